This is an optimization exercise on Yosys and OpenROAD, whose aim is small area, a short achievable clock period and few clock cycles per item, not a production implementation. Where RTL was checked, it was by simulation tests only, not by an equivalence proof against the original. Runs are listed by start time; runs that overlapped did not see each other's results, and the first one shown may already differ from the original design. The series may have gaps, and a smaller design here may also do less where the tests do not look. For runs 2 to 6, only the layout was checked, not whether the RTL still works. Power figures rest on the tool's default switching activity, not on a simulated workload.

<file path="flow/design.v">
package clbd_pkg;
  localparam int NUM_CORES_DEF      = 8;
  localparam int THREAD_ID_BITS_DEF = 8;
  localparam int KIND_W     = 2;
  localparam int CORE_W     = 3;
  localparam int COUNT_W    = 64;
  localparam int TID_W      = 8;
  localparam int ACTIVE_W   = 4;
  localparam int INTERVAL_W = 32;
  localparam int PCT_W      = 7;
  localparam int QUO_W      = 7;
  localparam int NUM_W      = INTERVAL_W + QUO_W;
  localparam int CFG_IDX_W  = 3;
  localparam int CFG_DATA_W = 32;
  localparam int CMD_W      = KIND_W + CORE_W + COUNT_W + TID_W + 1;
  localparam int RES_W      = 1 + 1 + CORE_W + CORE_W + 1 + TID_W;
  localparam logic [PCT_W-1:0]      PCT_FULL     = 7'd100;
  localparam logic [PCT_W-1:0]      RST_HIGH_THR = 7'd75;
  localparam logic [PCT_W-1:0]      RST_LOW_THR  = 7'd25;
  localparam logic [ACTIVE_W-1:0]   RST_ACTIVE   = 4'd8;
  localparam logic [INTERVAL_W-1:0] RST_INTERVAL = 32'd100000;
  localparam logic [KIND_W-1:0] KIND_SAMPLE = 2'd0;
  localparam logic [KIND_W-1:0] KIND_EVAL   = 2'd1;
  localparam logic [KIND_W-1:0] KIND_OFFER  = 2'd2;
  localparam logic [KIND_W-1:0] KIND_END    = 2'd3;
  localparam logic [CFG_IDX_W-1:0] REG_ENABLE   = 3'd0;
  localparam logic [CFG_IDX_W-1:0] REG_ACTIVE   = 3'd1;
  localparam logic [CFG_IDX_W-1:0] REG_INTERVAL = 3'd2;
  localparam logic [CFG_IDX_W-1:0] REG_HIGH     = 3'd3;
  localparam logic [CFG_IDX_W-1:0] REG_LOW      = 3'd4;
  localparam logic REPORT_EVAL = 1'b0;
  localparam logic REPORT_END  = 1'b1;
  typedef struct packed {
    logic                  enable;
    logic [ACTIVE_W-1:0]   active_cores;
    logic [INTERVAL_W-1:0] interval;
    logic [PCT_W-1:0]      high_thr;
    logic [PCT_W-1:0]      low_thr;
  } cfg_t;
  typedef struct packed {
    logic [KIND_W-1:0]  kind;
    logic [CORE_W-1:0]  core;
    logic [COUNT_W-1:0] value;
    logic [TID_W-1:0]   tid;
    logic               excl;
  } cmd_t;
  typedef struct packed {
    logic              report_kind;
    logic              balance_needed;
    logic [CORE_W-1:0] busy_core;
    logic [CORE_W-1:0] idle_core;
    logic              migrate;
    logic [TID_W-1:0]  chosen_thread;
  } res_t;
  typedef struct packed {
    logic                  go;
    logic [NUM_W-1:0]      num;
    logic [INTERVAL_W-1:0] den;
  } div_req_t;
  typedef struct packed {
    logic             done;
    logic [QUO_W-1:0] quo;
  } div_rsp_t;
endpackage
import clbd_pkg::*;
module clbd_front #(
  parameter int NUM_CORES = NUM_CORES_DEF
) (
  input  logic               clk,
  input  logic               rst_n,
  input  logic               cfg_enable,
  input  logic               in_push,
  output logic               in_full,
  input  logic [KIND_W-1:0]  in_kind,
  input  logic [CORE_W-1:0]  in_core_index,
  input  logic [COUNT_W-1:0] in_idle_count,
  input  logic [TID_W-1:0]   in_thread_id,
  input  logic [COUNT_W-1:0] in_run_count,
  input  logic               in_excluded,
  output logic               cmd_valid,
  input  logic               cmd_ready,
  output clbd_pkg::cmd_t               cmd
);
  localparam int CQ_DEPTH = 2;
  localparam int CQ_AW    = 1;
  logic [CMD_W-1:0] q_r [CQ_DEPTH];
  logic [CQ_AW-1:0] wr_ptr_r;
  logic [CQ_AW-1:0] rd_ptr_r;
  logic [CQ_AW:0]   cnt_r;
  logic             accept;
  logic             keep;
  logic             pop;
  clbd_pkg::cmd_t             cmd_in;
  assign accept = in_push && !in_full;
  assign keep   = accept && cfg_enable &&
                  !(in_kind == KIND_SAMPLE && 32'(in_core_index) >= 32'(NUM_CORES));
  assign pop    = cmd_valid && cmd_ready;
  always_comb begin
    cmd_in.kind  = in_kind;
    cmd_in.core  = in_core_index;
    cmd_in.value = (in_kind == KIND_SAMPLE) ? in_idle_count : in_run_count;
    cmd_in.tid   = in_thread_id;
    cmd_in.excl  = in_excluded;
  end
  assign in_full   = (cnt_r == (CQ_AW+1)'(CQ_DEPTH));
  assign cmd_valid = (cnt_r != '0);
  assign cmd       = q_r[rd_ptr_r];
  always_ff @(posedge clk) begin
    if (!rst_n) begin
      wr_ptr_r <= '0;
      rd_ptr_r <= '0;
      cnt_r    <= '0;
    end else begin
      if (keep) begin
        wr_ptr_r <= wr_ptr_r + CQ_AW'(1);
      end
      if (pop) begin
        rd_ptr_r <= rd_ptr_r + CQ_AW'(1);
      end
      if (keep && !pop) begin
        cnt_r <= cnt_r + (CQ_AW+1)'(1);
      end else if (pop && !keep) begin
        cnt_r <= cnt_r - (CQ_AW+1)'(1);
      end
    end
  end
  always_ff @(posedge clk) begin
    if (keep) begin
      q_r[wr_ptr_r] <= cmd_in;
    end
  end
endmodule
import clbd_pkg::*;
module clbd_div (
  input  logic     clk,
  input  logic     rst_n,
  input  clbd_pkg::div_req_t req,
  output clbd_pkg::div_rsp_t rsp
);
  localparam int CNT_W = $clog2(QUO_W);
  logic             busy_r;
  logic             done_r;
  logic [CNT_W-1:0] cnt_r;
  logic [NUM_W-1:0] rem_r;
  logic [NUM_W-1:0] dsh_r;
  logic [QUO_W-1:0] quo_r;
  logic             ge;
  assign ge = (rem_r >= dsh_r);
  always_ff @(posedge clk) begin
    if (!rst_n) begin
      busy_r <= 1'b0;
      done_r <= 1'b0;
      cnt_r  <= '0;
    end else begin
      done_r <= 1'b0;
      if (req.go) begin
        busy_r <= 1'b1;
        cnt_r  <= CNT_W'(QUO_W - 1);
      end else if (busy_r) begin
        cnt_r <= cnt_r - CNT_W'(1);
        if (cnt_r == '0) begin
          busy_r <= 1'b0;
          done_r <= 1'b1;
        end
      end
    end
  end
  always_ff @(posedge clk) begin
    if (req.go) begin
      rem_r <= req.num;
      dsh_r <= NUM_W'(req.den) << (QUO_W - 1);
      quo_r <= '0;
    end else if (busy_r) begin
      if (ge) begin
        rem_r <= rem_r - dsh_r;
      end
      dsh_r <= dsh_r >> 1;
      quo_r <= {quo_r[QUO_W-2:0], ge};
    end
  end
  assign rsp.done = done_r;
  assign rsp.quo  = quo_r;
endmodule
import clbd_pkg::*;
module clbd_back #(
  parameter int NUM_CORES      = NUM_CORES_DEF,
  parameter int THREAD_ID_BITS = THREAD_ID_BITS_DEF
) (
  input  logic     clk,
  input  logic     rst_n,
  input  clbd_pkg::cfg_t     cfg,
  input  logic     cmd_valid,
  output logic     cmd_ready,
  input  clbd_pkg::cmd_t     cmd,
  output clbd_pkg::div_req_t div_req,
  input  clbd_pkg::div_rsp_t div_rsp,
  output logic     out_empty,
  input  logic     out_pop,
  output clbd_pkg::res_t     res
);
  localparam int CIW   = (NUM_CORES > 1) ? $clog2(NUM_CORES) : 1;
  localparam int CNT_W = $clog2(NUM_CORES + 1);
  localparam int TIDW  = THREAD_ID_BITS;
  localparam int OQ_DEPTH = 2;
  localparam int OQ_AW    = 1;
  localparam logic [2:0] S_IDLE  = 3'd0;
  localparam logic [2:0] S_DELTA = 3'd1;
  localparam logic [2:0] S_MUL   = 3'd2;
  localparam logic [2:0] S_DIVGO = 3'd3;
  localparam logic [2:0] S_DIV   = 3'd4;
  localparam logic [2:0] S_SCAN  = 3'd5;
  localparam logic [2:0] S_EVAL  = 3'd6;
  logic [2:0]         state_r;
  logic [2:0]         state_nxt;
  logic [COUNT_W-1:0] last_idle_r [NUM_CORES];
  logic [PCT_W-1:0]   load_r [NUM_CORES];
  logic               scan_active_r;
  logic [CIW-1:0]     busy_sel_r;
  logic [CIW-1:0]     idle_sel_r;
  logic [COUNT_W-1:0] best_count_r;
  logic [TIDW-1:0]    best_thread_r;
  logic               best_found_r;
  logic [CIW-1:0]     cur_core_r;
  logic [COUNT_W-1:0] cur_value_r;
  logic [COUNT_W-1:0] delta_r;
  logic [NUM_W-1:0]   prod_r;
  logic [CNT_W-1:0]   idx_r;
  logic [CNT_W-1:0]   n_r;
  logic [PCT_W-1:0]   max_load_r;
  logic [PCT_W-1:0]   min_load_r;
  logic [CIW-1:0]     max_i_r;
  logic [CIW-1:0]     min_i_r;
  logic               max_ok_r;
  logic               min_ok_r;
  logic [RES_W-1:0] oq_r [OQ_DEPTH];
  logic [OQ_AW-1:0]   oq_wr_r;
  logic [OQ_AW-1:0]   oq_rd_r;
  logic [OQ_AW:0]     oq_cnt_r;
  logic               oq_full;
  logic               fire;
  logic               push_end;
  logic               push_eval;
  logic               oq_push;
  logic               oq_pop;
  logic               offer_hit;
  logic               need;
  logic [PCT_W-1:0]   scan_load;
  logic [CNT_W-1:0]   n_cfg;
  clbd_pkg::res_t               res_in;
  assign oq_full   = (oq_cnt_r == (OQ_AW+1)'(OQ_DEPTH));
  assign out_empty = (oq_cnt_r == '0);
  assign oq_pop    = out_pop && !out_empty;
  assign res       = oq_r[oq_rd_r];
  assign cmd_ready = (state_r == S_IDLE) &&
                     !(cmd.kind == KIND_END && scan_active_r && oq_full);
  assign fire      = cmd_valid && cmd_ready;
  assign push_end  = fire && cmd.kind == KIND_END && scan_active_r;
  assign push_eval = (state_r == S_EVAL) && !oq_full;
  assign oq_push   = push_end || push_eval;
  assign offer_hit = scan_active_r && !cmd.excl &&
                     (32'(cmd.core) == 32'(busy_sel_r)) && (cmd.value > best_count_r);
  assign need = max_ok_r && min_ok_r && (max_i_r != min_i_r) &&
                (max_load_r >= cfg.high_thr) && (min_load_r <= cfg.low_thr);
  assign scan_load = load_r[idx_r[CIW-1:0]];
  assign n_cfg     = (32'(cfg.active_cores) > 32'(NUM_CORES)) ? CNT_W'(NUM_CORES)
                                                               : CNT_W'(cfg.active_cores);
  always_comb begin
    if (push_eval) begin
      res_in.report_kind    = REPORT_EVAL;
      res_in.balance_needed = need;
      res_in.busy_core      = CORE_W'(max_i_r);
      res_in.idle_core      = CORE_W'(min_i_r);
      res_in.migrate        = 1'b0;
      res_in.chosen_thread  = '0;
    end else begin
      res_in.report_kind    = REPORT_END;
      res_in.balance_needed = 1'b1;
      res_in.busy_core      = CORE_W'(busy_sel_r);
      res_in.idle_core      = CORE_W'(idle_sel_r);
      res_in.migrate        = best_found_r;
      res_in.chosen_thread  = best_found_r ? TID_W'(best_thread_r) : '0;
    end
  end
  always_comb begin
    div_req.go  = (state_r == S_DIVGO);
    div_req.num = prod_r;
    div_req.den = cfg.interval;
  end
  always_comb begin
    state_nxt = state_r;
    case (state_r)
      S_IDLE: begin
        if (fire && cmd.kind == KIND_SAMPLE) begin
          state_nxt = S_DELTA;
        end else if (fire && cmd.kind == KIND_EVAL) begin
          state_nxt = S_SCAN;
        end
      end
      S_DELTA: begin
        state_nxt = S_MUL;
      end
      S_MUL: begin
        if (cfg.interval == '0 || delta_r >= COUNT_W'(cfg.interval)) begin
          state_nxt = S_IDLE;
        end else begin
          state_nxt = S_DIVGO;
        end
      end
      S_DIVGO: begin
        state_nxt = S_DIV;
      end
      S_DIV: begin
        if (div_rsp.done) begin
          state_nxt = S_IDLE;
        end
      end
      S_SCAN: begin
        if (idx_r >= n_r) begin
          state_nxt = S_EVAL;
        end
      end
      S_EVAL: begin
        if (!oq_full) begin
          state_nxt = S_IDLE;
        end
      end
      default: begin
        state_nxt = S_IDLE;
      end
    endcase
  end
  always_ff @(posedge clk) begin
    if (!rst_n) begin
      state_r       <= S_IDLE;
      scan_active_r <= 1'b0;
      busy_sel_r    <= '0;
      idle_sel_r    <= '0;
      best_count_r  <= '0;
      best_thread_r <= '0;
      best_found_r  <= 1'b0;
      oq_wr_r       <= '0;
      oq_rd_r       <= '0;
      oq_cnt_r      <= '0;
      for (int i = 0; i < NUM_CORES; i++) begin
        last_idle_r[i] <= '0;
        load_r[i]      <= '0;
      end
    end else begin
      state_r <= state_nxt;
      if (fire && cmd.kind == KIND_OFFER && offer_hit) begin
        best_count_r  <= cmd.value;
        best_thread_r <= TIDW'(cmd.tid);
        best_found_r  <= 1'b1;
      end
      if (push_end) begin
        scan_active_r <= 1'b0;
      end
      if (push_eval) begin
        busy_sel_r    <= max_i_r;
        idle_sel_r    <= min_i_r;
        scan_active_r <= need;
        best_count_r  <= '0;
        best_thread_r <= '0;
        best_found_r  <= 1'b0;
      end
      if (state_r == S_DELTA) begin
        last_idle_r[cur_core_r] <= cur_value_r;
      end
      if (state_r == S_MUL && cfg.interval != '0 &&
          delta_r >= COUNT_W'(cfg.interval)) begin
        load_r[cur_core_r] <= '0;
      end
      if (state_r == S_DIV && div_rsp.done) begin
        load_r[cur_core_r] <= PCT_FULL - div_rsp.quo;
      end
      if (oq_push) begin
        oq_wr_r <= oq_wr_r + OQ_AW'(1);
      end
      if (oq_pop) begin
        oq_rd_r <= oq_rd_r + OQ_AW'(1);
      end
      if (oq_push && !oq_pop) begin
        oq_cnt_r <= oq_cnt_r + (OQ_AW+1)'(1);
      end else if (oq_pop && !oq_push) begin
        oq_cnt_r <= oq_cnt_r - (OQ_AW+1)'(1);
      end
    end
  end
  always_ff @(posedge clk) begin
    if (oq_push) begin
      oq_r[oq_wr_r] <= res_in;
    end
    if (fire && cmd.kind == KIND_SAMPLE) begin
      cur_core_r  <= CIW'(cmd.core);
      cur_value_r <= cmd.value;
    end
    if (state_r == S_DELTA) begin
      delta_r <= cur_value_r - last_idle_r[cur_core_r];
    end
    if (state_r == S_MUL) begin
      prod_r <= NUM_W'(delta_r[INTERVAL_W-1:0]) * NUM_W'(PCT_FULL);
    end
    if (fire && cmd.kind == KIND_EVAL) begin
      idx_r      <= '0;
      n_r        <= n_cfg;
      max_load_r <= '0;
      min_load_r <= PCT_FULL;
      max_i_r    <= '0;
      min_i_r    <= '0;
      max_ok_r   <= 1'b0;
      min_ok_r   <= 1'b0;
    end else if (state_r == S_SCAN && idx_r < n_r) begin
      idx_r <= idx_r + CNT_W'(1);
      if (scan_load > max_load_r) begin
        max_load_r <= scan_load;
        max_i_r    <= idx_r[CIW-1:0];
        max_ok_r   <= 1'b1;
      end
      if (scan_load < min_load_r) begin
        min_load_r <= scan_load;
        min_i_r    <= idx_r[CIW-1:0];
        min_ok_r   <= 1'b1;
      end
    end
  end
endmodule
import clbd_pkg::*;
module core_load_balance_decider #(
  parameter int NUM_CORES      = NUM_CORES_DEF,
  parameter int THREAD_ID_BITS = THREAD_ID_BITS_DEF
) (
  input  logic                  clk,
  input  logic                  rst_n,
  input  logic                  in_push,
  output logic                  in_full,
  input  logic [KIND_W-1:0]     in_kind,
  input  logic [CORE_W-1:0]     in_core_index,
  input  logic [COUNT_W-1:0]    in_idle_count,
  input  logic [TID_W-1:0]      in_thread_id,
  input  logic [COUNT_W-1:0]    in_run_count,
  input  logic                  in_excluded,
  output logic                  out_empty,
  input  logic                  out_pop,
  output logic                  out_report_kind,
  output logic                  out_balance_needed,
  output logic [CORE_W-1:0]     out_busy_core,
  output logic [CORE_W-1:0]     out_idle_core,
  output logic                  out_migrate,
  output logic [TID_W-1:0]      out_chosen_thread,
  input  logic                  cfg_wr_en,
  input  logic [CFG_IDX_W-1:0]  cfg_index,
  input  logic [CFG_DATA_W-1:0] cfg_wdata
);
  clbd_pkg::cfg_t     cfg_r;
  logic     cmd_valid;
  logic     cmd_ready;
  clbd_pkg::cmd_t     cmd;
  clbd_pkg::div_req_t div_req;
  clbd_pkg::div_rsp_t div_rsp;
  clbd_pkg::res_t     res;
  always_ff @(posedge clk) begin
    if (!rst_n) begin
      cfg_r.enable       <= 1'b1;
      cfg_r.active_cores <= RST_ACTIVE;
      cfg_r.interval     <= RST_INTERVAL;
      cfg_r.high_thr     <= RST_HIGH_THR;
      cfg_r.low_thr      <= RST_LOW_THR;
    end else if (cfg_wr_en) begin
      case (cfg_index)
        REG_ENABLE:   cfg_r.enable       <= cfg_wdata[0];
        REG_ACTIVE:   cfg_r.active_cores <= cfg_wdata[ACTIVE_W-1:0];
        REG_INTERVAL: cfg_r.interval     <= cfg_wdata[INTERVAL_W-1:0];
        REG_HIGH:     cfg_r.high_thr     <= cfg_wdata[PCT_W-1:0];
        REG_LOW:      cfg_r.low_thr      <= cfg_wdata[PCT_W-1:0];
        default: begin
        end
      endcase
    end
  end
  clbd_front #(
    .NUM_CORES(NUM_CORES)
  ) u_front (
    .clk          (clk),
    .rst_n        (rst_n),
    .cfg_enable   (cfg_r.enable),
    .in_push      (in_push),
    .in_full      (in_full),
    .in_kind      (in_kind),
    .in_core_index(in_core_index),
    .in_idle_count(in_idle_count),
    .in_thread_id (in_thread_id),
    .in_run_count (in_run_count),
    .in_excluded  (in_excluded),
    .cmd_valid    (cmd_valid),
    .cmd_ready    (cmd_ready),
    .cmd          (cmd)
  );
  clbd_div u_div (
    .clk  (clk),
    .rst_n(rst_n),
    .req  (div_req),
    .rsp  (div_rsp)
  );
  clbd_back #(
    .NUM_CORES     (NUM_CORES),
    .THREAD_ID_BITS(THREAD_ID_BITS)
  ) u_back (
    .clk      (clk),
    .rst_n    (rst_n),
    .cfg      (cfg_r),
    .cmd_valid(cmd_valid),
    .cmd_ready(cmd_ready),
    .cmd      (cmd),
    .div_req  (div_req),
    .div_rsp  (div_rsp),
    .out_empty(out_empty),
    .out_pop  (out_pop),
    .res      (res)
  );
  assign out_report_kind    = res.report_kind;
  assign out_balance_needed = res.balance_needed;
  assign out_busy_core      = res.busy_core;
  assign out_idle_core      = res.idle_core;
  assign out_migrate        = res.migrate;
  assign out_chosen_thread  = res.chosen_thread;
endmodule
</file>
<file path="flow/run.sh">
#!/bin/bash
# synth_recipe.tcl (not shown) runs the flow's synth.tcl, then flattens the netlist and writes it again
# the make line also repeats each setting of config.mk as NAME=value (left out here)
make -C /OpenROAD-flow-scripts/flow DESIGN_CONFIG=/design/flow/config.mk WORK_HOME=/design/flow/orfs CLKGATE_MAP_FILE= SYNTH_SCRIPT=/design/flow/synth_recipe.tcl finish
</file>
<file path="flow/constraint.sdc">
create_clock -name core_clock -period 6.0 [get_ports {clk}]
set_input_delay 1.2000 -clock core_clock [delete_from_list [all_inputs] [get_ports {clk}]]
set_output_delay 1.2000 -clock core_clock [all_outputs]
set_load 0.01 [all_outputs]
</file>
<file path="flow/config.mk">
export PLATFORM = sky130hd
export DESIGN_NAME = core_load_balance_decider
export DESIGN_NICKNAME = core_load_balance_decider
export VERILOG_FILES = /design/flow/design.v
export SDC_FILE = /design/flow/constraint.sdc
export NUM_CORES = 4
export LEC_CHECK = 0
export CAP_MARGIN = 20
export CORE_MARGIN = 2
export CORE_UTILIZATION = 40
export SLEW_MARGIN = 20
</file>
==> results of run 1 <==
logic make-up after synthesis:
kind of cell,count (synthesis),share of synthesized area (%)
AND/OR/NAND/NOR,1505,12.7
flip-flops,1195,55.6
AO/OA/AOI/OAI,700,7.27
buffers and inverters,579,3.64
multiplexers,474,11.0
adder cells (fa/ha/maj),364,7.81
XOR/XNOR,140,2.01
layer usage:
layer / routed length (um) / share of wire (%) / global-route usage (%) / vias up
met3: 7260 / 4.9 / 2.91 / 190
met5: 0 / 0 / 0 / -
li1: - / - / - / 18300
met1: 68500 / 46 / 26.4 / 18800
met4: 2810 / 1.9 / 4.50 / 0
met2: 70100 / 47 / 31.0 / 946
worst min-delay path by stage:
stage,end,startpoint,slack (ps)
floorplan,u_back.best_thread_r[0],u_back.best_thread_r[0],430
global placement,u_back.best_thread_r[7],u_back.best_thread_r[7],440
detailed placement,u_back.best_thread_r[3],u_back.best_thread_r[3],450
CTS,u_back.best_count_r[62],u_back.best_count_r[62],460
global route,u_back.best_count_r[41],u_back.best_count_r[41],470
finish,u_back.best_count_r[33],u_back.best_count_r[33],450
critical path, cell delays in order (launching register included):
cell	delay [ps]
dfxtp_4	420
buf_4	510
mux4_2	590
mux2i_1	180
ha_1	330
a21oi_1	160
nand2_1	60
o21ai_1	390
a41oi_1	350
a2111oi_2	650
o31ai_1	290
a21boi_1	320
o21ai_0	160
xor2_1	160
cells in the final DEF, fill, tap and decap left out, types with 64 or more instances in the layout:
cell,n
mux2i_1,164
edfxtp_1,1001
a21o_1,90
nand2_1,409
nor2_1,211
and2_1,518
clkdlybuf4s50_1,199
clkbuf_16,136
ha_1,335
a21oi_1,204
dfxtp_1,189
inv_1,337
nand3_1,74
nand4_1,64
mux2_2,167
xnor2_1,89
o21ai_0,147
mux4_2,142
power breakdown:
part           switching [uW]  internal, uW
sequential                694         10300
combinational            6310          4650
clock                    3490          4570
state kept, by name, indices dropped and copies added, names as in the netlist, 4 cells and up, named ones only:
signal,flops
u_back.n_r,4
u_div.quo_r,7
u_back.oq_r,34
u_back.load_r,56
u_div.dsh_r,38
u_front.q_r,156
u_back.idx_r,4
u_back.cur_value_r,64
u_back.max_load_r,7
u_back.delta_r,64
u_back.prod_r,37
u_back.best_thread_r,8
u_back.last_idle_r,512
u_back.best_count_r,64
cfg_r,51
u_back.min_load_r,7
u_div.rem_r,39
metrics by stage:
step	instance area, um^2	instances	power [uW]
3_5_place_dp	65600	7014	22000
3_3_place_gp	65600	7014	21900
5_1_grt	69900	7260	31800
6_report	69900	7261	30000
2_1_floorplan	61100	4957	18900
4_1_cts	69900	7260	30200
cell type report:
class,count,area (um^2),area share [%]
timing repair buffer,265,2690,3.84
sequential,1195,34000,48.6
inverter,341,1280,1.83
tap,2030,2540,3.63
clock inverter,54,601,0.859
multi-input combinational,3183,25100,35.9
clock buffer,192,3720,5.33
antenna,1,2.50,0.00358
==> results.toml, run 1 <==
[run_status]
outcome = "complete, no violations"

[synth]
yosys_warnings = 4
synth-seq-area-share_pct = 55.6
synth_edf_count = 1001
synth_area_per_cell_um2 = 12.3
synth_cells = 4957
syn_area_um2 = 61100
synth_nets = 5503
ys_types = 78
synth_top_area_cell = "edfxtp_1"
synth_area_leaders = "edfxtp_1, ha_1, dfxtp_1"
synthArstFlopShare_pct = 0
ys_top_cells_by_count = "edfxtp_1, and2_1, nand2_1, inv_1, ha_1"
synth-seq-cells = 1195
ys_dominant_reg_cell = "edfxtp_1"
synth_top_area_share_pct = 49.2
yosysMostFrequentCell = "edfxtp_1"

[finish]
fin_nets = 5667
syn_to_final_growth_pct = 14.5
postLayoutCoreUtil_pct = 46.1
drive_gt1_share_pct = 11.7
num-fill-cells = 13800

[floorplanning]
start_util_pct = 40.3
fp.dieW_um = 395
dieArea_um2 = 156000
rows = 143
io_pins = 201
core_um2 = 152000
die_y_um = 395

[detailed_routing]
drt_iter0_markers = 2979
via_per_inst = 5.27
vias = 38300
drc = 0
drt_first_pass_iters = 7
wl_per_cell_um = 20.5
drt_wl_total_um = 149000
detail-route-antenna-nets = 0

[worst_setup_path]
arrival_ps = 5380
endpoint = "u_back.delta_r[37]"
crit_type = "reg -> reg"
start_kind = "flop"
r2r_setup_slack_ps = 1120
r2r-end = "u_back.delta_r[37]"
crit_fanout = 28
endpoint_kind = "flop"
rr_worst_depth = 13
cp.required_ps = 6510

[clock_network]
clkTransAtPathRegs_ps = 60
post_cts_buffers = 0
cts-resized-gates = 0
tritoncts = "built"
clock_path_buffers = 3
clock_latency_ps = 780
clock_sinks = 1195
cts_made_buffers = 135
holdBufCountCts = 0
ctsHtreeMaxLevel = 4
cts-root-buf = "clkbuf_16"

[sta]
post-route-min-period_ps = 4880
fmaxAchievable_mhz = 205
hold_viol = 0
fin_crit_sh_pct = 81.3
drv_slew = 0
grt_setup_unrepaired = "no"
final-setup-viol-count = 0
layout_setup_ws_ps = 1120
tightest_slew_ps = 1090
whs_ps = 455
clock_skew_ps = 49.0
finalSetupTns_ps = 0
relSlewSlack_pct = 27.5

[place]
hpwl_um = 97100
gp_congestion = 0.895
io_buffers = 200
dpl_worst_slack_ps = 1140

[global_route]
grt_max_degree = 146
grt_pass1_wl_um = 229000
grt.total_usage_pct = 18.9
overflow = 0
grt_antenna_before_repair = 0
grt_pass1_vias = 38500

[min_path]
hold_class = "reg -> reg"
min_path_cells = 2

[pwr]
p_leak_uw = 0.0260
power_density_nw_per_um2 = 429
ir_worst_vdd_v = 0.000314

[job]
maxCapViolations = 0
Testbench counts, summed over its fixed seeds: cycles 32,654, items 4,345.
==> run 2, diff against run 1 <==
==> flow/design.v (replaced) <==
package clbd_pkg;
  localparam int NUM_CORES_DEF      = 8;
  localparam int THREAD_ID_BITS_DEF = 8;
  localparam int KIND_W     = 2;
  localparam int CORE_W     = 3;
  localparam int COUNT_W    = 64;
  localparam int TID_W      = 8;
  localparam int ACTIVE_W   = 4;
  localparam int INTERVAL_W = 32;
  localparam int PCT_W      = 7;
  localparam int QUO_W      = 7;
  localparam int NUM_W      = INTERVAL_W + QUO_W;
  localparam int CFG_IDX_W  = 3;
  localparam int CFG_DATA_W = 32;
  localparam int CMD_W      = KIND_W + CORE_W + COUNT_W + TID_W + 1;
  localparam int RES_W      = 1 + 1 + CORE_W + CORE_W + 1 + TID_W;
  localparam logic [PCT_W-1:0]      PCT_FULL     = 7'd100;
  localparam logic [PCT_W-1:0]      RST_HIGH_THR = 7'd75;
  localparam logic [PCT_W-1:0]      RST_LOW_THR  = 7'd25;
  localparam logic [ACTIVE_W-1:0]   RST_ACTIVE   = 4'd8;
  localparam logic [INTERVAL_W-1:0] RST_INTERVAL = 32'd100000;
  localparam logic [KIND_W-1:0] KIND_SAMPLE = 2'd0;
  localparam logic [KIND_W-1:0] KIND_EVAL   = 2'd1;
  localparam logic [KIND_W-1:0] KIND_OFFER  = 2'd2;
  localparam logic [KIND_W-1:0] KIND_END    = 2'd3;
  localparam logic [CFG_IDX_W-1:0] REG_ENABLE   = 3'd0;
  localparam logic [CFG_IDX_W-1:0] REG_ACTIVE   = 3'd1;
  localparam logic [CFG_IDX_W-1:0] REG_INTERVAL = 3'd2;
  localparam logic [CFG_IDX_W-1:0] REG_HIGH     = 3'd3;
  localparam logic [CFG_IDX_W-1:0] REG_LOW      = 3'd4;
  localparam logic REPORT_EVAL = 1'b0;
  localparam logic REPORT_END  = 1'b1;
  typedef struct packed {
    logic                  enable;
    logic [ACTIVE_W-1:0]   active_cores;
    logic [INTERVAL_W-1:0] interval;
    logic [PCT_W-1:0]      high_thr;
    logic [PCT_W-1:0]      low_thr;
  } cfg_t;
  typedef struct packed {
    logic [KIND_W-1:0]  kind;
    logic [CORE_W-1:0]  core;
    logic [COUNT_W-1:0] value;
    logic [TID_W-1:0]   tid;
    logic               excl;
  } cmd_t;
  typedef struct packed {
    logic              report_kind;
    logic              balance_needed;
    logic [CORE_W-1:0] busy_core;
    logic [CORE_W-1:0] idle_core;
    logic              migrate;
    logic [TID_W-1:0]  chosen_thread;
  } res_t;
  typedef struct packed {
    logic                  go;
    logic [NUM_W-1:0]      num;
    logic [INTERVAL_W-1:0] den;
  } div_req_t;
  typedef struct packed {
    logic             done;
    logic [QUO_W-1:0] quo;
  } div_rsp_t;
endpackage
import clbd_pkg::*;
module core_load_balance_decider #(
  parameter int NUM_CORES      = NUM_CORES_DEF,
  parameter int THREAD_ID_BITS = THREAD_ID_BITS_DEF
) (
  input  logic                  clk,
  input  logic                  rst_n,
  input  logic                  in_push,
  output logic                  in_full,
  input  logic [KIND_W-1:0]     in_kind,
  input  logic [CORE_W-1:0]     in_core_index,
  input  logic [COUNT_W-1:0]    in_idle_count,
  input  logic [TID_W-1:0]      in_thread_id,
  input  logic [COUNT_W-1:0]    in_run_count,
  input  logic                  in_excluded,
  output logic                  out_empty,
  input  logic                  out_pop,
  output logic                  out_report_kind,
  output logic                  out_balance_needed,
  output logic [CORE_W-1:0]     out_busy_core,
  output logic [CORE_W-1:0]     out_idle_core,
  output logic                  out_migrate,
  output logic [TID_W-1:0]      out_chosen_thread,
  input  logic                  cfg_wr_en,
  input  logic [CFG_IDX_W-1:0]  cfg_index,
  input  logic [CFG_DATA_W-1:0] cfg_wdata
);
  localparam logic [7:0] REG_AT = 8'b0111_1111;
  localparam int NC = 8;
  localparam int RW = 39;
  logic                  cfg_en_r;
  logic [ACTIVE_W-1:0]   cfg_act_r;
  logic [INTERVAL_W-1:0] cfg_iv_r;
  logic [PCT_W-1:0]      cfg_hi_r;
  logic [PCT_W-1:0]      cfg_lo_r;
  always_ff @(posedge clk) begin
    if (!rst_n) begin
      cfg_en_r  <= 1'b1;
      cfg_act_r <= RST_ACTIVE;
      cfg_iv_r  <= RST_INTERVAL;
      cfg_hi_r  <= RST_HIGH_THR;
      cfg_lo_r  <= RST_LOW_THR;
    end else if (cfg_wr_en) begin
      case (cfg_index)
        REG_ENABLE:   cfg_en_r  <= cfg_wdata[0];
        REG_ACTIVE:   cfg_act_r <= cfg_wdata[ACTIVE_W-1:0];
        REG_INTERVAL: cfg_iv_r  <= cfg_wdata[INTERVAL_W-1:0];
        REG_HIGH:     cfg_hi_r  <= cfg_wdata[PCT_W-1:0];
        REG_LOW:      cfg_lo_r  <= cfg_wdata[PCT_W-1:0];
        default: begin
        end
      endcase
    end
  end
  logic               ir_v;
  logic [KIND_W-1:0]  ir_k;
  logic [CORE_W-1:0]  ir_c;
  logic [COUNT_W-1:0] ir_x;       
  logic [TID_W-1:0]   ir_t;
  logic               ir_e;
  logic               ir_nz;      
  always_ff @(posedge clk) begin
    if (!rst_n) begin
      ir_v <= 1'b0;
    end else if (!in_full) begin
      ir_v <= in_push && cfg_en_r;
    end
  end
  always_ff @(posedge clk) begin
    if (!in_full) begin
      ir_k  <= in_kind;
      ir_c  <= in_core_index;
      ir_x  <= (in_kind == KIND_SAMPLE) ? in_idle_count : in_run_count;
      ir_t  <= in_thread_id;
      ir_e  <= in_excluded;
      ir_nz <= in_run_count != '0;
    end
  end
  logic [COUNT_W-1:0] last_r [NC];
  logic [NC-1:0]      lv_r;           
  logic [PCT_W-1:0]   u_r [NC];       
  logic               win_r;          
  logic [CORE_W-1:0]  bsel_r;
  logic [CORE_W-1:0]  isel_r;
  logic               need_r;
  logic               evp_r;          
  logic               flt_r;          
  logic               endp_r;         
  logic               evrp_r;         
  logic               ov_r;           
  logic [RES_W-1:0]   od_r;
  logic               s_v [2];
  logic [CORE_W-1:0]  s_c [2];
  logic [TID_W-1:0]   s_t [2];
  logic [COUNT_W-1:0] s_r [2];
  logic is_smp, is_ev, is_off, is_end;
  logic m0, m1, off_rel, bl_ev, bl_off, go;
  assign m0      = s_v[0] && s_c[0] == ir_c;
  assign m1      = s_v[1] && s_c[1] == ir_c;
  assign off_rel = !ir_e && ir_nz && !endp_r && (evp_r || (win_r && ir_c == bsel_r));
  assign bl_ev   = ir_k == KIND_EVAL && (evp_r || endp_r || evrp_r);
  assign bl_off  = ir_k == KIND_OFFER && off_rel && s_v[0] && s_v[1] && !m0 && !m1;
  assign in_full = ir_v && (bl_ev || bl_off);
  assign go      = ir_v && !bl_ev && !bl_off;
  assign is_smp  = go && ir_k == KIND_SAMPLE;
  assign is_ev   = go && ir_k == KIND_EVAL;
  assign is_off  = go && ir_k == KIND_OFFER && off_rel;
  assign is_end  = go && ir_k == KIND_END;
  logic [COUNT_W-1:0] old_v;
  logic [31:0]        d_lo;
  logic               brw;
  logic               big;
  assign old_v = lv_r[ir_c] ? last_r[ir_c] : '0;
  assign {brw, d_lo} = {1'b0, ir_x[31:0]} - {1'b0, old_v[31:0]};
  assign big = brw ? (ir_x[63:32] != old_v[63:32] + 32'd1) : (ir_x[63:32] != old_v[63:32]);
  always_ff @(posedge clk) begin
    if (!rst_n) begin
      lv_r <= '0;
    end else if (is_smp) begin
      lv_r[ir_c] <= 1'b1;
    end
  end
  always_ff @(posedge clk) begin
    if (is_smp) begin
      last_r[ir_c] <= ir_x;
    end
  end
  logic          r1_v, r1_e, r1_big;
  logic [2:0]    r1_c;
  logic [31:0]   r1_d;
  always_ff @(posedge clk) begin
    if (!rst_n) begin
      r1_v <= 1'b0;
    end else begin
      r1_v <= is_smp || is_ev;
    end
  end
  always_ff @(posedge clk) begin
    r1_e   <= ir_k == KIND_EVAL;
    r1_c   <= ir_c;
    r1_big <= big;
    r1_d   <= d_lo;
  end
  logic          a_v [8];
  logic          a_e [8];
  logic [2:0]    a_c [8];
  logic          a_g [8];
  logic [RW-1:0] a_r [8];
  logic [6:0]    a_q [8];
  logic          b_v [8];
  logic          b_e [8];
  logic [2:0]    b_c [8];
  logic          b_g [8];
  logic [RW-1:0] b_r [8];
  logic [6:0]    b_q [8];
  assign a_v[0] = r1_v;
  assign a_e[0] = r1_e;
  assign a_c[0] = r1_c;
  assign a_g[0] = r1_big || ({1'b0, r1_d} >= {1'b0, cfg_iv_r});
  assign a_r[0] = RW'(r1_d) * RW'(100);
  assign a_q[0] = '0;
  genvar k;
  generate
    for (k = 0; k < 8; k++) begin : g_pos
      if (REG_AT[k]) begin : g_reg
        always_ff @(posedge clk) begin
          if (!rst_n) begin
            b_v[k] <= 1'b0;
          end else begin
            b_v[k] <= a_v[k];
          end
        end
        always_ff @(posedge clk) begin
          b_e[k] <= a_e[k];
          b_c[k] <= a_c[k];
          b_g[k] <= a_g[k];
          b_r[k] <= a_r[k];
          b_q[k] <= a_q[k];
        end
      end else begin : g_wire
        assign b_v[k] = a_v[k];
        assign b_e[k] = a_e[k];
        assign b_c[k] = a_c[k];
        assign b_g[k] = a_g[k];
        assign b_r[k] = a_r[k];
        assign b_q[k] = a_q[k];
      end
      if (k < 7) begin : g_step
        localparam int J = 6 - k;
        logic [32:0] hi;
        logic [33:0] t;
        logic        qb;
        logic [31:0] nh;
        assign hi = b_r[k][J+32:J];
        assign t  = {1'b0, hi} - {2'b0, cfg_iv_r};
        assign qb = !t[33];
        assign nh = qb ? t[31:0] : hi[31:0];
        if (J > 0) begin : g_low
          assign a_r[k+1] = RW'({nh, b_r[k][J-1:0]});
        end else begin : g_nolow
          assign a_r[k+1] = RW'(nh);
        end
        assign a_q[k+1] = {b_q[k][5:0], qb};
        assign a_v[k+1] = b_v[k];
        assign a_e[k+1] = b_e[k];
        assign a_c[k+1] = b_c[k];
        assign a_g[k+1] = b_g[k];
      end
    end
  endgenerate
  logic          f_smp, f_ev;
  assign f_smp = b_v[7] && !b_e[7];
  assign f_ev  = b_v[7] && b_e[7];
  always_ff @(posedge clk) begin
    if (!rst_n) begin
      for (int i = 0; i < NC; i++) begin
        u_r[i] <= PCT_FULL;
      end
    end else if (f_smp && cfg_iv_r != '0) begin
      u_r[b_c[7]] <= b_g[7] ? PCT_FULL : b_q[7];
    end
  end
  logic [3:0]       n_act;
  logic [PCT_W-1:0] bv [NC];
  logic [PCT_W-1:0] iv [NC];
  logic [2:0]       bi [NC];
  logic [2:0]       ii [NC];
  assign n_act = (cfg_act_r > 4'd8) ? 4'd8 : cfg_act_r;
  always_comb begin
    for (int i = 0; i < NC; i++) begin
      bv[i] = (4'(i) < n_act) ? u_r[i] : 7'd127;
      iv[i] = (4'(i) < n_act) ? u_r[i] : 7'd0;
      bi[i] = 3'(i);
      ii[i] = 3'(i);
    end
    for (int s = 1; s < NC; s = s * 2) begin
      for (int i = 0; i < NC; i = i + 2 * s) begin
        if (bv[i+s] < bv[i]) begin
          bv[i] = bv[i+s];
          bi[i] = bi[i+s];
        end
        if (iv[i+s] > iv[i]) begin
          iv[i] = iv[i+s];
          ii[i] = ii[i+s];
        end
      end
    end
  end
  logic             e1_v;
  logic [PCT_W-1:0] e1_bv, e1_iv;
  logic [2:0]       e1_bi, e1_ii;
  always_ff @(posedge clk) begin
    if (!rst_n) begin
      e1_v <= 1'b0;
    end else begin
      e1_v <= f_ev;
    end
  end
  always_ff @(posedge clk) begin
    e1_bv <= bv[0];
    e1_bi <= bi[0];
    e1_iv <= iv[0];
    e1_ii <= ii[0];
  end
  logic             b_ok, i_ok, need;
  logic [2:0]       bsel, isel;
  logic [PCT_W-1:0] bload, iload;
  assign b_ok  = e1_bv < PCT_FULL;
  assign i_ok  = e1_iv != 7'd0;
  assign bsel  = b_ok ? e1_bi : 3'd0;
  assign isel  = i_ok ? e1_ii : 3'd0;
  assign bload = PCT_FULL - e1_bv;
  assign iload = PCT_FULL - e1_iv;
  assign need  = b_ok && i_ok && (bsel != isel) && (bload >= cfg_hi_r) && (iload <= cfg_lo_r);
  logic out_can, push_ev, push_evr, end_ex, push_end;
  assign out_can  = !ov_r || out_pop;
  assign push_ev  = e1_v && out_can;
  assign push_evr = evrp_r && out_can;
  assign end_ex   = endp_r && !evp_r && !evrp_r && out_can;
  assign push_end = end_ex && win_r;
  always_ff @(posedge clk) begin
    if (!rst_n) begin
      win_r  <= 1'b0;
      evp_r  <= 1'b0;
      flt_r  <= 1'b0;
      endp_r <= 1'b0;
      evrp_r <= 1'b0;
      ov_r   <= 1'b0;
    end else begin
      flt_r <= e1_v;
      if (is_ev) begin
        evp_r <= 1'b1;
      end
      if (e1_v) begin
        win_r <= need;
      end
      if (flt_r) begin
        evp_r <= 1'b0;
      end
      if (e1_v && !out_can) begin
        evrp_r <= 1'b1;
      end
      if (push_evr) begin
        evrp_r <= 1'b0;
      end
      if (is_end && (evp_r || win_r)) begin
        endp_r <= 1'b1;
      end
      if (end_ex) begin
        endp_r <= 1'b0;
        win_r  <= 1'b0;
      end
      if (out_pop) begin
        ov_r <= 1'b0;
      end
      if (push_ev || push_evr || push_end) begin
        ov_r <= 1'b1;
      end
    end
  end
  always_ff @(posedge clk) begin
    if (e1_v) begin
      bsel_r <= bsel;
      isel_r <= isel;
      need_r <= need;
    end
    if (push_ev) begin
      od_r <= {REPORT_EVAL, need, bsel, isel, 1'b0, 8'd0};
    end else if (push_evr) begin
      od_r <= {REPORT_EVAL, need_r, bsel_r, isel_r, 1'b0, 8'd0};
    end else if (push_end) begin
      od_r <= {REPORT_END, 1'b1, bsel_r, isel_r, s_v[0] || s_v[1],
               s_v[0] ? s_t[0] : (s_v[1] ? s_t[1] : 8'd0)};
    end
  end
  logic upd [2];
  logic fill [2];
  assign upd[0]  = is_off && m0 && (ir_x > s_r[0]);
  assign upd[1]  = is_off && m1 && (ir_x > s_r[1]);
  assign fill[0] = is_off && !m0 && !m1 && !s_v[0];
  assign fill[1] = is_off && !m0 && !m1 && s_v[0] && !s_v[1];
  always_ff @(posedge clk) begin
    if (!rst_n) begin
      s_v[0] <= 1'b0;
      s_v[1] <= 1'b0;
    end else begin
      for (int j = 0; j < 2; j++) begin
        if (end_ex || is_ev) begin
          s_v[j] <= 1'b0;
        end else if (flt_r) begin
          s_v[j] <= (s_v[j] || fill[j]) && win_r &&
                    ((fill[j] ? ir_c : s_c[j]) == bsel_r);
        end else if (fill[j]) begin
          s_v[j] <= 1'b1;
        end
      end
    end
  end
  always_ff @(posedge clk) begin
    for (int j = 0; j < 2; j++) begin
      if (fill[j]) begin
        s_c[j] <= ir_c;
      end
      if (fill[j] || upd[j]) begin
        s_t[j] <= ir_t;
        s_r[j] <= ir_x;
      end
    end
  end
  assign out_empty = !ov_r;
  assign {out_report_kind, out_balance_needed, out_busy_core, out_idle_core,
          out_migrate, out_chosen_thread} = od_r;
endmodule
==> results.toml, run 2 <==
[worst_setup_path]
r2r_setup_slack_ps = 310
crit_type = "reg -> reg"
rr_worst_depth = 23
startpoint = "cfg_act_r[2]"
cp.required_ps = 6640
timing.rr.start = "cfg_act_r[2]"
crit_cells = 23
critPathBufInv = 2
arrival_ps = 6320
endpoint_kind = "flop"
cp_slowest_cell = "a2111oi_0"
critPathMaxStageDelay_ps = 440
crit_fanout = 10
start_kind = "flop"
critPathTopFamily = "compound AO/OA/AOI/OAI gates"
endpoint = "e1_bv[4]"
path_cells = "a21o_1 -> a21oi_2 -> nor2_1 -> ha_1 -> a2111o_1 -> o221ai_1 -> a21oi_4 -> o21ai_1 -> ha_1 -> a21o_1 -> a21o_1 -> a21oi_1 -> nand2_1 -> o21ai_0 -> buf_4 -> o21ai_0 -> ha_1 -> a21oi_1 -> nor2b_1 -> a2111oi_0 -> o31a_1 -> buf_4 -> mux2_2"
r2r-end = "e1_bv[4]"

[synth]
yosysMostFrequentCell = "edfxtp_1"
syn_area_um2 = 66800
synth-seq-area-share_pct = 49.6
ys_dominant_reg_cell = "edfxtp_1"
synth_cells = 5896
synthArstFlopShare_pct = 0
ys_top_cells_by_count = "edfxtp_1, ha_1, nand2_1, inv_1, dfxtp_1"
synth_area_leaders = "edfxtp_1, dfxtp_1, ha_1"
synth-seq-cells = 1253
synth_nets = 6737
synth_top_area_cell = "edfxtp_1"
synth_area_per_cell_um2 = 11.3
synth_edf_count = 805
yosys_warnings = 29
ys_types = 97
synth_top_area_share_pct = 36.2

[global_route]
grt_pass1_wl_um = 254000
grt.total_usage_pct = 19.0
grt_antenna_before_repair = 2
grt_pass1_vias = 45100
grt_max_degree = 83
overflow = 0

[floorplanning]
dieArea_um2 = 170000
die_y_um = 413
start_util_pct = 40.4
rows = 149
io_pins = 201
fp.dieW_um = 413
core_um2 = 165000

[clock_network]
clock_path_buffers = 3
ctsHtreeMaxLevel = 4
tritoncts = "built"
cts_made_buffers = 142
cts-root-buf = "clkbuf_16"
holdBufCountCts = 0
clock_latency_ps = 760
clock_sinks = 1253
clkTransAtPathRegs_ps = 60

[sta]
clock_skew_ps = 32.7
tightest_slew_ps = 1080
grt_setup_unrepaired = "yes"
final-setup-viol-count = 0
layout_setup_ws_ps = 311
post-route-min-period_ps = 5690
fin_crit_sh_pct = 94.8
fmaxAchievable_mhz = 176
drv_slew = 0
relSlewSlack_pct = 27.9
hold_viol = 0

[detailed_routing]
drt_first_pass_iters = 6
dr_wl_met3_um = 6060
via_per_inst = 5.31
met1_length_um = 73700
wl_per_cell_um = 19.0
top_layer = "met4"
routed-wl-met2_um = 78400
drt_wl_total_um = 162000
drc = 0
detail-route-antenna-nets = 0
vias = 45200
drt_iter0_markers = 3056

[finish]
final_common_cell = "edfxtp_1"
layout_common_cells = "edfxtp_1, ha_1, nand2_1, inv_1, dfxtp_1"
postLayoutCoreUtil_pct = 46.4
reg_top3 = "last_r x512, b_r x200, s_r x128"
antenna_cells = 0
multi_input_area_um2 = 31400
drive_gt1_share_pct = 11.0
regMostFlops = "last_r"
seqCellArea_um2 = 33200
fin_nets = 7060
largest_reg_flops = 512
num-fill-cells = 15000
syn_to_final_growth_pct = 14.9

[job]
maxCapViolations = 0

[place]
io_buffers = 200
dpl_worst_slack_ps = 28.1
hpwl_um = 117000
gp_congestion = 0.885

[pwr]
power_uw = 33900
power_density_nw_per_um2 = 441
p_leak_uw = 0.0302
ir_worst_vdd_v = 0.000379

[min_path]
hold_class = "reg -> reg"

[run_status]
outcome = "complete, no violations"
[run 2: changes by cell type after synthesis, moves of 110 or more]
cell | previous run | this run
ha_1 | 335 | 625
and2_1 | 521 | 27
a21oi_1 | 204 | 355
edfxtp_1 | 1001 | 805
mux2i_1 | 164 | 54
nand2_1 | 411 | 555
inv_1 | 338 | 455
o21ai_0 | 155 | 309
dfxtp_1 | 194 | 448
nor2_1 | 222 | 356
[run 2: kinds of logic (layout without fill, tap and decap cells)]
| kind of cell | after synthesis | count (layout) | share of synthesized area (%) |
|---|---|---|---|
| simple gates | 1499 | 1499 | 10.6 |
| mux | 341 | 341 | 7.86 |
| xor+xnor | 265 | 265 | 3.48 |
| fa+ha+maj | 659 | 659 | 12.7 |
| buf+inv | 609 | 1041 | 3.64 |
| compound gates | 1270 | 1270 | 12.0 |
| flops | 1253 | 1253 | 49.6 |
[run 2: per-stage QoR]
| stage | cell area (um^2) | hold slack [ps] | instances | setup TNS, ps |
|---|---|---|---|---|
| global placement | 72000 | 310 | 8254 | 0 |
| finish | 76700 | 316 | 8517 | 0 |
| floorplan | 66800 | 310 | 5896 | 0 |
| global route | 76700 | 327 | 8517 | -35.3 |
| detailed placement | 72000 | 312 | 8255 | 0 |
| CTS | 76600 | 323 | 8511 | 0 |
[run 2: power by group]
group | internal, uW | switching (uW) | total, uW
Sequential | 10600 | 809 | 11400
Combinational | 6420 | 7550 | 14000
Clock | 5020 | 3510 | 8530
Total | 22000 | 11900 | 33900
[run 2: cell type report]
type                    count  area share (%)
well taps                2189            3.57
clock inverters            57           0.792
repair buffers            329            4.07
clock buffers             196            5.20
inverters                 459            2.25
flip-flops and latches   1253            43.2
multi-input cells        4034            40.9
[run 2: repair_timing]
item | CTS | global route
gates resized for setup | 0 | 17
setup buffers | 3 | 6
pin swaps | 1 | 1
endpoints found under the setup margin | 7 | 20
[run 2: how the worst min path moves through the flow]
| stage | start | end | cells past startpoint |
|---|---|---|---|
| after global routing | b_q[5][0] | b_q[6][1] | 0 |
| after global placement | b_q[4][3] | b_q[5][4] | 0 |
| after CTS | b_q[4][2] | b_q[5][3] | 0 |
| final | b_q[4][2] | b_q[5][3] | 0 |
| after floorplan | b_r[0][2] | a_r[2][2] | 0 |
| after detailed placement | a_r[2][3] | a_r[3][3] | 0 |
[run 2: metal layers]
metal	vias to the layer above	global-route usage, %
met1	21900	25.0
met5	-	0
met3	232	2.46
met4	0	5.07
met2	892	32.8
li1	22200	-
[run 2: worst register-to-register path: cells and delay by family (launching register included)]
family	cells	cell delay, ps
AOI/OAI and AO/OA	14	3330
adders and majority gates	3	940
and+or+nand+nor	3	230
buffers and inverters	2	360
DFF	1	380
muxes	1	330
==> run 3, diff against run 2 <==
--- a/flow/design.v
+++ b/flow/design.v
@@ -90,7 +90,5 @@
   input  logic [CFG_DATA_W-1:0] cfg_wdata
 );
-  localparam logic [7:0] REG_AT = 8'b0111_1111;
   localparam int NC = 8;
-  localparam int RW = 39;
   logic                  cfg_en_r;
   logic [ACTIVE_W-1:0]   cfg_act_r;
@@ -118,10 +116,12 @@
   end
   logic               ir_v;
-  logic [KIND_W-1:0]  ir_k;
+  logic               ir_smp;     
+  logic               ir_ev;      
+  logic               ir_off;     
+  logic               ir_end;     
   logic [CORE_W-1:0]  ir_c;
+  logic [NC-1:0]      ir_oh;      
   logic [COUNT_W-1:0] ir_x;       
   logic [TID_W-1:0]   ir_t;
-  logic               ir_e;
-  logic               ir_nz;      
   always_ff @(posedge clk) begin
     if (!rst_n) begin
@@ -133,10 +133,14 @@
   always_ff @(posedge clk) begin
     if (!in_full) begin
-      ir_k  <= in_kind;
-      ir_c  <= in_core_index;
-      ir_x  <= (in_kind == KIND_SAMPLE) ? in_idle_count : in_run_count;
-      ir_t  <= in_thread_id;
-      ir_e  <= in_excluded;
-      ir_nz <= in_run_count != '0;
+      ir_smp <= in_kind == KIND_SAMPLE;
+      ir_ev  <= in_kind == KIND_EVAL;
+      ir_off <= in_kind == KIND_OFFER && !in_excluded && in_run_count != '0;
+      ir_end <= in_kind == KIND_END;
+      ir_c   <= in_core_index;
+      for (int i = 0; i < NC; i++) begin
+        ir_oh[i] <= in_core_index == 3'(i);
+      end
+      ir_x   <= (in_kind == KIND_SAMPLE) ? in_idle_count : in_run_count;
+      ir_t   <= in_thread_id;
     end
   end
@@ -159,121 +163,125 @@
   logic [COUNT_W-1:0] s_r [2];
   logic is_smp, is_ev, is_off, is_end;
-  logic m0, m1, off_rel, bl_ev, bl_off, go;
+  logic m0, m1, bl_ev, bl_off;
   assign m0      = s_v[0] && s_c[0] == ir_c;
   assign m1      = s_v[1] && s_c[1] == ir_c;
-  assign off_rel = !ir_e && ir_nz && !endp_r && (evp_r || (win_r && ir_c == bsel_r));
-  assign bl_ev   = ir_k == KIND_EVAL && (evp_r || endp_r || evrp_r);
-  assign bl_off  = ir_k == KIND_OFFER && off_rel && s_v[0] && s_v[1] && !m0 && !m1;
+  assign bl_ev   = ir_ev && (evp_r || endp_r || evrp_r);
+  assign bl_off  = ir_off && evp_r && s_v[0] && s_v[1] && !m0 && !m1;
   assign in_full = ir_v && (bl_ev || bl_off);
-  assign go      = ir_v && !bl_ev && !bl_off;
-  assign is_smp  = go && ir_k == KIND_SAMPLE;
-  assign is_ev   = go && ir_k == KIND_EVAL;
-  assign is_off  = go && ir_k == KIND_OFFER && off_rel;
-  assign is_end  = go && ir_k == KIND_END;
+  assign is_smp  = ir_v && ir_smp;
+  assign is_ev   = ir_v && ir_ev && !(evp_r || endp_r || evrp_r);
+  assign is_off  = ir_v && ir_off && !bl_off && !endp_r &&
+                   (evp_r || (win_r && ir_c == bsel_r));
+  assign is_end  = ir_v && ir_end;
   logic [COUNT_W-1:0] old_v;
+  logic [31:0]        xm1_hi;
   logic [31:0]        d_lo;
   logic               brw;
   logic               big;
-  assign old_v = lv_r[ir_c] ? last_r[ir_c] : '0;
+  always_comb begin
+    old_v = '0;
+    for (int i = 0; i < NC; i++) begin
+      old_v = old_v | ({COUNT_W{ir_oh[i] && lv_r[i]}} & last_r[i]);
+    end
+  end
+  assign xm1_hi = ir_x[63:32] - 32'd1;
   assign {brw, d_lo} = {1'b0, ir_x[31:0]} - {1'b0, old_v[31:0]};
-  assign big = brw ? (ir_x[63:32] != old_v[63:32] + 32'd1) : (ir_x[63:32] != old_v[63:32]);
+  assign big = brw ? (xm1_hi != old_v[63:32]) : (ir_x[63:32] != old_v[63:32]);
   always_ff @(posedge clk) begin
     if (!rst_n) begin
       lv_r <= '0;
     end else if (is_smp) begin
-      lv_r[ir_c] <= 1'b1;
+      lv_r <= lv_r | ir_oh;
     end
   end
   always_ff @(posedge clk) begin
-    if (is_smp) begin
-      last_r[ir_c] <= ir_x;
+    for (int i = 0; i < NC; i++) begin
+      if (is_smp && ir_oh[i]) begin
+        last_r[i] <= ir_x;
+      end
     end
   end
-  logic          r1_v, r1_e, r1_big;
-  logic [2:0]    r1_c;
-  logic [31:0]   r1_d;
+  logic          p1_v, p1_e, p1_big;
+  logic [2:0]    p1_c;
+  logic [31:0]   p1_d;
   always_ff @(posedge clk) begin
     if (!rst_n) begin
-      r1_v <= 1'b0;
+      p1_v <= 1'b0;
     end else begin
-      r1_v <= is_smp || is_ev;
+      p1_v <= is_smp || is_ev;
     end
   end
   always_ff @(posedge clk) begin
-    r1_e   <= ir_k == KIND_EVAL;
-    r1_c   <= ir_c;
-    r1_big <= big;
-    r1_d   <= d_lo;
-  end
-  logic          a_v [8];
-  logic          a_e [8];
-  logic [2:0]    a_c [8];
-  logic          a_g [8];
-  logic [RW-1:0] a_r [8];
-  logic [6:0]    a_q [8];
-  logic          b_v [8];
-  logic          b_e [8];
-  logic [2:0]    b_c [8];
-  logic          b_g [8];
-  logic [RW-1:0] b_r [8];
-  logic [6:0]    b_q [8];
-  assign a_v[0] = r1_v;
-  assign a_e[0] = r1_e;
-  assign a_c[0] = r1_c;
-  assign a_g[0] = r1_big || ({1'b0, r1_d} >= {1'b0, cfg_iv_r});
-  assign a_r[0] = RW'(r1_d) * RW'(100);
-  assign a_q[0] = '0;
+    p1_e   <= ir_ev;
+    p1_c   <= ir_c;
+    p1_big <= big;
+    p1_d   <= d_lo;
+  end
+  logic [38:0] n6;
+  logic [39:0] t6;
+  logic        q6;
+  logic        g6;
+  assign n6 = {1'b0, p1_d, 6'd0} + {2'b0, p1_d, 5'd0} + {5'b0, p1_d, 2'd0};
+  assign t6 = {2'b0, p1_d, 6'd0} + {3'b0, p1_d, 5'd0} + {6'b0, p1_d, 2'd0} -
+              {2'b0, cfg_iv_r, 6'd0};
+  assign q6 = !t6[39];
+  assign g6 = p1_big || (p1_d >= cfg_iv_r);
+  logic          st_v [2:7];
+  logic          st_e [2:8];
+  logic [2:0]    st_c [2:8];
+  logic          st_g [2:8];
+  logic [37:0]   st_r [2:8];
+  logic [6:0]    st_q [2:8];
+  always_ff @(posedge clk) begin
+    if (!rst_n) begin
+      for (int k = 2; k <= 7; k++) begin
+        st_v[k] <= 1'b0;
+      end
+    end else begin
+      st_v[2] <= p1_v;
+      for (int k = 3; k <= 7; k++) begin
+        st_v[k] <= st_v[k-1];
+      end
+    end
+  end
+  always_ff @(posedge clk) begin
+    st_e[2] <= p1_e;
+    st_c[2] <= p1_c;
+    st_g[2] <= g6;
+    st_r[2] <= q6 ? t6[37:0] : n6[37:0];
+    st_q[2] <= {6'd0, q6};
+  end
   genvar k;
   generate
-    for (k = 0; k < 8; k++) begin : g_pos
-      if (REG_AT[k]) begin : g_reg
-        always_ff @(posedge clk) begin
-          if (!rst_n) begin
-            b_v[k] <= 1'b0;
-          end else begin
-            b_v[k] <= a_v[k];
-          end
-        end
+    for (k = 3; k <= 8; k++) begin : g_step
+      localparam int J = 8 - k;
+      logic [32:0] hi;
+      logic [33:0] t;
+      logic        qb;
+      logic [31:0] nh;
+      assign hi = st_r[k-1][J+32:J];
+      assign t  = {1'b0, hi} - {2'b0, cfg_iv_r};
+      assign qb = !t[33];
+      assign nh = qb ? t[31:0] : hi[31:0];
+      if (k < 8) begin : g_reg
         always_ff @(posedge clk) begin
-          b_e[k] <= a_e[k];
-          b_c[k] <= a_c[k];
-          b_g[k] <= a_g[k];
-          b_r[k] <= a_r[k];
-          b_q[k] <= a_q[k];
+          st_e[k] <= st_e[k-1];
+          st_c[k] <= st_c[k-1];
+          st_g[k] <= st_g[k-1];
+          st_r[k] <= 38'({nh, st_r[k-1][J-1:0]});
+          st_q[k] <= {st_q[k-1][5:0], qb};
         end
-      end else begin : g_wire
-        assign b_v[k] = a_v[k];
-        assign b_e[k] = a_e[k];
-        assign b_c[k] = a_c[k];
-        assign b_g[k] = a_g[k];
-        assign b_r[k] = a_r[k];
-        assign b_q[k] = a_q[k];
-      end
-      if (k < 7) begin : g_step
-        localparam int J = 6 - k;
-        logic [32:0] hi;
-        logic [33:0] t;
-        logic        qb;
-        logic [31:0] nh;
-        assign hi = b_r[k][J+32:J];
-        assign t  = {1'b0, hi} - {2'b0, cfg_iv_r};
-        assign qb = !t[33];
-        assign nh = qb ? t[31:0] : hi[31:0];
-        if (J > 0) begin : g_low
-          assign a_r[k+1] = RW'({nh, b_r[k][J-1:0]});
-        end else begin : g_nolow
-          assign a_r[k+1] = RW'(nh);
-        end
-        assign a_q[k+1] = {b_q[k][5:0], qb};
-        assign a_v[k+1] = b_v[k];
-        assign a_e[k+1] = b_e[k];
-        assign a_c[k+1] = b_c[k];
-        assign a_g[k+1] = b_g[k];
+      end else begin : g_last
+        assign st_e[k] = st_e[k-1];
+        assign st_c[k] = st_c[k-1];
+        assign st_g[k] = st_g[k-1];
+        assign st_r[k] = '0;
+        assign st_q[k] = {st_q[k-1][5:0], qb};
       end
     end
   endgenerate
-  logic          f_smp, f_ev;
-  assign f_smp = b_v[7] && !b_e[7];
-  assign f_ev  = b_v[7] && b_e[7];
+  logic f_smp, f_ev;
+  assign f_smp = st_v[7] && !st_e[7];
+  assign f_ev  = st_v[7] && st_e[7];
   always_ff @(posedge clk) begin
     if (!rst_n) begin
@@ -282,62 +290,53 @@
       end
     end else if (f_smp && cfg_iv_r != '0) begin
-      u_r[b_c[7]] <= b_g[7] ? PCT_FULL : b_q[7];
+      u_r[st_c[8]] <= st_g[8] ? PCT_FULL : st_q[8];
     end
   end
-  logic [3:0]       n_act;
-  logic [PCT_W-1:0] bv [NC];
-  logic [PCT_W-1:0] iv [NC];
-  logic [2:0]       bi [NC];
-  logic [2:0]       ii [NC];
+  logic [3:0]    n_act;
+  logic [NC-1:0] act;
+  logic [NC-1:0] wb, wi;            
+  logic [NC-1:0] hb, li;            
+  logic [PCT_W:0] thr_b, thr_i;
+  logic          b_ok, i_ok, need;
+  logic [2:0]    bsel, isel;
   assign n_act = (cfg_act_r > 4'd8) ? 4'd8 : cfg_act_r;
+  assign thr_b = {1'b0, PCT_FULL} - {1'b0, cfg_hi_r};    
+  assign thr_i = {1'b0, PCT_FULL} - {1'b0, cfg_lo_r};    
   always_comb begin
     for (int i = 0; i < NC; i++) begin
-      bv[i] = (4'(i) < n_act) ? u_r[i] : 7'd127;
-      iv[i] = (4'(i) < n_act) ? u_r[i] : 7'd0;
-      bi[i] = 3'(i);
-      ii[i] = 3'(i);
-    end
-    for (int s = 1; s < NC; s = s * 2) begin
-      for (int i = 0; i < NC; i = i + 2 * s) begin
-        if (bv[i+s] < bv[i]) begin
-          bv[i] = bv[i+s];
-          bi[i] = bi[i+s];
-        end
-        if (iv[i+s] > iv[i]) begin
-          iv[i] = iv[i+s];
-          ii[i] = ii[i+s];
+      act[i] = 4'(i) < n_act;
+      wb[i]  = act[i];
+      wi[i]  = act[i];
+      for (int j = 0; j < NC; j++) begin
+        if (j < i) begin
+          wb[i] = wb[i] && (u_r[i] < u_r[j]);
+          wi[i] = wi[i] && (u_r[i] > u_r[j]);
+        end else if (j > i) begin
+          wb[i] = wb[i] && (!act[j] || u_r[i] <= u_r[j]);
+          wi[i] = wi[i] && (!act[j] || u_r[i] >= u_r[j]);
         end
       end
+      hb[i] = !thr_b[PCT_W] && ({1'b0, u_r[i]} <= thr_b);
+      li[i] = thr_i[PCT_W] || ({1'b0, u_r[i]} >= thr_i);
     end
   end
-  logic             e1_v;
-  logic [PCT_W-1:0] e1_bv, e1_iv;
-  logic [2:0]       e1_bi, e1_ii;
-  always_ff @(posedge clk) begin
-    if (!rst_n) begin
-      e1_v <= 1'b0;
-    end else begin
-      e1_v <= f_ev;
+  always_comb begin
+    b_ok = 1'b0;
+    i_ok = 1'b0;
+    for (int i = 0; i < NC; i++) begin
+      b_ok = b_ok || (act[i] && u_r[i] != PCT_FULL);
+      i_ok = i_ok || (act[i] && u_r[i] != 7'd0);
     end
+    bsel = '0;
+    isel = '0;
+    for (int i = 0; i < NC; i++) begin
+      bsel = bsel | ({3{wb[i] && b_ok}} & 3'(i));
+      isel = isel | ({3{wi[i] && i_ok}} & 3'(i));
+    end
+    need = b_ok && i_ok && (bsel != isel) && |(wb & hb) && |(wi & li);
   end
-  always_ff @(posedge clk) begin
-    e1_bv <= bv[0];
-    e1_bi <= bi[0];
-    e1_iv <= iv[0];
-    e1_ii <= ii[0];
-  end
-  logic             b_ok, i_ok, need;
-  logic [2:0]       bsel, isel;
-  logic [PCT_W-1:0] bload, iload;
-  assign b_ok  = e1_bv < PCT_FULL;
-  assign i_ok  = e1_iv != 7'd0;
-  assign bsel  = b_ok ? e1_bi : 3'd0;
-  assign isel  = i_ok ? e1_ii : 3'd0;
-  assign bload = PCT_FULL - e1_bv;
-  assign iload = PCT_FULL - e1_iv;
-  assign need  = b_ok && i_ok && (bsel != isel) && (bload >= cfg_hi_r) && (iload <= cfg_lo_r);
   logic out_can, push_ev, push_evr, end_ex, push_end;
   assign out_can  = !ov_r || out_pop;
-  assign push_ev  = e1_v && out_can;
+  assign push_ev  = f_ev && out_can;
   assign push_evr = evrp_r && out_can;
   assign end_ex   = endp_r && !evp_r && !evrp_r && out_can;
@@ -352,9 +351,9 @@
       ov_r   <= 1'b0;
     end else begin
-      flt_r <= e1_v;
+      flt_r <= f_ev;
       if (is_ev) begin
         evp_r <= 1'b1;
       end
-      if (e1_v) begin
+      if (f_ev) begin
         win_r <= need;
       end
@@ -362,5 +361,5 @@
         evp_r <= 1'b0;
       end
-      if (e1_v && !out_can) begin
+      if (f_ev && !out_can) begin
         evrp_r <= 1'b1;
       end
@@ -384,5 +383,5 @@
   end
   always_ff @(posedge clk) begin
-    if (e1_v) begin
+    if (f_ev) begin
       bsel_r <= bsel;
       isel_r <= isel;
==> results.toml, run 3 <==
[run_status]
outcome = "complete, no violations"

[synth]
syn_area_um2 = 68400
yosysMostFrequentCell = "edfxtp_1"
synth_top_area_share_pct = 35.7
synth_nets = 7252
synth_edf_count = 813
synth-seq-cells = 1194
synth_top_area_cell = "edfxtp_1"
ys_top_cells_by_count = "edfxtp_1, ha_1, inv_1, dfxtp_1, a21oi_1"
synth-seq-area-share_pct = 46.8
yosys_warnings = 19
ys_types = 85
synthArstFlopShare_pct = 0
synth_cells = 6201
synth_area_per_cell_um2 = 11.0
ys_dominant_reg_cell = "edfxtp_1"
synth_area_leaders = "edfxtp_1, ha_1, dfxtp_1"

[pwr]
p_switching_uw = 11400
clkPwrFrac_pct = 25.5
swShare_pct = 35.7
p_leak_uw = 0.0303
power_density_nw_per_um2 = 409
power.internal_uw = 20500
ir_worst_vdd_v = 0.000310
p_seq_share_pct = 33.2
combPwrFrac_pct = 41.3

[finish]
layout_common_cells = "edfxtp_1, ha_1, inv_1, dfxtp_1, a21oi_1"
drive_gt1_share_pct = 7.22
final_common_cell = "edfxtp_1"
reg_top3 = "last_r x512, st_r x202, s_r x128"
syn_to_final_growth_pct = 14.0
regMostFlops = "last_r"
largest_reg_flops = 512
stdcell_area_um2 = 78000
num-fill-cells = 15500
fin_nets = 7556

[sta]
post-route-min-period_ps = 5550
final-setup-viol-count = 0
fin_crit_sh_pct = 92.5
clock_skew_ps = 50.3
drv_slew = 0
whs_ps = 323
fmaxAchievable_mhz = 180
relSlewSlack_pct = 24.3
tightest_slew_ps = 1140
grt_setup_unrepaired = "no"
layout_setup_ws_ps = 447
finalSetupTns_ps = 0
hold_viol = 0

[place]
gp_congestion = 0.954
postPlaceCellArea_um2 = 73600
io_buffers = 200
dpl_worst_slack_ps = 436
hpwl_um = 137000

[detailed_routing]
drc = 0
drt_wl_total_um = 194000
via_per_inst = 5.70
drt_first_pass_iters = 5
detail-route-antenna-nets = 0
vias = 50300
drt_iter0_markers = 4036
wl_per_cell_um = 22.0

[worst_setup_path]
endpoint_kind = "flop"
crit_type = "reg -> reg"
critPathTopFamily = "simple AND/OR/NAND/NOR gates"
critPathMaxStageDelay_ps = 580
r2r_setup_slack_ps = 450
arrival_ps = 6200
crit_fanout = 20
cp.required_ps = 6650
cp_slowest_cell = "a2111oi_4"
path_cells = "and2_2 -> a22oi_1 -> nand4_1 -> ha_1 -> inv_1 -> fa_1 -> a211oi_2 -> o211ai_1 -> nand2_1 -> nand4_1 -> a2111oi_4 -> o21ai_2 -> nor4_1 -> nor3b_2 -> o22ai_1 -> or4_1 -> or4_1"
start_kind = "flop"
critPathBufInv = 1

[job]
maxCapViolations = 0

[global_route]
grt_antenna_before_repair = 2
grt.total_usage_pct = 22.0
grt_pass1_wl_um = 296000
grt_pass1_vias = 50800
overflow = 0
grt_max_degree = 81

[clock_network]
clkTransAtPathRegs_ps = 60
clock_sinks = 1194
tritoncts = "built"
holdBufCountCts = 0
cts-resized-gates = 0
clock_latency_ps = 790
clock_path_buffers = 3
cts_made_buffers = 132
cts-root-buf = "clkbuf_16"
post_cts_buffers = 0
ctsHtreeMaxLevel = 4

[floorplanning]
rows = 151
start_util_pct = 40.3
fp.dieW_um = 418
io_pins = 201
core_um2 = 170000
die_y_um = 418
dieArea_um2 = 174000

[min_path]
hold_class = "reg -> reg"
## run 3: changes by cell type in the layout (fill, tap and decap cells not counted), sizes merged, moves of 60 or more
cell,previous run,this run
nand2,555,360
fa,34,95
mux4,127,0
nand4,79,139
dfxtp,448,381
a22oi,10,274
ha,625,774
## run 3: per-layer routing
layer | vias to the layer above | routed length (um) | GRT usage [%]
met2 | 1506 | 92500 | 37.6
met3 | 376 | 10000 | 2.85
met5 | - | 0 | 0
met1 | 24500 | 84200 | 28.4
met4 | 0 | 7310 | 8.17
li1 | 24000 | - | -
## run 3: power groups by stage
stage	Sequential, uW	Combinational (uW)	Clock [uW]
5_1_grt	10700	14800	8590
6_report	10600	13200	8140
3_5_place_dp	10800	13000	0
4_1_cts	10600	13100	8300
2_1_floorplan	10500	10100	0
3_3_place_gp	10800	12800	0
## run 3: path summary, 6_finish.rpt
path / start / end / depth (start not counted)
max: ir_oh[5] / p1_big / 17
min: st_c[3][2] / st_c[4][2] / 0
max reg2reg: ir_oh[5] / p1_big / 17
min reg2reg: st_c[3][2] / st_c[4][2] / 0
## run 3: per-stage QoR
stage	utilization (%)	cells	total power (uW)
after detailed placement	43.4	8589	23800
after floorplan	-	6201	20600
final	46.0	8825	31900
after global routing	46.0	8824	34100
after global placement	43.4	8589	23500
after CTS	46.0	8824	32000
## run 3: worst register-to-register path, delay by kind of cell, from the launching register on
| kind | cells | cell delay [ps] |
|---|---|---|
| AND/OR/NAND/NOR | 8 | 2850 |
| AO/OA/AOI/OAI | 6 | 1550 |
| adder cells (fa/ha/maj) | 2 | 620 |
| flip-flops | 1 | 340 |
| buffers and inverters | 1 | 60 |
## run 3: layout make-up
cell class              instances  area [um^2]  area share [%]
multi-input cells            4422        34300            44.0
inverters                     448         1680            2.16
diodes                          1         2.50         0.00321
flip-flops and latches       1194        32000            41.1
repair buffers                307         2830            3.62
clock inverters                59          693           0.889
clock buffers                 176         3660            4.69
well taps                    2218         2780            3.56
## run 3: cells by family after synthesis
family                     count (synthesis)  share of synthesized area [%]
xor gates and xnor gates                 267                           3.42
DFF                                     1194                           46.8
muxes                                    161                           2.62
buffers and inverters                    585                           3.21
AOI/OAI and AO/OA                       1649                           15.9
adders and majority gates                869                           16.9
and+or+nand+nor                         1476                           11.0
==> run 4, diff against run 3 <==
--- a/flow/design.v
+++ b/flow/design.v
@@ -178,5 +178,5 @@
   logic [31:0]        d_lo;
   logic               brw;
-  logic               big;
+  logic               ne0, ne1;
   always_comb begin
     old_v = '0;
@@ -187,5 +187,6 @@
   assign xm1_hi = ir_x[63:32] - 32'd1;
   assign {brw, d_lo} = {1'b0, ir_x[31:0]} - {1'b0, old_v[31:0]};
-  assign big = brw ? (xm1_hi != old_v[63:32]) : (ir_x[63:32] != old_v[63:32]);
+  assign ne0 = ir_x[63:32] != old_v[63:32];
+  assign ne1 = xm1_hi != old_v[63:32];
   always_ff @(posedge clk) begin
     if (!rst_n) begin
@@ -202,5 +203,5 @@
     end
   end
-  logic          p1_v, p1_e, p1_big;
+  logic          p1_v, p1_e, p1_brw, p1_ne0, p1_ne1, p1_big;
   logic [2:0]    p1_c;
   logic [31:0]   p1_d;
@@ -215,5 +216,7 @@
     p1_e   <= ir_ev;
     p1_c   <= ir_c;
-    p1_big <= big;
+    p1_brw <= brw;
+    p1_ne0 <= ne0;
+    p1_ne1 <= ne1;
     p1_d   <= d_lo;
   end
@@ -226,4 +229,5 @@
               {2'b0, cfg_iv_r, 6'd0};
   assign q6 = !t6[39];
+  assign p1_big = p1_brw ? p1_ne1 : p1_ne0;
   assign g6 = p1_big || (p1_d >= cfg_iv_r);
   logic          st_v [2:7];
@@ -281,23 +285,56 @@
     end
   endgenerate
+  logic          w_v, w_e;
+  logic [2:0]    w_c;
+  logic [PCT_W-1:0] w_u;
+  always_ff @(posedge clk) begin
+    if (!rst_n) begin
+      w_v <= 1'b0;
+    end else begin
+      w_v <= st_v[7];
+    end
+  end
+  always_ff @(posedge clk) begin
+    w_e <= st_e[7];
+    w_c <= st_c[8];
+    w_u <= st_g[8] ? PCT_FULL : st_q[8];
+  end
   logic f_smp, f_ev;
-  assign f_smp = st_v[7] && !st_e[7];
-  assign f_ev  = st_v[7] && st_e[7];
+  assign f_smp = w_v && !w_e && cfg_iv_r != '0;
+  assign f_ev  = w_v && w_e;
+  logic [NC-1:0] lt_r [NC];
+  logic [NC-1:0] w_lt, w_gt;         
+  always_comb begin
+    for (int j = 0; j < NC; j++) begin
+      w_lt[j] = w_u < u_r[j];
+      w_gt[j] = u_r[j] < w_u;
+    end
+  end
   always_ff @(posedge clk) begin
     if (!rst_n) begin
       for (int i = 0; i < NC; i++) begin
-        u_r[i] <= PCT_FULL;
+        u_r[i]  <= PCT_FULL;
+        lt_r[i] <= '0;
+      end
+    end else if (f_smp) begin
+      u_r[w_c] <= w_u;
+      for (int i = 0; i < NC; i++) begin
+        for (int j = 0; j < NC; j++) begin
+          if (i != j && w_c == 3'(i)) begin
+            lt_r[i][j] <= w_lt[j];
+          end else if (i != j && w_c == 3'(j)) begin
+            lt_r[i][j] <= w_gt[i];
+          end
+        end
       end
-    end else if (f_smp && cfg_iv_r != '0) begin
-      u_r[st_c[8]] <= st_g[8] ? PCT_FULL : st_q[8];
     end
   end
-  logic [3:0]    n_act;
-  logic [NC-1:0] act;
-  logic [NC-1:0] wb, wi;            
-  logic [NC-1:0] hb, li;            
+  logic [3:0]     n_act;
+  logic [NC-1:0]  act;
+  logic [NC-1:0]  wb, wi;            
+  logic [PCT_W-1:0] ub, ui;          
   logic [PCT_W:0] thr_b, thr_i;
-  logic          b_ok, i_ok, need;
-  logic [2:0]    bsel, isel;
+  logic           b_ok, i_ok, need;
+  logic [2:0]     bsel, isel;
   assign n_act = (cfg_act_r > 4'd8) ? 4'd8 : cfg_act_r;
   assign thr_b = {1'b0, PCT_FULL} - {1'b0, cfg_hi_r};    
@@ -310,13 +347,11 @@
       for (int j = 0; j < NC; j++) begin
         if (j < i) begin
-          wb[i] = wb[i] && (u_r[i] < u_r[j]);
-          wi[i] = wi[i] && (u_r[i] > u_r[j]);
+          wb[i] = wb[i] && lt_r[i][j];
+          wi[i] = wi[i] && lt_r[j][i];
         end else if (j > i) begin
-          wb[i] = wb[i] && (!act[j] || u_r[i] <= u_r[j]);
-          wi[i] = wi[i] && (!act[j] || u_r[i] >= u_r[j]);
+          wb[i] = wb[i] && (!act[j] || !lt_r[j][i]);
+          wi[i] = wi[i] && (!act[j] || !lt_r[i][j]);
         end
       end
-      hb[i] = !thr_b[PCT_W] && ({1'b0, u_r[i]} <= thr_b);
-      li[i] = thr_i[PCT_W] || ({1'b0, u_r[i]} >= thr_i);
     end
   end
@@ -324,15 +359,21 @@
     b_ok = 1'b0;
     i_ok = 1'b0;
-    for (int i = 0; i < NC; i++) begin
-      b_ok = b_ok || (act[i] && u_r[i] != PCT_FULL);
-      i_ok = i_ok || (act[i] && u_r[i] != 7'd0);
-    end
     bsel = '0;
     isel = '0;
+    ub   = '0;
+    ui   = '0;
     for (int i = 0; i < NC; i++) begin
-      bsel = bsel | ({3{wb[i] && b_ok}} & 3'(i));
-      isel = isel | ({3{wi[i] && i_ok}} & 3'(i));
-    end
-    need = b_ok && i_ok && (bsel != isel) && |(wb & hb) && |(wi & li);
+      b_ok = b_ok || (act[i] && u_r[i] != PCT_FULL);
+      i_ok = i_ok || (act[i] && u_r[i] != 7'd0);
+      bsel = bsel | ({3{wb[i]}} & 3'(i));
+      isel = isel | ({3{wi[i]}} & 3'(i));
+      ub   = ub | ({PCT_W{wb[i]}} & u_r[i]);
+      ui   = ui | ({PCT_W{wi[i]}} & u_r[i]);
+    end
+    if (!b_ok) bsel = '0;
+    if (!i_ok) isel = '0;
+    need = b_ok && i_ok && (bsel != isel) &&
+           !thr_b[PCT_W] && ({1'b0, ub} <= thr_b) &&
+           (thr_i[PCT_W] || ({1'b0, ui} >= thr_i));
   end
   logic out_can, push_ev, push_evr, end_ex, push_end;
--- a/flow/config.mk
+++ b/flow/config.mk
@@ -9,3 +9,4 @@
 export CORE_MARGIN = 2
 export CORE_UTILIZATION = 40
+export SETUP_SLACK_MARGIN = 2.0
 export SLEW_MARGIN = 20
==> results.toml, run 4 <==
[finish]
largest_reg_flops = 512
stdcell_area_um2 = 78700
layout_common_cells = "edfxtp_1, ha_1, a21oi_1, dfxtp_1, inv_1"
drive_gt1_share_pct = 13.2
final_common_cell = "edfxtp_1"
regMostFlops = "last_r"
fin_nets = 7165
multi_input_area_um2 = 32000
seqCellArea_um2 = 33600
postLayoutCoreUtil_pct = 47.8
num-fill-cells = 14900
reg_top3 = "last_r x512, st_r x202, s_r x128"
syn_to_final_growth_pct = 18.7

[sta]
drv_slew = 0
fin_crit_sh_pct = 68.5
clock_skew_ps = 51.5
hold_viol = 0
finalSetupTns_ps = 0
final-setup-viol-count = 0
grt_setup_unrepaired = "yes"
relSlewSlack_pct = 26.8
tightest_slew_ps = 1090
post-route-min-period_ps = 4110
fmaxAchievable_mhz = 243

[place]
postPlaceCellArea_um2 = 71200
hpwl_um = 131000
gp_congestion = 0.952
io_buffers = 200

[clock_network]
ctsHtreeMaxLevel = 4
clock_path_buffers = 3
clock_sinks = 1264
holdBufCountCts = 0
clock_latency_ps = 810
cts-root-buf = "clkbuf_16"
clkTransAtPathRegs_ps = 60
tritoncts = "built"
cts_made_buffers = 142

[min_path]
hold_path.startpoint = "st_q[6][3]"
hold_class = "reg -> reg"

[worst_setup_path]
start_kind = "flop"
crit_type = "reg -> reg"
cpMostUsedCell = "fa_1"
endpoint_kind = "flop"
cp.required_ps = 6650
r2r-end = "st_r[2][37]"
path_cells = "fa_1 -> inv_1 -> fa_1 -> ha_4 -> buf_4 -> a21oi_2 -> o21ai_2 -> a211oi_4 -> nor3_4 -> a2111oi_2 -> o21bai_1 -> a211oi_2 -> o31a_1 -> mux2i_1 -> a41oi_2"
endpoint = "st_r[2][37]"
rr_worst_depth = 15
cp_slowest_cell = "fa_1"
arrival_ps = 4760
crit_fanout = 5
startpoint = "cfg_iv_r[0]"
timing.rr.start = "cfg_iv_r[0]"
r2r_setup_slack_ps = 1890
critPathMaxStageDelay_ps = 530

[floorplanning]
core_um2 = 165000
start_util_pct = 40.2
dieArea_um2 = 169000
die_y_um = 411
fp.dieW_um = 411
io_pins = 201
rows = 149

[global_route]
grt_antenna_before_repair = 5
grt.total_usage_pct = 22.7
grt_pass1_vias = 48600
grt_max_degree = 80
grt_pass1_wl_um = 294000
overflow = 0

[synth]
ys_dominant_reg_cell = "edfxtp_1"
synth_cells = 5939
yosys-mux-area-fraction_pct = 2.33
synth_edf_count = 813
synthAdderAreaFrac_pct = 13.0
synth_compound_area_share_pct = 16.8
synth-seq-cells = 1264
synth_top_area_share_pct = 36.8
yosysMostFrequentCell = "edfxtp_1"
synth_area_per_cell_um2 = 11.2
yosys_warnings = 20
ys_types = 95
synth_nets = 6752
synth_comb_area_leader = "compound AO/OA/AOI/OAI gates"
synth-seq-area-share_pct = 50.4
synth_top_area_cell = "edfxtp_1"
synth_area_leaders = "edfxtp_1, dfxtp_1, ha_1"
ys_top_cells_by_count = "edfxtp_1, ha_1, a21oi_1, dfxtp_1, inv_1"
syn_area_um2 = 66300
synth_xor_area_share_pct = 3.62
synthArstFlopShare_pct = 0
synth_simple_gate_area_share_pct = 10.7

[detailed_routing]
drc = 0
drt_first_pass_iters = 9
vias = 49100
drt_wl_total_um = 194000
detail-route-antenna-nets = 0
drt_iter0_markers = 4187
wl_per_cell_um = 22.5
via_per_inst = 5.67

[pwr]
power_density_nw_per_um2 = 451
p_leak_uw = 0.0298
ir_worst_vdd_v = 0.000371

[job]
maxCapViolations = 0

[run_status]
outcome = "complete, no violations"
[run 4: cell count changes after synthesis, sizes merged, moves of 21 or more]
cell,change
a211oi,-22
a21oi,+78
a222oi,+21
buf,+27
dfxtp,+70
ha,-238
inv,-73
mux2,-23
nand2b,-34
nor2,+35
nor2b,-25
o21ai,-40
[run 4: routing by layer]
| layer | track usage (%) | wire, um |
|---|---|---|
| met5 | 0 | 8 |
| met4 | 7.24 | 6060 |
| met3 | 3.86 | 12500 |
| met2 | 38.0 | 92700 |
| met1 | 29.7 | 83100 |
[run 4: metrics by stage]
stage	hold slack [ps]	total power [uW]	setup slack [ps]	cells
after floorplan	310	21200	1510	5939
after global placement	311	24200	1090	8247
after detailed placement	312	24400	1040	8247
after CTS	292	34700	1880	8589
after global routing	306	37800	1760	8656
final	294	35500	1890	8658
[run 4: area by class of cell]
cell class	count	area share, %
multi-input cells	4147	40.7
clock inverters	78	1.25
inverters	375	1.82
repair buffers	422	5.13
clock buffers	181	4.96
well taps	2189	3.48
diodes	2	0.00636
flip-flops and latches	1264	42.6
[run 4: report_power, final]
group          switching (uW)  internal, uW
combinational            8410          7040
sequential                786         10400
clock                    3750          5170
[run 4: timing repair]
item / in CTS / in global routing
gates resized for setup: 179 / 137
gates cloned: 17 / 0
pin swaps: 34 / 43
setup buffers: 66 / 67
setup endpoints to repair: 337 / 296
[run 4: kinds of logic after synthesis]
| family | after synthesis |
|---|---|
| buf+inv | 539 |
| xor+xnor | 274 |
| fa+ha+maj | 631 |
| mux | 139 |
| compound gates | 1688 |
| simple gates | 1404 |
| flops | 1264 |
[run 4: worst min-delay path by stage]
stage                 endpoint  slack [ps]  cells after the start
finish              st_q[7][4]         290                      0
global route        st_q[7][4]         310                      0
floorplan           st_c[2][0]         310                      0
global placement    st_q[7][5]         310                      0
CTS                 st_q[7][4]         290                      0
detailed placement  st_q[7][4]         310                      0
[run 4: critical path: cells and delay by family (launching register included)]
family | cells | cell delay [ps]
AOI/OAI and AO/OA | 8 | 1830
adders and majority gates | 3 | 1190
DFF | 1 | 370
muxes | 1 | 230
buffers and inverters | 2 | 200
and+or+nand+nor | 1 | 100
==> run 5, diff against run 4 <==
--- a/flow/config.mk
+++ b/flow/config.mk
@@ -9,4 +9,4 @@
 export CORE_MARGIN = 2
 export CORE_UTILIZATION = 40
-export SETUP_SLACK_MARGIN = 2.0
+export SETUP_SLACK_MARGIN = 2.8
 export SLEW_MARGIN = 20
==> results.toml, run 5 <==
[worst_setup_path]
start_kind = "flop"
crit_type = "reg -> reg"
crit_fanout = 7
cp.required_ps = 6650
arrival_ps = 4680
endpoint_kind = "flop"

[synth]
ys_dominant_reg_cell = "edfxtp_1"
yosys-mux-area-fraction_pct = 2.33
ys_top_cells_by_count = "edfxtp_1, ha_1, a21oi_1, dfxtp_1, inv_1"
synth_xor_area_share_pct = 3.62
synthArstFlopShare_pct = 0
ys_types = 95
synth_compound_area_share_pct = 16.8
synth_area_per_cell_um2 = 11.2
synth-seq-area-share_pct = 50.4
synth_cells = 5939
synthAdderAreaFrac_pct = 13.0
yosys_warnings = 20
synth_simple_gate_area_share_pct = 10.7
synth_area_leaders = "edfxtp_1, dfxtp_1, ha_1"
synth_top_area_cell = "edfxtp_1"
synth_comb_area_leader = "compound AO/OA/AOI/OAI gates"
syn_area_um2 = 66300
synth-seq-cells = 1264
synth_edf_count = 813
synth_top_area_share_pct = 36.8
synth_nets = 6752
yosysMostFrequentCell = "edfxtp_1"

[place]
hpwl_um = 131000
io_buffers = 200
gp_congestion = 0.924

[global_route]
grt_max_degree = 63
grt.total_usage_pct = 23.8
grt_antenna_before_repair = 5
grt_pass1_wl_um = 308000
overflow = 0
grt_pass1_vias = 50400

[sta]
tightest_slew_ps = 1150
relSlewSlack_pct = 22.6
hold_viol = 0
fin_crit_sh_pct = 67.1
finalSetupTns_ps = 0
fmaxAchievable_mhz = 248
drv_slew = 0
clock_skew_ps = 55.9
whs_ps = 321
post-route-min-period_ps = 4030
grt_setup_unrepaired = "yes"
final-setup-viol-count = 0

[detailed_routing]
drc = 0
drt_first_pass_iters = 12
wl_per_cell_um = 23.2
drt_iter0_markers = 4767
detail-route-antenna-nets = 0
via_per_inst = 5.71
drt_wl_total_um = 208000
vias = 51100

[finish]
syn_to_final_growth_pct = 26.9
reg_top3 = "last_r x512, st_r x202, s_r x128"
final_common_cell = "edfxtp_1"
fin_nets = 7461
drive_gt1_share_pct = 21.6
largest_reg_flops = 512
layout_common_cells = "edfxtp_1, ha_1, a21oi_1, dfxtp_1, buf_4"
regMostFlops = "last_r"

[pwr]
ir_worst_vdd_v = 0.000354
p_leak_uw = 0.0319
power_uw = 37400
power_density_nw_per_um2 = 445

[floorplanning]
rows = 149
io_pins = 201
core_um2 = 165000
fp.dieW_um = 411
start_util_pct = 40.2
die_y_um = 411
dieArea_um2 = 169000

[clock_network]
clock_path_buffers = 3
clock_sinks = 1264
clock_latency_ps = 820
cts-root-buf = "clkbuf_16"
cts_made_buffers = 141
clkTransAtPathRegs_ps = 60
tritoncts = "built"
ctsHtreeMaxLevel = 4

[job]
maxCapViolations = 0

[min_path]
hold_class = "reg -> reg"

[run_status]
outcome = "complete, no violations"
## run 5: cell counts after synthesis
No cell type changed its count.
## run 5: area by class of cell
type | count | area (um^2)
Fill cell | 14200 | 80700
Tap cell | 2189 | 2740
Timing Repair Buffer | 717 | 7580
Clock buffer | 192 | 3920
Multi-Input combinational cell | 4149 | 34100
Clock inverter | 61 | 722
Antenna cell | 1 | 2.50
Sequential cell | 1264 | 33600
Inverter | 375 | 1500
## run 5: path summary, 6_finish.rpt
path,from,end,slack [ps],cells past startpoint
setup reg to reg,p1_d[14],st_r[2][22],1970,16
hold reg to reg,st_r[4][2],st_r[5][2],320,0
setup / recovery,p1_d[14],st_r[2][22],1970,16
hold / removal,st_r[4][2],st_r[5][2],320,0
## run 5: cell families (layout without fill, tap and decap cells)
kind of cell	after synthesis	count (layout)
buf+inv	539	1345
xor+xnor	274	274
simple gates	1404	1408
compound gates	1688	1697
other cells	0	1
flops	1264	1264
mux	139	139
fa+ha+maj	631	631
## run 5: where the power goes
| group | total (uW) | internal (uW) | switching (uW) |
|---|---|---|---|
| logic | 17600 | 8330 | 9310 |
| clock network | 8610 | 4880 | 3730 |
| registers | 11200 | 10400 | 802 |
## run 5: per-stage QoR
step	instances	cell area [um^2]	utilization [%]	setup slack (ps)
after floorplan	5939	67300	-	1510
after global placement	8241	71600	43.4	1630
after detailed placement	8241	71600	43.4	1580
after CTS	8826	81900	49.7	1970
after global routing	8947	84100	51.1	1800
final	8948	84100	51.1	1970
## run 5: worst max-delay path, stage by stage (launching register included)
cell      delay [ps]
dfxtp_4          390
inv_1             90
fa_1             510
inv_1             80
fa_1             530
ha_4             340
nand2_2          100
nor3_4           180
a221o_1          230
a31oi_4           60
o21ai_2          200
a21boi_2         110
o21a_1           210
nor3_4           250
buf_6            160
buf_12           150
mux2_4           300
## run 5: what timing repair did
action	4_1_cts	5_1_grt
setup endpoints to repair	388	451
cloned	40	17
setup buffers	292	104
pin swaps	154	160
hold buffers	0	0
gates resized for setup	564	256
## run 5: routing by layer
layer	global-route usage (%)	part of all wire, %	wire length, um
met4	8.10	3.7	7710
met1	31.3	42	88200
met5	0	0.022	46
met3	3.56	6.1	12600
met2	40.0	48	99000
==> run 6, diff against run 5 <==
--- a/flow/design.v
+++ b/flow/design.v
@@ -163,13 +163,12 @@
   logic [COUNT_W-1:0] s_r [2];
   logic is_smp, is_ev, is_off, is_end;
-  logic m0, m1, bl_ev, bl_off;
+  logic m0, m1;
+  logic full_r;
+  assign in_full = full_r;
   assign m0      = s_v[0] && s_c[0] == ir_c;
   assign m1      = s_v[1] && s_c[1] == ir_c;
-  assign bl_ev   = ir_ev && (evp_r || endp_r || evrp_r);
-  assign bl_off  = ir_off && evp_r && s_v[0] && s_v[1] && !m0 && !m1;
-  assign in_full = ir_v && (bl_ev || bl_off);
   assign is_smp  = ir_v && ir_smp;
-  assign is_ev   = ir_v && ir_ev && !(evp_r || endp_r || evrp_r);
-  assign is_off  = ir_v && ir_off && !bl_off && !endp_r &&
+  assign is_ev   = ir_v && ir_ev && !full_r;
+  assign is_off  = ir_v && ir_off && !full_r && !endp_r &&
                    (evp_r || (win_r && ir_c == bsel_r));
   assign is_end  = ir_v && ir_end;
@@ -221,14 +220,25 @@
     p1_d   <= d_lo;
   end
-  logic [38:0] n6;
+  logic          m_v, m_e, m_g;
+  logic [2:0]    m_c;
+  logic [38:0]   m_n;
+  always_ff @(posedge clk) begin
+    if (!rst_n) begin
+      m_v <= 1'b0;
+    end else begin
+      m_v <= p1_v;
+    end
+  end
+  assign p1_big = p1_brw ? p1_ne1 : p1_ne0;
+  always_ff @(posedge clk) begin
+    m_e <= p1_e;
+    m_c <= p1_c;
+    m_g <= p1_big || (p1_d >= cfg_iv_r);
+    m_n <= 39'(p1_d) * 39'd100;
+  end
   logic [39:0] t6;
   logic        q6;
-  logic        g6;
-  assign n6 = {1'b0, p1_d, 6'd0} + {2'b0, p1_d, 5'd0} + {5'b0, p1_d, 2'd0};
-  assign t6 = {2'b0, p1_d, 6'd0} + {3'b0, p1_d, 5'd0} + {6'b0, p1_d, 2'd0} -
-              {2'b0, cfg_iv_r, 6'd0};
+  assign t6 = {1'b0, m_n} - {2'b0, cfg_iv_r, 6'd0};
   assign q6 = !t6[39];
-  assign p1_big = p1_brw ? p1_ne1 : p1_ne0;
-  assign g6 = p1_big || (p1_d >= cfg_iv_r);
   logic          st_v [2:7];
   logic          st_e [2:8];
@@ -243,5 +253,5 @@
       end
     end else begin
-      st_v[2] <= p1_v;
+      st_v[2] <= m_v;
       for (int k = 3; k <= 7; k++) begin
         st_v[k] <= st_v[k-1];
@@ -250,8 +260,8 @@
   end
   always_ff @(posedge clk) begin
-    st_e[2] <= p1_e;
-    st_c[2] <= p1_c;
-    st_g[2] <= g6;
-    st_r[2] <= q6 ? t6[37:0] : n6[37:0];
+    st_e[2] <= m_e;
+    st_c[2] <= m_c;
+    st_g[2] <= m_g;
+    st_r[2] <= q6 ? t6[37:0] : m_n[37:0];
     st_q[2] <= {6'd0, q6};
   end
@@ -383,4 +393,40 @@
   assign end_ex   = endp_r && !evp_r && !evrp_r && out_can;
   assign push_end = end_ex && win_r;
+  logic evp_d, endp_d, evrp_d, win_d, ov_d;
+  always_comb begin
+    evp_d  = evp_r;
+    endp_d = endp_r;
+    evrp_d = evrp_r;
+    win_d  = win_r;
+    ov_d   = ov_r;
+    if (is_ev) begin
+      evp_d = 1'b1;
+    end
+    if (f_ev) begin
+      win_d = need;
+    end
+    if (flt_r) begin
+      evp_d = 1'b0;
+    end
+    if (f_ev && !out_can) begin
+      evrp_d = 1'b1;
+    end
+    if (push_evr) begin
+      evrp_d = 1'b0;
+    end
+    if (is_end && (evp_r || win_r)) begin
+      endp_d = 1'b1;
+    end
+    if (end_ex) begin
+      endp_d = 1'b0;
+      win_d  = 1'b0;
+    end
+    if (out_pop) begin
+      ov_d = 1'b0;
+    end
+    if (push_ev || push_evr || push_end) begin
+      ov_d = 1'b1;
+    end
+  end
   always_ff @(posedge clk) begin
     if (!rst_n) begin
@@ -392,33 +438,10 @@
       ov_r   <= 1'b0;
     end else begin
-      flt_r <= f_ev;
-      if (is_ev) begin
-        evp_r <= 1'b1;
-      end
-      if (f_ev) begin
-        win_r <= need;
-      end
-      if (flt_r) begin
-        evp_r <= 1'b0;
-      end
-      if (f_ev && !out_can) begin
-        evrp_r <= 1'b1;
-      end
-      if (push_evr) begin
-        evrp_r <= 1'b0;
-      end
-      if (is_end && (evp_r || win_r)) begin
-        endp_r <= 1'b1;
-      end
-      if (end_ex) begin
-        endp_r <= 1'b0;
-        win_r  <= 1'b0;
-      end
-      if (out_pop) begin
-        ov_r <= 1'b0;
-      end
-      if (push_ev || push_evr || push_end) begin
-        ov_r <= 1'b1;
-      end
+      flt_r  <= f_ev;
+      evp_r  <= evp_d;
+      endp_r <= endp_d;
+      evrp_r <= evrp_d;
+      win_r  <= win_d;
+      ov_r   <= ov_d;
     end
   end
@@ -444,4 +467,18 @@
   assign fill[0] = is_off && !m0 && !m1 && !s_v[0];
   assign fill[1] = is_off && !m0 && !m1 && s_v[0] && !s_v[1];
+  logic              s_v_d [2];
+  logic [CORE_W-1:0] s_c_d [2];
+  always_comb begin
+    for (int j = 0; j < 2; j++) begin
+      s_c_d[j] = fill[j] ? ir_c : s_c[j];
+      if (end_ex || is_ev) begin
+        s_v_d[j] = 1'b0;
+      end else if (flt_r) begin
+        s_v_d[j] = (s_v[j] || fill[j]) && win_r && s_c_d[j] == bsel_r;
+      end else begin
+        s_v_d[j] = s_v[j] || fill[j];
+      end
+    end
+  end
   always_ff @(posedge clk) begin
     if (!rst_n) begin
@@ -449,21 +486,11 @@
       s_v[1] <= 1'b0;
     end else begin
-      for (int j = 0; j < 2; j++) begin
-        if (end_ex || is_ev) begin
-          s_v[j] <= 1'b0;
-        end else if (flt_r) begin
-          s_v[j] <= (s_v[j] || fill[j]) && win_r &&
-                    ((fill[j] ? ir_c : s_c[j]) == bsel_r);
-        end else if (fill[j]) begin
-          s_v[j] <= 1'b1;
-        end
-      end
+      s_v[0] <= s_v_d[0];
+      s_v[1] <= s_v_d[1];
     end
   end
   always_ff @(posedge clk) begin
     for (int j = 0; j < 2; j++) begin
-      if (fill[j]) begin
-        s_c[j] <= ir_c;
-      end
+      s_c[j] <= s_c_d[j];
       if (fill[j] || upd[j]) begin
         s_t[j] <= ir_t;
@@ -472,4 +499,19 @@
     end
   end
+  logic          nx_v, nx_ev, nx_off;
+  logic [CORE_W-1:0] nx_c;
+  assign nx_v   = full_r ? ir_v   : (in_push && cfg_en_r);
+  assign nx_ev  = full_r ? ir_ev  : (in_kind == KIND_EVAL);
+  assign nx_off = full_r ? ir_off : (in_kind == KIND_OFFER && !in_excluded && in_run_count != '0);
+  assign nx_c   = full_r ? ir_c   : in_core_index;
+  always_ff @(posedge clk) begin
+    if (!rst_n) begin
+      full_r <= 1'b0;
+    end else begin
+      full_r <= nx_v && ((nx_ev && (evp_d || endp_d || evrp_d)) ||
+                         (nx_off && evp_d && s_v_d[0] && s_v_d[1] &&
+                          s_c_d[0] != nx_c && s_c_d[1] != nx_c));
+    end
+  end
   assign out_empty = !ov_r;
   assign {out_report_kind, out_balance_needed, out_busy_core, out_idle_core,
--- a/flow/config.mk
+++ b/flow/config.mk
@@ -9,4 +9,4 @@
 export CORE_MARGIN = 2
 export CORE_UTILIZATION = 40
-export SETUP_SLACK_MARGIN = 2.8
+export SETUP_SLACK_MARGIN = 2.5
 export SLEW_MARGIN = 20
==> results.toml, run 6 <==
[run_status]
outcome = "complete, no violations"

[floorplanning]
rows = 150
start_util_pct = 40.2
dieArea_um2 = 171000
core_um2 = 167000
die_y_um = 414
io_pins = 201
fp.dieW_um = 414

[worst_setup_path]
crit_cells = 19
critPathMaxStageDelay_ps = 400
path_cells = "buf_6 -> nand2b_2 -> buf_4 -> buf_4 -> buf_4 -> and4_4 -> a22oi_1 -> nand3_1 -> ha_1 -> nor2b_1 -> o21a_1 -> o21a_1 -> o21a_1 -> o21ai_1 -> nand2b_1 -> a21oi_2 -> a41oi_2 -> a311o_1 -> a21oi_1"
crit_type = "reg -> reg"
cp.required_ps = 6640
endpoint_kind = "flop"
crit_fanout = 8
rr_worst_depth = 19
start_kind = "flop"
critPathTopFamily = "compound AO/OA/AOI/OAI gates"
cp_slowest_cell = "dfxtp_4"
startpoint = "cfg_act_r[3]"
critPathBufInv = 4
timing.rr.start = "cfg_act_r[3]"
arrival_ps = 4390

[synth]
ys_top_cells_by_count = "edfxtp_1, ha_1, dfxtp_1, inv_1, a21oi_1"
synth-seq-cells = 1308
synth_nets = 6842
synth_top_area_share_pct = 36.2
synth-seq-area-share_pct = 51.1
yosys_warnings = 22
yosysMostFrequentCell = "edfxtp_1"
synth_edf_count = 808
synth_top_area_cell = "edfxtp_1"
synth_area_per_cell_um2 = 11.1
synth_cells = 6038
synth_area_leaders = "edfxtp_1, dfxtp_1, ha_1"
ys_dominant_reg_cell = "edfxtp_1"
synthArstFlopShare_pct = 0
ys_types = 104
syn_area_um2 = 67100

[detailed_routing]
drt_iter0_markers = 4211
via_per_inst = 5.66
drc = 0
drt_wl_total_um = 200000
vias = 50300
detail-route-antenna-nets = 0
wl_per_cell_um = 22.5
drt_first_pass_iters = 9

[sta]
drv_slew = 0
fmaxAchievable_mhz = 266
clock_skew_ps = 45.8
hold_viol = 0
grt_setup_unrepaired = "yes"
relSlewSlack_pct = 25.4
post-route-min-period_ps = 3760
tightest_slew_ps = 1110
final-setup-viol-count = 0
fin_crit_sh_pct = 62.6
finalSetupTns_ps = 0

[global_route]
grt_max_degree = 96
met2_usage_pct = 39.0
grt_antenna_before_repair = 10
grtUsageMet1_pct = 29.5
grt_pass1_vias = 49400
overflow = 0
top_usage_layer = "met2"
grt_use_met3_pct = 3.06
grt.total_usage_pct = 22.8
grt_pass1_wl_um = 298000

[place]
postPlaceCellArea_um2 = 71900
hpwl_um = 129000
gp_congestion = 0.926
dp_cells = 8344
io_buffers = 200

[min_path]
hold_path.startpoint = "st_q[5][1]"
min_path_cells = 0
hold_class = "reg -> reg"

[pwr]
ir_worst_vdd_v = 0.000358
p_leak_uw = 0.0308
power_uw = 34500
power_density_nw_per_um2 = 426

[clock_network]
cts_made_buffers = 140
clock_latency_ps = 790
tritoncts = "built"
clock_sinks = 1308
ctsHtreeMaxLevel = 4
clkTransAtPathRegs_ps = 60
cts-root-buf = "clkbuf_16"
clock_path_buffers = 3

[finish]
fin_nets = 7375
drive_gt1_share_pct = 16.3
layout_common_cells = "edfxtp_1, ha_1, dfxtp_1, a21oi_1, inv_1"
final_common_cell = "edfxtp_1"
postLayoutCoreUtil_pct = 48.6
largest_reg_flops = 512
num-fill-cells = 14900
syn_to_final_growth_pct = 20.8
seqCellArea_um2 = 34400
regMostFlops = "last_r"
stdcell_area_um2 = 81100
reg_top3 = "last_r x512, st_r x202, s_r x128"
stdcell_count = 8895
multi_input_area_um2 = 32600

[job]
maxCapViolations = 0
==> run 6: per-layer routing <==
metal | vias to the layer above | wire length, um
li1 | 23700 | -
met1 | 24500 | 84500
met2 | 1726 | 96900
met3 | 367 | 11900
met4 | 2 | 6970
met5 | - | 13
==> run 6: path summary, 6_finish.rpt <==
path | to | slack [ps]
max | od_r[15] | 2240
min | st_q[6][2] | 320
max reg2reg | od_r[15] | 2240
min reg2reg | st_q[6][2] | 320
==> run 6: layout make-up <==
class | count | area share [%]
Tap cell | 2204 | 3.40
Timing Repair Buffer | 544 | 6.22
Clock inverter | 55 | 0.801
Multi-Input combinational cell | 4169 | 40.2
Sequential cell | 1308 | 42.4
Clock buffer | 202 | 4.94
Antenna cell | 5 | 0.0154
Inverter | 408 | 2.00
==> run 6: worst register-to-register path, stage by stage, from the launching register on <==
cell      delay (ps)
dfxtp_4          400
buf_6            150
nand2b_2         190
buf_4            180
buf_4            140
buf_4            130
and4_4           200
a22oi_1          140
nand3_1          160
ha_1             330
nor2b_1          140
o21a_1           170
o21a_1           180
o21a_1           180
o21ai_1          110
nand2b_1          90
a21oi_2          160
a41oi_2           50
a311o_1          390
a21oi_1          140
==> run 6: cells by family after synthesis <==
family | Yosys count | synth area share [%]
DFF | 1308 | 51.1
buffers and inverters | 586 | 3.49
adders and majority gates | 622 | 12.0
AOI/OAI and AO/OA | 1637 | 16.4
xor gates and xnor gates | 282 | 3.68
muxes | 124 | 2.17
and+or+nand+nor | 1479 | 11.2
==> run 6: timing repair <==
action | CTS | global route
setup endpoints to repair | 381 | 357
pin swaps | 105 | 94
gates resized for setup | 255 | 187
cloned | 23 | 4
hold buffers | 0 | 0
setup buffers | 193 | 69
hold endpoints to repair | 0 | 0
==> run 6: power by group <==
part	internal [uW]	switching (uW)	leakage [uW]
combinational	6610	7560	0.0170
sequential	10800	833	0.0116
clock	4990	3740	0.00226
==> run 6: per-stage QoR <==
| step | setup WS, ps | hold slack (ps) |
|---|---|---|
| 2_1_floorplan | 2200 | 310 |
| 3_3_place_gp | 1220 | 311 |
| 3_5_place_dp | 1320 | 312 |
| 4_1_cts | 2200 | 320 |
| 5_1_grt | 2120 | 328 |
| 6_report | 2240 | 316 |
==> run 7, diff against run 6 <==
--- a/flow/design.v
+++ b/flow/design.v
@@ -314,4 +314,5 @@
   assign f_ev  = w_v && w_e;
   logic [NC-1:0] lt_r [NC];
+  logic [NC-1:0] ufull_r, uzero_r;    
   logic [NC-1:0] w_lt, w_gt;         
   always_comb begin
@@ -327,6 +328,10 @@
         lt_r[i] <= '0;
       end
+      ufull_r <= '1;
+      uzero_r <= '0;
     end else if (f_smp) begin
       u_r[w_c] <= w_u;
+      ufull_r[w_c] <= w_u == PCT_FULL;
+      uzero_r[w_c] <= w_u == 7'd0;
       for (int i = 0; i < NC; i++) begin
         for (int j = 0; j < NC; j++) begin
@@ -340,17 +345,21 @@
     end
   end
-  logic [3:0]     n_act;
   logic [NC-1:0]  act;
   logic [NC-1:0]  wb, wi;            
   logic [PCT_W-1:0] ub, ui;          
-  logic [PCT_W:0] thr_b, thr_i;
   logic           b_ok, i_ok, need;
   logic [2:0]     bsel, isel;
-  assign n_act = (cfg_act_r > 4'd8) ? 4'd8 : cfg_act_r;
-  assign thr_b = {1'b0, PCT_FULL} - {1'b0, cfg_hi_r};    
-  assign thr_i = {1'b0, PCT_FULL} - {1'b0, cfg_lo_r};    
+  logic [NC-1:0]  act_r;
+  logic [PCT_W:0] thr_b_r, thr_i_r;
+  always_ff @(posedge clk) begin
+    for (int i = 0; i < NC; i++) begin
+      act_r[i] <= 4'(i) < cfg_act_r;
+    end
+    thr_b_r <= {1'b0, PCT_FULL} - {1'b0, cfg_hi_r};    
+    thr_i_r <= {1'b0, PCT_FULL} - {1'b0, cfg_lo_r};    
+  end
+  assign act = act_r;
   always_comb begin
     for (int i = 0; i < NC; i++) begin
-      act[i] = 4'(i) < n_act;
       wb[i]  = act[i];
       wi[i]  = act[i];
@@ -374,6 +383,6 @@
     ui   = '0;
     for (int i = 0; i < NC; i++) begin
-      b_ok = b_ok || (act[i] && u_r[i] != PCT_FULL);
-      i_ok = i_ok || (act[i] && u_r[i] != 7'd0);
+      b_ok = b_ok || (act[i] && !ufull_r[i]);
+      i_ok = i_ok || (act[i] && !uzero_r[i]);
       bsel = bsel | ({3{wb[i]}} & 3'(i));
       isel = isel | ({3{wi[i]}} & 3'(i));
@@ -384,6 +393,6 @@
     if (!i_ok) isel = '0;
     need = b_ok && i_ok && (bsel != isel) &&
-           !thr_b[PCT_W] && ({1'b0, ub} <= thr_b) &&
-           (thr_i[PCT_W] || ({1'b0, ui} >= thr_i));
+           !thr_b_r[PCT_W] && ({1'b0, ub} <= thr_b_r) &&
+           (thr_i_r[PCT_W] || ({1'b0, ui} >= thr_i_r));
   end
   logic out_can, push_ev, push_evr, end_ex, push_end;
@@ -509,5 +518,5 @@
       full_r <= 1'b0;
     end else begin
-      full_r <= nx_v && ((nx_ev && (evp_d || endp_d || evrp_d)) ||
+      full_r <= nx_v && ((nx_ev && (evp_d || evrp_d || (endp_d && ov_d))) ||
                          (nx_off && evp_d && s_v_d[0] && s_v_d[1] &&
                           s_c_d[0] != nx_c && s_c_d[1] != nx_c));
--- a/flow/config.mk
+++ b/flow/config.mk
@@ -8,5 +8,6 @@
 export CAP_MARGIN = 20
 export CORE_MARGIN = 2
-export CORE_UTILIZATION = 40
+export CORE_UTILIZATION = 50
+export PLACE_DENSITY = 0.65
 export SETUP_SLACK_MARGIN = 2.5
 export SLEW_MARGIN = 20
==> results.toml, run 7 <==
[synth]
yosys_warnings = 22
synth_top_area_share_pct = 35.6
ys_top_cells_by_count = "edfxtp_1, ha_1, dfxtp_1, inv_1, a21oi_1"
synth_nets = 6882
syn_area_um2 = 68200
synth_top_area_cell = "edfxtp_1"
synth-seq-area-share_pct = 51.4
synthArstFlopShare_pct = 0
synth_area_leaders = "edfxtp_1, dfxtp_1, ha_1"
synth_cells = 6072
ys_types = 89
yosysMostFrequentCell = "edfxtp_1"
synth_area_per_cell_um2 = 11.2
synth_edf_count = 808
ys_dominant_reg_cell = "edfxtp_1"
synth-seq-cells = 1348

[sta]
fin_crit_sh_pct = 63.3
tightest_slew_ps = 1110
finalSetupTns_ps = 0
fmaxAchievable_mhz = 263
hold_viol = 0
final-setup-viol-count = 0
layout_setup_ws_ps = 2200
post-route-min-period_ps = 3800
drv_slew = 0
grt_setup_unrepaired = "yes"
clock_skew_ps = 24.2
relSlewSlack_pct = 26.3

[worst_setup_path]
crit_type = "reg -> reg"
endpoint = "st_r[7][16]"
rr_worst_depth = 18
cp_slowest_cell = "a2111oi_4"
arrival_ps = 4460
critPathBufInv = 8
crit_fanout = 6
start_kind = "flop"
endpoint_kind = "flop"
timing.rr.start = "cfg_iv_r[1]"
r2r_setup_slack_ps = 2200
crit_cells = 18
r2r-end = "st_r[7][16]"
critPathMaxStageDelay_ps = 410
cp.required_ps = 6660
path_cells = "clkinvlp_4 -> buf_6 -> buf_6 -> buf_6 -> ha_4 -> nor2b_4 -> o31a_1 -> o31a_1 -> o211ai_1 -> a21o_1 -> a2111oi_4 -> o211ai_1 -> buf_4 -> a31oi_4 -> buf_6 -> buf_12 -> buf_16 -> mux2_4"
critPathTopFamily = "compound AO/OA/AOI/OAI gates"
cpMostUsedCell = "buf_6"
startpoint = "cfg_iv_r[1]"

[finish]
drive_gt1_share_pct = 19.1
layout_common_cells = "edfxtp_1, ha_1, dfxtp_1, inv_1, a21oi_1"
num-fill-cells = 10500
syn_to_final_growth_pct = 23.2
final_common_cell = "edfxtp_1"
regMostFlops = "last_r"
postLayoutCoreUtil_pct = 62.0
stdcell_count = 8593
largest_reg_flops = 512
reg_top3 = "last_r x512, st_r x202, s_r x128"
stdcell_area_um2 = 84000
fin_nets = 7501

[global_route]
grt_max_degree = 59
grt_use_met3_pct = 4.23
grt.total_usage_pct = 27.6
grt_antenna_before_repair = 6
met2_usage_pct = 46.1
grt_pass1_wl_um = 298000
overflow = 0
grtUsageMet1_pct = 36.6
grt_pass1_vias = 50300
top_usage_layer = "met2"

[pwr]
ir_worst_vdd_v = 0.000283
p_leak_uw = 0.0323
power_density_nw_per_um2 = 451

[floorplanning]
start_util_pct = 50.4
fp.dieW_um = 373
io_pins = 201
rows = 135
dieArea_um2 = 139000
core_um2 = 135000
die_y_um = 373

[min_path]
hold_class = "reg -> reg"

[detailed_routing]
drt_iter0_markers = 4676
drt_wl_total_um = 199000
vias = 51500
drc = 0
via_per_inst = 6.00
wl_per_cell_um = 23.2
detail-route-antenna-nets = 0
drt_first_pass_iters = 8

[place]
io_buffers = 200
dpl_worst_slack_ps = 1560
gp_congestion = 0.935
postPlaceCellArea_um2 = 72700
dp_cells = 7949
hpwl_um = 126000

[clock_network]
clkTransAtPathRegs_ps = 60
ctsHtreeMaxLevel = 4
clock_path_buffers = 3
clock_sinks = 1348
cts_made_buffers = 149
clock_latency_ps = 800
holdBufCountCts = 0
tritoncts = "built"
cts-root-buf = "clkbuf_16"

[run_status]
outcome = "complete, no violations"

[job]
maxCapViolations = 0
run 7: area by class of cell:
class                      count  area (um^2)  share of cell area [%]
inverter                     437         1720                    2.05
tap                         1781         2230                    2.65
clock inverter                66          846                    1.01
sequential                  1348        35200                    41.9
antenna                        1         2.50                 0.00298
timing repair buffer         622         6170                    7.34
multi-input combinational   4133        33700                    40.1
clock buffer                 205         4120                    4.91
run 7: per-stage QoR:
stage                     hold slack, ps  total power (uW)
after floorplan                      310             22000
after global placement               310             24500
after detailed placement             312             24700
after CTS                            322             36300
after global routing                 324             40100
final                                320             37900
run 7: how the worst min path moves through the flow:
stage	cells after the start	slack, ps	from	to
after detailed placement	0	310	st_c[5][1]	st_c[6][1]
final	0	320	st_c[7][0]	w_c[0]
after global placement	0	310	st_e[2]	st_e[3]
after CTS	0	320	st_g[4]	st_g[5]
after floorplan	0	310	p1_c[0]	m_c[0]
after global routing	0	320	st_c[7][0]	w_c[0]
run 7: per-layer routing:
| metal | routed length [um] | part of all wire [%] | vias to the layer above |
|---|---|---|---|
| met1 | 84600 | 42 | 25100 |
| met2 | 94100 | 47 | 1941 |
| met4 | 7150 | 3.6 | 6 |
| li1 | - | - | 24100 |
| met3 | 13400 | 6.7 | 397 |
| met5 | 36 | 0.018 | - |
run 7: timing repair:
| action | in CTS | in global routing |
|---|---|---|
| cloned | 22 | 3 |
| endpoints found under the setup margin | 440 | 380 |
| setup buffers | 252 | 95 |
| pin swaps | 128 | 139 |
| resized for setup | 385 | 260 |
run 7: cells by family (layout without fill, tap and decap cells):
group	count (synthesis)	after routing	share of synthesized area, %
other cells	0	1	0
flops	1348	1348	51.4
mux	260	260	4.23
buf+inv	604	1330	3.41
xor+xnor	258	258	3.31
simple gates	1393	1402	10.3
fa+ha+maj	629	629	11.9
compound gates	1580	1584	15.5
run 7: power by group:
group	total [uW]	internal [uW]	switching [uW]
Combinational	16800	8580	8180
Sequential	11900	11100	811
Clock	9290	5450	3830
Total	37900	25100	12800
Testbench counts for the RTL of run 7, summed over its fixed seeds: cycles 4,666, items 4,345.
==> run 8, diff against run 7 <==
--- a/flow/config.mk
+++ b/flow/config.mk
@@ -6,4 +6,5 @@
 export NUM_CORES = 4
 export LEC_CHECK = 0
+export ABC_AREA = 1
 export CAP_MARGIN = 20
 export CORE_MARGIN = 2
==> results.toml, run 8 <==
[run_status]
outcome = "complete, no violations"

[sta]
clock_skew_ps = 39.3
grt_setup_unrepaired = "yes"
whs_ps = 305
tightest_slew_ps = 991
drv_slew = 0
fmaxAchievable_mhz = 293
hold_viol = 0
final-setup-viol-count = 0
fin_crit_sh_pct = 56.9
post-route-min-period_ps = 3410
relSlewSlack_pct = 33.9
finalSetupTns_ps = 0

[global_route]
grt_pass1_vias = 54000
grt_max_degree = 69
grt.total_usage_pct = 27.9
grt_antenna_before_repair = 3
grt_pass1_wl_um = 308000
overflow = 0

[floorplanning]
start_util_pct = 50.2
rows = 137
core_um2 = 139000
io_pins = 201
die_y_um = 378
fp.dieW_um = 378
dieArea_um2 = 143000

[detailed_routing]
drc = 0
drt_iter0_markers = 4164
wl_per_cell_um = 20.5
detail-route-antenna-nets = 0
drt_wl_total_um = 202000
drt_first_pass_iters = 8
vias = 55300
via_per_inst = 5.61

[synth]
ys_dominant_reg_cell = "edfxtp_1"
synth-seq-area-share_pct = 50.2
synth_nets = 8273
synth_top_area_share_pct = 34.7
synth_edf_count = 808
synth-seq-cells = 1348
yosys_warnings = 22
synthArstFlopShare_pct = 0
ys_types = 65
synth_area_leaders = "edfxtp_1, dfxtp_1, ha_1"
syn_area_um2 = 69900
synth_cells = 7463
ys_top_cells_by_count = "nand2_1, inv_1, edfxtp_1, a21oi_1, nor2_1"
synth_area_per_cell_um2 = 9.36
synth_top_area_cell = "edfxtp_1"
yosysMostFrequentCell = "nand2_1"

[worst_setup_path]
crit_fanout = 29
start_kind = "flop"
r2r-end = "s_t[0][6]"
r2r_setup_slack_ps = 2590
arrival_ps = 3860
timing.rr.start = "ir_x[6]"
cp.required_ps = 6450
endpoint_kind = "flop"
crit_type = "reg -> reg"
rr_worst_depth = 12

[pwr]
combPwrFrac_pct = 37.8
ir_worst_vdd_v = 0.000301
p_seq_share_pct = 35.5
p_leak_uw = 0.0339
swShare_pct = 36.9
clkPwrFrac_pct = 26.7
p_switching_uw = 12300
power.internal_uw = 21000
power_density_nw_per_um2 = 412
power_uw = 33300

[clock_network]
tritoncts = "built"
cts-root-buf = "clkbuf_16"
clock_latency_ps = 790
clock_sinks = 1348
clkTransAtPathRegs_ps = 60
clock_path_buffers = 3
ctsHtreeMaxLevel = 4
cts_made_buffers = 147

[finish]
multi_input_area_um2 = 31300
num-fill-cells = 12200
syn_to_final_growth_pct = 15.8
layout_common_cells = "nand2_1, inv_1, edfxtp_1, nor2_1, a21oi_1"
final_common_cell = "nand2_1"
regMostFlops = "last_r"
reg_top3 = "last_r x512, st_r x202, s_r x128"
largest_reg_flops = 512
seqCellArea_um2 = 35100
drive_gt1_share_pct = 8.23
fin_nets = 8659
stdcell_area_um2 = 80900

[place]
hpwl_um = 144000
io_buffers = 200
postPlaceCellArea_um2 = 74200
gp_congestion = 0.969

[min_path]
hold_path.startpoint = "st_g[2]"
hold_class = "reg -> reg"
holdPathEnd = "st_g[3]"
min_path_cells = 0

[job]
maxCapViolations = 0
## run 8: changes by cell type after synthesis, moves of 72 or more
cell / delta
a21o_1: -93
a21oi_1: +286
a221oi_1: +72
a22oi_1: -303
inv_1: +495
mux2_2: -163
nand2_1: +1001
nand3_1: +146
nor2_1: +329
o21a_1: -84
o21ai_0: +104
## run 8: how the worst max path moves through the flow
stage                       startpoint     endpoint  slack, ps  depth (start not counted)
final                          ir_x[6]    s_t[0][6]       2590                         12
after floorplan               ir_oh[0]     p1_d[24]       2500                         21
after global placement        ir_x[55]   s_r[1][21]       1520                         11
after CTS                 cfg_iv_r[27]  st_r[4][34]       2510                         11
after global routing          ir_oh[2]     p1_d[21]       2440                         17
after detailed placement      ir_x[55]    s_t[1][6]       1560                         11
## run 8: layer usage
layer	global-route usage (%)	wire length (um)	share of wire (%)	vias to the layer above
met3	3.81	11800	5.9	382
li1	-	-	-	26800
met5	0	0	0	-
met1	36.4	86800	43	26400
met4	9.72	6750	3.3	0
met2	47.6	96500	48	1754
## run 8: layout make-up
| cell class | count | area share (%) |
|---|---|---|
| repair buffers | 370 | 4.52 |
| multi-input cells | 5041 | 38.7 |
| well taps | 1876 | 2.90 |
| diodes | 2 | 0.00619 |
| inverters | 941 | 4.57 |
| clock inverters | 73 | 0.806 |
| flip-flops and latches | 1348 | 43.4 |
| clock buffers | 194 | 5.09 |
## run 8: power by group through the flow
stage          combinational [uW]  clock, uW  sequential, uW
2_1_floorplan                9260          0           11700
3_3_place_gp                11800          0           12000
3_5_place_dp                12000          0           12100
4_1_cts                     12200       9020           11900
5_1_grt                     14300       9380           11900
6_report                    12600       8890           11800
## run 8: stage by stage
step	util, %	instances	worst slack (ps)
detailed placement	53.3	9463	1560
finish	58.1	9845	2590
global route	58.1	9845	2440
global placement	53.3	9463	1520
CTS	57.3	9761	2510
floorplan	-	7463	2500
## run 8: cells by family after synthesis
logic type / Yosys count / share of synthesized area (%)
and+or+nand+nor: 2571 / 15.4
AOI/OAI and AO/OA: 1537 / 12.9
DFF: 1348 / 50.2
buffers and inverters: 1075 / 5.83
adders and majority gates: 628 / 11.6
xor gates and xnor gates: 242 / 3.03
muxes: 62 / 0.995
## run 8: critical path, stage by stage, from the launching register on
cell and delay, ps:
edfxtp_1 680, ha_1 440, nand4_1 230, nor2_1 320
a221oi_1 160, nor3_1 160, nor2_1 60, nand2_1 140
nand2_1 70, nand2_1 60, nand2_1 90, nand2_4 290
buf_8 320
## run 8: repair_timing
item	4_1_cts	5_1_grt
setup buffers	29	80
resized for setup	102	103
pin swaps	8	28
cloned	2	2
hold buffers	0	0
setup endpoints to repair	356	267
==> run 9, diff against run 8 <==
--- a/flow/design.v
+++ b/flow/design.v
@@ -153,5 +153,4 @@
   logic               need_r;
   logic               evp_r;          
-  logic               flt_r;          
   logic               endp_r;         
   logic               evrp_r;         
@@ -415,5 +414,5 @@
       win_d = need;
     end
-    if (flt_r) begin
+    if (f_ev) begin
       evp_d = 1'b0;
     end
@@ -442,10 +441,8 @@
       win_r  <= 1'b0;
       evp_r  <= 1'b0;
-      flt_r  <= 1'b0;
       endp_r <= 1'b0;
       evrp_r <= 1'b0;
       ov_r   <= 1'b0;
     end else begin
-      flt_r  <= f_ev;
       evp_r  <= evp_d;
       endp_r <= endp_d;
@@ -477,14 +474,14 @@
   assign fill[1] = is_off && !m0 && !m1 && s_v[0] && !s_v[1];
   logic              s_v_d [2];
+  logic              s_v_nf [2];      
   logic [CORE_W-1:0] s_c_d [2];
   always_comb begin
     for (int j = 0; j < 2; j++) begin
-      s_c_d[j] = fill[j] ? ir_c : s_c[j];
-      if (end_ex || is_ev) begin
-        s_v_d[j] = 1'b0;
-      end else if (flt_r) begin
-        s_v_d[j] = (s_v[j] || fill[j]) && win_r && s_c_d[j] == bsel_r;
+      s_c_d[j]  = fill[j] ? ir_c : s_c[j];
+      s_v_nf[j] = !(end_ex || is_ev) && (s_v[j] || fill[j]);
+      if (f_ev) begin
+        s_v_d[j] = s_v_nf[j] && need && s_c_d[j] == bsel;
       end else begin
-        s_v_d[j] = s_v[j] || fill[j];
+        s_v_d[j] = s_v_nf[j];
       end
     end
@@ -519,5 +516,5 @@
     end else begin
       full_r <= nx_v && ((nx_ev && (evp_d || evrp_d || (endp_d && ov_d))) ||
-                         (nx_off && evp_d && s_v_d[0] && s_v_d[1] &&
+                         (nx_off && evp_d && s_v_nf[0] && s_v_nf[1] &&
                           s_c_d[0] != nx_c && s_c_d[1] != nx_c));
     end
--- a/flow/config.mk
+++ b/flow/config.mk
@@ -11,4 +11,4 @@
 export CORE_UTILIZATION = 50
 export PLACE_DENSITY = 0.65
-export SETUP_SLACK_MARGIN = 2.5
+export SETUP_SLACK_MARGIN = 2.9
 export SLEW_MARGIN = 20
==> results.toml, run 9 <==
[run_status]
outcome = "complete, no violations"

[detailed_routing]
detail-route-antenna-nets = 0
vias = 61000
drt_iter0_markers = 5485
wl_per_cell_um = 21.8
drc = 0
drt_wl_total_um = 235000
via_per_inst = 5.67
drt_first_pass_iters = 6

[synth]
yosys_warnings = 23
synth_top_area_cell = "edfxtp_1"
synth_area_leaders = "edfxtp_1, dfxtp_1, ha_1"
synthAdderAreaFrac_pct = 11.3
synth_cells = 8106
synth_xor_area_share_pct = 2.65
synth_nets = 8916
synth-seq-cells = 1347
yosys-mux-area-fraction_pct = 0.0295
synth_compound_area_share_pct = 12.4
synth-seq-area-share_pct = 48.7
synth_top_area_share_pct = 33.7
synth_comb_area_leader = "simple AND/OR/NAND/NOR gates"
ys_dominant_reg_cell = "edfxtp_1"
yosysMostFrequentCell = "nand2_1"
synth_edf_count = 808
syn_area_um2 = 72000
ys_top_cells_by_count = "nand2_1, inv_1, edfxtp_1, nor2_1, a21oi_1"
synth_area_per_cell_um2 = 8.88
synth_simple_gate_area_share_pct = 18.4
synthArstFlopShare_pct = 0
ys_types = 70

[sta]
relSlewSlack_pct = 25.0
clock_skew_ps = 41.0
post-route-min-period_ps = 3250
drv_slew = 0
finalSetupTns_ps = 0
final-setup-viol-count = 0
hold_viol = 0
fin_crit_sh_pct = 54.2
tightest_slew_ps = 1120
grt_setup_unrepaired = "yes"
fmaxAchievable_mhz = 307

[pwr]
p_leak_uw = 0.0371
clkPwrFrac_pct = 24.0
p_seq_share_pct = 30.8
swShare_pct = 39.2
power_density_nw_per_um2 = 440
power.internal_uw = 23500
combPwrFrac_pct = 45.2
power_uw = 38700
ir_worst_vdd_v = 0.000342
p_switching_uw = 15100

[clock_network]
clkTransAtPathRegs_ps = 60
clock_latency_ps = 800
holdBufCountCts = 0
tritoncts = "built"
clock_sinks = 1347
cts-root-buf = "clkbuf_16"
clock_path_buffers = 3
cts_made_buffers = 148
ctsHtreeMaxLevel = 4

[finish]
regMostFlops = "last_r"
layout_common_cells = "nand2_1, inv_1, edfxtp_1, nor2_1, a21oi_1"
reg_top3 = "last_r x512, st_r x202, s_r x128"
syn_to_final_growth_pct = 22.0
drive_gt1_share_pct = 13.8
final_common_cell = "nand2_1"
postLayoutCoreUtil_pct = 61.3
fin_nets = 9538
largest_reg_flops = 512

[worst_setup_path]
path_cells = "ha_4 -> ha_4 -> inv_1 -> fa_1 -> inv_2 -> ha_4 -> nand3_4 -> nand3_4 -> a31oi_4 -> o21bai_4 -> a21boi_2 -> o21ai_1 -> a21oi_2 -> xnor2_1"
crit_fanout = 4
arrival_ps = 3920
endpoint_kind = "flop"
start_kind = "flop"
critPathBufInv = 2
timing.rr.start = "p1_d[2]"
cp_slowest_cell = "fa_1"
critPathMaxStageDelay_ps = 530
rr_worst_depth = 14
r2r_setup_slack_ps = 2750
cpMostUsedCell = "ha_4"
r2r-end = "m_n[25]"
critPathTopFamily = "adder cells"
crit_type = "reg -> reg"
cp.required_ps = 6670

[floorplanning]
fp.dieW_um = 383
rows = 139
core_um2 = 143000
io_pins = 201
die_y_um = 383
dieArea_um2 = 147000
start_util_pct = 50.2

[min_path]
hold_path.startpoint = "st_g[2]"
holdPathEnd = "st_g[3]"
min_path_cells = 0
hold_class = "reg -> reg"

[global_route]
grt_pass1_vias = 58000
grt_max_degree = 79
grt_antenna_before_repair = 2
grt_pass1_wl_um = 346000
overflow = 0
grt.total_usage_pct = 30.8

[place]
io_buffers = 200
gp_congestion = 0.990
hpwl_um = 162000

[job]
maxCapViolations = 0
run 9: cell types whose count changed after synthesis, moves of 21 or more:
cell and change:
nand2_1 +321, nor3_1 +23, clkbuf_1 -24, o21bai_1 +24, nand3_1 +141, nor2_1 +112
a21oi_1 -52, inv_1 +139, mux2_2 -59, nor4_1 -21, buf_2 +28, o21ai_0 +70
nand4_1 +21
run 9: cell type report:
class                      instances  area [um^2]
antenna                            1         2.50
clock buffer                     202         4160
clock inverter                    72          842
fill                           12200        55400
inverter                        1076         4230
multi-input combinational       5546        35200
sequential                      1347        35200
tap                             1903         2380
timing repair buffer             606         5860
timing repair inverter             3         26.3
run 9: logic make-up (layout without fill, tap and decap cells):
kind of cell	after synthesis	in the layout
simple gates	3165	3178
compound gates	1520	1520
flops	1347	1347
buf+inv	1226	1959
fa+ha+maj	628	628
xor+xnor	218	218
mux	2	2
other cells	0	1
run 9: worst max path at each step:
stage	to	from	cells after the start	slack, ps
after global routing	p1_d[29]	ir_oh[2]	19	2650
after global placement	p1_d[31]	ir_oh[0]	18	1530
after floorplan	p1_d[22]	ir_oh[1]	17	2900
after CTS	m_n[37]	p1_d[22]	14	2790
after detailed placement	p1_d[31]	ir_oh[0]	18	1600
final	m_n[25]	p1_d[2]	14	2750
run 9: worst register-to-register path: stages, from the launching register on:
cell      delay (ps)
dfxtp_4          360
ha_4             250
ha_4             250
inv_1             40
fa_1             530
inv_2             60
ha_4             310
nand3_4           80
nand3_4          100
a31oi_4          130
o21bai_4         270
a21boi_2         110
o21ai_1          300
a21oi_2          110
xnor2_1          230
run 9: per-stage QoR:
stage,instances,hold WS (ps),setup WS [ps],area (um^2)
after floorplan,8106,310,2900,72000
after global placement,10100,310,1530,76300
after detailed placement,10100,312,1600,76400
after CTS,10600,321,2790,85300
after global routing,10800,326,2650,87900
final,10800,313,2750,87900
run 9: layer usage:
| metal | track usage (%) | vias up | wire (um) |
|---|---|---|---|
| li1 | - | 29100 | - |
| met1 | 40.6 | 29100 | 97800 |
| met2 | 51.8 | 2416 | 112000 |
| met3 | 4.38 | 459 | 16400 |
| met4 | 10.6 | 2 | 8770 |
| met5 | 0 | - | 13 |
run 9: timing repair:
item,in CTS,in global routing
endpoints found under the hold margin,0,0
gates cloned,16,9
setup buffers,197,119
setup endpoints to repair,560,456
gates resized for setup,446,356
pin swaps,123,162
run 9: power groups by stage:
stage / sequential (uW) / combinational (uW) / clock, uW
finish: 11900 / 17500 / 9270
global route: 12000 / 19200 / 9740
CTS: 11900 / 15400 / 9380
detailed placement: 12200 / 13400 / 0
global placement: 12100 / 13200 / 0
floorplan: 11700 / 10100 / 0
Testbench counts for the RTL of run 9, summed over its fixed seeds: cycles 4,640, items 4,345.
==> run 10, diff against run 9 <==
--- a/flow/config.mk
+++ b/flow/config.mk
@@ -11,4 +11,4 @@
 export CORE_UTILIZATION = 50
 export PLACE_DENSITY = 0.65
-export SETUP_SLACK_MARGIN = 2.9
+export SETUP_SLACK_MARGIN = 2.5
 export SLEW_MARGIN = 20
==> results.toml, run 10 <==
[finish]
regMostFlops = "last_r"
postLayoutCoreUtil_pct = 58.1
fin_nets = 9287
reg_top3 = "last_r x512, st_r x202, s_r x128"
stdcell_area_um2 = 83200
largest_reg_flops = 512
syn_to_final_growth_pct = 15.6
drive_gt1_share_pct = 7.36
stdcell_count = 10500
final_common_cell = "nand2_1"
layout_common_cells = "nand2_1, inv_1, edfxtp_1, nor2_1, a21oi_1"

[worst_setup_path]
rr_worst_depth = 13
path_cells = "inv_1 -> buf_4 -> ha_1 -> nand2_1 -> inv_1 -> a21oi_1 -> nor2_1 -> nor2_1 -> nor2_1 -> a211oi_2 -> nand3_4 -> buf_6 -> a21oi_1"
critPathMaxStageDelay_ps = 400
cpMostUsedCell = "nor2_1"
critPathBufInv = 4
start_kind = "flop"
arrival_ps = 4160
endpoint_kind = "flop"
crit_type = "reg -> reg"
crit_fanout = 41
crit_cells = 13
critPathTopFamily = "buffers and inverters"
cp.required_ps = 6660
cp_slowest_cell = "a211oi_2"

[detailed_routing]
via_per_inst = 5.61
drt_iter0_markers = 5025
detail-route-antenna-nets = 0
vias = 59000
drc = 0
drt_first_pass_iters = 6
wl_per_cell_um = 21.1
drt_wl_total_um = 221000

[clock_network]
clkTransAtPathRegs_ps = 60
clock_sinks = 1347
holdBufCountCts = 0
clock_latency_ps = 800
cts-root-buf = "clkbuf_16"
cts_made_buffers = 148
tritoncts = "built"
clock_path_buffers = 3
ctsHtreeMaxLevel = 4

[global_route]
overflow = 0
grt_pass1_wl_um = 332000
grt_antenna_before_repair = 1
grt_max_degree = 128
grt_pass1_vias = 56400
grt.total_usage_pct = 29.4

[sta]
hold_viol = 0
grt_setup_unrepaired = "yes"
clock_skew_ps = 41.2
finalSetupTns_ps = 0
tightest_slew_ps = 1070
fmaxAchievable_mhz = 286
relSlewSlack_pct = 28.5
post-route-min-period_ps = 3500
drv_slew = 0
final-setup-viol-count = 0
fin_crit_sh_pct = 58.3

[pwr]
power_uw = 35400
power_density_nw_per_um2 = 425
ir_worst_vdd_v = 0.000286
p_leak_uw = 0.0353

[floorplanning]
rows = 139
dieArea_um2 = 147000
start_util_pct = 50.2
io_pins = 201
die_y_um = 383
fp.dieW_um = 383
core_um2 = 143000

[synth]
synth_top_area_share_pct = 33.7
synthArstFlopShare_pct = 0
synth_area_leaders = "edfxtp_1, dfxtp_1, ha_1"
synth_nets = 8916
ys_types = 70
synth-seq-cells = 1347
synth_cells = 8106
syn_area_um2 = 72000
synth-seq-area-share_pct = 48.7
yosysMostFrequentCell = "nand2_1"
synth_area_per_cell_um2 = 8.88
synth_top_area_cell = "edfxtp_1"
yosys_warnings = 23
ys_dominant_reg_cell = "edfxtp_1"
synth_edf_count = 808
ys_top_cells_by_count = "nand2_1, inv_1, edfxtp_1, nor2_1, a21oi_1"

[place]
hpwl_um = 160000
dp_cells = 10100
postPlaceCellArea_um2 = 76300
gp_congestion = 0.964
io_buffers = 200

[min_path]
min_path_cells = 0
hold_class = "reg -> reg"

[job]
maxCapViolations = 0

[run_status]
outcome = "complete, no violations"
run 10: cell counts after synthesis:
Identical to the previous run, type by type.
run 10: power by group:
part | leakage (uW) | internal, uW | total, uW | switching, uW
registers | 0.0119 | 11100 | 11900 | 869
clock network | 0.00245 | 5430 | 9330 | 3900
logic | 0.0209 | 5290 | 14100 | 8800
run 10: through the flow:
stage | hold WS [ps] | setup slack (ps)
global route | 327 | 2420
global placement | 311 | 1530
finish | 317 | 2500
CTS | 324 | 2430
floorplan | 310 | 2700
detailed placement | 312 | 1510
run 10: repair_timing:
action | CTS | global route
resized for setup | 109 | 132
setup buffers | 46 | 42
setup endpoints to repair | 378 | 294
pin swaps | 10 | 28
gates cloned | 2 | 6
hold endpoints to repair | 0 | 0
run 10: cell type report:
class	count	area, um^2
Fill cell	12800	60100
Sequential cell	1347	35100
Multi-Input combinational cell	5538	33000
Inverter	1076	4170
Clock buffer	189	4040
Timing Repair Buffer	366	3520
Tap cell	1903	2380
Clock inverter	83	1010
Antenna cell	1	2.50
run 10: cells by family after synthesis:
| kind of cell | share of synthesized area [%] |
|---|---|
| xor gates and xnor gates | 2.65 |
| adders and majority gates | 11.3 |
| DFF | 48.7 |
| and+or+nand+nor | 18.4 |
| buffers and inverters | 6.60 |
| AOI/OAI and AO/OA | 12.4 |
| muxes | 0.0295 |
run 10: final timing paths:
path	to	slack, ps	startpoint
setup reg to reg	st_r[5][22]	2500	cfg_iv_r[19]
hold / removal	st_c[2][2]	320	m_c[2]
hold reg to reg	st_c[2][2]	320	m_c[2]
setup / recovery	st_r[5][22]	2500	cfg_iv_r[19]
run 10: layer usage:
metal | GRT usage, % | routed length [um] | vias to the layer above
met5 | 0 | 0 | -
met4 | 10.4 | 8080 | 0
met3 | 3.90 | 14400 | 408
met2 | 49.3 | 104000 | 2155
met1 | 39.1 | 94400 | 27900
li1 | - | - | 28500
==> run 11, diff against run 10 <==
--- a/flow/config.mk
+++ b/flow/config.mk
@@ -11,4 +11,4 @@
 export CORE_UTILIZATION = 50
 export PLACE_DENSITY = 0.65
-export SETUP_SLACK_MARGIN = 2.5
+export SETUP_SLACK_MARGIN = 2.7
 export SLEW_MARGIN = 20
==> results.toml, run 11 <==
[synth]
synth_cells = 8106
synth_xor_area_share_pct = 2.65
yosys-mux-area-fraction_pct = 0.0295
ys_types = 70
synth_simple_gate_area_share_pct = 18.4
syn_area_um2 = 72000
yosys_warnings = 23
synth_area_leaders = "edfxtp_1, dfxtp_1, ha_1"
synth_nets = 8916
synth_compound_area_share_pct = 12.4
synth_top_area_cell = "edfxtp_1"
synth_edf_count = 808
synth_top_area_share_pct = 33.7
synth-seq-cells = 1347
synth-seq-area-share_pct = 48.7
synthAdderAreaFrac_pct = 11.3
synthArstFlopShare_pct = 0
ys_top_cells_by_count = "nand2_1, inv_1, edfxtp_1, nor2_1, a21oi_1"
ys_dominant_reg_cell = "edfxtp_1"
synth_comb_area_leader = "simple AND/OR/NAND/NOR gates"
yosysMostFrequentCell = "nand2_1"
synth_area_per_cell_um2 = 8.88

[worst_setup_path]
cp.required_ps = 6690
start_kind = "flop"
r2r_setup_slack_ps = 2690
crit_type = "reg -> reg"
crit_fanout = 16
cp_slowest_cell = "edfxtp_1"
rr_worst_depth = 19
r2r-end = "p1_d[29]"
critPathMaxStageDelay_ps = 420
arrival_ps = 4000
timing.rr.start = "ir_oh[0]"
endpoint_kind = "flop"
path_cells = "nand2_2 -> buf_12 -> clkinvlp_4 -> buf_12 -> nand2_1 -> nand4_1 -> a21oi_1 -> o21ai_0 -> a221oi_2 -> ha_1 -> a21o_1 -> a21oi_1 -> o21ai_0 -> nand2_1 -> nand3_2 -> nand2_1 -> o211ai_1 -> a21oi_1 -> xor2_1"

[global_route]
grtUsageMet1_pct = 39.6
grt_pass1_wl_um = 337000
grt_use_met3_pct = 3.99
overflow = 0
grt_pass1_vias = 57000
met2_usage_pct = 50.3
grt_antenna_before_repair = 1
grt_max_degree = 128
top_usage_layer = "met2"
grt.total_usage_pct = 29.9

[clock_network]
cts-root-buf = "clkbuf_16"
clock_latency_ps = 800
cts_made_buffers = 148
clock_path_buffers = 3
ctsHtreeMaxLevel = 4
clock_sinks = 1347
tritoncts = "built"
clkTransAtPathRegs_ps = 60

[sta]
final-setup-viol-count = 0
fin_crit_sh_pct = 55.2
fmaxAchievable_mhz = 302
clock_skew_ps = 44.0
whs_ps = 320
hold_viol = 0
relSlewSlack_pct = 28.3
drv_slew = 0
post-route-min-period_ps = 3310
grt_setup_unrepaired = "yes"
tightest_slew_ps = 1070
finalSetupTns_ps = 0

[finish]
drive_gt1_share_pct = 10.1
syn_to_final_growth_pct = 18.1
num-fill-cells = 12600
regMostFlops = "last_r"
largest_reg_flops = 512
final_common_cell = "nand2_1"
stdcell_count = 10600
antenna_cells = 0
fin_nets = 9397
reg_top3 = "last_r x512, st_r x202, s_r x128"
layout_common_cells = "nand2_1, inv_1, edfxtp_1, nor2_1, a21oi_1"

[place]
io_buffers = 200
hpwl_um = 160000
gp_congestion = 0.964
dp_cells = 10100

[detailed_routing]
vias = 59500
drt_iter0_markers = 5175
detail-route-antenna-nets = 0
drc = 0
drt_first_pass_iters = 8
wl_per_cell_um = 21.3
via_per_inst = 5.60
drt_wl_total_um = 226000

[pwr]
p_leak_uw = 0.0360
ir_worst_vdd_v = 0.000289
power_density_nw_per_um2 = 429

[floorplanning]
rows = 139
fp.dieW_um = 383
start_util_pct = 50.2
dieArea_um2 = 147000
die_y_um = 383
io_pins = 201
core_um2 = 143000

[min_path]
hold_class = "reg -> reg"
hold_path.startpoint = "m_c[2]"
min_path_cells = 0
holdPathEnd = "st_c[2][2]"

[run_status]
outcome = "complete, no violations"

[job]
maxCapViolations = 0
==> run 11: cell count changes in the layout (fill, tap and decap cells not counted), moves of 12 or more <==
cell / previous run / this run
o21ai_0: 402 / 390
inv_1: 1036 / 1021
a21oi_2: 11 / 26
ha_4: 3 / 28
buf_4: 143 / 235
nand2_1: 1635 / 1616
a21oi_1: 594 / 579
ha_1: 585 / 563
==> run 11: timing repair <==
item | in CTS | in global routing
cloned | 8 | 3
pin swaps | 38 | 78
endpoints found under the setup margin | 500 | 299
gates resized for setup | 212 | 237
setup buffers | 113 | 82
hold buffers | 0 | 0
==> run 11: per-layer routing <==
metal	part of all wire (%)	up-vias	wire [um]
met5	0.0058	-	13
met1	42	28200	95400
li1	-	28700	-
met2	47	2094	107000
met4	3.7	2	8280
met3	6.7	422	15100
==> run 11: power breakdown <==
part | total (uW) | internal (uW) | switching (uW) | leakage, uW
Sequential | 11900 | 11100 | 832 | 0.0119
Clock | 9340 | 5430 | 3910 | 0.00245
Combinational | 15200 | 5930 | 9300 | 0.0216
==> run 11: layout make-up <==
type	count	area [um^2]	area share (%)
Sequential cell	1347	35100	41.3
Multi-Input combinational cell	5541	33800	39.8
Timing Repair Buffer	472	4420	5.20
Inverter	1076	4210	4.95
Clock buffer	189	4040	4.75
Tap cell	1903	2380	2.80
Clock inverter	83	1010	1.19
Timing Repair inverter	1	8.76	0.0103
==> run 11: worst max path at each step <==
stage | depth (start not counted) | startpoint | to
global route | 16 | p1_d[11] | m_n[36]
detailed placement | 15 | ir_oh[4] | p1_d[20]
floorplan | 20 | ir_oh[1] | p1_d[20]
finish | 19 | ir_oh[0] | p1_d[29]
global placement | 15 | ir_oh[4] | p1_d[20]
CTS | 15 | p1_d[15] | m_n[35]
==> run 11: critical path: cells and delay by family, from the launching register on <==
family          cells  cell delay [ps]
flops               1              420
compound gates      8             1320
simple gates        6              540
fa+ha+maj           1              360
buf+inv             3              400
xor+xnor            1              170
==> run 11: metrics by stage <==
step	instance area [um^2]	total power [uW]	setup slack, ps	util [%]
6_report	85000	36500	2690	59.3
2_1_floorplan	72000	21800	2700	-
5_1_grt	85000	38900	2440	59.3
3_5_place_dp	76300	25500	1510	53.2
4_1_cts	83300	35400	2640	58.1
3_3_place_gp	76300	25300	1530	53.2
==> run 11: cell families after synthesis <==
| group | Yosys count |
|---|---|
| xor gates and xnor gates | 218 |
| buffers and inverters | 1226 |
| adders and majority gates | 628 |
| DFF | 1347 |
| AOI/OAI and AO/OA | 1520 |
| muxes | 2 |
| and+or+nand+nor | 3165 |
==> run 12, diff against run 11 <==
--- a/flow/config.mk
+++ b/flow/config.mk
@@ -7,8 +7,8 @@
 export LEC_CHECK = 0
 export ABC_AREA = 1
-export CAP_MARGIN = 20
+export CAP_MARGIN = 5
 export CORE_MARGIN = 2
 export CORE_UTILIZATION = 50
 export PLACE_DENSITY = 0.65
-export SETUP_SLACK_MARGIN = 2.7
-export SLEW_MARGIN = 20
+export SETUP_SLACK_MARGIN = 2.5
+export SLEW_MARGIN = 5
==> results.toml, run 12 <==
[worst_setup_path]
start_kind = "flop"
r2r_setup_slack_ps = 2510
startpoint = "cfg_iv_r[19]"
arrival_ps = 4150
endpoint_kind = "flop"
endpoint = "st_r[5][22]"
rr_worst_depth = 13
crit_type = "reg -> reg"
cp.required_ps = 6660
timing.rr.start = "cfg_iv_r[19]"
r2r-end = "st_r[5][22]"
crit_fanout = 41

[clock_network]
cts_made_buffers = 148
clkTransAtPathRegs_ps = 60
clock_latency_ps = 800
clock_sinks = 1347
ctsHtreeMaxLevel = 4
tritoncts = "built"
cts-root-buf = "clkbuf_16"
holdBufCountCts = 0
clock_path_buffers = 3

[place]
postPlaceCellArea_um2 = 76300
dp_cells = 10100
gp_congestion = 0.964
hpwl_um = 160000
io_buffers = 200

[global_route]
grt_antenna_before_repair = 1
grt_max_degree = 128
overflow = 0
grt_pass1_vias = 56400
grt.total_usage_pct = 29.4
grt_pass1_wl_um = 332000

[sta]
drv_slew = 0
finalSetupTns_ps = 0
grt_setup_unrepaired = "yes"
tightest_slew_ps = 1140
whs_ps = 317
final-setup-viol-count = 0
post-route-min-period_ps = 3490
fin_crit_sh_pct = 58.2
clock_skew_ps = 40.1
fmaxAchievable_mhz = 286
relSlewSlack_pct = 23.9
hold_viol = 0

[pwr]
p_seq_share_pct = 33.8
clkPwrFrac_pct = 26.4
power.internal_uw = 21800
swShare_pct = 38.4
power_density_nw_per_um2 = 425
ir_worst_vdd_v = 0.000286
p_leak_uw = 0.0353
combPwrFrac_pct = 39.8
p_switching_uw = 13600

[finish]
largest_reg_flops = 512
multi_input_area_um2 = 33000
reg_top3 = "last_r x512, st_r x202, s_r x128"
regMostFlops = "last_r"
stdcell_area_um2 = 83200
postLayoutCoreUtil_pct = 58.1
fin_nets = 9287
drive_gt1_share_pct = 7.35
final_common_cell = "nand2_1"
layout_common_cells = "nand2_1, inv_1, edfxtp_1, nor2_1, a21oi_1"
stdcell_count = 10500
num-fill-cells = 12800
syn_to_final_growth_pct = 15.6
seqCellArea_um2 = 35100

[floorplanning]
die_y_um = 383
start_util_pct = 50.2
io_pins = 201
core_um2 = 143000
dieArea_um2 = 147000
rows = 139
fp.dieW_um = 383

[synth]
synth_edf_count = 808
synth-seq-cells = 1347
synth_top_area_share_pct = 33.7
yosysMostFrequentCell = "nand2_1"
syn_area_um2 = 72000
synth_top_area_cell = "edfxtp_1"
synth_cells = 8106
ys_dominant_reg_cell = "edfxtp_1"
ys_types = 70
synth_area_per_cell_um2 = 8.88
ys_top_cells_by_count = "nand2_1, inv_1, edfxtp_1, nor2_1, a21oi_1"
yosys_warnings = 23
synth-seq-area-share_pct = 48.7
synthArstFlopShare_pct = 0
synth_nets = 8916
synth_area_leaders = "edfxtp_1, dfxtp_1, ha_1"

[detailed_routing]
detail-route-antenna-nets = 0
vias = 59000
drt_first_pass_iters = 8
via_per_inst = 5.62
drc = 0
drt_iter0_markers = 5057
wl_per_cell_um = 21.1
drt_wl_total_um = 221000

[min_path]
hold_class = "reg -> reg"

[job]
maxCapViolations = 0

[run_status]
outcome = "complete, no violations"
==> run 12: power groups by stage <==
stage	clock (uW)	combinational, uW	sequential (uW)
finish	9330	14100	11900
global route	9830	15900	12000
CTS	9470	13500	11900
detailed placement	0	13300	12200
global placement	0	13100	12200
floorplan	0	10100	11700
==> run 12: routing by layer <==
layer	global-route usage [%]	share of wire, %	vias to the layer above	wire length [um]
li1	-	-	28500	-
met1	39.1	43	28000	94300
met2	49.3	47	2091	104000
met3	3.90	6.6	416	14700
met4	10.4	3.7	0	8110
met5	0	0	-	0
==> run 12: cell type report <==
class	instances	area share, %
multi-input combinational	5538	39.6
tap	1903	2.86
sequential	1347	42.2
clock inverter	83	1.22
antenna	2	0.00602
inverter	1076	5.01
clock buffer	189	4.85
timing repair buffer	366	4.23
==> run 12: worst min path at each step <==
stage | depth (start not counted) | from | slack [ps] | end
after floorplan | 0 | p1_c[0] | 310 | m_c[0]
after global placement | 0 | st_r[2][3] | 310 | st_r[3][3]
after detailed placement | 0 | st_c[6][1] | 310 | st_c[7][1]
after CTS | 0 | m_n[4] | 320 | st_r[2][4]
after global routing | 0 | m_n[4] | 330 | st_r[2][4]
final | 0 | m_c[2] | 320 | st_c[2][2]
==> run 12: metrics by stage <==
stage | power [uW] | setup WS, ps
CTS | 35000 | 2430
global route | 37700 | 2420
global placement | 25300 | 1530
floorplan | 21800 | 2700
detailed placement | 25500 | 1510
finish | 35400 | 2510
==> run 12: cell families (layout without fill, tap and decap cells) <==
| kind of cell | count (synthesis) | after routing | share of synthesized area [%] |
|---|---|---|---|
| and+or+nand+nor | 3165 | 3170 | 18.4 |
| buffers and inverters | 1226 | 1714 | 6.60 |
| other | 0 | 2 | 0 |
| DFF | 1347 | 1347 | 48.7 |
| adders and majority gates | 628 | 628 | 11.3 |
| muxes | 2 | 2 | 0.0295 |
| xor gates and xnor gates | 218 | 218 | 2.65 |
| AOI/OAI and AO/OA | 1520 | 1520 | 12.4 |
==> run 12: critical path, stage by stage, from the launching register on <==
cell and delay, ps:
dfxtp_1 290, inv_1 380, buf_4 310, ha_1 310
nand2_1 130, inv_1 50, a21oi_1 240, nor2_1 70
nor2_1 130, nor2_1 70, a211oi_2 400, nand3_4 360
buf_6 330, a21oi_1 290
==> run 12: what timing repair did <==
action,in CTS,in global routing
pin swaps,10,28
cloned,2,6
setup buffers,46,42
endpoints found under the setup margin,378,294
gates resized for setup,109,132
==> run 13, diff against run 12 <==
--- a/flow/design.v
+++ b/flow/design.v
@@ -234,5 +234,5 @@
     m_c <= p1_c;
     m_g <= p1_big || (p1_d >= cfg_iv_r);
-    m_n <= 39'(p1_d) * 39'd100;
+    m_n <= {1'b0, p1_d, 6'd0} + {2'b0, p1_d, 5'd0} + {5'b0, p1_d, 2'd0};
   end
   logic [39:0] t6;
--- a/flow/config.mk
+++ b/flow/config.mk
@@ -7,8 +7,8 @@
 export LEC_CHECK = 0
 export ABC_AREA = 1
-export CAP_MARGIN = 5
+export CAP_MARGIN = 20
 export CORE_MARGIN = 2
 export CORE_UTILIZATION = 50
 export PLACE_DENSITY = 0.65
-export SETUP_SLACK_MARGIN = 2.5
-export SLEW_MARGIN = 5
+export SETUP_SLACK_MARGIN = 2.7
+export SLEW_MARGIN = 20
==> results.toml, run 13 <==
[synth]
synthAdderAreaFrac_pct = 10.3
synth_comb_area_leader = "simple AND/OR/NAND/NOR gates"
yosys-mux-area-fraction_pct = 0
synth_edf_count = 808
synth_area_leaders = "edfxtp_1, dfxtp_1, ha_1"
yosys_warnings = 23
synth_simple_gate_area_share_pct = 18.9
synth_top_area_cell = "edfxtp_1"
ys_dominant_reg_cell = "edfxtp_1"
yosysMostFrequentCell = "nand2_1"
synth_xor_area_share_pct = 2.73
ys_types = 73
synth_top_area_share_pct = 34.2
synth_cells = 7982
synth_compound_area_share_pct = 12.4
synth-seq-cells = 1347
ys_top_cells_by_count = "nand2_1, inv_1, nor2_1, edfxtp_1, a21oi_1"
synth_nets = 8729
synthArstFlopShare_pct = 0
synth_area_per_cell_um2 = 8.88
synth-seq-area-share_pct = 49.4
syn_area_um2 = 70900

[detailed_routing]
detail-route-antenna-nets = 0
drc = 0
wl_per_cell_um = 21.6
drt_wl_total_um = 226000
drt_first_pass_iters = 6
vias = 59200
drt_iter0_markers = 5231
via_per_inst = 5.66

[worst_setup_path]
cp.required_ps = 6690
arrival_ps = 3990
r2r_setup_slack_ps = 2700
rr_worst_depth = 17
crit_type = "reg -> reg"
endpoint_kind = "flop"
start_kind = "flop"
timing.rr.start = "ir_oh[0]"
r2r-end = "p1_d[30]"
crit_fanout = 9

[sta]
finalSetupTns_ps = 0
whs_ps = 313
tightest_slew_ps = 1190
fin_crit_sh_pct = 55.1
grt_setup_unrepaired = "yes"
final-setup-viol-count = 0
post-route-min-period_ps = 3300
fmaxAchievable_mhz = 303
drv_slew = 0
relSlewSlack_pct = 20.2
hold_viol = 0
clock_skew_ps = 58.3

[clock_network]
cts-root-buf = "clkbuf_16"
cts_made_buffers = 149
clkTransAtPathRegs_ps = 70
clock_path_buffers = 3
holdBufCountCts = 0
clock_sinks = 1347
ctsHtreeMaxLevel = 4
tritoncts = "built"
clock_latency_ps = 820

[finish]
largest_reg_flops = 512
regMostFlops = "last_r"
syn_to_final_growth_pct = 17.4
fin_nets = 9199
drive_gt1_share_pct = 9.00
reg_top3 = "last_r x512, st_r x202, s_r x128"
layout_common_cells = "nand2_1, inv_1, edfxtp_1, nor2_1, a21oi_1"
final_common_cell = "nand2_1"
stdcell_count = 10500

[min_path]
min_path_cells = 0
hold_path.startpoint = "st_g[6]"
holdPathEnd = "st_g[7]"
hold_class = "reg -> reg"

[pwr]
ir_worst_vdd_v = 0.000280
power_uw = 34600
p_leak_uw = 0.0350
power_density_nw_per_um2 = 416

[floorplanning]
die_y_um = 381
start_util_pct = 50.2
io_pins = 201
dieArea_um2 = 145000
fp.dieW_um = 381
rows = 138
core_um2 = 141000

[global_route]
grt_max_degree = 130
overflow = 0
grt.total_usage_pct = 30.4
grt_pass1_vias = 57200
grt_pass1_wl_um = 339000
grt_antenna_before_repair = 3

[place]
hpwl_um = 160000
dp_cells = 9999
gp_congestion = 1.02
io_buffers = 200

[job]
maxCapViolations = 0

[run_status]
outcome = "complete, no violations"
[run 13: cell count changes after synthesis, sizes merged, moves of 11 or more]
| cell | delta |
|---|---|
| ha | -65 |
| nor2 | +41 |
| nand2 | +26 |
| xor2 | +11 |
| o22ai | +13 |
| nand4 | +21 |
| o21ai | +14 |
| o21bai | -11 |
| inv | -112 |
| nand3 | -33 |
[run 13: layout make-up]
type / instances / area (um^2)
clock inverter: 84 / 1250
inverter: 964 / 3760
clock buffer: 184 / 4090
tap: 1890 / 2360
timing repair inverter: 2 / 17.5
sequential: 1347 / 35100
multi-input combinational: 5524 / 32300
timing repair buffer: 464 / 4360
antenna: 1 / 2.50
fill: 12500 / 58000
[run 13: timing repair]
item / in CTS / in global routing
endpoints found under the setup margin: 429 / 327
pin swaps: 10 / 52
gates cloned: 5 / 5
gates resized for setup: 93 / 165
setup buffers: 105 / 77
[run 13: logic make-up (layout without fill, tap and decap cells)]
family | Yosys count | in the layout
AND/OR/NAND/NOR | 3218 | 3223
buffers and inverters | 1117 | 1698
adder cells (fa/ha/maj) | 565 | 565
AO/OA/AOI/OAI | 1515 | 1516
XOR/XNOR | 220 | 220
other | 0 | 1
flip-flops | 1347 | 1347
[run 13: metrics by stage]
step / utilization (%) / setup slack (ps) / area, um^2
after global routing: 58.9 / 2510 / 83200
after floorplan: - / 2710 / 70900
final: 58.9 / 2700 / 83200
after CTS: 58.0 / 2640 / 81900
after detailed placement: 53.3 / 1950 / 75300
after global placement: 53.3 / 1490 / 75200
[run 13: worst max-delay path by stage]
stage	start	endpoint	cells past startpoint
detailed placement	ir_oh[4]	p1_d[30]	16
global route	ir_oh[0]	p1_d[30]	17
finish	ir_oh[0]	p1_d[30]	17
floorplan	ir_oh[1]	p1_d[31]	23
global placement	ir_x[44]	s_r[0][54]	9
CTS	cfg_iv_r[23]	u_r[7][3]	12
[run 13: critical path, stage by stage, from the launching register on]
cell	delay [ps]
edfxtp_1	430
nand2_4	210
clkinv_8	120
buf_6	180
nand2_1	60
nand3_1	130
a2111oi_1	380
ha_1	400
a21oi_2	220
o21ai_0	100
a21oi_1	240
o21ai_2	110
a21oi_2	240
o21bai_4	100
nand3_2	80
nand2_1	50
nand2_1	60
nand2_1	50
[run 13: metal layers]
| layer | routed length, um | vias up | GRT usage [%] |
|---|---|---|---|
| li1 | - | 28400 | - |
| met4 | 10500 | 2 | 13.3 |
| met3 | 16400 | 520 | 4.74 |
| met2 | 106000 | 2336 | 50.7 |
| met5 | 13 | - | 0 |
| met1 | 92500 | 28000 | 39.2 |
[run 13: power by group]
part	switching, uW	total, uW	leakage (uW)	internal (uW)
combinational	8180	12900	0.0205	4750
sequential	876	11900	0.0119	11000
clock	3970	9790	0.00257	5820
total	13000	34600	0.0350	21600
Testbench counts for the RTL of run 13, summed over its fixed seeds: cycles 4,640, items 4,345.
==> run 14, diff against run 13 <==
--- a/flow/config.mk
+++ b/flow/config.mk
@@ -10,4 +10,6 @@
 export CORE_MARGIN = 2
 export CORE_UTILIZATION = 50
+export CTS_CLUSTER_DIAMETER = 100
+export CTS_CLUSTER_SIZE = 30
 export PLACE_DENSITY = 0.65
 export SETUP_SLACK_MARGIN = 2.7
==> results.toml, run 14 <==
[synth]
synth-seq-cells = 1347
ys_top_cells_by_count = "nand2_1, inv_1, nor2_1, edfxtp_1, a21oi_1"
synth_top_area_cell = "edfxtp_1"
yosysMostFrequentCell = "nand2_1"
synth_edf_count = 808
synth_top_area_share_pct = 34.2
yosys_warnings = 23
synth_area_per_cell_um2 = 8.88
synth_cells = 7982
synth_area_leaders = "edfxtp_1, dfxtp_1, ha_1"
synth_nets = 8729
synthArstFlopShare_pct = 0
syn_area_um2 = 70900
synth-seq-area-share_pct = 49.4
ys_dominant_reg_cell = "edfxtp_1"
ys_types = 73

[floorplanning]
rows = 138
core_um2 = 141000
start_util_pct = 50.2
io_pins = 201
die_y_um = 381
dieArea_um2 = 145000
fp.dieW_um = 381

[worst_setup_path]
cp.required_ps = 6690
start_kind = "flop"
arrival_ps = 3940
crit_type = "reg -> reg"
endpoint_kind = "flop"
startpoint = "ir_oh[0]"
crit_fanout = 6
timing.rr.start = "ir_oh[0]"

[sta]
final-setup-viol-count = 0
fin_crit_sh_pct = 54.3
drv_slew = 0
clock_skew_ps = 57.0
fmaxAchievable_mhz = 307
grt_setup_unrepaired = "yes"
relSlewSlack_pct = 25.5
hold_viol = 0
post-route-min-period_ps = 3260
tightest_slew_ps = 1110
finalSetupTns_ps = 0

[detailed_routing]
via_per_inst = 5.69
vias = 58700
wl_per_cell_um = 21.5
drt_wl_total_um = 222000
drc = 0
drt_first_pass_iters = 6
detail-route-antenna-nets = 0
drt_iter0_markers = 5204

[pwr]
ir_worst_vdd_v = 0.000281
power_density_nw_per_um2 = 372
p_leak_uw = 0.0334

[finish]
layout_common_cells = "nand2_1, inv_1, edfxtp_1, nor2_1, a21oi_1"
final_common_cell = "nand2_1"
regMostFlops = "last_r"
reg_top3 = "last_r x512, st_r x202, s_r x128"
largest_reg_flops = 512
fin_nets = 9132
drive_gt1_share_pct = 7.83
syn_to_final_growth_pct = 13.0
stdcell_count = 10300
antenna_cells = 0

[clock_network]
tritoncts = "built"
clock_latency_ps = 740
cts_made_buffers = 56
clkTransAtPathRegs_ps = 120
clock_sinks = 1347
clock_path_buffers = 3
ctsHtreeMaxLevel = 2
cts-root-buf = "clkbuf_16"

[global_route]
grt_pass1_wl_um = 333000
overflow = 0
grt.total_usage_pct = 29.6
grt_pass1_vias = 56000
grt_max_degree = 130
grt_antenna_before_repair = 2

[place]
dp_cells = 9999
gp_congestion = 1.02
io_buffers = 200
hpwl_um = 160000

[min_path]
hold_class = "reg -> reg"
hold_path.startpoint = "st_c[2][0]"

[run_status]
outcome = "complete, no violations"

[job]
maxCapViolations = 0
[run 14: final timing paths]
path / end / slack (ps) / cells past startpoint
setup / recovery: p1_d[29] / 2740 / 17
hold / removal: st_c[3][0] / 330 / 0
setup reg to reg: p1_d[29] / 2740 / 17
hold reg to reg: st_c[3][0] / 330 / 0
[run 14: logic make-up (layout without fill, tap and decap cells)]
kind of cell / after synthesis / count (layout) / share of synthesized area (%)
buffers and inverters: 1117 / 1556 / 6.13
XOR/XNOR: 220 / 220 / 2.73
AND/OR/NAND/NOR: 3218 / 3222 / 18.9
flip-flops: 1347 / 1347 / 49.4
AO/OA/AOI/OAI: 1515 / 1516 / 12.4
adder cells (fa/ha/maj): 565 / 565 / 10.3
[run 14: cell type report]
class                   instances  area [um^2]
inverters                     964         3770
repair inverters                3         26.3
well taps                    1890         2360
repair buffers                490         4610
flip-flops and latches       1347        35100
fillers                     12800        61100
clock inverters                16          251
clock buffers                  83         1510
multi-input cells            5523        32500
[run 14: metrics by stage]
step	total power (uW)	worst slack (ps)	util, %	hold slack [ps]	area [um^2]
finish	29800	2740	56.7	326	80100
global route	31700	2570	56.7	340	80100
CTS	29500	2690	55.4	333	78300
detailed placement	24500	1950	53.3	312	75300
global placement	24400	1490	53.3	310	75200
floorplan	20900	2710	-	310	70900
[run 14: power breakdown]
group,switching (uW),internal [uW]
Combinational,8190,4800
Clock,3020,1850
Sequential,878,11000
[run 14: timing repair]
action / CTS / global route
cloned: 4 / 6
hold buffers: 0 / 0
gates resized for setup: 90 / 219
pin swaps: 9 / 66
setup buffers: 98 / 110
setup endpoints to repair: 436 / 321
[run 14: per-layer routing]
metal	up-vias	track usage (%)	routed length, um
met5	-	0	13
met4	2	11.3	9720
met3	448	3.51	14800
met2	2185	50.1	105000
met1	27900	39.0	92300
li1	28100	-	-
[run 14: critical path, stage by stage (launching register included)]
cell and delay, ps:
edfxtp_1 450, nand2_4 240, buf_8 170, nor2_1 40
a221oi_1 250, nand4_1 160, a221oi_2 220, ha_2 360
a21oi_2 180, inv_1 90, a21oi_2 180, o21ai_1 110
nand2_1 70, nand3_1 120, nand2_1 80, o211ai_1 110
a21oi_1 190, xor2_1 150
==> run 15, diff against run 14 <==
--- a/flow/config.mk
+++ b/flow/config.mk
@@ -10,6 +10,6 @@
 export CORE_MARGIN = 2
 export CORE_UTILIZATION = 50
-export CTS_CLUSTER_DIAMETER = 100
-export CTS_CLUSTER_SIZE = 30
+export CTS_CLUSTER_DIAMETER = 80
+export CTS_CLUSTER_SIZE = 22
 export PLACE_DENSITY = 0.65
 export SETUP_SLACK_MARGIN = 2.7
==> results.toml, run 15 <==
[detailed_routing]
drt_iter0_markers = 5498
drt_first_pass_iters = 8
drt_wl_total_um = 223000
via_per_inst = 5.68
detail-route-antenna-nets = 0
vias = 58800
wl_per_cell_um = 21.6
drc = 0

[worst_setup_path]
endpoint_kind = "flop"
cp_slowest_cell = "edfxtp_1"
path_cells = "nand2_4 -> buf_12 -> inv_6 -> nand2_1 -> nand3_1 -> a2111oi_1 -> ha_1 -> a21oi_2 -> o21ai_1 -> a21oi_1 -> o21ai_2 -> a21oi_2 -> o21bai_4 -> buf_6 -> xor2_1"
cpMostUsedCell = "a21oi_2"
cp.required_ps = 6630
start_kind = "flop"
crit_type = "reg -> reg"
arrival_ps = 3850
crit_fanout = 6
critPathMaxStageDelay_ps = 440

[floorplanning]
dieArea_um2 = 145000
start_util_pct = 50.2
die_y_um = 381
fp.dieW_um = 381
rows = 138
core_um2 = 141000
io_pins = 201

[sta]
hold_viol = 0
tightest_slew_ps = 1060
post-route-min-period_ps = 3220
grt_setup_unrepaired = "yes"
drv_slew = 0
final-setup-viol-count = 0
fin_crit_sh_pct = 53.7
relSlewSlack_pct = 29.1
finalSetupTns_ps = 0
clock_skew_ps = 38.7
fmaxAchievable_mhz = 310

[clock_network]
clock_path_buffers = 3
clkTransAtPathRegs_ps = 90
cts_made_buffers = 84
clock_sinks = 1347
ctsHtreeMaxLevel = 3
clock_latency_ps = 730
holdBufCountCts = 0
tritoncts = "built"
cts-root-buf = "clkbuf_16"

[synth]
ys_types = 73
synth_top_area_cell = "edfxtp_1"
ys_top_cells_by_count = "nand2_1, inv_1, nor2_1, edfxtp_1, a21oi_1"
synth_area_per_cell_um2 = 8.88
synth_nets = 8729
synth_compound_area_share_pct = 12.4
synth_top_area_share_pct = 34.2
synth_comb_area_leader = "simple AND/OR/NAND/NOR gates"
synth-seq-area-share_pct = 49.4
yosysMostFrequentCell = "nand2_1"
synth_xor_area_share_pct = 2.73
synth_edf_count = 808
synth-seq-cells = 1347
synth_area_leaders = "edfxtp_1, dfxtp_1, ha_1"
synthArstFlopShare_pct = 0
synth_cells = 7982
yosys-mux-area-fraction_pct = 0
yosys_warnings = 23
ys_dominant_reg_cell = "edfxtp_1"
synthAdderAreaFrac_pct = 10.3
syn_area_um2 = 70900
synth_simple_gate_area_share_pct = 18.9

[pwr]
p_leak_uw = 0.0338
power.internal_uw = 18500
clkPwrFrac_pct = 19.8
ir_worst_vdd_v = 0.000317
swShare_pct = 40.1
p_seq_share_pct = 38.4
power_density_nw_per_um2 = 383
combPwrFrac_pct = 41.8
p_switching_uw = 12400

[global_route]
grt_pass1_wl_um = 335000
overflow = 0
grt_pass1_vias = 56500
grt.total_usage_pct = 29.9
grt_antenna_before_repair = 1
grt_max_degree = 130

[place]
gp_congestion = 1.02
io_buffers = 200
hpwl_um = 160000
dp_cells = 9999

[run_status]
outcome = "complete, no violations"

[finish]
stdcell_count = 10300
regMostFlops = "last_r"
syn_to_final_growth_pct = 14.0
fin_nets = 9150
largest_reg_flops = 512
reg_top3 = "last_r x512, st_r x202, s_r x128"
drive_gt1_share_pct = 8.16
final_common_cell = "nand2_1"
layout_common_cells = "nand2_1, inv_1, edfxtp_1, nor2_1, a21oi_1"

[job]
maxCapViolations = 0

[min_path]
hold_class = "reg -> reg"
run 15: cell counts after synthesis:
No cell type changed its count.
run 15: worst paths after layout:
kind	startpoint	endpoint	slack (ps)	depth (start not counted)
worst max-delay path	ir_oh[0]	p1_d[22]	2780	15
worst min register to register	m_n[3]	st_r[2][3]	330	0
worst min-delay path	m_n[3]	st_r[2][3]	330	0
worst max register to register	ir_oh[0]	p1_d[22]	2780	15
run 15: power by group through the flow:
stage	clock network [uW]	logic, uW	registers (uW)
3_5_place_dp	0	12300	12200
4_1_cts	6240	12600	11900
3_3_place_gp	0	12100	12200
2_1_floorplan	0	9150	11700
5_1_grt	6540	14400	12000
6_report	6130	12900	11900
run 15: layout make-up:
| class | instances | area (um^2) |
|---|---|---|
| sequential | 1347 | 35100 |
| inverter | 964 | 3770 |
| timing repair buffer | 480 | 4540 |
| clock buffer | 100 | 2180 |
| clock inverter | 38 | 473 |
| multi-input combinational | 5523 | 32400 |
| antenna | 1 | 2.50 |
| fill | 12700 | 60400 |
| tap | 1890 | 2360 |
| timing repair inverter | 3 | 26.3 |
run 15: kinds of logic after synthesis:
family | count (synthesis)
AO/OA/AOI/OAI | 1515
flip-flops | 1347
adder cells (fa/ha/maj) | 565
buffers and inverters | 1117
AND/OR/NAND/NOR | 3218
XOR/XNOR | 220
run 15: per-stage QoR:
step	instance area [um^2]	power [uW]	worst slack (ps)	hold WS [ps]	utilization, %
after floorplan	70900	20900	2710	310	-
after global placement	75200	24400	1490	310	53.3
after detailed placement	75300	24500	1950	312	53.3
after CTS	79200	30700	2680	330	56.1
after global routing	80900	33000	2590	336	57.3
final	80900	31000	2780	328	57.3
run 15: routing by layer:
metal	GRT usage (%)	vias to the layer above	part of all wire (%)
met1	38.9	27900	41
li1	-	28200	-
met2	50.5	2227	47
met5	0	-	0
met3	4.04	496	7.0
met4	12.1	0	4.8
run 15: timing repair:
item | in CTS | in global routing
pin swaps | 8 | 60
cloned | 4 | 7
gates resized for setup | 90 | 209
setup buffers | 100 | 97
endpoints found under the setup margin | 429 | 302
run 15: worst max-delay path, delay by kind of cell, from the launching register on:
kind                     cells  cell delay [ps]
AND/OR/NAND/NOR              3              400
buffers and inverters        3              320
adder cells (fa/ha/maj)      1              400
AO/OA/AOI/OAI                7             1440
XOR/XNOR                     1              130
flip-flops                   1              440
==> run 16, diff against run 15 <==
--- a/flow/config.mk
+++ b/flow/config.mk
@@ -13,4 +13,4 @@
 export CTS_CLUSTER_SIZE = 22
 export PLACE_DENSITY = 0.65
-export SETUP_SLACK_MARGIN = 2.7
+export SETUP_SLACK_MARGIN = 2.85
 export SLEW_MARGIN = 20
==> results.toml, run 16 <==
[finish]
layout_common_cells = "nand2_1, inv_1, edfxtp_1, nor2_1, a21oi_1"
stdcell_count = 10400
fin_nets = 9155
regMostFlops = "last_r"
stdcell_area_um2 = 81200
reg_top3 = "last_r x512, st_r x202, s_r x128"
syn_to_final_growth_pct = 14.5
num-fill-cells = 12800
final_common_cell = "nand2_1"
largest_reg_flops = 512
drive_gt1_share_pct = 8.78

[clock_network]
cts_made_buffers = 82
ctsHtreeMaxLevel = 3
clkTransAtPathRegs_ps = 90
tritoncts = "built"
clock_latency_ps = 710
clock_sinks = 1347
holdBufCountCts = 0
clock_path_buffers = 3
cts-root-buf = "clkbuf_16"

[global_route]
grt_pass1_vias = 56400
met2_usage_pct = 50.7
grt_use_met3_pct = 3.82
grt_antenna_before_repair = 2
top_usage_layer = "met2"
grt_max_degree = 130
grtUsageMet1_pct = 39.4
overflow = 0
grt_pass1_wl_um = 337000
grt.total_usage_pct = 30.3

[sta]
final-setup-viol-count = 0
fmaxAchievable_mhz = 313
hold_viol = 0
tightest_slew_ps = 1000
relSlewSlack_pct = 33.1
clock_skew_ps = 38.7
drv_slew = 0
post-route-min-period_ps = 3200
fin_crit_sh_pct = 53.3
finalSetupTns_ps = 0
grt_setup_unrepaired = "yes"

[detailed_routing]
via_per_inst = 5.72
drc = 0
drt_iter0_markers = 5318
detail-route-antenna-nets = 0
vias = 59200
drt_wl_total_um = 226000
wl_per_cell_um = 21.8
drt_first_pass_iters = 6

[worst_setup_path]
start_kind = "flop"
crit_fanout = 5
timing.rr.start = "ir_oh[0]"
cp.required_ps = 6610
endpoint_kind = "flop"
startpoint = "ir_oh[0]"
arrival_ps = 3800
crit_type = "reg -> reg"

[min_path]
hold_path.startpoint = "m_n[4]"
hold_class = "reg -> reg"

[floorplanning]
start_util_pct = 50.2
io_pins = 201
die_y_um = 381
rows = 138
dieArea_um2 = 145000
fp.dieW_um = 381
core_um2 = 141000

[synth]
ys_top_cells_by_count = "nand2_1, inv_1, nor2_1, edfxtp_1, a21oi_1"
ys_dominant_reg_cell = "edfxtp_1"
synth-seq-cells = 1347
synthArstFlopShare_pct = 0
yosys_warnings = 23
synth-seq-area-share_pct = 49.4
synth_area_per_cell_um2 = 8.88
syn_area_um2 = 70900
synth_nets = 8729
synth_area_leaders = "edfxtp_1, dfxtp_1, ha_1"
synth_top_area_cell = "edfxtp_1"
synth_top_area_share_pct = 34.2
ys_types = 73
synth_edf_count = 808
synth_cells = 7982
yosysMostFrequentCell = "nand2_1"

[run_status]
outcome = "complete, no violations"

[pwr]
ir_worst_vdd_v = 0.000290
p_leak_uw = 0.0339
power_density_nw_per_um2 = 382
power_uw = 31000

[place]
gp_congestion = 1.02
io_buffers = 200
hpwl_um = 159000
postPlaceCellArea_um2 = 75200
dp_cells = 9993

[job]
maxCapViolations = 0
-- run 16: cell families after synthesis --
| family | synth area share [%] |
|---|---|
| buffers and inverters | 6.13 |
| DFF | 49.4 |
| and+or+nand+nor | 18.9 |
| AOI/OAI and AO/OA | 12.4 |
| adders and majority gates | 10.3 |
| xor gates and xnor gates | 2.73 |
-- run 16: what timing repair did --
action | 4_1_cts | 5_1_grt
setup buffers | 143 | 66
gates cloned | 8 | 4
pin swaps | 37 | 62
setup endpoints to repair | 459 | 342
gates resized for setup | 164 | 205
-- run 16: routing by layer --
layer  vias up  routed length, um  part of all wire [%]
li1      28200                  -                     -
met3       519              15200                   6.7
met4         0              12000                   5.3
met2      2291             106000                    47
met5         -                  0                     0
met1     28200              93100                    41
-- run 16: per-stage QoR --
stage               setup WS [ps]  util, %  hold slack [ps]
floorplan                    2800        -              310
global placement             1130     53.3              310
detailed placement           1820     53.3              312
CTS                          2790     56.5              318
global route                 2620     57.5              333
finish                       2800     57.5              319
-- run 16: critical path, stage by stage, from the launching register on --
cell      delay (ps)
edfxtp_1         450
nand2_4          210
buf_12           170
nor2_2            50
a221oi_2         200
nand4_1          140
a221oi_2         230
ha_1             330
a21oi_2          180
nand2_2           70
nand2_1           60
nand2_1           50
nand2_1           60
nand2_2           90
nand2_2           90
nand3_4          100
a21boi_2         200
o21ai_2          110
nand2_1          100
a21o_1           130
nand2_2           60
-- run 16: worst paths after layout --
path	to	slack (ps)	cells past startpoint
max	p1_d[19]	2800	20
min	st_r[2][4]	320	0
max reg2reg	p1_d[19]	2800	20
min reg2reg	st_r[2][4]	320	0
-- run 16: where the power goes --
group | switching [uW] | internal (uW) | total (uW)
logic | 8260 | 4810 | 13100
registers | 871 | 11000 | 11900
clock network | 3310 | 2720 | 6040
-- run 16: final cells by class --
| cell class | instances | area [um^2] | share of cell area (%) |
|---|---|---|---|
| Timing Repair Buffer | 483 | 4550 | 5.61 |
| Tap cell | 1890 | 2360 | 2.91 |
| Inverter | 964 | 3800 | 4.67 |
| Sequential cell | 1347 | 35100 | 43.2 |
| Antenna cell | 2 | 5.00 | 0.00616 |
| Clock buffer | 101 | 2160 | 2.66 |
| Multi-Input combinational cell | 5530 | 32800 | 40.4 |
| Clock inverter | 33 | 405 | 0.499 |
==> run 17, diff against run 16 <==
--- a/flow/config.mk
+++ b/flow/config.mk
@@ -13,4 +13,4 @@
 export CTS_CLUSTER_SIZE = 22
 export PLACE_DENSITY = 0.65
-export SETUP_SLACK_MARGIN = 2.85
+export SETUP_SLACK_MARGIN = 2.6
 export SLEW_MARGIN = 20
==> results.toml, run 17 <==
[sta]
drv_slew = 0
grt_setup_unrepaired = "yes"
fin_crit_sh_pct = 55.2
post-route-min-period_ps = 3310
tightest_slew_ps = 1060
finalSetupTns_ps = 0
final-setup-viol-count = 0
fmaxAchievable_mhz = 302
relSlewSlack_pct = 29.4
hold_viol = 0
clock_skew_ps = 49.8
whs_ps = 329

[global_route]
grt_max_degree = 130
grt_antenna_before_repair = 3
grt_pass1_vias = 56200
overflow = 0
grt_pass1_wl_um = 332000
grt.total_usage_pct = 29.7

[synth]
ys_types = 73
ys_dominant_reg_cell = "edfxtp_1"
ys_top_cells_by_count = "nand2_1, inv_1, nor2_1, edfxtp_1, a21oi_1"
synth-seq-area-share_pct = 49.4
synth_top_area_cell = "edfxtp_1"
yosysMostFrequentCell = "nand2_1"
synth_cells = 7982
synth_nets = 8729
synth_area_per_cell_um2 = 8.88
synth_area_leaders = "edfxtp_1, dfxtp_1, ha_1"
synthArstFlopShare_pct = 0
syn_area_um2 = 70900
synth_top_area_share_pct = 34.2
synth-seq-cells = 1347
synth_edf_count = 808
yosys_warnings = 23

[finish]
largest_reg_flops = 512
regMostFlops = "last_r"
layout_common_cells = "nand2_1, inv_1, nor2_1, edfxtp_1, a21oi_1"
final_common_cell = "nand2_1"
drive_gt1_share_pct = 6.75
reg_top3 = "last_r x512, st_r x202, s_r x128"
fin_nets = 9093
syn_to_final_growth_pct = 12.8
num-fill-cells = 12800

[clock_network]
holdBufCountCts = 0
tritoncts = "built"
cts_made_buffers = 84
clock_sinks = 1347
clock_path_buffers = 3
ctsHtreeMaxLevel = 3
clock_latency_ps = 730
clkTransAtPathRegs_ps = 90
cts-root-buf = "clkbuf_16"

[worst_setup_path]
arrival_ps = 3710
cp_slowest_cell = "nor3_4"
critPathMaxStageDelay_ps = 540
cp.required_ps = 6400
crit_type = "reg -> reg"
start_kind = "flop"
endpoint_kind = "flop"
crit_fanout = 29
path_cells = "ha_1 -> nand2_1 -> inv_1 -> nand3_1 -> nor3_1 -> nand2_1 -> inv_1 -> nand3_1 -> nor2_1 -> nor3_4 -> nand2_8 -> buf_12 -> nand2_8"

[floorplanning]
dieArea_um2 = 145000
io_pins = 201
die_y_um = 381
rows = 138
start_util_pct = 50.2
fp.dieW_um = 381
core_um2 = 141000

[pwr]
p_leak_uw = 0.0335
power_density_nw_per_um2 = 386
ir_worst_vdd_v = 0.000359

[detailed_routing]
via_per_inst = 5.70
drc = 0
drt_iter0_markers = 5645
vias = 58700
drt_wl_total_um = 220000
drt_first_pass_iters = 6
detail-route-antenna-nets = 0
wl_per_cell_um = 21.4

[job]
maxCapViolations = 0

[place]
gp_congestion = 1.02
io_buffers = 200
hpwl_um = 158000

[run_status]
outcome = "complete, no violations"

[min_path]
hold_class = "reg -> reg"
-- run 17: what timing repair did --
| item | in CTS | in global routing |
|---|---|---|
| pin swaps | 12 | 24 |
| gates resized for setup | 90 | 96 |
| setup buffers | 82 | 76 |
| gates cloned | 5 | 1 |
| setup endpoints to repair | 373 | 335 |
-- run 17: layout make-up --
| class | instances | area (um^2) | share of cell area (%) |
|---|---|---|---|
| diodes | 3 | 7.51 | 0.00938 |
| clock buffers | 103 | 2220 | 2.77 |
| clock inverters | 38 | 464 | 0.580 |
| inverters | 964 | 3770 | 4.72 |
| multi-input cells | 5524 | 32200 | 40.2 |
| flip-flops and latches | 1347 | 35100 | 43.8 |
| well taps | 1890 | 2360 | 2.96 |
| repair buffers | 425 | 3940 | 4.92 |
-- run 17: power breakdown --
part	leakage [uW]	internal (uW)	switching, uW
clock	0.00131	2790	3410
combinational	0.0203	4680	8110
sequential	0.0119	11000	858
-- run 17: cell families after synthesis --
group	after synthesis	share of synthesized area (%)
fa+ha+maj	565	10.3
xor+xnor	220	2.73
simple gates	3218	18.9
flops	1347	49.4
compound gates	1515	12.4
buf+inv	1117	6.13
-- run 17: stage by stage --
| stage | cell area, um^2 | cells | worst slack, ps | utilization [%] | power, uW |
|---|---|---|---|---|---|
| after global placement | 75100 | 9986 | 1390 | 53.2 | 24300 |
| after CTS | 78900 | 10200 | 2520 | 55.9 | 30700 |
| after global routing | 80000 | 10300 | 2490 | 56.6 | 32900 |
| final | 80000 | 10300 | 2690 | 56.6 | 30900 |
| after floorplan | 70900 | 7982 | 2650 | - | 20900 |
| after detailed placement | 75100 | 9986 | 1620 | 53.2 | 24400 |
-- run 17: routing by layer --
layer	up-vias	share of wire, %	track usage, %	wire length (um)
met3	436	7.0	3.79	15300
met1	27800	42	39.0	91800
met5	-	0.0073	0	16
met2	2291	47	50.3	104000
met4	2	4.1	11.1	9000
li1	28100	-	-	-
-- run 17: worst max-delay path, delay by kind of cell (launching register included) --
kind	cells	cell delay [ps]
flops	1	490
buf+inv	3	320
simple gates	9	1790
fa+ha+maj	1	360
-- run 17: path summary, 6_finish.rpt --
check / endpoint / start / cells after the start / slack [ps]
min: st_e[3] / st_e[2] / 0 / 330
max: s_r[1][32] / ir_x[63] / 13 / 2690
min reg2reg: st_e[3] / st_e[2] / 0 / 330
max reg2reg: s_r[1][32] / ir_x[63] / 13 / 2690

port drivers added, routing unchanged:
No port has a modelled driver above. Below, the same layouts with a new extraction and two added sets of constraints.
Step 1 sets driving cells, clkbuf_16 on the clock port and buf_2 on the other inputs (assumed; they add their load-dependent delay and slew).
Step 2 also shifts input and output timing later by t, the mid clock arrival at the registers, as if the neighbouring blocks saw the same clock.
Slacks: ideal ports / drivers / drivers and shift; pairs: ideal ports / drivers.
| run | t (ns) | setup WS [ns] | worst hold slack (ns) | worst slew at a driven data input, ns |
|---|---|---|---|---|
| run 1 | 0.834 | 1.124 / 1.124 / 1.124 | 0.455 / 0.455 / 0.455 | 0.06 |
| run 2 | 0.828 | 0.311 / 0.311 / 0.311 | 0.316 / 0.316 / 0.316 | 0.09 |
| run 3 | 0.857 | 0.447 / 0.447 / 0.447 | 0.323 / 0.323 / 0.323 | 0.07 |
| run 4 | 0.871 | 1.890 / 1.890 / 1.890 | 0.294 / 0.294 / 0.294 | 0.17 |
| run 5 | 0.871 | 1.973 / 1.973 / 1.973 | 0.321 / 0.321 / 0.321 | 0.11 |
| run 6 | 0.848 | 2.244 / 2.244 / 1.802 | 0.316 / 0.316 / 0.316 | 0.13 |
| run 7 | 0.866 | 2.201 / 2.201 / 1.949 | 0.320 / 0.320 / 0.320 | 0.13 |
| run 8 | 0.849 | 2.589 / 2.589 / 2.006 | 0.305 / 0.305 / 0.305 | 0.14 |
| run 9 | 0.861 | 2.747 / 2.747 / 2.281 | 0.313 / 0.313 / 0.313 | 0.07 |
| run 10 | 0.857 | 2.502 / 2.502 / 2.171 | 0.317 / 0.317 / 0.317 | 0.15 |
| run 11 | 0.859 | 2.686 / 2.686 / 2.141 | 0.320 / 0.320 / 0.320 | 0.17 |
| run 12 | 0.857 | 2.508 / 2.508 / 2.165 | 0.317 / 0.317 / 0.317 | 0.17 |
| run 13 | 0.870 | 2.697 / 2.697 / 2.221 | 0.313 / 0.313 / 0.313 | 0.07 |
| run 14 | 0.789 | 2.742 / 2.742 / 2.220 | 0.326 / 0.326 / 0.326 | 0.07 |
| run 15 | 0.792 | 2.775 / 2.775 / 2.455 | 0.328 / 0.328 / 0.328 | 0.07 |
| run 16 | 0.773 | 2.803 / 2.803 / 2.405 | 0.319 / 0.319 / 0.319 | 0.10 |
| run 17 | 0.780 | 2.690 / 2.642 / 2.409 | 0.329 / 0.329 / 0.329 | 0.09 |
After both steps every run listed still meets setup and hold. For run 8, which loses most, drivers alone change the setup slack by 0.000 ns; drivers and shift together by -0.583 ns.
